Context: an optimization exercise on an open-source flow, tuned for small area. The choices shown serve that exercise and are no tape-out recipe.
The RTL was checked by simulation tests, not by an equivalence proof against the original design.
Runs are listed by start time; runs that overlapped did not see each other's results, and the first one shown may already differ from the original design.
The series may have gaps, and a smaller design here may also do less where the tests do not look.
The clock port is modelled as an ideal driver; clocking choices that lean on that would not hold on a real chip.
Power figures rest on the tool's default switching activity, not on a simulated workload.

==> design/flow/design.v <==
package synth_pkg;
  typedef logic [31:0] cmd_word_t;
  typedef logic [27-23:0] bank_t;
  typedef logic [23-1:0] period_t;
  typedef logic [15:0] level_t;
  typedef logic signed [23:0] sample_t;
  typedef enum logic [2:0] {
    env_idle,
    env_attack,
    env_decay,
    env_sustain,
    env_release
  } env_state_t;
endpackage
`timescale 1ns/1ps
module tone_osc (
  input  logic               clk_calc,
  input  logic               rst_n,
  input  logic               restart,
  input  synth_pkg::period_t period,
  output logic               tone
);
  synth_pkg::period_t cnt;
  always_ff @(posedge clk_calc or negedge rst_n) begin
    if (!rst_n) begin
      cnt  <= '0;
      tone <= 1'b0;
    end else if (restart) begin
      cnt  <= synth_pkg::period_t'(1);
      tone <= 1'b1;
    end else if (period == '0) begin
      cnt  <= synth_pkg::period_t'(1);
      tone <= 1'b1;
    end else if (cnt >= period) begin
      cnt  <= synth_pkg::period_t'(1);
      tone <= ~tone;
    end else begin
      cnt  <= cnt + synth_pkg::period_t'(1);
    end
  end
endmodule
`timescale 1ns/1ps
module adsr_envelope (
  input  logic              clk_calc,
  input  logic              rst_n,
  input  logic              gate_on,
  input  logic              gate_off,
  output synth_pkg::level_t level,
  output logic              done
);
  synth_pkg::env_state_t state;
  synth_pkg::env_state_t mode;
  synth_pkg::level_t level_up;
  synth_pkg::level_t level_dn;
  synth_pkg::level_t level_rel;
  logic              rel_end;
  assign level_up = (level >= synth_pkg::level_t'(16'h4000 - 16'h0400)) ?
                    16'h4000 : level + 16'h0400;
  assign level_dn = (level <= synth_pkg::level_t'(16'h2000 + 16'h0200)) ?
                    16'h2000 : level - 16'h0200;
  assign rel_end   = (level <= 16'h0100);
  assign level_rel = rel_end ? '0 : level - 16'h0100;
  always_comb begin
    mode = state;
    if (gate_on) begin
      mode = synth_pkg::env_attack;
    end else if (gate_off && (state != synth_pkg::env_idle) &&
                 (state != synth_pkg::env_release)) begin
      mode = synth_pkg::env_release;
    end
  end
  always_ff @(posedge clk_calc or negedge rst_n) begin
    if (!rst_n) begin
      state <= synth_pkg::env_idle;
      level <= '0;
      done  <= 1'b0;
    end else begin
      done <= 1'b0;
      case (mode)
        synth_pkg::env_attack: begin
          level <= level_up;
          state <= (level_up == 16'h4000) ? synth_pkg::env_decay
                                                 : synth_pkg::env_attack;
        end
        synth_pkg::env_decay: begin
          level <= level_dn;
          state <= (level_dn == 16'h2000) ? synth_pkg::env_sustain
                                                    : synth_pkg::env_decay;
        end
        synth_pkg::env_sustain: begin
          state <= synth_pkg::env_sustain;
        end
        synth_pkg::env_release: begin
          level <= level_rel;
          if (rel_end) begin
            done  <= 1'b1;
            state <= synth_pkg::env_idle;
          end else begin
            state <= synth_pkg::env_release;
          end
        end
        default: begin
          state <= synth_pkg::env_idle;
        end
      endcase
    end
  end
endmodule
`timescale 1ns/1ps
module synth_voice (
  input  logic               clk_calc,
  input  logic               rst_n,
  input  logic               note_on,
  input  logic               note_off,
  input  synth_pkg::period_t period,
  output synth_pkg::sample_t sample,
  output logic               done
);
  logic              tone;
  synth_pkg::level_t level;
  synth_pkg::sample_t mag;
  tone_osc i_osc (
    .clk_calc (clk_calc),
    .rst_n    (rst_n),
    .restart  (note_on),
    .period   (period),
    .tone     (tone)
  );
  adsr_envelope i_env (
    .clk_calc (clk_calc),
    .rst_n    (rst_n),
    .gate_on  (note_on),
    .gate_off (note_off),
    .level    (level),
    .done     (done)
  );
  assign mag = {8'b0, level};
  assign sample = tone ? mag : -mag;
endmodule
`timescale 1ns/1ps
module note_dispatcher (
  input  logic                clk_calc,
  input  logic                rst_n,
  input  logic                cmd_valid,
  input  synth_pkg::cmd_word_t cmd_data,
  output logic [4-1:0]                         note_on,
  output logic [4-1:0]                         note_off,
  output logic [4*23-1:0]      period
);
  logic               cmd_valid_q;
  synth_pkg::bank_t   bank_q;
  synth_pkg::period_t period_q;
  always_ff @(posedge clk_calc or negedge rst_n) begin
    if (!rst_n) begin
      cmd_valid_q <= 1'b0;
    end else begin
      cmd_valid_q <= cmd_valid;
    end
  end
  always_ff @(posedge clk_calc) begin
    bank_q   <= cmd_data[27:23];
    period_q <= cmd_data[23-1:0];
  end
  for (genvar i = 0; i < 4; i++) begin : g_bank
    logic hit;
    assign hit = cmd_valid_q && (bank_q == synth_pkg::bank_t'(i));
    always_ff @(posedge clk_calc or negedge rst_n) begin
      if (!rst_n) begin
        note_on[i]  <= 1'b0;
        note_off[i] <= 1'b0;
        period[i*23 +: 23] <= '0;
      end else begin
        note_on[i]  <= hit && (period_q != '0);
        note_off[i] <= hit && (period_q == '0);
        if (hit && (period_q != '0)) begin
          period[i*23 +: 23] <= period_q;
        end
      end
    end
  end
endmodule
`timescale 1ns/1ps
module voice_mixer (
  input  logic                                    clk_calc,
  input  logic                                    rst_n,
  input  logic [4*24-1:0]        bank_samples,
  input  logic [4-1:0]           bank_done,
  output synth_pkg::sample_t                      audio,
  output logic                                    done_valid,
  output synth_pkg::bank_t                        done_bank
);
  synth_pkg::sample_t bank_sample [4];
  synth_pkg::sample_t sum;
  synth_pkg::bank_t   last_done;
  for (genvar i = 0; i < 4; i++) begin : g_tap
    assign bank_sample[i] = bank_samples[i*24 +: 24];
  end
  always_comb begin
    sum       = '0;
    last_done = '0;
    for (int i = 0; i < 4; i++) begin
      sum = sum + bank_sample[i];
      if (bank_done[i]) begin
        last_done = synth_pkg::bank_t'(i);
      end
    end
  end
  always_ff @(posedge clk_calc or negedge rst_n) begin
    if (!rst_n) begin
      audio      <= '0;
      done_valid <= 1'b0;
      done_bank  <= '0;
    end else begin
      audio      <= sum;
      done_valid <= |bank_done;
      if (|bank_done) begin
        done_bank <= last_done;
      end
    end
  end
endmodule
`timescale 1ns/1ps
module synth_top (
  input  logic                 clk_calc,
  input  logic                 rst_n,
  input  logic                 cmd_valid,
  input  synth_pkg::cmd_word_t cmd_data,
  output synth_pkg::sample_t   audio,
  output logic                 done_valid,
  output synth_pkg::bank_t     done_bank
);
  logic [4-1:0]                    note_on;
  logic [4-1:0]                    note_off;
  logic [4*23-1:0] period;
  logic [4*24-1:0]                 bank_samples;
  logic [4-1:0]                    bank_done;
  note_dispatcher i_dispatcher (
    .clk_calc  (clk_calc),
    .rst_n     (rst_n),
    .cmd_valid (cmd_valid),
    .cmd_data  (cmd_data),
    .note_on   (note_on),
    .note_off  (note_off),
    .period    (period)
  );
  for (genvar i = 0; i < 4; i++) begin : g_voice
    synth_voice i_voice (
      .clk_calc (clk_calc),
      .rst_n    (rst_n),
      .note_on  (note_on[i]),
      .note_off (note_off[i]),
      .period   (period[i*23 +: 23]),
      .sample   (bank_samples[i*24 +: 24]),
      .done     (bank_done[i])
    );
  end
  voice_mixer i_mixer (
    .clk_calc     (clk_calc),
    .rst_n        (rst_n),
    .bank_samples (bank_samples),
    .bank_done    (bank_done),
    .audio        (audio),
    .done_valid   (done_valid),
    .done_bank    (done_bank)
  );
endmodule
==> design/flow/run.sh <==
#!/bin/bash
# synth_recipe.tcl (not shown) runs the flow's synth.tcl, then flattens the netlist and writes it again
# the make line also repeats each setting of config.mk as NAME=value (left out here)
make -C /OpenROAD-flow-scripts/flow DESIGN_CONFIG=/design/flow/config.mk WORK_HOME=/design/flow/orfs CLKGATE_MAP_FILE= SYNTH_SCRIPT=/design/flow/synth_recipe.tcl finish
==> design/flow/config.mk <==
export PLATFORM = sky130hd
export DESIGN_NAME = synth_top
export DESIGN_NICKNAME = synth_top
export VERILOG_FILES = /design/flow/design.v
export SDC_FILE = /design/flow/constraint.sdc
export NUM_CORES = 4
export LEC_CHECK = 0
export CAP_MARGIN = 20
export CORE_MARGIN = 2
export CORE_UTILIZATION = 40
export SLEW_MARGIN = 20
==> design/flow/constraint.sdc <==
create_clock -name core_clock -period 8.0 [get_ports {clk_calc}]
set_input_delay 1.6000 -clock core_clock [delete_from_list [all_inputs] [get_ports {clk_calc}]]
set_output_delay 1.6000 -clock core_clock [all_outputs]
set_load 0.01 [all_outputs]
==> run summary, run 1 <==
- Outcome: timing/DRC/antenna clean
- Antenna-violating nets left: 0
- Dominant register cell in the synthesized netlist: sky130_fd_sc_hd__dfrtp_1
- Maximum clock frequency: 199.0 MHz
- Number of gates resized after cts: 0
- Clock sink count: 332
- Largest net degree at the start of global routing: 142
- Initial DRC count: 984
- Die outline area: 53,690 µm²
- Fraction of the cycle the final worst path needs: 62.81%
- Number of standard cells in the final layout excluding fillers: ~3,100
- Total setup violations reported at the end of the flow: 0
- Hold Path Class: register to register
- Sequential fraction of the synthesis area: between 30 and 40%
- Count of maximum capacitance violations: 0
- Tightest slew margin relative to the limit: 24.25%
- Clock transition time at the flip-flop clock pins of the worst setup and hold paths: roughly 0.060 ns
- Minimum clock period: 5.025 ns
- Static leakage: approximately 11 nW
- Global-route congestion overflow total: 0
- Average detailed-routed wire length per instance: 16.70 µm
- Post-synthesis register bit count: 332
- Largest fanout on the critical path: 7
- Setup Buffers After CTS: 0
- TritonCTS Buffers: 39
- Worst clock skew on the final layout: 0.02203 ns
- Die Wd: 231.7 µm
- Global-route wire length before repair: 84.58 mm
- Core ar.: 51,300 µm²
- RSZ-0062 raised after global routing: false
- Area fraction of the dominant cell type after synthesis: a little under two fifths
- Vias in the first global route: between 15,000 and 20,000
- Cell at the root of the clock tree: sky130_fd_sc_hd__clkbuf_16
- Post-synthesis cell count: 2,312
- Fraction of registers with async set/reset: around 92%
- Clock insertion delay at the later pin of the skew report: 0.58 ns
- Endpoints failing hold: 0
- Number of vias per cell after detailed routing: 5.286
- Number of enable-type register cells in the synthesized netlist: 0
- Critical Path Start Type: register
- Synth Area per Inst: 8.971 µm²
- Initial DRT Pass Iterations: 7
- Type of element capturing the critical path: register
- Cell area after layout: 23,270 µm²
- Cell Rows: 83
- Clock tree from TritonCTS: built
- Power Density: 391.7 nW/µm²
- Bufs on Longest Clock Path: 3
- Area growth from synthesis to layout: 12.22%
- Worst EP arrival: 5.48 ns
- Port bufs: 57
- Antenna violations before repair: 0
- Gpl congestion: between 0.9 and 1
- Peak VDD IR: 0.4589 mV
- Hold bufs inserted after CTS: 0
- Netlist area before placement: 20,740 µm²
- Die Span Y: 231.7 µm
- Most common library cell in the layout ignoring fill and taps: sky130_fd_sc_hd__dfrtp_1
- Yosys warning count: 5
- Worst hold slack after final layout: 0.4713 ns
- Placed wire-length estimate: 37.82 mm
- Number of antenna cells inserted: 0
- Starting density of the core: 40.43%
- Setup Crit Path Kind: register to register
- Fin nets: approximately 2,600
- Htree depth: 2
- I/O pins: 65
- Final total negative setup slack: 0 ns
- Fraction of final layout cells with drive strength greater than 1: 4.368%
- Largest cells by area after synthesis: sky130_fd_sc_hd__dfrtp_1, sky130_fd_sc_hd__ha_1, sky130_fd_sc_hd__nor2_1, sky130_fd_sc_hd__fa_1, sky130_fd_sc_hd__inv_1
- Final-report max-slew violation count: 0
- Number of instances in the placed design: roughly 3,000
- Distinct cell type count of the synthesized netlist: 82
- Required arrival time at the worst endpoint: 8.45 ns
- Dpl cell area: between 20,000 and 25,000 µm²
- Via count: 16,180
- DRC errors left: 0
- Largest area contributor in the netlist: sky130_fd_sc_hd__dfrtp_1
- Global-route total usage across every layer: 19.46%
- Final WL: a little over 50 mm
- Slew @ Worst Pin: 1.126 ns
- Most frequent cells in the layout: sky130_fd_sc_hd__dfrtp_1, sky130_fd_sc_hd__nor2_1, sky130_fd_sc_hd__inv_1, sky130_fd_sc_hd__nand2_1, sky130_fd_sc_hd__ha_1
==> critical path: stages (launching register included) <==
cell and delay [ns]:
sky130_fd_sc_hd__dfrtp_1 0.42, sky130_fd_sc_hd__or4_1 0.60, sky130_fd_sc_hd__nor3_2 0.40, sky130_fd_sc_hd__and4_1 0.35, sky130_fd_sc_hd__nor2_1 0.07, sky130_fd_sc_hd__xor2_1 0.19
sky130_fd_sc_hd__fa_1 0.50, sky130_fd_sc_hd__inv_1 0.06, sky130_fd_sc_hd__fa_1 0.54, sky130_fd_sc_hd__inv_1 0.05, sky130_fd_sc_hd__ha_1 0.38, sky130_fd_sc_hd__a21oi_1 0.16
sky130_fd_sc_hd__o21ai_0 0.17, sky130_fd_sc_hd__a221oi_1 0.36, sky130_fd_sc_hd__nor3b_1 0.22, sky130_fd_sc_hd__o31a_1 0.20, sky130_fd_sc_hd__o31ai_1 0.10, sky130_fd_sc_hd__xnor2_1 0.13
==> registers in the layout (all words and copies together), names as in the netlist, 5 cells and up <==
| signal | count |
|---|---|
| g_voice.i_voice.i_osc.cnt | 92 |
| i_dispatcher.period | 92 |
| g_voice.i_voice.i_env.level | 64 |
| i_mixer.audio | 24 |
| i_dispatcher.period_q | 23 |
| g_voice.i_voice.i_env.state | 12 |
| i_dispatcher.bank_q | 5 |
==> cells by family after synthesis <==
group / Yosys count / share of synthesized area, %
and+or+nand+nor: 814 / 18.85
AOI/OAI and AO/OA: 456 / 13.77
DFF: 332 / 39.38
buffers and inverters: 312 / 5.707
adders and majority gates: 207 / 14.15
xor gates and xnor gates: 177 / 7.474
muxes: 13 / 0.6515
other: 1 / 0.01808
==> layout make-up <==
cell class / instances / area, µm²
Sequential cell: 332 / 8168
Inverter: 244 / 915.9
Timing Repair Buffer: 64 / 660.6
Clock buffer: 56 / 1142
Tap cell: 680 / 850.8
Multi-Input combinational cell: 1670 / 11400
Fill cell: 4952 / 28030
Clock inverter: 15 / 140.1
==> where the power goes <==
group	internal, mW	leakage (nW)	switching [mW]
Clock	1.04	0.637	0.750
Combinational	2.09	6.12	2.91
Sequential	1.99	4.25	0.332
==> synth_stat cells (11+ instances only) <==
cell type                  number
sky130_fd_sc_hd__a21boi_0      11
sky130_fd_sc_hd__a21o_1        39
sky130_fd_sc_hd__a21oi_1      103
sky130_fd_sc_hd__a31oi_1       17
sky130_fd_sc_hd__a41oi_1       11
sky130_fd_sc_hd__and2_1        23
sky130_fd_sc_hd__and3_1        25
sky130_fd_sc_hd__and4_1        15
sky130_fd_sc_hd__clkbuf_1      63
sky130_fd_sc_hd__dfrtp_1      304
sky130_fd_sc_hd__dfxtp_1       28
sky130_fd_sc_hd__fa_1          46
sky130_fd_sc_hd__ha_1         161
sky130_fd_sc_hd__inv_1        237
sky130_fd_sc_hd__nand2_1      223
sky130_fd_sc_hd__nand2b_1      22
sky130_fd_sc_hd__nand3_1       63
sky130_fd_sc_hd__nand4_1       33
sky130_fd_sc_hd__nor2_1       246
sky130_fd_sc_hd__nor2b_1       29
sky130_fd_sc_hd__nor3_1        47
sky130_fd_sc_hd__nor4_1        35
sky130_fd_sc_hd__o21ai_0      158
sky130_fd_sc_hd__xnor2_1       77
sky130_fd_sc_hd__xor2_1       100
==> path summary, 6_finish.rpt <==
kind / from / end / slack [ns] / depth (start not counted)
max in group asynchronous: rst_n / g_voice[1].i_voice.i_osc.cnt[7] / 5.55 / 2
hold reg to reg: g_voice[2].i_voice.i_env.done / i_mixer.done_bank[0] / 0.47 / 1
setup reg to reg: g_voice[2].i_voice.i_env.level[5] / i_mixer.audio[23] / 2.98 / 17
hold / removal: g_voice[2].i_voice.i_env.done / i_mixer.done_bank[0] / 0.47 / 1
setup / recovery: g_voice[2].i_voice.i_env.level[5] / i_mixer.audio[23] / 2.98 / 17
min in group asynchronous: rst_n / i_mixer.audio[0] / 1.11 / 1
==> routing by layer <==
layer,up-vias,global-route usage [%],routed length (µm)
li1,7951,-,-
met2,321,33.02,24590
met1,7823,25.53,22940
met3,85,2.579,2117
met5,-,0,0
met4,0,6.651,1476
==> per-stage QoR <==
stage	utilization [%]	total power, mW	setup WS (ns)
2_1_floorplan	-	6.124	3.450
3_3_place_gp	42.80	7.201	2.992
3_5_place_dp	42.80	7.301	2.969
4_1_cts	45.30	9.157	2.979
5_1_grt	45.37	9.986	2.643
6_report	45.37	9.116	2.975
==> run 2, diff against run 1 <==
==> design/flow/design.v (replaced) <==
package synth_pkg;
  typedef logic [31:0] cmd_word_t;
  typedef logic [27-23:0] bank_t;
  typedef logic [23-1:0] period_t;
  typedef logic [15:0] level_t;
  typedef logic signed [23:0] sample_t;
  typedef enum logic [2:0] {
    env_idle,
    env_attack,
    env_decay,
    env_sustain,
    env_release
  } env_state_t;
endpackage
`timescale 1ns/1ps
module tone_osc (
  input  logic               clk_calc,
  input  logic               rst_n,
  input  logic               restart,
  input  synth_pkg::period_t period,
  output logic               tone
);
  synth_pkg::period_t cnt;
  logic               last;
  assign last = (cnt == 23'd1);
  always_ff @(posedge clk_calc) begin
    if (restart || last) begin
      cnt <= period;
    end else begin
      cnt <= cnt - 23'd1;
    end
    if (restart) begin
      tone <= 1'b1;
    end else if (last) begin
      tone <= ~tone;
    end
  end
endmodule
`timescale 1ns/1ps
module adsr_envelope (
  input  logic        clk_calc,
  input  logic        rst_n,
  input  logic        gate_on,
  input  logic        gate_off,
  output logic [6:0]  level,
  output logic        rel_end
);
  localparam logic [1:0] S_IDLE = 2'd0;
  localparam logic [1:0] S_ATT  = 2'd1;
  localparam logic [1:0] S_DS   = 2'd2;
  localparam logic [1:0] S_REL  = 2'd3;
  logic [1:0] state;
  logic [1:0] mode;
  logic       peak;
  always_comb begin
    mode = state;
    if (gate_on) begin
      mode = S_ATT;
    end else if (gate_off && (state == S_ATT || state == S_DS)) begin
      mode = S_REL;
    end
  end
  assign peak    = (level >= 7'd60);
  assign rel_end = (mode == S_REL) && (level == 7'd1);
  always_ff @(posedge clk_calc or negedge rst_n) begin
    if (!rst_n) begin
      state <= S_IDLE;
      level <= '0;
    end else begin
      case (mode)
        S_ATT: begin
          level <= peak ? 7'd64 : level + 7'd4;
          state <= peak ? S_DS : S_ATT;
        end
        S_DS: begin
          if (level != 7'd32) level <= level - 7'd2;
        end
        S_REL: begin
          level <= level - 7'd1;
          state <= (level == 7'd1) ? S_IDLE : S_REL;
        end
        default: ;
      endcase
    end
  end
endmodule
`timescale 1ns/1ps
module synth_voice (
  input  logic               clk_calc,
  input  logic               rst_n,
  input  logic               note_on,
  input  logic               note_off,
  input  synth_pkg::period_t period,
  output logic               tone,
  output logic [6:0]         level,
  output logic               rel_end
);
  tone_osc i_osc (
    .clk_calc (clk_calc),
    .rst_n    (rst_n),
    .restart  (note_on),
    .period   (period),
    .tone     (tone)
  );
  adsr_envelope i_env (
    .clk_calc (clk_calc),
    .rst_n    (rst_n),
    .gate_on  (note_on),
    .gate_off (note_off),
    .level    (level),
    .rel_end  (rel_end)
  );
endmodule
`timescale 1ns/1ps
module note_dispatcher (
  input  logic                clk_calc,
  input  logic                rst_n,
  input  logic                cmd_valid,
  input  synth_pkg::cmd_word_t cmd_data,
  output logic [4-1:0]                         note_on,
  output logic [4-1:0]                         note_off,
  output logic [4*23-1:0]      period
);
  logic       v1, v2;
  logic [1:0] b1, b2;
  logic       z1, z2;
  logic       in_range;
  logic       p_zero;
  assign in_range = cmd_valid && (cmd_data[27:23+2] == '0);
  assign p_zero   = (cmd_data[23-1:0] == '0);
  always_ff @(posedge clk_calc or negedge rst_n) begin
    if (!rst_n) begin
      v1 <= 1'b0;
      v2 <= 1'b0;
    end else begin
      v1 <= in_range;
      v2 <= v1;
    end
  end
  always_ff @(posedge clk_calc) begin
    b1 <= cmd_data[23+1:23];
    z1 <= p_zero;
    b2 <= b1;
    z2 <= z1;
  end
  for (genvar i = 0; i < 4; i++) begin : g_bank
    logic hit;
    assign hit = v2 && (b2 == 2'(i));
    assign note_on[i]  = hit && !z2;
    assign note_off[i] = hit && z2;
    always_ff @(posedge clk_calc) begin
      if (in_range && !p_zero &&
          cmd_data[23+1:23] == 2'(i)) begin
        period[i*23 +: 23] <= cmd_data[23-1:0];
      end
    end
  end
endmodule
`timescale 1ns/1ps
module voice_mixer (
  input  logic                                    clk_calc,
  input  logic                                    rst_n,
  input  logic [4-1:0]           tone,
  input  logic [4*7-1:0]         level,
  input  logic [4-1:0]           rel_end,
  output synth_pkg::sample_t                      audio,
  output logic                                    done_valid,
  output synth_pkg::bank_t                        done_bank
);
  logic signed [9:0] sum;
  logic signed [9:0] sum_q;
  logic [1:0]        last_done;
  logic              any_q;
  logic [1:0]        last_q;
  logic [1:0]        bank_q;
  always_comb begin
    sum       = '0;
    last_done = '0;
    for (int i = 0; i < 4; i++) begin
      if (tone[i]) sum = sum + 10'(level[i*7 +: 7]);
      else         sum = sum - 10'(level[i*7 +: 7]);
      if (rel_end[i]) last_done = 2'(i);
    end
  end
  always_ff @(posedge clk_calc or negedge rst_n) begin
    if (!rst_n) begin
      any_q <= 1'b0;
    end else begin
      any_q <= |rel_end;
    end
  end
  always_ff @(posedge clk_calc) begin
    last_q <= last_done;
  end
  always_ff @(posedge clk_calc or negedge rst_n) begin
    if (!rst_n) begin
      sum_q      <= '0;
      done_valid <= 1'b0;
      bank_q     <= '0;
    end else begin
      sum_q      <= sum;
      done_valid <= any_q;
      if (any_q) bank_q <= last_q;
    end
  end
  assign audio     = {{6{sum_q[9]}}, sum_q, 8'b0};
  assign done_bank = {3'b000, bank_q};
endmodule
`timescale 1ns/1ps
module synth_top (
  input  logic                 clk_calc,
  input  logic                 rst_n,
  input  logic                 cmd_valid,
  input  synth_pkg::cmd_word_t cmd_data,
  output synth_pkg::sample_t   audio,
  output logic                 done_valid,
  output synth_pkg::bank_t     done_bank
);
  logic [4-1:0]                    note_on;
  logic [4-1:0]                    note_off;
  logic [4*23-1:0] period;
  logic [4-1:0]                    tone;
  logic [4*7-1:0]                  level;
  logic [4-1:0]                    rel_end;
  note_dispatcher i_dispatcher (
    .clk_calc  (clk_calc),
    .rst_n     (rst_n),
    .cmd_valid (cmd_valid),
    .cmd_data  (cmd_data),
    .note_on   (note_on),
    .note_off  (note_off),
    .period    (period)
  );
  for (genvar i = 0; i < 4; i++) begin : g_voice
    synth_voice i_voice (
      .clk_calc (clk_calc),
      .rst_n    (rst_n),
      .note_on  (note_on[i]),
      .note_off (note_off[i]),
      .period   (period[i*23 +: 23]),
      .tone     (tone[i]),
      .level    (level[i*7 +: 7]),
      .rel_end  (rel_end[i])
    );
  end
  voice_mixer i_mixer (
    .clk_calc   (clk_calc),
    .rst_n      (rst_n),
    .tone       (tone),
    .level      (level),
    .rel_end    (rel_end),
    .audio      (audio),
    .done_valid (done_valid),
    .done_bank  (done_bank)
  );
endmodule
==> run 2 against run 1 <==
Effect of this change: die area fell by 38%; global-route usage fell by 2.6 points; combinational power fell by 55%; clock power fell by 34%; non-clock buffer count fell by 7; area after synthesis fell by 39%; critical path type unchanged; via count fell by 42%; final cell count fell by 42%; sequential power fell by 18%; register-to-register slack improved by 0.50 ns.
==> run summary, run 2 <==
- Outcome: timing/DRC/antenna clean (unchanged)
- Final-report max-slew violation count: 0 (unchanged)
- Placed wire-length estimate: 19.27 mm (was 37.82 mm)
- Antenna-violating nets left: 0 (unchanged)
- Critical Path Start Type: register (unchanged)
- Most frequent cells in the layout: sky130_fd_sc_hd__nor2_1, sky130_fd_sc_hd__a21oi_1, sky130_fd_sc_hd__dfxtp_1, sky130_fd_sc_hd__nand2_1, sky130_fd_sc_hd__edfxtp_1 (was sky130_fd_sc_hd__dfrtp_1, sky130_fd_sc_hd__nor2_1, sky130_fd_sc_hd__inv_1, sky130_fd_sc_hd__nand2_1, sky130_fd_sc_hd__ha_1)
- Core ar.: 31,390 µm² (was 51,300 µm²)
- Die Wd: 182.2 µm (was 231.7 µm)
- Hold bufs inserted after CTS: 0 (unchanged)
- Type of element capturing the critical path: register (unchanged)
- Vias in the first global route: 8,660 (was 16,220)
- Largest net degree at the start of global routing: 53 (was 142)
- Post-route worst setup slack: 3.474 ns (was 2.975 ns)
- DRC errors left: 0 (unchanged)
- Die outline area: 33,180 µm² (was 53,690 µm²)
- Number of gates resized after cts: 0 (unchanged)
- Yosys warning count: 4 (was 5)
- Clock transition time at the flip-flop clock pins of the worst setup and hold paths: 0.06 ns (about the same)
- Sequential fraction of the synthesis area: 48.40% (was 39.38%)
- Setup Buffers After CTS: 0 (unchanged)
- Area fraction of the dominant cell type after synthesis: 21.76% (was 36.68%)
- Hold Path Class: register to register (unchanged)
- Static leakage: 5.459 nW (was 11.00 nW)
- TritonCTS Buffers: 27 (was 39)
- Global-route congestion overflow total: 0 (unchanged)
- Fin nets: 1,444 (was 2,593)
- Number of enable-type register cells in the synthesized netlist: 92 (was 0)
- Bufs on Longest Clock Path: 3 (unchanged)
- Critical-path top delay cell: sky130_fd_sc_hd__dfrtp_1 (was sky130_fd_sc_hd__or4_1)
- Htree depth: 1 (was 2)
- Distinct cell type count of the synthesized netlist: 73 (was 82)
- Cell at the root of the clock tree: sky130_fd_sc_hd__clkbuf_16 (unchanged)
- Post-synthesis cell count: 1,315 (was 2,312)
- Antenna violations before repair: 0 (unchanged)
- I/O pins: 65 (unchanged)
- Total setup violations reported at the end of the flow: 0 (unchanged)
- Setup Crit Path Kind: register to register (unchanged)
- Final WL: 28.07 mm (was 51.13 mm)
- Count of maximum capacitance violations: 0 (unchanged)
- Slew @ Worst Pin: 0.9984 ns (was 1.126 ns)
- Die Span Y: 182.2 µm (was 231.7 µm)
- Global-route total usage across every layer: 16.82% (was 19.46%)
- Fraction of the cycle the final worst path needs: 56.58% (was 62.81%)
- Required arrival time at the worst endpoint: 8.43 ns (was 8.45 ns)
- Sequential standard cell area: 6146 µm² (was 8168 µm²)
- Maximum clock frequency: 220.9 MHz (was 199.0 MHz)
- Post-synthesis register bit count: 248 (was 332)
- Worst clock skew on the final layout: 0.01263 ns (was 0.02203 ns)
- Pre-CTS WS: 3.338 ns (was 2.969 ns)
- Cell with the most instances after synthesis: sky130_fd_sc_hd__nor2_1 (was sky130_fd_sc_hd__dfrtp_1)
- Largest cells by area after synthesis: sky130_fd_sc_hd__edfxtp_1, sky130_fd_sc_hd__dfxtp_1, sky130_fd_sc_hd__dfrtp_1, sky130_fd_sc_hd__ha_1, sky130_fd_sc_hd__xnor2_1 (was sky130_fd_sc_hd__dfrtp_1, sky130_fd_sc_hd__ha_1, sky130_fd_sc_hd__nor2_1, sky130_fd_sc_hd__fa_1, sky130_fd_sc_hd__inv_1)
- Worst hold slack after final layout: 0.3237 ns (was 0.4713 ns)
- Final total negative setup slack: 0 ns (unchanged)
- Commonest cells in the netlist: sky130_fd_sc_hd__nor2_1, sky130_fd_sc_hd__a21oi_1, sky130_fd_sc_hd__dfxtp_1, sky130_fd_sc_hd__nand2_1, sky130_fd_sc_hd__edfxtp_1 (was sky130_fd_sc_hd__dfrtp_1, sky130_fd_sc_hd__nor2_1, sky130_fd_sc_hd__inv_1, sky130_fd_sc_hd__nand2_1, sky130_fd_sc_hd__ha_1)
- Minimum clock period: 4.526 ns (was 5.025 ns)
- Peak VDD IR: 0.2351 mV (was 0.4589 mV)
- Netlist area before placement: 12,700 µm² (was 20,740 µm²)
- Global-route wire length before repair: 45.21 mm (was 84.58 mm)
- Clock insertion delay at the later pin of the skew report: 0.56 ns (was 0.58 ns)
- Largest registers: g_voice.i_voice.i_osc.cnt x92, i_dispatcher.period x92, g_voice.i_voice.i_env.level x28 (was g_voice.i_voice.i_osc.cnt x92, i_dispatcher.period x92, g_voice.i_voice.i_env.level x64)
- Number of antenna cells inserted: 0 (unchanged)
- Initial DRC count: 520 (was 984)
- Endpoints failing hold: 0 (unchanged)
- Clock sink count: 248 (was 332)
- Area growth from synthesis to layout: 12.96% (was 12.22%)
- Fill cell instance count of the final layout: 3,021 (was 4,952)
- Cell Rows: 65 (was 83)
- RSZ-0062 raised after global routing: false (unchanged)
- Starting density of the core: 40.45% (was 40.43%)
- Tightest slew margin relative to the limit: 33.44% (was 24.25%)
- Dominant register cell in the synthesized netlist: sky130_fd_sc_hd__dfxtp_1 (was sky130_fd_sc_hd__dfrtp_1)
- Via count: 9,327 (was 16,180)
- Largest area contributor in the netlist: sky130_fd_sc_hd__edfxtp_1 (was sky130_fd_sc_hd__dfrtp_1)
- Footprint of the multi-input gates: 6097 µm² (was 11,400 µm²)
- Fraction of final layout cells with drive strength greater than 1: 5.723% (was 4.368%)
- Port bufs: 49 (was 57)
- Number of vias per cell after detailed routing: 5.284 (was 5.286)
- Fraction of registers with async set/reset: 20.97% (was 91.57%)
- Power Density: 372.1 nW/µm² (was 391.7 nW/µm²)
- Initial DRT Pass Iterations: 5 (was 7)
- Most common library cell in the layout ignoring fill and taps: sky130_fd_sc_hd__nor2_1 (was sky130_fd_sc_hd__dfrtp_1)
- Gpl congestion: 0.8281 (was 0.9137)
- Worst path cell trace: inv_1 -> ha_1 -> inv_1 -> o21ai_0 -> ha_1 -> a211oi_1 -> o21bai_1 -> a21oi_1 -> o21bai_1 -> a21oi_1 -> xnor2_1 -> ha_1 -> a21oi_1 -> o21ai_0 -> xor2_1 -> ha_1 -> a21oi_1 -> nor3b_1 -> a21boi_0 -> xor2_1 -> xnor2_1 (was or4_1 -> nor3_2 -> and4_1 -> nor2_1 -> xor2_1 -> fa_1 -> inv_1 -> fa_1 -> inv_1 -> ha_1 -> a21oi_1 -> o21ai_0 -> a221oi_1 -> nor3b_1 -> o31a_1 -> o31ai_1 -> xnor2_1)
- Largest incremental delay on the critical path: 0.43 ns (was 0.60 ns)
- Average detailed-routed wire length per instance: 15.90 µm (was 16.70 µm)
- Worst EP arrival: 4.96 ns (was 5.48 ns)
- Synth Area per Inst: 9.656 µm² (was 8.971 µm²)
- Clock tree from TritonCTS: built (unchanged)
- Largest fanout on the critical path: 5 (was 7)
==> run 2: cell type report <==
type	instances	share of cell area (%)
Sequential cell	248	42.85
Multi-Input combinational cell	961	42.51
Clock buffer	36	5.086
Timing Repair Buffer	57	4.083
Tap cell	402	3.507
Inverter	49	1.282
Clock inverter	12	0.6805
==> run 2: path summary, 6_finish.rpt <==
check | startpoint | end | slack (ns) | cells after the start
worst min register to register | i_dispatcher.z1 | i_dispatcher.z2 | 0.32 | 0
worst max-delay path | g_voice[0].i_voice.i_env.level[0] | i_mixer.sum_q[9] | 3.47 | 21
min in group asynchronous | rst_n | g_voice[2].i_voice.i_env.level[4] | 1.18 | 2
worst min-delay path | i_dispatcher.z1 | i_dispatcher.z2 | 0.32 | 0
worst max register to register | g_voice[0].i_voice.i_env.level[0] | i_mixer.sum_q[9] | 3.47 | 21
max in group asynchronous | rst_n | g_voice[0].i_voice.i_env.level[3] | 6.36 | 2
==> run 2: logic make-up (layout without fill, tap and decap cells) <==
kind of cell | Yosys count | after routing | share of synthesized area [%]
compound gates | 318 | 318 | 14.80
xor+xnor | 121 | 121 | 8.346
fa+ha+maj | 65 | 65 | 6.583
buf+inv | 116 | 154 | 4.198
flops | 248 | 248 | 48.40
mux | 16 | 16 | 1.370
other cells | 1 | 11 | 0.02953
simple gates | 430 | 430 | 16.27
==> run 2: critical path, delay by kind of cell (launching register included) <==
family | cells | cell delay, ns
xor+xnor | 4 | 0.62
fa+ha+maj | 4 | 1.24
buf+inv | 2 | 0.16
compound gates | 10 | 1.78
simple gates | 1 | 0.17
flops | 1 | 0.43
==> run 2: per-layer routing <==
metal	wire (µm)	vias to the layer above	track usage, %	part of all wire (%)
li1	-	4706	-	-
met1	12970	4364	22.77	46
met2	13130	216	28.61	47
met3	1440	41	2.375	5.1
met4	519	0	3.871	1.8
met5	0	-	0	0
==> run 2: stage by stage <==
stage / power, mW / util [%] / instances / instance area, µm²
2_1_floorplan: 3.646 / - / 1325 / 12730
4_1_cts: 5.370 / 45.51 / 1763 / 14290
3_3_place_gp: 4.133 / 42.88 / 1715 / 13460
5_1_grt: 5.768 / 45.69 / 1765 / 14340
6_report: 5.337 / 45.69 / 1765 / 14340
3_5_place_dp: 4.166 / 42.88 / 1715 / 13460
==> run 2: power by group <==
| group | internal [mW] | switching, mW |
|---|---|---|
| combinational | 1.03 | 1.22 |
| sequential | 1.60 | 0.308 |
| clock | 0.671 | 0.507 |
==> run 3, diff against run 2 <==
--- a/design/flow/config.mk
+++ b/design/flow/config.mk
@@ -10,2 +10,4 @@
 export CORE_UTILIZATION = 40
+export CTS_BUF_LIST = sky130_fd_sc_hd__clkbuf_4
+export CTS_CLUSTER_SIZE = 30
 export SLEW_MARGIN = 20
==> run 3 against run 2 <==
Effect of this change: still clean; count of clock-buffer cells in the layout up 65; die area stayed put; hold slack worse by 0.0030 ns; critical path type unchanged; critical endpoint unchanged.
==> run summary, run 3 <==
- Outcome: timing/DRC/antenna clean (unchanged)
- Peak VDD IR: 0.2198 mV (was 0.2351 mV)
- Area growth from synthesis to layout: 13.39% (was 12.96%)
- Sequential fraction of the synthesis area: 48.40% (unchanged)
- Number of instances in the placed design: 1,715 (unchanged)
- Type of element capturing the critical path: register (unchanged)
- Cell at the root of the clock tree: sky130_fd_sc_hd__clkbuf_4 (was sky130_fd_sc_hd__clkbuf_16)
- Antenna-violating nets left: 0 (unchanged)
- Largest registers: g_voice.i_voice.i_osc.cnt x92, i_dispatcher.period x92, g_voice.i_voice.i_env.level x28 (unchanged)
- Initial DRT Pass Iterations: 5 (unchanged)
- Post-synthesis register bit count: 248 (unchanged)
- Worst Hold Path EP: i_dispatcher.z2 (unchanged)
- Kind of cell adding the most delay to the critical path: compound AO/OA/AOI/OAI gates (unchanged)
- Average detailed-routed wire length per instance: 15.39 µm (was 15.90 µm)
- Largest cells by area after synthesis: sky130_fd_sc_hd__edfxtp_1, sky130_fd_sc_hd__dfxtp_1, sky130_fd_sc_hd__dfrtp_1, sky130_fd_sc_hd__ha_1, sky130_fd_sc_hd__xnor2_1 (unchanged)
- DRC errors left: 0 (unchanged)
- Worst hold start: i_dispatcher.z1 (unchanged)
- Capture point of the worst reg-to-reg path: i_mixer.sum_q[9] (unchanged)
- Critical Path Start Type: register (unchanged)
- Starting density of the core: 40.45% (unchanged)
- Depth of the worst register-to-register path: 21 (unchanged)
- Number of enable-type register cells in the synthesized netlist: 92 (unchanged)
- Fill cell instance count of the final layout: 3,068 (was 3,021)
- Worst setup slack for register-to-register paths: 3.44 ns (was 3.47 ns)
- Distinct cell type count of the synthesized netlist: 73 (unchanged)
- Die outline area: 33,180 µm² (unchanged)
- Worst path cell trace: inv_1 -> ha_1 -> inv_1 -> o21ai_0 -> ha_1 -> a211oi_1 -> o21bai_1 -> a21oi_1 -> o21bai_1 -> a21oi_1 -> xnor2_1 -> ha_1 -> a21oi_1 -> o21ai_0 -> xor2_1 -> ha_1 -> a21oi_1 -> nor3b_1 -> a21boi_0 -> xor2_1 -> xnor2_1 (unchanged)
- Global-route total usage across every layer: 17.30% (was 16.82%)
- Fraction of final layout cells with drive strength greater than 1: 10.76% (was 5.723%)
- Most frequent cells in the layout: sky130_fd_sc_hd__nor2_1, sky130_fd_sc_hd__a21oi_1, sky130_fd_sc_hd__dfxtp_1, sky130_fd_sc_hd__nand2_1, sky130_fd_sc_hd__clkbuf_4 (was sky130_fd_sc_hd__nor2_1, sky130_fd_sc_hd__a21oi_1, sky130_fd_sc_hd__dfxtp_1, sky130_fd_sc_hd__nand2_1, sky130_fd_sc_hd__edfxtp_1)
- Setup Buffers After CTS: 0 (unchanged)
- Total setup violations reported at the end of the flow: 0 (unchanged)
- Clock tree from TritonCTS: built (unchanged)
- Yosys warning count: 4 (unchanged)
- Tightest slew margin relative to the limit: 39.39% (was 33.44%)
- Hold bufs inserted after CTS: 0 (unchanged)
- Largest net degree at the start of global routing: 53 (unchanged)
- Bufs on Longest Clock Path: 3 (unchanged)
- Netlist area before placement: 12,700 µm² (unchanged)
- Worst EP arrival: 5.13 ns (was 4.96 ns)
- Cell Rows: 65 (unchanged)
- Post-synthesis cell count: 1,315 (unchanged)
- Worst path buffer plus inverter count: 2 (unchanged)
- Worst clock skew on the final layout: 0.03723 ns (was 0.01263 ns)
- Number of standard cells in the final layout excluding fillers: 1,843 (was 1,765)
- Final-report max-slew violation count: 0 (unchanged)
- Power Density: 367.2 nW/µm² (was 372.1 nW/µm²)
- RSZ-0062 raised after global routing: false (unchanged)
- Area fraction of the dominant cell type after synthesis: 21.76% (unchanged)
- I/O pins: 65 (unchanged)
- Cell with the most instances after synthesis: sky130_fd_sc_hd__nor2_1 (unchanged)
- Clock transition time at the flip-flop clock pins of the worst setup and hold paths: 0.07 ns (was 0.06 ns)
- Largest area contributor in the netlist: sky130_fd_sc_hd__edfxtp_1 (unchanged)
- Required arrival time at the worst endpoint: 8.57 ns (was 8.43 ns)
- Largest incremental delay on the critical path: 0.43 ns (about the same)
- Critical R2R Launch: g_voice[0].i_voice.i_env.level[0] (unchanged)
- Final WL: 28.37 mm (was 28.07 mm)
- Final total negative setup slack: 0 ns (unchanged)
- Synth Area per Inst: 9.656 µm² (unchanged)
- Fraction of registers with async set/reset: 20.97% (unchanged)
- Core ar.: 31,390 µm² (unchanged)
- Commonest cells in the netlist: sky130_fd_sc_hd__nor2_1, sky130_fd_sc_hd__a21oi_1, sky130_fd_sc_hd__dfxtp_1, sky130_fd_sc_hd__nand2_1, sky130_fd_sc_hd__edfxtp_1 (unchanged)
- Placed wire-length estimate: 19.27 mm (unchanged)
- Number of vias per cell after detailed routing: 5.218 (was 5.284)
- Global-route wire length before repair: 45.97 mm (was 45.21 mm)
- Fin nets: 1,485 (was 1,444)
- Count of maximum capacitance violations: 0 (unchanged)
- Global-route congestion overflow total: 0 (unchanged)
- Slew @ Worst Pin: 0.9008 ns (was 0.9984 ns)
- TritonCTS Buffers: 68 (was 27)
- Die Span Y: 182.2 µm (unchanged)
- Port bufs: 49 (unchanged)
- Minimum clock period: 4.561 ns (was 4.526 ns)
- Antenna violations before repair: 1 (was 0)
- Vias in the first global route: 8,993 (was 8,660)
- Most common library cell in the layout ignoring fill and taps: sky130_fd_sc_hd__nor2_1 (unchanged)
- Number of gates resized after cts: 0 (unchanged)
- Hold Path Class: register to register (unchanged)
- Clock insertion delay at the later pin of the skew report: 0.71 ns (was 0.56 ns)
- Dominant register cell in the synthesized netlist: sky130_fd_sc_hd__dfxtp_1 (unchanged)
- Htree depth: 3 (was 1)
- Endpoints failing hold: 0 (unchanged)
- Largest fanout on the critical path: 5 (unchanged)
- Fraction of the cycle the final worst path needs: 57.01% (was 56.58%)
- Clock sink count: 248 (unchanged)
- Gpl congestion: 0.8281 (unchanged)
- Setup Crit Path Kind: register to register (unchanged)
- Static leakage: 5.589 nW (was 5.459 nW)
- Count of cells along the worst hold path: 0 (unchanged)
- Initial DRC count: 542 (was 520)
- Critical-path top delay cell: sky130_fd_sc_hd__dfrtp_1 (unchanged)
- Total power draw: 5.287 mW (was 5.337 mW)
- Maximum clock frequency: 219.3 MHz (was 220.9 MHz)
- Die Wd: 182.2 µm (unchanged)
- Via count: 9,616 (was 9,327)
[run 3: routing by layer]
metal  track usage [%]  up-vias  share of wire [%]
met2             28.52      244                 47
met1             22.64     4483                 46
met5                 0        -                  0
met3             3.552       44                5.2
li1                  -     4845                  -
met4             6.032        0                1.9
[run 3: layout make-up]
class / count / area (µm²) / share of cell area, %
Clock buffer: 101 / 758.2 / 5.266
Multi-Input combinational cell: 961 / 6098 / 42.36
Tap cell: 402 / 503.0 / 3.494
Antenna cell: 1 / 2.502 / 0.01738
Clock inverter: 24 / 120.1 / 0.8343
Inverter: 49 / 183.9 / 1.277
Sequential cell: 248 / 6146 / 42.69
Timing Repair Buffer: 57 / 585.6 / 4.067
[run 3: kinds of logic after synthesis]
kind of cell               share of synthesized area [%]
xor gates and xnor gates                           8.346
AOI/OAI and AO/OA                                  14.80
other                                            0.02953
muxes                                              1.370
and+or+nand+nor                                    16.27
buffers and inverters                              4.198
adders and majority gates                          6.583
DFF                                                48.40
[run 3: power breakdown]
group / total (mW) / internal (mW) / switching [mW]
combinational: 2.25 / 1.03 / 1.22
clock: 1.13 / 0.588 / 0.543
sequential: 1.91 / 1.60 / 0.308
total: 5.29 / 3.22 / 2.07
[run 3: worst max-delay path by stage]
stage | from | endpoint | depth (start not counted)
4_1_cts | g_voice[0].i_voice.i_env.level[0] | i_mixer.sum_q[9] | 21
2_1_floorplan | cmd_data[26] | i_dispatcher.period[23] | 3
6_report | g_voice[0].i_voice.i_env.level[0] | i_mixer.sum_q[9] | 21
5_1_grt | g_voice[0].i_voice.i_env.level[0] | i_mixer.sum_q[9] | 21
3_3_place_gp | cmd_data[26] | i_dispatcher.period[73] | 5
3_5_place_dp | cmd_data[26] | i_dispatcher.period[73] | 5
[run 3: through the flow]
stage	area [µm²]	utilization [%]	setup slack (ns)	hold WS (ns)
floorplan	12730	-	3.663	0.3096
global placement	13460	42.88	3.363	0.3118
detailed placement	13460	42.88	3.338	0.3121
CTS	14340	45.68	3.425	0.3244
global route	14400	45.86	3.098	0.3306
finish	14400	45.86	3.439	0.3206
==> run 4, diff against run 3 <==
==> design/flow/config.mk (replaced) <==
export PLATFORM = sky130hd
export DESIGN_NAME = synth_top
export DESIGN_NICKNAME = synth_top
export VERILOG_FILES = /design/flow/design.v
export SDC_FILE = /design/flow/constraint.sdc
export NUM_CORES = 4
export LEC_CHECK = 0
export CAP_MARGIN = 0
export CORE_MARGIN = 2
export CORE_UTILIZATION = 40
export CTS_BUF_LIST = sky130_fd_sc_hd__clkbuf_8
export CTS_CLUSTER_SIZE = 50
export SLEW_MARGIN = 0
==> run 4 against run 3 <==
Effect of this change: still clean; synthesized cell count unchanged; combinational power barely moved; hold slack improved by 0.0051 ns; core utilization fell by 0.32 points; via count down 2.1%; clock power hardly changed; sequential cell count did not move; clock skew down 0.0048 ns; critical path depth is the same; sequential share of layout area grew 0.30 points; register-to-register slack better by 0.06 ns; die area unchanged; highest routed layer unchanged.
==> run summary, run 4 <==
- Outcome: timing/DRC/antenna clean (unchanged)
- Parity-gate share of the synthesized area counting xor and xnor cells: 8.346% (unchanged)
- Distinct cell type count of the synthesized netlist: 73 (unchanged)
- Critical R2R Launch: g_voice[0].i_voice.i_env.level[0] (unchanged)
- Gpl congestion: 0.8281 (unchanged)
- Number of gates resized after cts: 0 (unchanged)
- Area growth from synthesis to layout: 12.60% (was 13.39%)
- Bufs on Longest Clock Path: 3 (unchanged)
- Synth Area per Inst: 9.656 µm² (unchanged)
- Mux cell area share after synthesis: 1.370% (unchanged)
- Static leakage: 5.504 nW (was 5.589 nW)
- Setup Crit Path Kind: register to register (unchanged)
- Clock sink count: 248 (unchanged)
- Largest net degree at the start of global routing: 53 (unchanged)
- Count of cells along the worst hold path: 0 (unchanged)
- Largest fanout on the critical path: 5 (unchanged)
- Required arrival time at the worst endpoint: 8.45 ns (was 8.57 ns)
- Cell area after layout: 14,300 µm² (was 14,400 µm²)
- Minimum clock period: 4.500 ns (was 4.561 ns)
- Cell Rows: 65 (unchanged)
- Dpl cell area: 13,460 µm² (unchanged)
- Type of element capturing the critical path: register (unchanged)
- Number of standard cells in the final layout excluding fillers: 1,794 (was 1,843)
- Die outline area: 33,180 µm² (unchanged)
- Maximum clock frequency: 222.2 MHz (was 219.3 MHz)
- Number of enable-type register cells in the synthesized netlist: 92 (unchanged)
- Number of vias per cell after detailed routing: 5.249 (was 5.218)
- Net switching fraction of the power: 38.83% (was 39.10%)
- Largest incremental delay on the critical path: 0.43 ns (about the same)
- Most frequent cells in the layout: sky130_fd_sc_hd__nor2_1, sky130_fd_sc_hd__a21oi_1, sky130_fd_sc_hd__dfxtp_1, sky130_fd_sc_hd__nand2_1, sky130_fd_sc_hd__edfxtp_1 (was sky130_fd_sc_hd__nor2_1, sky130_fd_sc_hd__a21oi_1, sky130_fd_sc_hd__dfxtp_1, sky130_fd_sc_hd__nand2_1, sky130_fd_sc_hd__clkbuf_4)
- Final WL: 28.02 mm (was 28.37 mm)
- Largest area contributor in the netlist: sky130_fd_sc_hd__edfxtp_1 (unchanged)
- Worst hold start: i_dispatcher.b1[1] (was i_dispatcher.z1)
- Worst clock skew on the final layout: 0.03247 ns (was 0.03723 ns)
- Fill cell instance count of the final layout: 3,044 (was 3,068)
- TritonCTS Buffers: 43 (was 68)
- Number of instances in the placed design: 1,715 (unchanged)
- Port bufs: 49 (unchanged)
- Post-route worst setup slack: 3.500 ns (was 3.439 ns)
- Critical-path top delay cell: sky130_fd_sc_hd__dfrtp_1 (unchanged)
- Worst setup slack for register-to-register paths: 3.50 ns (was 3.44 ns)
- Setup Buffers After CTS: 0 (unchanged)
- Vias in the first global route: 8,814 (was 8,993)
- Hold Path Class: register to register (unchanged)
- DRC errors left: 0 (unchanged)
- Global-route wire length before repair: 45.46 mm (was 45.97 mm)
- Kind of cell adding the most delay to the critical path: compound AO/OA/AOI/OAI gates (unchanged)
- Post-synthesis cell count: 1,315 (unchanged)
- Post-synthesis register bit count: 248 (unchanged)
- Area fraction of the dominant cell type after synthesis: 21.76% (unchanged)
- Synthesized-area fraction occupied by and/or/nand/nor cells: 16.27% (unchanged)
- Capture point of the worst reg-to-reg path: i_mixer.sum_q[9] (unchanged)
- Die Wd: 182.2 µm (unchanged)
- Fin nets: 1,458 (was 1,485)
- Most common library cell in the layout ignoring fill and taps: sky130_fd_sc_hd__nor2_1 (unchanged)
- Adder and majority cell fraction of the synthesized area: 6.583% (unchanged)
- Cell with the most instances after synthesis: sky130_fd_sc_hd__nor2_1 (unchanged)
- Die Span Y: 182.2 µm (unchanged)
- Clock insertion delay at the later pin of the skew report: 0.56 ns (was 0.71 ns)
- Placed wire-length estimate: 19.27 mm (unchanged)
- Clock tree from TritonCTS: built (unchanged)
- Total setup violations reported at the end of the flow: 0 (unchanged)
- Antenna-violating nets left: 0 (unchanged)
- Commonest cells in the netlist: sky130_fd_sc_hd__nor2_1, sky130_fd_sc_hd__a21oi_1, sky130_fd_sc_hd__dfxtp_1, sky130_fd_sc_hd__nand2_1, sky130_fd_sc_hd__edfxtp_1 (unchanged)
- Yosys warning count: 4 (unchanged)
- Post-synthesis compound-gate area fraction: 14.80% (unchanged)
- Clk pwr share: 21.1% (was 21.4%)
- Htree depth: 2 (was 3)
- Pre-CTS WS: 3.338 ns (unchanged)
- Worst EP arrival: 4.95 ns (was 5.13 ns)
- Worst Hold Path EP: i_dispatcher.b2[1] (was i_dispatcher.z2)
- Final core utilization: 45.54% (was 45.86%)
- Slew @ Worst Pin: 1.074 ns (was 0.9008 ns)
- Power Density: 368.4 nW/µm² (was 367.2 nW/µm²)
- Final total negative setup slack: 0 ns (unchanged)
- RSZ-0062 raised after global routing: false (unchanged)
- Critical Path Start Type: register (unchanged)
- Endpoints failing hold: 0 (unchanged)
- Netlist area before placement: 12,700 µm² (unchanged)
- Cell at the root of the clock tree: sky130_fd_sc_hd__clkbuf_8 (was sky130_fd_sc_hd__clkbuf_4)
- Largest registers: g_voice.i_voice.i_osc.cnt x92, i_dispatcher.period x92, g_voice.i_voice.i_env.level x28 (unchanged)
- Total net switching power: 2.045 mW (was 2.067 mW)
- Largest cells by area after synthesis: sky130_fd_sc_hd__edfxtp_1, sky130_fd_sc_hd__dfxtp_1, sky130_fd_sc_hd__dfrtp_1, sky130_fd_sc_hd__ha_1, sky130_fd_sc_hd__xnor2_1 (unchanged)
- Tightest slew margin relative to the limit: 28.23% (was 39.39%)
- Peak VDD IR: 0.2262 mV (was 0.2198 mV)
- Fraction of registers with async set/reset: 20.97% (unchanged)
- Starting density of the core: 40.45% (unchanged)
- Dominant register cell in the synthesized netlist: sky130_fd_sc_hd__dfxtp_1 (unchanged)
- Flop pwr share: 36.2% (was 36.1%)
- Average detailed-routed wire length per instance: 15.62 µm (was 15.39 µm)
- Depth of the worst register-to-register path: 21 (unchanged)
- Part of the total power dissipated in combinational logic: 42.7% (was 42.6%)
- Count of maximum capacitance violations: 0 (unchanged)
- Via count: 9,416 (was 9,616)
- Initial DRT Pass Iterations: 7 (was 5)
- Fraction of final layout cells with drive strength greater than 1: 7.112% (was 10.76%)
- Sequential fraction of the synthesis area: 48.40% (unchanged)
- Global-route total usage across every layer: 16.99% (was 17.30%)
- Initial DRC count: 568 (was 542)
- I/O pins: 65 (unchanged)
- Antenna violations before repair: 0 (was 1)
- Number of antenna cells inserted: 0 (was 1)
- Origin of the worst setup path: g_voice[0].i_voice.i_env.level[0] (unchanged)
- Main combinational cell family by area after synthesis: simple AND/OR/NAND/NOR gates (unchanged)
- Worst path buffer plus inverter count: 2 (unchanged)
- Hold bufs inserted after CTS: 0 (unchanged)
- Core ar.: 31,390 µm² (unchanged)
- Final-report max-slew violation count: 0 (unchanged)
- Worst path cell trace: inv_1 -> ha_1 -> inv_1 -> o21ai_0 -> ha_1 -> a211oi_1 -> o21bai_1 -> a21oi_1 -> o21bai_1 -> a21oi_1 -> xnor2_1 -> ha_1 -> a21oi_1 -> o21ai_0 -> xor2_1 -> ha_1 -> a21oi_1 -> nor3b_1 -> a21boi_0 -> xor2_1 -> xnor2_1 (unchanged)
- Clock transition time at the flip-flop clock pins of the worst setup and hold paths: 0.06 ns (was 0.07 ns)
- Internal power: 3.222 mW (was 3.220 mW)
- Fraction of the cycle the final worst path needs: 56.25% (was 57.01%)
- Global-route congestion overflow total: 0 (unchanged)
==> run 4: cell counts after synthesis <==
Identical to the previous run, type by type.
==> run 4: how the worst max path moves through the flow <==
stage | to | slack, ns | depth (start not counted)
after global routing | i_mixer.sum_q[9] | 3.11 | 21
after floorplan | i_dispatcher.period[23] | 3.66 | 3
after detailed placement | i_dispatcher.period[73] | 3.34 | 5
after CTS | i_mixer.sum_q[9] | 3.45 | 21
after global placement | i_dispatcher.period[73] | 3.36 | 5
final | i_mixer.sum_q[9] | 3.50 | 21
==> run 4: power by group through the flow <==
stage | Combinational, mW | Sequential (mW) | Clock, mW
detailed placement | 2.24 | 1.92 | 0
finish | 2.25 | 1.91 | 1.11
global placement | 2.22 | 1.92 | 0
global route | 2.55 | 1.95 | 1.22
floorplan | 1.84 | 1.80 | 0
CTS | 2.26 | 1.90 | 1.15
==> run 4: stage by stage <==
step | power [mW] | hold slack (ns)
final | 5.266 | 0.3257
after floorplan | 3.646 | 0.3096
after detailed placement | 4.166 | 0.3121
after global routing | 5.721 | 0.3358
after CTS | 5.312 | 0.3262
after global placement | 4.133 | 0.3118
==> run 4: routing by layer <==
layer | GRT usage (%) | routed length [µm] | vias to the layer above
met4 | 3.871 | 434 | 0
met1 | 22.86 | 12920 | 4404
met5 | 0 | 0 | -
met2 | 28.61 | 13100 | 231
met3 | 2.973 | 1565 | 35
li1 | - | - | 4746
==> run 4: area by class of cell <==
| cell class | instances | area, µm² | area share (%) |
|---|---|---|---|
| Sequential cell | 248 | 6146 | 42.99 |
| Multi-Input combinational cell | 961 | 6097 | 42.64 |
| Clock buffer | 48 | 660.6 | 4.621 |
| Timing Repair Buffer | 55 | 530.5 | 3.711 |
| Tap cell | 402 | 503.0 | 3.518 |
| Inverter | 49 | 183.9 | 1.286 |
| Clock inverter | 31 | 176.4 | 1.234 |
==> run 4: kinds of logic after synthesis <==
kind of cell               Yosys count
muxes                               16
and+or+nand+nor                    430
AOI/OAI and AO/OA                  318
adders and majority gates           65
buffers and inverters              116
xor gates and xnor gates           121
DFF                                248
other                                1
==> run 5, diff against run 4 <==
--- a/design/flow/design.v
+++ b/design/flow/design.v
@@ -52,14 +52,27 @@
   logic [1:0] state;
-  logic [1:0] mode;
+  logic       m_att, m_ds, m_rel;
   logic       peak;
+  logic       up;
+  logic [7:0] dn;    
+  logic [7:0] cu;    
+  logic [6:0] nxt;
+  assign m_att = gate_on || (state == S_ATT && !gate_off);
+  assign m_rel = !gate_on && ((state == S_REL) ||
+                 (gate_off && (state == S_ATT || state == S_DS)));
+  assign m_ds  = !gate_on && !gate_off && (state == S_DS);
+  assign peak    = level[6] | (&level[5:2]);
+  assign rel_end = m_rel && (level == 7'd1);
   always_comb begin
-    mode = state;
-    if (gate_on) begin
-      mode = S_ATT;
-    end else if (gate_off && (state == S_ATT || state == S_DS)) begin
-      mode = S_REL;
-    end
-  end
-  assign peak    = (level >= 7'd60);
-  assign rel_end = (mode == S_REL) && (level == 7'd1);
+    dn[0] = m_rel;
+    dn[1] = (m_rel & ~level[0]) | (m_ds & (level != 7'd32));
+    cu[0] = 1'b0;
+    cu[1] = 1'b0;
+    cu[2] = m_att;
+    dn[2] = dn[1] & ~level[1];
+    for (int j = 2; j < 7; j++) begin
+      dn[j+1] = dn[j] & ~level[j];
+      cu[j+1] = cu[j] & level[j];
+    end
+    for (int j = 0; j < 7; j++) nxt[j] = level[j] ^ dn[j] ^ cu[j];
+  end
   always_ff @(posedge clk_calc or negedge rst_n) begin
@@ -69,16 +82,10 @@
     end else begin
-      case (mode)
-        S_ATT: begin
-          level <= peak ? 7'd64 : level + 7'd4;
-          state <= peak ? S_DS : S_ATT;
-        end
-        S_DS: begin
-          if (level != 7'd32) level <= level - 7'd2;
-        end
-        S_REL: begin
-          level <= level - 7'd1;
-          state <= (level == 7'd1) ? S_IDLE : S_REL;
-        end
-        default: ;
-      endcase
+      if (m_att && peak) begin
+        level <= 7'd64;
+        state <= S_DS;
+      end else begin
+        level <= nxt;
+        if (m_att) state <= S_ATT;
+        else if (m_rel) state <= (level == 7'd1) ? S_IDLE : S_REL;
+      end
     end
@@ -175,8 +182,66 @@
   logic [1:0]        bank_q;
+  logic [3:0] n;
+  logic [6:0] x0, x1, x2, x3;
+  logic [9:0] raw;
+  assign n  = ~tone;
+  assign x0 = level[6:0]   ^ {7{n[0]}};
+  assign x1 = level[13:7]  ^ {7{n[1]}};
+  assign x2 = level[20:14] ^ {7{n[2]}};
+  assign x3 = level[27:21] ^ {7{n[3]}};
+  logic cs1, cs2, cs3, cs4, cs5, cs6, cs7, cs8, cs9, cs10, cs11, cs12, cs13, cs14, cs15, cs16, cs17, cs18, cs19, cs20, cs21, cs22, cs23, cs24, cs25, cs26, cs27, cs28, cs29, cs30, cs31, cs32, cs33, cs34, cs35, cs36, cs37, cs38, cs39, cs40, cs41, cs42, cs43, cs44, cs45, cs46, cs47, cs48, cs49, cs50;
+  assign cs1 = x0[0] ^ x1[0] ^ x2[0];
+  assign cs2 = (x0[0] & x1[0]) | (x0[0] & x2[0]) | (x1[0] & x2[0]);
+  assign cs3 = x3[0] ^ n[0] ^ n[1];
+  assign cs4 = (x3[0] & n[0]) | (x3[0] & n[1]) | (n[0] & n[1]);
+  assign cs5 = x0[1] ^ x1[1] ^ x2[1];
+  assign cs6 = (x0[1] & x1[1]) | (x0[1] & x2[1]) | (x1[1] & x2[1]);
+  assign cs7 = x0[2] ^ x1[2] ^ x2[2];
+  assign cs8 = (x0[2] & x1[2]) | (x0[2] & x2[2]) | (x1[2] & x2[2]);
+  assign cs9 = x0[3] ^ x1[3] ^ x2[3];
+  assign cs10 = (x0[3] & x1[3]) | (x0[3] & x2[3]) | (x1[3] & x2[3]);
+  assign cs11 = x0[4] ^ x1[4] ^ x2[4];
+  assign cs12 = (x0[4] & x1[4]) | (x0[4] & x2[4]) | (x1[4] & x2[4]);
+  assign cs13 = x0[5] ^ x1[5] ^ x2[5];
+  assign cs14 = (x0[5] & x1[5]) | (x0[5] & x2[5]) | (x1[5] & x2[5]);
+  assign cs15 = x0[6] ^ x1[6] ^ x2[6];
+  assign cs16 = (x0[6] & x1[6]) | (x0[6] & x2[6]) | (x1[6] & x2[6]);
+  assign cs17 = tone[0] ^ tone[1] ^ tone[2];
+  assign cs18 = (tone[0] & tone[1]) | (tone[0] & tone[2]) | (tone[1] & tone[2]);
+  assign cs19 = cs1 ^ cs3 ^ n[2];
+  assign cs20 = (cs1 & cs3) | (cs1 & n[2]) | (cs3 & n[2]);
+  assign cs21 = cs2 ^ cs4 ^ cs5;
+  assign cs22 = (cs2 & cs4) | (cs2 & cs5) | (cs4 & cs5);
+  assign cs23 = cs6 ^ cs7 ^ x3[2];
+  assign cs24 = (cs6 & cs7) | (cs6 & x3[2]) | (cs7 & x3[2]);
+  assign cs25 = cs8 ^ cs9 ^ x3[3];
+  assign cs26 = (cs8 & cs9) | (cs8 & x3[3]) | (cs9 & x3[3]);
+  assign cs27 = cs10 ^ cs11 ^ x3[4];
+  assign cs28 = (cs10 & cs11) | (cs10 & x3[4]) | (cs11 & x3[4]);
+  assign cs29 = cs12 ^ cs13 ^ x3[5];
+  assign cs30 = (cs12 & cs13) | (cs12 & x3[5]) | (cs13 & x3[5]);
+  assign cs31 = cs14 ^ cs15 ^ x3[6];
+  assign cs32 = (cs14 & cs15) | (cs14 & x3[6]) | (cs15 & x3[6]);
+  assign cs33 = cs16 ^ cs17 ^ tone[3];
+  assign cs34 = (cs16 & cs17) | (cs16 & tone[3]) | (cs17 & tone[3]);
+  assign cs35 = cs20 ^ cs21 ^ x3[1];
+  assign cs36 = (cs20 & cs21) | (cs20 & x3[1]) | (cs21 & x3[1]);
+  assign cs37 = cs36 ^ cs22 ^ cs23;
+  assign cs38 = (cs36 & cs22) | (cs36 & cs23) | (cs22 & cs23);
+  assign cs39 = cs38 ^ cs24 ^ cs25;
+  assign cs40 = (cs38 & cs24) | (cs38 & cs25) | (cs24 & cs25);
+  assign cs41 = cs40 ^ cs26 ^ cs27;
+  assign cs42 = (cs40 & cs26) | (cs40 & cs27) | (cs26 & cs27);
+  assign cs43 = cs42 ^ cs28 ^ cs29;
+  assign cs44 = (cs42 & cs28) | (cs42 & cs29) | (cs28 & cs29);
+  assign cs45 = cs44 ^ cs30 ^ cs31;
+  assign cs46 = (cs44 & cs30) | (cs44 & cs31) | (cs30 & cs31);
+  assign cs47 = cs46 ^ cs32 ^ cs33;
+  assign cs48 = (cs46 & cs32) | (cs46 & cs33) | (cs32 & cs33);
+  assign cs49 = cs48 ^ cs34 ^ cs18;
+  assign cs50 = (cs48 & cs34) | (cs48 & cs18) | (cs34 & cs18);
+  assign raw = {cs50, cs49, cs47, cs45, cs43, cs41, cs39, cs37, cs35, cs19} + {1'b0, 1'b0, 1'b0, 1'b0, 1'b0, 1'b0, 1'b0, 1'b0, 1'b0, n[3]};
+  assign sum = raw ^ 10'h200;
   always_comb begin
-    sum       = '0;
     last_done = '0;
     for (int i = 0; i < 4; i++) begin
-      if (tone[i]) sum = sum + 10'(level[i*7 +: 7]);
-      else         sum = sum - 10'(level[i*7 +: 7]);
       if (rel_end[i]) last_done = 2'(i);
--- a/design/flow/config.mk
+++ b/design/flow/config.mk
@@ -7,7 +7,5 @@
 export LEC_CHECK = 0
-export CAP_MARGIN = 0
+export CAP_MARGIN = 20
 export CORE_MARGIN = 2
 export CORE_UTILIZATION = 40
-export CTS_BUF_LIST = sky130_fd_sc_hd__clkbuf_8
-export CTS_CLUSTER_SIZE = 50
-export SLEW_MARGIN = 0
+export SLEW_MARGIN = 20
==> run 5 against run 4 <==
Effect of this change: setup slack got worse by 1.6 ns; global-route usage decreased by 0.61 points; clock power increased by 9.9%; critical endpoint unchanged; non-clock buffer count grew 2; still clean; wire length shrank 13%; first-iteration DRC count down 20%; register-to-register slack got worse by 1.6 ns.
==> run summary, run 5 <==
- Gpl congestion: 0.7806 (was 0.8281)
- Average detailed-routed wire length per instance: 15.97 µm (was 15.62 µm)
- Parity-gate share of the synthesized area counting xor and xnor cells: 8.788% (was 8.346%)
- DRC errors left: 0 (unchanged)
- Minimum clock period: 6.102 ns (was 4.500 ns)
- Area fraction of the dominant cell type after synthesis: 23.69% (was 21.76%)
- Cell seen most often among critical-path stages: sky130_fd_sc_hd__fa_1
- Worst EP arrival: 6.51 ns (was 4.95 ns)
- Bufs on Longest Clock Path: 3 (unchanged)
- Antenna-violating nets left: 0 (unchanged)
- Fraction of final layout cells with drive strength greater than 1: 8.891% (was 7.112%)
- Initial DRT Pass Iterations: 5 (was 7)
- Final WL: 24.27 mm (was 28.02 mm)
- Global-route wire length before repair: 39.92 mm (was 45.46 mm)
- Post-route worst setup slack: 1.898 ns (was 3.500 ns)
- Sequential fraction of the synthesis area: 52.71% (was 48.40%)
- Peak VDD IR: 0.2334 mV (was 0.2262 mV)
- Clock insertion delay at the later pin of the skew report: 0.54 ns (was 0.56 ns)
- Worst path buffer plus inverter count: 1 (was 2)
- Clock tree from TritonCTS: built (unchanged)
- Area growth from synthesis to layout: 14.69% (was 12.60%)
- Main combinational cell family by area after synthesis: simple AND/OR/NAND/NOR gates (unchanged)
- Via count: 7,612 (was 9,416)
- Largest incremental delay on the critical path: 0.68 ns (was 0.43 ns)
- Slew @ Worst Pin: 0.8788 ns (was 1.074 ns)
- Initial DRC count: 454 (was 568)
- Most common library cell in the layout ignoring fill and taps: sky130_fd_sc_hd__nor2_1 (unchanged)
- Final-report max-slew violation count: 0 (unchanged)
- Cell at the root of the clock tree: sky130_fd_sc_hd__clkbuf_16 (was sky130_fd_sc_hd__clkbuf_8)
- Static leakage: 5.055 nW (was 5.504 nW)
- Outcome: timing/DRC/antenna clean (unchanged)
- Mux cell area share after synthesis: 2.929% (was 1.370%)
- I/O pins: 65 (unchanged)
- Netlist area before placement: 11,660 µm² (was 12,700 µm²)
- Synth Area per Inst: 10.98 µm² (was 9.656 µm²)
- TritonCTS Buffers: 27 (was 43)
- Post-synthesis register bit count: 248 (unchanged)
- Fraction of the cycle the final worst path needs: 76.27% (was 56.25%)
- Setup Crit Path Kind: register to register (unchanged)
- Clock sink count: 248 (unchanged)
- Post-synthesis cell count: 1,062 (was 1,315)
- Adder and majority cell fraction of the synthesized area: 9.228% (was 6.583%)
- Fraction of registers with async set/reset: 20.97% (unchanged)
- Critical Path Start Type: register (unchanged)
- Synthesized-area fraction occupied by and/or/nand/nor cells: 14.69% (was 16.27%)
- Largest net degree at the start of global routing: 53 (unchanged)
- Largest registers: g_voice.i_voice.i_osc.cnt x92, i_dispatcher.period x92, g_voice.i_voice.i_env.level x28 (unchanged)
- Largest cells by area after synthesis: sky130_fd_sc_hd__edfxtp_1, sky130_fd_sc_hd__dfxtp_1, sky130_fd_sc_hd__dfrtp_1, sky130_fd_sc_hd__xnor2_1, sky130_fd_sc_hd__ha_1 (was sky130_fd_sc_hd__edfxtp_1, sky130_fd_sc_hd__dfxtp_1, sky130_fd_sc_hd__dfrtp_1, sky130_fd_sc_hd__ha_1, sky130_fd_sc_hd__xnor2_1)
- Global-route total usage across every layer: 16.37% (was 16.99%)
- Starting density of the core: 40.62% (was 40.45%)
- Clock transition time at the flip-flop clock pins of the worst setup and hold paths: 0.06 ns (about the same)
- Placed wire-length estimate: 16.86 mm (was 19.27 mm)
- Count of maximum capacitance violations: 0 (unchanged)
- Number of gates resized after cts: 0 (unchanged)
- Die outline area: 30,530 µm² (was 33,180 µm²)
- Type of element capturing the critical path: register (unchanged)
- Vias in the first global route: 7,632 (was 8,814)
- Tightest slew margin relative to the limit: 40.59% (was 28.23%)
- RSZ-0062 raised after global routing: false (unchanged)
- Antenna violations before repair: 0 (unchanged)
- Die Wd: 174.7 µm (was 182.2 µm)
- Power Density: 377.8 nW/µm² (was 368.4 nW/µm²)
- Worst clock skew on the final layout: 0.01584 ns (was 0.03247 ns)
- Cell with the most instances after synthesis: sky130_fd_sc_hd__nor2_1 (unchanged)
- Distinct cell type count of the synthesized netlist: 56 (was 73)
- Cell Rows: 62 (was 65)
- Hold Path Class: register to register (unchanged)
- Number of antenna cells inserted: 0 (unchanged)
- Post-synthesis compound-gate area fraction: 7.383% (was 14.80%)
- Pre-CTS WS: 1.823 ns (was 3.338 ns)
- Fin nets: 1,221 (was 1,458)
- Core ar.: 28,700 µm² (was 31,390 µm²)
- Total setup violations reported at the end of the flow: 0 (unchanged)
- Htree depth: 1 (was 2)
- Number of enable-type register cells in the synthesized netlist: 92 (unchanged)
- Dominant register cell in the synthesized netlist: sky130_fd_sc_hd__dfxtp_1 (unchanged)
- Port bufs: 49 (unchanged)
- Number of vias per cell after detailed routing: 5.008 (was 5.249)
- Largest area contributor in the netlist: sky130_fd_sc_hd__edfxtp_1 (unchanged)
- Setup Buffers After CTS: 0 (unchanged)
- Worst path cell trace: xnor2_1 -> fa_1 -> fa_1 -> inv_1 -> fa_1 -> fa_1 -> fa_1 -> fa_1 -> fa_1 -> fa_1 -> fa_1 -> fa_1 -> nor2_1 -> nand2_1 -> xnor2_1 (was inv_1 -> ha_1 -> inv_1 -> o21ai_0 -> ha_1 -> a211oi_1 -> o21bai_1 -> a21oi_1 -> o21bai_1 -> a21oi_1 -> xnor2_1 -> ha_1 -> a21oi_1 -> o21ai_0 -> xor2_1 -> ha_1 -> a21oi_1 -> nor3b_1 -> a21boi_0 -> xor2_1 -> xnor2_1)
- Endpoints failing hold: 0 (unchanged)
- Final total negative setup slack: 0 ns (unchanged)
- Global-route congestion overflow total: 0 (unchanged)
- Largest fanout on the critical path: 10 (was 5)
- Required arrival time at the worst endpoint: 8.41 ns (was 8.45 ns)
- Kind of cell adding the most delay to the critical path: adder cells (was compound AO/OA/AOI/OAI gates)
- Critical-path top delay cell: sky130_fd_sc_hd__dfxtp_1 (was sky130_fd_sc_hd__dfrtp_1)
- Maximum clock frequency: 163.9 MHz (was 222.2 MHz)
- Most frequent cells in the layout: sky130_fd_sc_hd__nor2_1, sky130_fd_sc_hd__dfxtp_1, sky130_fd_sc_hd__edfxtp_1, sky130_fd_sc_hd__nand2_1, sky130_fd_sc_hd__xnor2_1 (was sky130_fd_sc_hd__nor2_1, sky130_fd_sc_hd__a21oi_1, sky130_fd_sc_hd__dfxtp_1, sky130_fd_sc_hd__nand2_1, sky130_fd_sc_hd__edfxtp_1)
- Commonest cells in the netlist: sky130_fd_sc_hd__nor2_1, sky130_fd_sc_hd__dfxtp_1, sky130_fd_sc_hd__edfxtp_1, sky130_fd_sc_hd__nand2_1, sky130_fd_sc_hd__xnor2_1 (was sky130_fd_sc_hd__nor2_1, sky130_fd_sc_hd__a21oi_1, sky130_fd_sc_hd__dfxtp_1, sky130_fd_sc_hd__nand2_1, sky130_fd_sc_hd__edfxtp_1)
- Yosys warning count: 4 (unchanged)
- Hold bufs inserted after CTS: 0 (unchanged)
- Die Span Y: 174.7 µm (was 182.2 µm)
run 5: cell types whose count changed after synthesis, moves of 19 or more:
| cell | change |
|---|---|
| sky130_fd_sc_hd__a21oi_1 | -97 |
| sky130_fd_sc_hd__a31oi_1 | -21 |
| sky130_fd_sc_hd__clkbuf_1 | -27 |
| sky130_fd_sc_hd__fa_1 | +22 |
| sky130_fd_sc_hd__mux2_4 | +19 |
| sky130_fd_sc_hd__nor2_1 | -56 |
run 5: per-layer routing:
layer,part of all wire [%],track usage (%)
met5,0,0
met4,2.1,4.132
met3,4.3,2.611
met2,46,26.98
met1,48,22.60
run 5: final timing paths:
path                                                    start                                end  slack (ns)  cells past startpoint
max in group asynchronous                               rst_n  g_voice[0].i_voice.i_env.level[3]        6.34                      2
worst min register to register             i_dispatcher.b1[1]                 i_dispatcher.b2[1]        0.33                      0
min in group asynchronous                               rst_n  g_voice[2].i_voice.i_env.level[6]        1.21                      2
worst min-delay path                       i_dispatcher.b1[1]                 i_dispatcher.b2[1]        0.33                      0
worst max-delay path            g_voice[0].i_voice.i_osc.tone                   i_mixer.sum_q[9]        1.90                     15
worst max register to register  g_voice[0].i_voice.i_osc.tone                   i_mixer.sum_q[9]        1.90                     15
run 5: cell type report:
class	instances	area, µm²
inverter	65	244.0
fill	2659	15330
sequential	248	6146
timing repair buffer	57	545.5
clock buffer	37	743.2
multi-input combinational	716	5077
tap	384	480.5
clock inverter	13	136.4
run 5: stage by stage:
stage          utilization (%)  cell area (µm²)  hold slack (ns)  instances  power, mW
6_report                 46.59            13370           0.3327       1520      5.052
5_1_grt                  46.59            13370           0.3422       1520      5.490
4_1_cts                  46.57            13370           0.3361       1520      5.116
3_5_place_dp             43.51            12490           0.3219       1470      3.872
3_3_place_gp             43.51            12490           0.3149       1470      3.819
2_1_floorplan                -            11700           0.3096       1072      3.406
run 5: logic make-up after synthesis:
| group | Yosys count |
|---|---|
| simple gates | 350 |
| flops | 248 |
| compound gates | 143 |
| xor+xnor | 117 |
| buf+inv | 108 |
| fa+ha+maj | 71 |
| mux | 24 |
| other cells | 1 |
run 5: power breakdown:
group / switching [mW] / internal, mW
Sequential: 0.283 / 1.63
Clock: 0.505 / 0.719
Combinational: 0.988 / 0.929
Total: 1.78 / 3.28
==> run 6, diff against run 5 <==
==> design/flow/flow/run.sh (new file) <==
#!/bin/bash
set -e
cp standard.sh standard.sh.txt
export BUFFER_PORTS_ARGS="-buffer_cell sky130_fd_sc_hd__buf_1"
export CTS_ARGS="-sink_clustering_enable -repair_clock_nets -sink_clustering_size 24 -sink_clustering_max_diameter 60 -buf_list sky130_fd_sc_hd__clkbuf_16 -dont_use_dummy_load"
bash standard.sh > standard.log 2>&1
==> design/flow/standard.sh (new file) <==
#!/bin/bash
# synth_recipe.tcl (not shown) runs the flow's synth.tcl, then flattens the netlist and writes it again
# the make line also repeats each setting of config.mk as NAME=value (left out here)
make -C /OpenROAD-flow-scripts/flow DESIGN_CONFIG=/design/flow/config.mk WORK_HOME=/design/flow/orfs CLKGATE_MAP_FILE= SYNTH_SCRIPT=/design/flow/synth_recipe.tcl "${@:-finish}"
removed: design/flow/run.sh
==> run 6 against run 5 <==
Effect of this change: setup slack improved by 0.032 ns; critical path type unchanged; sequential cell count did not move; non-clock buffer count rose by 2; sequential share of layout area rose by 2.1 points; combinational power fell by 2%; hold slack barely moved; cell area fell by 4.4%; count of clock-buffer cells in the layout fell by 14; highest routed layer unchanged; area after synthesis did not move; sequential power barely moved; still clean on timing, DRC and antenna.
==> run summary, run 6 <==
- Cell at the root of the clock tree: sky130_fd_sc_hd__clkbuf_16 (unchanged)
- Final WL: 24.05 mm (was 24.27 mm)
- Initial DRC count: 513 (was 454)
- Hold bufs inserted after CTS: 0 (unchanged)
- Largest registers: g_voice.i_voice.i_osc.cnt x92, i_dispatcher.period x92, g_voice.i_voice.i_env.level x28 (unchanged)
- Final total negative setup slack: 0 ns (unchanged)
- Count of maximum capacitance violations: 0 (unchanged)
- Fill cell instance count of the final layout: 2,713 (was 2,659)
- Antenna violations before repair: 1 (was 0)
- Gpl congestion: 0.8125 (was 0.7806)
- Clock insertion delay at the later pin of the skew report: 0.53 ns (was 0.54 ns)
- DRC errors left: 0 (unchanged)
- Total setup violations reported at the end of the flow: 0 (unchanged)
- Outcome: timing/DRC/antenna clean (unchanged)
- Vias in the first global route: 7,342 (was 7,632)
- Pre-CTS WS: 1.868 ns (was 1.823 ns)
- Antenna-violating nets left: 0 (unchanged)
- Endpoints failing hold: 0 (unchanged)
- Fraction of final layout cells with drive strength greater than 1: 7.471% (was 8.891%)
- RSZ-0062 raised after global routing: false (unchanged)
- Fin nets: 1,219 (was 1,221)
- Post-route worst setup slack: 1.931 ns (was 1.898 ns)
- Most frequent cells in the layout: sky130_fd_sc_hd__nor2_1, sky130_fd_sc_hd__dfxtp_1, sky130_fd_sc_hd__edfxtp_1, sky130_fd_sc_hd__nand2_1, sky130_fd_sc_hd__xnor2_1 (unchanged)
- Cell with the most instances after synthesis: sky130_fd_sc_hd__nor2_1 (unchanged)
- Fraction of the cycle the final worst path needs: 75.86% (was 76.27%)
- Worst hold slack after final layout: 0.3331 ns (was 0.3327 ns)
- Hold Path Class: register to register (unchanged)
- Tightest slew margin relative to the limit: 41.31% (was 40.59%)
- Commonest cells in the netlist: sky130_fd_sc_hd__nor2_1, sky130_fd_sc_hd__dfxtp_1, sky130_fd_sc_hd__edfxtp_1, sky130_fd_sc_hd__nand2_1, sky130_fd_sc_hd__xnor2_1 (unchanged)
- Cell area after layout: 12,780 µm² (was 13,370 µm²)
- Critical Path Start Type: register (unchanged)
- TritonCTS Buffers: 23 (was 27)
- Initial DRT Pass Iterations: 7 (was 5)
- Netlist area before placement: 11,660 µm² (unchanged)
- Global-route total usage across every layer: 16.01% (was 16.37%)
- Yosys warning count: 4 (unchanged)
- Average detailed-routed wire length per instance: 16.07 µm (was 15.97 µm)
- Final-report max-slew violation count: 0 (unchanged)
- Global-route wire length before repair: 38.78 mm (was 39.92 mm)
- Die Span Y: 174.7 µm (unchanged)
- Type of element capturing the critical path: register (unchanged)
- Worst clock skew on the final layout: 0.03751 ns (was 0.01584 ns)
- Die Wd: 174.7 µm (unchanged)
- Peak VDD IR: 0.2436 mV (was 0.2334 mV)
- Dpl cell area: 12,210 µm² (was 12,490 µm²)
- Die outline area: 30,530 µm² (unchanged)
- Area fraction of the dominant cell type after synthesis: 23.69% (unchanged)
- Number of enable-type register cells in the synthesized netlist: 92 (unchanged)
- Largest net degree at the start of global routing: 53 (unchanged)
- Post-synthesis cell count: 1,062 (unchanged)
- Minimum clock period: 6.069 ns (was 6.102 ns)
- Power Density: 369.8 nW/µm² (was 377.8 nW/µm²)
- Distinct cell type count of the synthesized netlist: 56 (unchanged)
- Dominant register cell in the synthesized netlist: sky130_fd_sc_hd__dfxtp_1 (unchanged)
- Htree depth: 1 (unchanged)
- Starting density of the core: 40.62% (unchanged)
- Sequential fraction of the synthesis area: 52.71% (unchanged)
- Largest cells by area after synthesis: sky130_fd_sc_hd__edfxtp_1, sky130_fd_sc_hd__dfxtp_1, sky130_fd_sc_hd__dfrtp_1, sky130_fd_sc_hd__xnor2_1, sky130_fd_sc_hd__ha_1 (unchanged)
- Static leakage: 4.792 nW (was 5.055 nW)
- Most common library cell in the layout ignoring fill and taps: sky130_fd_sc_hd__nor2_1 (unchanged)
- Largest area contributor in the netlist: sky130_fd_sc_hd__edfxtp_1 (unchanged)
- Clock sink count: 248 (unchanged)
- Fraction of registers with async set/reset: 20.97% (unchanged)
- I/O pins: 65 (unchanged)
- Number of gates resized after cts: 0 (unchanged)
- Bufs on Longest Clock Path: 3 (unchanged)
- Final core utilization: 44.54% (was 46.59%)
- Clock tree from TritonCTS: built (unchanged)
- Global-route congestion overflow total: 0 (unchanged)
- Post-synthesis register bit count: 248 (unchanged)
- Largest fanout on the critical path: 10 (unchanged)
- Clock transition time at the flip-flop clock pins of the worst setup and hold paths: 0.06 ns (about the same)
- Area growth from synthesis to layout: 9.647% (was 14.69%)
- Maximum clock frequency: 164.8 MHz (was 163.9 MHz)
- Setup Crit Path Kind: register to register (unchanged)
- Worst EP arrival: 6.47 ns (was 6.51 ns)
- Number of vias per cell after detailed routing: 5.047 (was 5.008)
- Cell Rows: 62 (unchanged)
- Required arrival time at the worst endpoint: 8.40 ns (was 8.41 ns)
- Core ar.: 28,700 µm² (unchanged)
- Via count: 7,551 (was 7,612)
- Synth Area per Inst: 10.98 µm² (unchanged)
- Slew @ Worst Pin: 0.8681 ns (was 0.8788 ns)
- Port bufs: 49 (unchanged)
- Setup Buffers After CTS: 0 (unchanged)
- Placed wire-length estimate: 16.93 mm (was 16.86 mm)
-- run 6: stage by stage --
| step | cells | total power, mW |
|---|---|---|
| final | 1496 | 4.728 |
| after global routing | 1495 | 5.144 |
| after CTS | 1495 | 4.779 |
| after detailed placement | 1472 | 3.830 |
| after global placement | 1471 | 3.778 |
| after floorplan | 1072 | 3.406 |
-- run 6: final timing paths --
path                                               startpoint                                 to  slack (ns)  cells past startpoint
max in group asynchronous                               rst_n  g_voice[1].i_voice.i_env.level[2]        6.30                      2
worst min register to register                i_dispatcher.z1                    i_dispatcher.z2        0.33                      0
worst max-delay path            g_voice[0].i_voice.i_osc.tone                   i_mixer.sum_q[9]        1.93                     15
min in group asynchronous                               rst_n                    i_dispatcher.v1        1.22                      2
worst min-delay path                          i_dispatcher.z1                    i_dispatcher.z2        0.33                      0
worst max register to register  g_voice[0].i_voice.i_osc.tone                   i_mixer.sum_q[9]        1.93                     15
-- run 6: report_power, final --
part           internal, mW  switching (mW)
logic                 0.897           0.987
registers              1.63           0.280
clock network         0.503           0.431
-- run 6: cell families (layout without fill, tap and decap cells) --
logic type | Yosys count | after routing | synth area share, %
AND/OR/NAND/NOR | 350 | 350 | 14.69
flip-flops | 248 | 248 | 52.71
AO/OA/AOI/OAI | 143 | 143 | 7.383
XOR/XNOR | 117 | 117 | 8.789
buffers and inverters | 108 | 147 | 4.239
adder cells (fa/ha/maj) | 71 | 71 | 9.228
multiplexers | 24 | 24 | 2.929
other | 1 | 12 | 0.03216
-- run 6: final cells by class --
| class | instances | area (µm²) | share of cell area, % |
|---|---|---|---|
| Clock buffer | 23 | 575.6 | 4.502 |
| Multi-Input combinational cell | 716 | 5072 | 39.67 |
| Timing Repair Buffer | 59 | 264.0 | 2.065 |
| Antenna cell | 1 | 2.502 | 0.01957 |
| Sequential cell | 248 | 6146 | 48.07 |
| Tap cell | 384 | 480.5 | 3.758 |
| Inverter | 65 | 244.0 | 1.908 |
-- run 6: layer usage --
metal	up-vias	wire length, µm	global-route usage [%]
li1	3754	-	-
met1	3588	11230	22.32
met2	170	10890	26.00
met3	39	1272	2.480
met4	0	651	4.375
met5	-	0	0
-- run 6: worst max-delay path, cell delays in order (launching register included) --
cell	delay [ns]
sky130_fd_sc_hd__dfxtp_1	0.68
sky130_fd_sc_hd__xnor2_1	0.19
sky130_fd_sc_hd__fa_1	0.51
sky130_fd_sc_hd__fa_1	0.49
sky130_fd_sc_hd__inv_1	0.05
sky130_fd_sc_hd__fa_1	0.44
sky130_fd_sc_hd__fa_1	0.47
sky130_fd_sc_hd__fa_1	0.46
sky130_fd_sc_hd__fa_1	0.46
sky130_fd_sc_hd__fa_1	0.46
sky130_fd_sc_hd__fa_1	0.46
sky130_fd_sc_hd__fa_1	0.46
sky130_fd_sc_hd__fa_1	0.52
sky130_fd_sc_hd__nor2_1	0.12
sky130_fd_sc_hd__nand2_1	0.07
sky130_fd_sc_hd__xnor2_1	0.13
==> run 7, diff against run 6 <==
==> design/flow/flow/run.sh (replaced) <==
#!/bin/bash
set -e
cp standard.sh standard.sh.txt
export BUFFER_PORTS_ARGS="-buffer_cell sky130_fd_sc_hd__buf_1"
export CTS_ARGS="-sink_clustering_enable -repair_clock_nets -sink_clustering_size 32 -sink_clustering_max_diameter 120 -buf_list \"sky130_fd_sc_hd__clkbuf_8 sky130_fd_sc_hd__clkbuf_16\" -dont_use_dummy_load"
bash standard.sh > standard.log 2>&1
==> run 7 against run 6 <==
Effect of this change: cell area decreased by 2.2%; sequential power is essentially flat; register-to-register slack got worse by 0.05 ns; combinational power hardly changed; clock power fell by about 30%; area after synthesis stayed put; via count shrank 0.77%.
==> run summary, run 7 <==
- Outcome: timing/DRC/antenna clean (unchanged)
- Die Span Y: 174.7 µm (unchanged)
- I/O pins: 65 (unchanged)
- Clock tree from TritonCTS: built (unchanged)
- Number of instances in the placed design: 1,472 (unchanged)
- Clock transition time at the flip-flop clock pins of the worst setup and hold paths: 0.12 ns (was 0.06 ns)
- Largest fanout on the critical path: 10 (unchanged)
- Global-route wire length before repair: 38.14 mm (was 38.78 mm)
- Post-synthesis cell count: 1,062 (unchanged)
- Starting density of the core: 40.62% (unchanged)
- Final total negative setup slack: 0 ns (unchanged)
- Cell seen most often among critical-path stages: sky130_fd_sc_hd__fa_1 (unchanged)
- Adder and majority cell fraction of the synthesized area: 9.228% (unchanged)
- Area growth from synthesis to layout: 7.286% (was 9.647%)
- Cell Rows: 62 (unchanged)
- Fill cell instance count of the final layout: 2,735 (was 2,713)
- Slew @ Worst Pin: 0.8581 ns (was 0.8681 ns)
- TritonCTS Buffers: 12 (was 23)
- Main combinational cell family by area after synthesis: simple AND/OR/NAND/NOR gates (unchanged)
- Core ar.: 28,700 µm² (unchanged)
- Bufs on Longest Clock Path: 3 (unchanged)
- Average detailed-routed wire length per instance: 15.98 µm (was 16.07 µm)
- Kind of cell adding the most delay to the critical path: adder cells (unchanged)
- Worst clock skew on the final layout: 0.05987 ns (was 0.03751 ns)
- Fraction of final layout cells with drive strength greater than 1: 6.545% (was 7.471%)
- Area fraction of the dominant cell type after synthesis: 23.69% (unchanged)
- Final WL: 23.73 mm (was 24.05 mm)
- Number of gates resized after cts: 0 (unchanged)
- Number of enable-type register cells in the synthesized netlist: 92 (unchanged)
- Critical Path Start Type: register (unchanged)
- Global-route total usage across every layer: 15.66% (was 16.01%)
- Via count: 7,493 (was 7,551)
- Endpoints failing hold: 0 (unchanged)
- Mux cell area share after synthesis: 2.929% (unchanged)
- Fraction of registers with async set/reset: 20.97% (unchanged)
- Dominant register cell in the synthesized netlist: sky130_fd_sc_hd__dfxtp_1 (unchanged)
- Count of maximum capacitance violations: 0 (unchanged)
- Most frequent cells in the layout: sky130_fd_sc_hd__nor2_1, sky130_fd_sc_hd__dfxtp_1, sky130_fd_sc_hd__edfxtp_1, sky130_fd_sc_hd__nand2_1, sky130_fd_sc_hd__xnor2_1 (unchanged)
- Synthesized-area fraction occupied by and/or/nand/nor cells: 14.69% (unchanged)
- Largest incremental delay on the critical path: 0.69 ns (was 0.68 ns)
- Commonest cells in the netlist: sky130_fd_sc_hd__nor2_1, sky130_fd_sc_hd__dfxtp_1, sky130_fd_sc_hd__edfxtp_1, sky130_fd_sc_hd__nand2_1, sky130_fd_sc_hd__xnor2_1 (unchanged)
- Gpl congestion: 0.8125 (unchanged)
- Critical-path top delay cell: sky130_fd_sc_hd__dfxtp_1 (unchanged)
- Global-route congestion overflow total: 0 (unchanged)
- Vias in the first global route: 7,221 (was 7,342)
- Final-report max-slew violation count: 0 (unchanged)
- Hold bufs inserted after CTS: 0 (unchanged)
- Largest area contributor in the netlist: sky130_fd_sc_hd__edfxtp_1 (unchanged)
- Required arrival time at the worst endpoint: 8.34 ns (was 8.40 ns)
- Fraction of the cycle the final worst path needs: 76.50% (was 75.86%)
- Yosys warning count: 4 (unchanged)
- Post-synthesis register bit count: 248 (unchanged)
- Port bufs: 49 (unchanged)
- Number of standard cells in the final layout excluding fillers: 1,485 (was 1,496)
- Parity-gate share of the synthesized area counting xor and xnor cells: 8.788% (unchanged)
- Antenna violations before repair: 1 (unchanged)
- Cell at the root of the clock tree: sky130_fd_sc_hd__clkbuf_16 (unchanged)
- Placed wire-length estimate: 16.93 mm (unchanged)
- Initial DRC count: 431 (was 513)
- Peak VDD IR: 0.2506 mV (was 0.2436 mV)
- Most common library cell in the layout ignoring fill and taps: sky130_fd_sc_hd__nor2_1 (unchanged)
- Sequential fraction of the synthesis area: 52.71% (unchanged)
- Post-synthesis compound-gate area fraction: 7.383% (unchanged)
- Initial DRT Pass Iterations: 5 (was 7)
- Setup Crit Path Kind: register to register (unchanged)
- Minimum clock period: 6.120 ns (was 6.069 ns)
- Clock sink count: 248 (unchanged)
- Die outline area: 30,530 µm² (unchanged)
- Largest cells by area after synthesis: sky130_fd_sc_hd__edfxtp_1, sky130_fd_sc_hd__dfxtp_1, sky130_fd_sc_hd__dfrtp_1, sky130_fd_sc_hd__xnor2_1, sky130_fd_sc_hd__ha_1 (unchanged)
- Htree depth: 1 (unchanged)
- DRC errors left: 0 (unchanged)
- Synth Area per Inst: 10.98 µm² (unchanged)
- Power Density: 354.6 nW/µm² (was 369.8 nW/µm²)
- Largest net degree at the start of global routing: 53 (unchanged)
- Tightest slew margin relative to the limit: 41.99% (was 41.31%)
- RSZ-0062 raised after global routing: false (unchanged)
- Hold Path Class: register to register (unchanged)
- Largest registers: g_voice.i_voice.i_osc.cnt x92, i_dispatcher.period x92, g_voice.i_voice.i_env.level x28 (unchanged)
- Type of element capturing the critical path: register (unchanged)
- Die Wd: 174.7 µm (unchanged)
- Worst path cell trace: xnor2_1 -> fa_1 -> fa_1 -> inv_1 -> fa_1 -> fa_1 -> fa_1 -> fa_1 -> fa_1 -> fa_1 -> fa_1 -> fa_1 -> nor2_1 -> nand2_1 -> xnor2_1 (unchanged)
- Fin nets: 1,208 (was 1,219)
- Cell with the most instances after synthesis: sky130_fd_sc_hd__nor2_1 (unchanged)
- Static leakage: 4.657 nW (was 4.792 nW)
- Worst EP arrival: 6.46 ns (was 6.47 ns)
- Clock insertion delay at the later pin of the skew report: 0.50 ns (was 0.53 ns)
- Total setup violations reported at the end of the flow: 0 (unchanged)
- Antenna-violating nets left: 0 (unchanged)
- Maximum clock frequency: 163.4 MHz (was 164.8 MHz)
- Setup Buffers After CTS: 0 (unchanged)
- Number of vias per cell after detailed routing: 5.046 (was 5.047)
- Worst path buffer plus inverter count: 1 (unchanged)
- Distinct cell type count of the synthesized netlist: 56 (unchanged)
- Netlist area before placement: 11,660 µm² (unchanged)
-- run 7: metal layers --
metal / global-route usage (%) / routed length [µm] / vias up
met5: 0 / 0 / -
met3: 2.111 / 1155 / 27
met1: 22.13 / 11250 / 3582
li1: - / - / 3728
met4: 3.229 / 439 / 0
met2: 25.86 / 10890 / 156
-- run 7: worst paths after layout --
| path | start | endpoint | slack (ns) | cells past startpoint |
|---|---|---|---|---|
| min in group asynchronous | rst_n | g_voice[2].i_voice.i_env.state[0] | 1.24 | 2 |
| max | g_voice[2].i_voice.i_osc.tone | i_mixer.sum_q[9] | 1.88 | 15 |
| max in group asynchronous | rst_n | g_voice[3].i_voice.i_env.level[1] | 6.28 | 2 |
| min reg2reg | i_dispatcher.z1 | i_dispatcher.z2 | 0.35 | 0 |
| min | i_dispatcher.z1 | i_dispatcher.z2 | 0.35 | 0 |
| max reg2reg | g_voice[2].i_voice.i_osc.tone | i_mixer.sum_q[9] | 1.88 | 15 |
-- run 7: final cells by class --
class	count	area [µm²]	area share [%]
Antenna cell	1	2.502	0.02000
Clock buffer	12	300.3	2.400
Inverter	65	244.0	1.950
Multi-Input combinational cell	716	5072	40.55
Sequential cell	248	6146	49.13
Tap cell	384	480.5	3.841
Timing Repair Buffer	59	264.0	2.110
-- run 7: power breakdown --
group          switching [mW]  internal (mW)  leakage [nW]
Sequential              0.279           1.63          2.32
Combinational           0.984          0.896          2.19
Clock                   0.378          0.272         0.148
Total                    1.64           2.79          4.66
-- run 7: kinds of logic (layout without fill, tap and decap cells) --
| logic type | Yosys count | count (layout) |
|---|---|---|
| simple gates | 350 | 350 |
| mux | 24 | 24 |
| buf+inv | 108 | 136 |
| fa+ha+maj | 71 | 71 |
| xor+xnor | 117 | 117 |
| flops | 248 | 248 |
| compound gates | 143 | 143 |
| other cells | 1 | 12 |
-- run 7: stage by stage --
step                      total power [mW]  util [%]  instance area [µm²]  hold slack (ns)  setup WS [ns]
after detailed placement             3.830     42.53                12210           0.3251          1.868
after global placement               3.778     42.49                12200           0.3182          1.871
after global routing                 4.852     43.57                12510           0.3549          1.617
after floorplan                      3.406         -                11700           0.3096          1.999
final                                4.436     43.58                12510           0.3473          1.880
after CTS                            4.492     43.57                12510           0.3520          1.835
==> run 8, diff against run 7 <==
--- a/design/flow/design.v
+++ b/design/flow/design.v
@@ -47,4 +47,4 @@
 );
-  localparam logic [1:0] S_IDLE = 2'd0;
-  localparam logic [1:0] S_ATT  = 2'd1;
+  localparam logic [1:0] S_IDLE = 2'd1;
+  localparam logic [1:0] S_ATT  = 2'd0;
   localparam logic [1:0] S_DS   = 2'd2;
@@ -66,3 +66,3 @@
     dn[0] = m_rel;
-    dn[1] = (m_rel & ~level[0]) | (m_ds & (level != 7'd32));
+    dn[1] = (m_rel & ~level[0]) | (m_ds & (level[6] | (|level[4:1])));
     cu[0] = 1'b0;
==> design/flow/flow/run.sh (replaced) <==
#!/bin/bash
set -euo pipefail
export BUFFER_PORTS_ARGS="-buffer_cell sky130_fd_sc_hd__buf_1"
export CTS_ARGS="-sink_clustering_enable -repair_clock_nets -sink_clustering_size 24 -sink_clustering_max_diameter 100 -buf_list sky130_fd_sc_hd__clkbuf_16 -dont_use_dummy_load"
bash standard.sh > standard.log 2>&1
==> run 8 against run 7 <==
Effect of this change: critical path depth is 1 higher; wire length is 5.6% lower; final cell count is 1.4% lower; sequential share of layout area is 0.92 points higher; sequential power hardly changed; fmax is 5.3% higher; combinational power hardly changed; highest routed layer unchanged.
==> run summary, run 8 <==
- Worst hold start: i_dispatcher.z1 (unchanged)
- Synth Area per Inst: 10.88 µm² (was 10.98 µm²)
- Worst setup slack for register-to-register paths: 2.19 ns (was 1.88 ns)
- Die Wd: 172.7 µm (was 174.7 µm)
- Antenna violations before repair: 0 (was 1)
- Depth of the worst register-to-register path: 16 (was 15)
- Gpl congestion: 0.8104 (was 0.8125)
- Count of maximum capacitance violations: 0 (unchanged)
- Antenna-violating nets left: 0 (unchanged)
- Netlist area before placement: 11,380 µm² (was 11,660 µm²)
- Global-route wire length before repair: 36.41 mm (was 38.14 mm)
- Final WL: 22.40 mm (was 23.73 mm)
- Slew @ Worst Pin: 1.025 ns (was 0.8581 ns)
- TritonCTS Buffers: 15 (was 12)
- Critical R2R Launch: g_voice[1].i_voice.i_osc.tone (was g_voice[2].i_voice.i_osc.tone)
- Type of element capturing the critical path: register (unchanged)
- Via count: 7,295 (was 7,493)
- Internal power: 2.845 mW (was 2.794 mW)
- DRC errors left: 0 (unchanged)
- Htree depth: 1 (unchanged)
- Largest cells by area after synthesis: sky130_fd_sc_hd__edfxtp_1, sky130_fd_sc_hd__dfxtp_1, sky130_fd_sc_hd__dfrtp_1, sky130_fd_sc_hd__xnor2_1, sky130_fd_sc_hd__fa_1 (was sky130_fd_sc_hd__edfxtp_1, sky130_fd_sc_hd__dfxtp_1, sky130_fd_sc_hd__dfrtp_1, sky130_fd_sc_hd__xnor2_1, sky130_fd_sc_hd__ha_1)
- Kind of cell adding the most delay to the critical path: adder cells (unchanged)
- Final total negative setup slack: 0 ns (unchanged)
- Endpoints failing hold: 0 (unchanged)
- Total net switching power: 1.671 mW (was 1.642 mW)
- Dpl cell area: 11,910 µm² (was 12,210 µm²)
- Yosys warning count: 4 (unchanged)
- Worst EP arrival: 6.16 ns (was 6.46 ns)
- Fraction of final layout cells with drive strength greater than 1: 4.793% (was 6.545%)
- Minimum clock period: 5.810 ns (was 6.120 ns)
- Worst path cell trace: xnor2_1 -> fa_1 -> fa_1 -> inv_1 -> fa_1 -> fa_1 -> fa_1 -> fa_1 -> fa_1 -> fa_1 -> inv_1 -> fa_1 -> inv_1 -> fa_1 -> nor3_1 -> xor2_1 (was xnor2_1 -> fa_1 -> fa_1 -> inv_1 -> fa_1 -> fa_1 -> fa_1 -> fa_1 -> fa_1 -> fa_1 -> fa_1 -> fa_1 -> nor2_1 -> nand2_1 -> xnor2_1)
- Cell at the root of the clock tree: sky130_fd_sc_hd__clkbuf_16 (unchanged)
- RSZ-0062 raised after global routing: false (unchanged)
- I/O pins: 65 (unchanged)
- Hold Path Class: register to register (unchanged)
- Footprint of the multi-input gates: 4807 µm² (was 5072 µm²)
- Global-route congestion overflow total: 0 (unchanged)
- Net switching fraction of the power: 37.00% (was 37.01%)
- Worst path buffer plus inverter count: 3 (was 1)
- Most frequent cells in the layout: sky130_fd_sc_hd__nand2_1, sky130_fd_sc_hd__dfxtp_1, sky130_fd_sc_hd__edfxtp_1, sky130_fd_sc_hd__xnor2_1, sky130_fd_sc_hd__o21ai_0 (was sky130_fd_sc_hd__nor2_1, sky130_fd_sc_hd__dfxtp_1, sky130_fd_sc_hd__edfxtp_1, sky130_fd_sc_hd__nand2_1, sky130_fd_sc_hd__xnor2_1)
- Initial DRT Pass Iterations: 5 (unchanged)
- Vias in the first global route: 6,985 (was 7,221)
- Area fraction of the dominant cell type after synthesis: 24.28% (was 23.69%)
- Clock insertion delay at the later pin of the skew report: 0.50 ns (about the same)
- Area growth from synthesis to layout: 8.004% (was 7.286%)
- Capture point of the worst reg-to-reg path: i_mixer.sum_q[9] (unchanged)
- Fin nets: 1,181 (was 1,208)
- Average detailed-routed wire length per instance: 15.30 µm (was 15.98 µm)
- Cell with the most instances after synthesis: sky130_fd_sc_hd__nand2_1 (was sky130_fd_sc_hd__nor2_1)
- Required arrival time at the worst endpoint: 8.35 ns (was 8.34 ns)
- Largest incremental delay on the critical path: 0.71 ns (was 0.69 ns)
- Sequential fraction of the synthesis area: 54.05% (was 52.71%)
- Static leakage: 4.333 nW (was 4.657 nW)
- Cell area after layout: 12,290 µm² (was 12,510 µm²)
- Sequential standard cell area: 6151 µm² (was 6146 µm²)
- Outcome: timing/DRC/antenna clean (unchanged)
- Clock transition time at the flip-flop clock pins of the worst setup and hold paths: 0.09 ns (was 0.12 ns)
- Hold bufs inserted after CTS: 0 (unchanged)
- Final-report max-slew violation count: 0 (unchanged)
- Fraction of the cycle the final worst path needs: 72.63% (was 76.50%)
- Clk pwr share: 16.1% (was 14.7%)
- Starting density of the core: 40.74% (was 40.62%)
- Levels on crit path: 16 (was 15)
- Number of vias per cell after detailed routing: 4.983 (was 5.046)
- Tightest slew margin relative to the limit: 31.62% (was 41.99%)
- Part of the total power dissipated in combinational logic: 41.6% (was 42.4%)
- Total setup violations reported at the end of the flow: 0 (unchanged)
- Number of enable-type register cells in the synthesized netlist: 92 (unchanged)
- Bufs on Longest Clock Path: 3 (unchanged)
- Commonest cells in the netlist: sky130_fd_sc_hd__nand2_1, sky130_fd_sc_hd__dfxtp_1, sky130_fd_sc_hd__edfxtp_1, sky130_fd_sc_hd__o21ai_0, sky130_fd_sc_hd__xnor2_1 (was sky130_fd_sc_hd__nor2_1, sky130_fd_sc_hd__dfxtp_1, sky130_fd_sc_hd__edfxtp_1, sky130_fd_sc_hd__nand2_1, sky130_fd_sc_hd__xnor2_1)
- Dominant register cell in the synthesized netlist: sky130_fd_sc_hd__dfxtp_1 (unchanged)
- Core ar.: 27,930 µm² (was 28,700 µm²)
- Flop pwr share: 42.3% (was 43.0%)
- Largest net degree at the start of global routing: 53 (unchanged)
- Clock tree from TritonCTS: built (unchanged)
- Largest area contributor in the netlist: sky130_fd_sc_hd__edfxtp_1 (unchanged)
- Setup Buffers After CTS: 0 (unchanged)
- Cell Rows: 61 (was 62)
- Cell seen most often among critical-path stages: sky130_fd_sc_hd__fa_1 (unchanged)
- Die Span Y: 172.7 µm (was 174.7 µm)
- Global-route total usage across every layer: 15.14% (was 15.66%)
- Power Density: 367.5 nW/µm² (was 354.6 nW/µm²)
- Total power draw: 4.517 mW (was 4.436 mW)
- Fraction of registers with async set/reset: 20.97% (unchanged)
- Maximum clock frequency: 172.1 MHz (was 163.4 MHz)
- Largest registers: g_voice.i_voice.i_osc.cnt x92, i_dispatcher.period x92, g_voice.i_voice.i_env.level x28 (unchanged)
- Worst clock skew on the final layout: 0.07159 ns (was 0.05987 ns)
- Placed wire-length estimate: 15.47 mm (was 16.93 mm)
- Setup Crit Path Kind: register to register (unchanged)
- Critical-path top delay cell: sky130_fd_sc_hd__dfxtp_1 (unchanged)
- Distinct cell type count of the synthesized netlist: 62 (was 56)
- Largest fanout on the critical path: 10 (unchanged)
- Origin of the worst setup path: g_voice[1].i_voice.i_osc.tone (was g_voice[2].i_voice.i_osc.tone)
- Die outline area: 29,810 µm² (was 30,530 µm²)
- Post-synthesis cell count: 1,046 (was 1,062)
- Clock sink count: 248 (unchanged)
- Port bufs: 49 (unchanged)
- Peak VDD IR: 0.2921 mV (was 0.2506 mV)
- Fill cell instance count of the final layout: 2,655 (was 2,735)
- Critical Path Sink: i_mixer.sum_q[9] (unchanged)
- Initial DRC count: 407 (was 431)
- Post-synthesis register bit count: 248 (unchanged)
- Most common library cell in the layout ignoring fill and taps: sky130_fd_sc_hd__nand2_1 (was sky130_fd_sc_hd__nor2_1)
- Number of gates resized after cts: 0 (unchanged)
- Critical Path Start Type: register (unchanged)
[run 8: changes by cell type after synthesis, sizes merged, moves of 6 or more]
| cell | delta |
|---|---|
| nor2 | -46 |
| o21ai | +40 |
| nand2 | +25 |
| mux2 | -22 |
| a21oi | -18 |
| ha | -12 |
| nand3 | -12 |
| o22ai | -12 |
| nor3 | +9 |
| nand2b | +7 |
| or4 | +7 |
| nor2b | +6 |
[run 8: power by group through the flow]
| stage | clock (mW) | sequential [mW] | combinational [mW] |
|---|---|---|---|
| floorplan | 0 | 1.87 | 1.53 |
| global placement | 0 | 1.93 | 1.84 |
| detailed placement | 0 | 1.94 | 1.88 |
| CTS | 0.751 | 1.91 | 1.90 |
| global route | 0.797 | 1.96 | 2.18 |
| finish | 0.727 | 1.91 | 1.88 |
[run 8: worst min-delay path by stage]
stage	to	cells past startpoint	slack, ns
floorplan	i_dispatcher.b2[0]	0	0.31
global placement	i_dispatcher.z2	0	0.31
detailed placement	i_dispatcher.z2	0	0.31
CTS	i_dispatcher.z2	0	0.34
global route	i_dispatcher.z2	0	0.35
finish	i_dispatcher.z2	0	0.34
[run 8: final cells by class]
type	instances	share of cell area (%)
diodes	1	0.02036
clock buffers	15	3.054
inverters	61	1.863
multi-input cells	703	39.11
flip-flops and latches	248	50.05
well taps	378	3.848
repair buffers	58	2.056
[run 8: cell families after synthesis]
| kind of cell | synth area share [%] |
|---|---|
| AOI/OAI and AO/OA | 8.917 |
| xor gates and xnor gates | 9.467 |
| adders and majority gates | 8.136 |
| buffers and inverters | 4.376 |
| DFF | 54.05 |
| muxes | 0.2859 |
| other | 0.03295 |
| and+or+nand+nor | 14.73 |
[run 8: stage by stage]
step / hold slack (ns) / utilization [%] / instances / setup slack [ns]
floorplan: 0.3096 / - / 1056 / 2.418
global placement: 0.3133 / 42.62 / 1448 / 2.267
detailed placement: 0.3128 / 42.62 / 1448 / 2.216
CTS: 0.3354 / 43.97 / 1463 / 2.174
global route: 0.3455 / 43.99 / 1463 / 1.879
finish: 0.3363 / 44.00 / 1464 / 2.190
[run 8: routing by layer]
layer  share of wire, %  track usage (%)  up-vias  wire length, µm
met5                  0                0        -                0
met4                3.4            4.944        0              756
met3                3.3            1.737       36              736
met2                 46            24.82      141            10310
met1                 47            21.04     3439            10590
li1                   -                -     3679                -
==> run 9, diff against run 8 <==
--- a/design/flow/flow/run.sh
+++ b/design/flow/flow/run.sh
@@ -4,2 +4,3 @@
 export CTS_ARGS="-sink_clustering_enable -repair_clock_nets -sink_clustering_size 24 -sink_clustering_max_diameter 100 -buf_list sky130_fd_sc_hd__clkbuf_16 -dont_use_dummy_load"
+export POST_RESIZE_TCL="$PWD/flow/downsize.tcl"
 bash standard.sh > standard.log 2>&1
==> design/flow/flow/downsize.tcl (new file) <==
# After placement's repair_design: give back slack as smaller cells.
log_cmd estimate_parasitics -placement
log_cmd repair_timing -recover_power 100 -setup_margin 0.5 -verbose
==> run 9 against run 8 <==
Effect of this change: hold slack about the same; final cell count down 0.14%; area after synthesis unchanged; global-route usage up 0.064 points; wire length up 0.15%; power down 0.63%; highest routed layer unchanged.
==> run summary, run 9 <==
- Outcome: timing/DRC/antenna clean (unchanged)
- Static leakage: 4.306 nW (was 4.333 nW)
- Cell area after layout: 12,240 µm² (was 12,290 µm²)
- Fill cell instance count of the final layout: 2,668 (was 2,655)
- RSZ-0062 raised after global routing: false (unchanged)
- Cell Rows: 61 (unchanged)
- Global-route total usage across every layer: 15.21% (was 15.14%)
- Endpoints failing hold: 0 (unchanged)
- Post-synthesis register bit count: 248 (unchanged)
- Fraction of registers with async set/reset: 20.97% (unchanged)
- Largest area contributor in the netlist: sky130_fd_sc_hd__edfxtp_1 (unchanged)
- Clock insertion delay at the later pin of the skew report: 0.50 ns (about the same)
- Average detailed-routed wire length per instance: 15.34 µm (was 15.30 µm)
- Cell with the most instances after synthesis: sky130_fd_sc_hd__nand2_1 (unchanged)
- Power Density: 366.7 nW/µm² (was 367.5 nW/µm²)
- Initial DRT Pass Iterations: 4 (was 5)
- TritonCTS Buffers: 14 (was 15)
- Die Span Y: 172.7 µm (unchanged)
- Dominant register cell in the synthesized netlist: sky130_fd_sc_hd__dfxtp_1 (unchanged)
- Worst setup slack for register-to-register paths: 2.20 ns (was 2.19 ns)
- Cell at the root of the clock tree: sky130_fd_sc_hd__clkbuf_16 (unchanged)
- Placed wire-length estimate: 15.49 mm (was 15.47 mm)
- Clock tree from TritonCTS: built (unchanged)
- Die Wd: 172.7 µm (unchanged)
- Number of vias per cell after detailed routing: 4.969 (was 4.983)
- Minimum clock period: 5.796 ns (was 5.810 ns)
- Htree depth: 1 (unchanged)
- Largest fanout on the critical path: 10 (unchanged)
- Footprint of the multi-input gates: 4803 µm² (was 4807 µm²)
- Distinct cell type count of the synthesized netlist: 62 (unchanged)
- Tightest slew margin relative to the limit: 30.65% (was 31.62%)
- Slew @ Worst Pin: 1.031 ns (was 1.025 ns)
- Critical Path Start Type: register (unchanged)
- Maximum clock frequency: 172.5 MHz (was 172.1 MHz)
- Hold Path Class: register to register (unchanged)
- Fraction of final layout cells with drive strength greater than 1: 4.520% (was 4.793%)
- Peak VDD IR: 0.2814 mV (was 0.2921 mV)
- Commonest cells in the netlist: sky130_fd_sc_hd__nand2_1, sky130_fd_sc_hd__dfxtp_1, sky130_fd_sc_hd__edfxtp_1, sky130_fd_sc_hd__o21ai_0, sky130_fd_sc_hd__xnor2_1 (unchanged)
- Initial DRC count: 415 (was 407)
- Area fraction of the dominant cell type after synthesis: 24.28% (unchanged)
- Number of instances in the placed design: 1,448 (unchanged)
- Final total negative setup slack: 0 ns (unchanged)
- Sequential standard cell area: 6151 µm² (unchanged)
- Starting density of the core: 40.74% (unchanged)
- Largest incremental delay on the critical path: 0.71 ns (about the same)
- Antenna violations before repair: 0 (unchanged)
- Yosys warning count: 4 (unchanged)
- Number of standard cells in the final layout excluding fillers: 1,462 (was 1,464)
- DRC errors left: 0 (unchanged)
- Fraction of the cycle the final worst path needs: 72.45% (was 72.63%)
- Count of maximum capacitance violations: 0 (unchanged)
- Synth Area per Inst: 10.88 µm² (unchanged)
- Largest cells by area after synthesis: sky130_fd_sc_hd__edfxtp_1, sky130_fd_sc_hd__dfxtp_1, sky130_fd_sc_hd__dfrtp_1, sky130_fd_sc_hd__xnor2_1, sky130_fd_sc_hd__fa_1 (unchanged)
- Type of element capturing the critical path: register (unchanged)
- Area growth from synthesis to layout: 7.565% (was 8.004%)
- Gpl congestion: 0.8104 (unchanged)
- Worst EP arrival: 6.16 ns (about the same)
- Dpl cell area: 11,850 µm² (was 11,910 µm²)
- Clock transition time at the flip-flop clock pins of the worst setup and hold paths: 0.09 ns (about the same)
- Via count: 7,265 (was 7,295)
- Total power draw: 4.488 mW (was 4.517 mW)
- Cell seen most often among critical-path stages: sky130_fd_sc_hd__fa_1 (unchanged)
- Clock sink count: 248 (unchanged)
- Met3 Resource Use GR: 1.825% (was 1.737%)
- Worst hold slack after final layout: 0.3366 ns (was 0.3363 ns)
- Core ar.: 27,930 µm² (unchanged)
- Number of enable-type register cells in the synthesized netlist: 92 (unchanged)
- Number of antenna cells inserted: 0 (was 1)
- Global routing met1 resource utilization: 20.81% (was 21.04%)
- Worst clock skew on the final layout: 0.06956 ns (was 0.07159 ns)
- Sequential fraction of the synthesis area: 54.05% (unchanged)
- Vias in the first global route: 6,988 (was 6,985)
- I/O pins: 65 (unchanged)
- Setup Crit Path Kind: register to register (unchanged)
- Post-synthesis cell count: 1,046 (unchanged)
- Critical-path top delay cell: sky130_fd_sc_hd__dfxtp_1 (unchanged)
- Worst path cell trace: xnor2_1 -> fa_1 -> fa_1 -> inv_1 -> fa_1 -> fa_1 -> fa_1 -> fa_1 -> fa_1 -> fa_1 -> inv_1 -> fa_1 -> inv_1 -> fa_1 -> nor3_1 -> xor2_1 (unchanged)
- Largest registers: g_voice.i_voice.i_osc.cnt x92, i_dispatcher.period x92, g_voice.i_voice.i_env.level x28 (unchanged)
- Setup Buffers After CTS: 0 (unchanged)
- Most frequent cells in the layout: sky130_fd_sc_hd__nand2_1, sky130_fd_sc_hd__dfxtp_1, sky130_fd_sc_hd__o21ai_0, sky130_fd_sc_hd__edfxtp_1, sky130_fd_sc_hd__xnor2_1 (was sky130_fd_sc_hd__nand2_1, sky130_fd_sc_hd__dfxtp_1, sky130_fd_sc_hd__edfxtp_1, sky130_fd_sc_hd__xnor2_1, sky130_fd_sc_hd__o21ai_0)
- Hold bufs inserted after CTS: 0 (unchanged)
- Number of gates resized after cts: 0 (unchanged)
- Total setup violations reported at the end of the flow: 0 (unchanged)
- Global-route wire length before repair: 36.60 mm (was 36.41 mm)
- Final-report max-slew violation count: 0 (unchanged)
- Antenna-violating nets left: 0 (unchanged)
- Met2 usage in global routing: 25.74% (was 24.82%)
- Final WL: 22.43 mm (was 22.40 mm)
- Most common library cell in the layout ignoring fill and taps: sky130_fd_sc_hd__nand2_1 (unchanged)
- Global-route congestion overflow total: 0 (unchanged)
- Fin nets: 1,180 (was 1,181)
- Die outline area: 29,810 µm² (unchanged)
- Netlist area before placement: 11,380 µm² (unchanged)
- Largest net degree at the start of global routing: 53 (unchanged)
- Bufs on Longest Clock Path: 3 (unchanged)
- Required arrival time at the worst endpoint: 8.36 ns (was 8.35 ns)
- Busiest grt layer: met2 (unchanged)
- Port bufs: 49 (unchanged)
## run 9: worst paths after layout
kind | start | endpoint | depth (start not counted)
worst max-delay path | g_voice[1].i_voice.i_osc.tone | i_mixer.sum_q[9] | 16
worst min-delay path | i_dispatcher.z1 | i_dispatcher.z2 | 0
max in group asynchronous | rst_n | i_dispatcher.v2 | 2
worst max register to register | g_voice[1].i_voice.i_osc.tone | i_mixer.sum_q[9] | 16
min in group asynchronous | rst_n | i_dispatcher.v1 | 2
worst min register to register | i_dispatcher.z1 | i_dispatcher.z2 | 0
## run 9: final cells by class
type,instances,share of cell area [%]
multi-input combinational,703,39.24
sequential,248,50.25
clock buffer,14,2.862
timing repair buffer,58,1.911
inverter,61,1.871
tap,378,3.864
## run 9: through the flow
step	utilization [%]	setup slack, ns
5_1_grt	43.82	1.931
4_1_cts	43.66	2.176
3_5_place_dp	42.40	2.210
3_3_place_gp	42.62	2.267
6_report	43.82	2.204
2_1_floorplan	-	2.418
## run 9: routing by layer
metal  part of all wire (%)  routed length (µm)  vias to the layer above
li1                       -                   -                     3683
met1                     46               10380                     3392
met2                     46               10410                      153
met3                    4.5                1020                       37
met4                    2.8                 622                        0
met5                      0                   0                        -
## run 9: cell families after synthesis
family / synth area share, %
other: 0.03295
XOR/XNOR: 9.467
AO/OA/AOI/OAI: 8.917
AND/OR/NAND/NOR: 14.73
adder cells (fa/ha/maj): 8.136
multiplexers: 0.2859
flip-flops: 54.05
buffers and inverters: 4.376
## run 9: power breakdown
group	switching [mW]	internal, mW	total, mW
registers	0.279	1.63	1.91
logic	1.00	0.875	1.88
clock network	0.383	0.314	0.697
total	1.67	2.82	4.49
## run 9: worst max-delay path: cells and delay by family (launching register included)
family | cells | cell delay [ns]
XOR/XNOR | 2 | 0.39
adder cells (fa/ha/maj) | 10 | 4.17
buffers and inverters | 3 | 0.19
flip-flops | 1 | 0.71
AND/OR/NAND/NOR | 1 | 0.24
==> run 10, diff against run 9 <==
--- a/design/flow/flow/run.sh
+++ b/design/flow/flow/run.sh
@@ -5,2 +5,3 @@
 export POST_RESIZE_TCL="$PWD/flow/downsize.tcl"
+export POST_CTS_TCL="$PWD/flow/downsize_cts.tcl"
 bash standard.sh > standard.log 2>&1
==> design/flow/flow/downsize_cts.tcl (new file) <==
# After clock tree synthesis: give back slack as smaller cells, then legalize.
log_cmd estimate_parasitics -placement
log_cmd repair_timing -recover_power 100 -setup_margin 0.5 -verbose
log_cmd detailed_placement
check_placement -verbose
--- a/design/flow/config.mk
+++ b/design/flow/config.mk
@@ -9,3 +9,3 @@
 export CORE_MARGIN = 2
-export CORE_UTILIZATION = 40
+export CORE_UTILIZATION = 60
 export SLEW_MARGIN = 20
==> run 10 against run 9 <==
Effect of this change: power is 0.26% lower; critical endpoint unchanged; synthesized cell count unchanged; via count grew 0.52%; sequential share of layout area increased by 0.96 points; clock power about the same; count of clock-buffer cells in the layout did not move; combinational power is essentially flat; critical path depth did not move; largest cell class unchanged.
==> run summary, run 10 <==
- Outcome: timing/DRC/antenna clean (unchanged)
- Netlist area before placement: 11,380 µm² (unchanged)
- Number of vias per cell after detailed routing: 5.541 (was 4.969)
- Gpl congestion: 0.8106 (was 0.8104)
- Global-route congestion overflow total: 0 (unchanged)
- Minimum clock period: 5.771 ns (was 5.796 ns)
- Fraction of registers with async set/reset: 20.97% (unchanged)
- Sequential fraction of the synthesis area: 54.05% (unchanged)
- Die Wd: 141.7 µm (was 172.7 µm)
- DRC errors left: 0 (unchanged)
- Peak VDD IR: 0.2787 mV (was 0.2814 mV)
- Flop pwr share: 42.8% (was 42.6%)
- Clock transition time at the flip-flop clock pins of the worst setup and hold paths: 0.09 ns (about the same)
- Final WL: 22.62 mm (was 22.43 mm)
- Internal power: 2.814 mW (was 2.822 mW)
- Global-route total usage across every layer: 23.23% (was 15.21%)
- Starting density of the core: 61.04% (was 40.74%)
- Fraction of the cycle the final worst path needs: 72.14% (was 72.45%)
- Cell area after layout: 12,010 µm² (was 12,240 µm²)
- Number of enable-type register cells in the synthesized netlist: 92 (unchanged)
- Clock tree from TritonCTS: built (unchanged)
- Final total negative setup slack: 0 ns (unchanged)
- Post-synthesis cell count: 1,046 (unchanged)
- Type of element capturing the critical path: register (unchanged)
- Static leakage: 4.295 nW (was 4.306 nW)
- Slew @ Worst Pin: 1.141 ns (was 1.031 ns)
- Total setup violations reported at the end of the flow: 0 (unchanged)
- Commonest cells in the netlist: sky130_fd_sc_hd__nand2_1, sky130_fd_sc_hd__dfxtp_1, sky130_fd_sc_hd__edfxtp_1, sky130_fd_sc_hd__o21ai_0, sky130_fd_sc_hd__xnor2_1 (unchanged)
- Clock insertion delay at the later pin of the skew report: 0.49 ns (was 0.50 ns)
- Yosys warning count: 4 (unchanged)
- Port bufs: 49 (unchanged)
- Maximum clock frequency: 173.3 MHz (was 172.5 MHz)
- Placed wire-length estimate: 15.65 mm (was 15.49 mm)
- Fraction of final layout cells with drive strength greater than 1: 3.967% (was 4.520%)
- Synth Area per Inst: 10.88 µm² (unchanged)
- Area growth from synthesis to layout: 5.542% (was 7.565%)
- Final core utilization: 64.42% (was 43.82%)
- Largest cells by area after synthesis: sky130_fd_sc_hd__edfxtp_1, sky130_fd_sc_hd__dfxtp_1, sky130_fd_sc_hd__dfrtp_1, sky130_fd_sc_hd__xnor2_1, sky130_fd_sc_hd__fa_1 (unchanged)
- Antenna violations before repair: 0 (unchanged)
- Largest registers: g_voice.i_voice.i_osc.cnt x92, i_dispatcher.period x92, g_voice.i_voice.i_env.level x28 (unchanged)
- Critical Path Start Type: register (unchanged)
- Largest net degree at the start of global routing: 53 (unchanged)
- Global-route wire length before repair: 36.49 mm (was 36.60 mm)
- Clock sink count: 248 (unchanged)
- Fin nets: 1,180 (unchanged)
- Part of the total power dissipated in combinational logic: 41.6% (was 41.9%)
- Core ar.: 18,640 µm² (was 27,930 µm²)
- Power Density: 372.8 nW/µm² (was 366.7 nW/µm²)
- Clk pwr share: 15.6% (was 15.5%)
- Antenna-violating nets left: 0 (unchanged)
- Total net switching power: 1.662 mW (was 1.666 mW)
- Dpl cell area: 11,660 µm² (was 11,850 µm²)
- Endpoints failing hold: 0 (unchanged)
- Largest area contributor in the netlist: sky130_fd_sc_hd__edfxtp_1 (unchanged)
- Area fraction of the dominant cell type after synthesis: 24.28% (unchanged)
- Post-synthesis register bit count: 248 (unchanged)
- Average detailed-routed wire length per instance: 17.16 µm (was 15.34 µm)
- Largest fanout on the critical path: 10 (unchanged)
- Setup Crit Path Kind: register to register (unchanged)
- Required arrival time at the worst endpoint: 8.42 ns (was 8.36 ns)
- Worst clock skew on the final layout: 0.03706 ns (was 0.06956 ns)
- Cell with the most instances after synthesis: sky130_fd_sc_hd__nand2_1 (unchanged)
- Number of antenna cells inserted: 0 (unchanged)
- Die Span Y: 141.7 µm (was 172.7 µm)
- Count of maximum capacitance violations: 0 (unchanged)
- Initial DRT Pass Iterations: 5 (was 4)
- Worst EP arrival: 6.19 ns (was 6.16 ns)
- Initial DRC count: 469 (was 415)
- Final-report max-slew violation count: 0 (unchanged)
- I/O pins: 65 (unchanged)
- Cell Rows: 50 (was 61)
- Most frequent cells in the layout: sky130_fd_sc_hd__nand2_1, sky130_fd_sc_hd__dfxtp_1, sky130_fd_sc_hd__o21ai_0, sky130_fd_sc_hd__edfxtp_1, sky130_fd_sc_hd__xnor2_1 (unchanged)
- Tightest slew margin relative to the limit: 23.27% (was 30.65%)
- Distinct cell type count of the synthesized netlist: 62 (unchanged)
- Die outline area: 20,080 µm² (was 29,810 µm²)
- Total power draw: 4.477 mW (was 4.488 mW)
- Hold Path Class: register to register (unchanged)
- Vias in the first global route: 6,956 (was 6,988)
- Most common library cell in the layout ignoring fill and taps: sky130_fd_sc_hd__nand2_1 (unchanged)
- RSZ-0062 raised after global routing: false (unchanged)
- Net switching fraction of the power: 37.13% (was 37.12%)
- Via count: 7,303 (was 7,265)
- Dominant register cell in the synthesized netlist: sky130_fd_sc_hd__dfxtp_1 (unchanged)
run 10: cell types whose count changed in the layout (fill, tap and decap cells not counted):
cell                       previous run  this run
sky130_fd_sc_hd__clkbuf_2             7         8
sky130_fd_sc_hd__o31ai_1              4         6
sky130_fd_sc_hd__buf_1               23        25
sky130_fd_sc_hd__o21ai_0             96       101
sky130_fd_sc_hd__and4b_2              0         1
sky130_fd_sc_hd__and4b_1              1         0
sky130_fd_sc_hd__nor4b_2              1         0
sky130_fd_sc_hd__o21ai_2              7         2
sky130_fd_sc_hd__clkbuf_1            26        23
sky130_fd_sc_hd__o31ai_4              4         2
sky130_fd_sc_hd__nor4b_1              0         1
run 10: per-stage QoR:
stage / instances / hold slack, ns / worst slack [ns]
floorplan: 1056 / 0.3096 / 2.418
global placement: 1304 / 0.3145 / 2.273
detailed placement: 1304 / 0.3235 / 2.175
global route: 1318 / 0.3478 / 1.934
finish: 1318 / 0.3473 / 2.229
run 10: logic make-up (layout without fill, tap and decap cells):
group,after synthesis,count (layout),share of synthesized area [%]
fa+ha+maj,59,59,8.136
flops,248,248,54.05
xor+xnor,123,123,9.467
buf+inv,105,133,4.376
mux,3,3,0.2859
compound gates,165,165,8.917
simple gates,342,342,14.73
other cells,1,11,0.03295
run 10: path summary, 6_finish.rpt:
path	depth (start not counted)	end	from	slack, ns
max	16	i_mixer.sum_q[9]	g_voice[1].i_voice.i_osc.tone	2.23
min	0	i_dispatcher.b2[0]	i_dispatcher.b1[0]	0.35
max reg2reg	16	i_mixer.sum_q[9]	g_voice[1].i_voice.i_osc.tone	2.23
min reg2reg	0	i_dispatcher.b2[0]	i_dispatcher.b1[0]	0.35
max in group asynchronous	2	g_voice[1].i_voice.i_env.level[6]	rst_n	6.23
min in group asynchronous	2	g_voice[3].i_voice.i_env.level[4]	rst_n	1.27
run 10: final cells by class:
class,instances,area (µm²)
clock buffer,14,350.3
fill,1508,6633
inverter,61,229.0
multi-input combinational,703,4752
sequential,248,6151
tap,234,292.8
timing repair buffer,58,235.2
run 10: metal layers:
| layer | share of wire (%) | vias up | global-route usage [%] | wire (µm) |
|---|---|---|---|---|
| met2 | 47 | 159 | 39.40 | 10740 |
| li1 | - | 3684 | - | - |
| met5 | 0 | - | 0 | 0 |
| met3 | 4.6 | 47 | 2.329 | 1039 |
| met4 | 2.7 | 0 | 6.947 | 616 |
| met1 | 45 | 3413 | 31.99 | 10230 |
run 10: critical path, stage by stage (launching register included):
cell and delay (ns):
sky130_fd_sc_hd__dfxtp_1 0.73, sky130_fd_sc_hd__xnor2_1 0.23, sky130_fd_sc_hd__fa_1 0.52, sky130_fd_sc_hd__fa_1 0.54, sky130_fd_sc_hd__inv_1 0.05, sky130_fd_sc_hd__fa_1 0.42
sky130_fd_sc_hd__fa_1 0.40, sky130_fd_sc_hd__fa_1 0.41, sky130_fd_sc_hd__fa_1 0.39, sky130_fd_sc_hd__fa_1 0.40, sky130_fd_sc_hd__fa_1 0.42, sky130_fd_sc_hd__inv_1 0.09
sky130_fd_sc_hd__fa_1 0.17, sky130_fd_sc_hd__inv_1 0.05, sky130_fd_sc_hd__fa_1 0.50, sky130_fd_sc_hd__nor3_1 0.24, sky130_fd_sc_hd__xor2_1 0.16
run 10: power by group through the flow:
| stage | clock, mW | sequential (mW) | combinational (mW) |
|---|---|---|---|
| detailed placement | 0 | 1.94 | 1.89 |
| floorplan | 0 | 1.87 | 1.53 |
| global route | 0.757 | 1.95 | 2.17 |
| global placement | 0 | 1.93 | 1.86 |
| finish | 0.699 | 1.91 | 1.86 |
==> run 11, diff against run 10 <==
==> design/flow/flow/run.sh (replaced) <==
#!/bin/bash
set -euo pipefail
export BUFFER_PORTS_ARGS="-buffer_cell sky130_fd_sc_hd__buf_1"
export CTS_ARGS="-sink_clustering_enable -repair_clock_nets -sink_clustering_size 28 -sink_clustering_max_diameter 120 -buf_list sky130_fd_sc_hd__clkbuf_16 -root_buf sky130_fd_sc_hd__clkbuf_8 -dont_use_dummy_load"
export POST_RESIZE_TCL="$PWD/flow/downsize.tcl"
export POST_CTS_TCL="$PWD/flow/downsize_cts.tcl"
bash standard.sh > standard.log 2>&1
==> run 11 against run 10 <==
Effect of this change: synthesized cell count did not move; sequential share of layout area grew 0.36 points; wire length is 0.99% lower; power shrank 2.3%; global-route usage down 0.15 points; sequential power hardly changed; first-iteration DRC count is 13% lower; core utilization down 0.45 points; largest power group unchanged.
==> run summary, run 11 <==
- Outcome: timing/DRC/antenna clean (unchanged)
- Tightest slew margin relative to the limit: 24.87% (was 23.27%)
- Fraction of final layout cells with drive strength greater than 1: 3.789% (was 3.967%)
- Netlist area before placement: 11,380 µm² (unchanged)
- Clock insertion delay at the later pin of the skew report: 0.52 ns (was 0.49 ns)
- Worst EP arrival: 6.24 ns (was 6.19 ns)
- Worst setup slack for register-to-register paths: 2.18 ns (was 2.23 ns)
- Port bufs: 49 (unchanged)
- Largest registers: g_voice.i_voice.i_osc.cnt x92, i_dispatcher.period x92, g_voice.i_voice.i_env.level x28 (unchanged)
- Critical-path top delay cell: sky130_fd_sc_hd__dfxtp_1 (unchanged)
- Largest fanout on the critical path: 10 (unchanged)
- Worst path cell trace: xnor2_1 -> fa_1 -> fa_1 -> inv_1 -> fa_1 -> fa_1 -> fa_1 -> fa_1 -> fa_1 -> fa_1 -> inv_1 -> fa_1 -> inv_1 -> fa_1 -> nor3_1 -> xor2_1 (unchanged)
- Worst Hold Path EP: i_dispatcher.b2[1] (was i_dispatcher.b2[0])
- Cell Rows: 50 (unchanged)
- Global-route wire length before repair: 36.32 mm (was 36.49 mm)
- Post-synthesis register bit count: 248 (unchanged)
- Maximum clock frequency: 171.9 MHz (was 173.3 MHz)
- Capture point of the worst reg-to-reg path: i_mixer.sum_q[9] (unchanged)
- Clock sink count: 248 (unchanged)
- Number of instances in the placed design: 1,304 (unchanged)
- Commonest cells in the netlist: sky130_fd_sc_hd__nand2_1, sky130_fd_sc_hd__dfxtp_1, sky130_fd_sc_hd__edfxtp_1, sky130_fd_sc_hd__o21ai_0, sky130_fd_sc_hd__xnor2_1 (unchanged)
- Largest incremental delay on the critical path: 0.71 ns (was 0.73 ns)
- Via count: 7,286 (was 7,303)
- Antenna violations before repair: 0 (unchanged)
- Number of antenna cells inserted: 0 (unchanged)
- I/O pins: 65 (unchanged)
- Total setup violations reported at the end of the flow: 0 (unchanged)
- Vias in the first global route: 6,966 (was 6,956)
- Slew @ Worst Pin: 1.111 ns (was 1.141 ns)
- Count of cells along the worst hold path: 0 (unchanged)
- Depth of the worst register-to-register path: 16 (unchanged)
- Area growth from synthesis to layout: 4.805% (was 5.542%)
- Synth Area per Inst: 10.88 µm² (unchanged)
- Final-report max-slew violation count: 0 (unchanged)
- Placed wire-length estimate: 15.65 mm (unchanged)
- Largest net degree at the start of global routing: 53 (unchanged)
- Antenna-violating nets left: 0 (unchanged)
- Static leakage: 4.255 nW (was 4.295 nW)
- Dominant register cell in the synthesized netlist: sky130_fd_sc_hd__dfxtp_1 (unchanged)
- Initial DRC count: 407 (was 469)
- Hold Path Class: register to register (unchanged)
- Number of enable-type register cells in the synthesized netlist: 92 (unchanged)
- Core ar.: 18,640 µm² (unchanged)
- Sequential fraction of the synthesis area: 54.05% (unchanged)
- Die outline area: 20,080 µm² (unchanged)
- Most frequent cells in the layout: sky130_fd_sc_hd__nand2_1, sky130_fd_sc_hd__dfxtp_1, sky130_fd_sc_hd__o21ai_0, sky130_fd_sc_hd__edfxtp_1, sky130_fd_sc_hd__xnor2_1 (unchanged)
- Critical Path Start Type: register (unchanged)
- Cell seen most often among critical-path stages: sky130_fd_sc_hd__fa_1 (unchanged)
- Setup Crit Path Kind: register to register (unchanged)
- Gpl congestion: 0.8106 (unchanged)
- RSZ-0062 raised after global routing: false (unchanged)
- Cell with the most instances after synthesis: sky130_fd_sc_hd__nand2_1 (unchanged)
- Fin nets: 1,178 (was 1,180)
- Power Density: 366.7 nW/µm² (was 372.8 nW/µm²)
- DRC errors left: 0 (unchanged)
- Largest cells by area after synthesis: sky130_fd_sc_hd__edfxtp_1, sky130_fd_sc_hd__dfxtp_1, sky130_fd_sc_hd__dfrtp_1, sky130_fd_sc_hd__xnor2_1, sky130_fd_sc_hd__fa_1 (unchanged)
- Average detailed-routed wire length per instance: 17.02 µm (was 17.16 µm)
- Distinct cell type count of the synthesized netlist: 62 (unchanged)
- Global-route total usage across every layer: 23.08% (was 23.23%)
- Worst hold start: i_dispatcher.b1[1] (was i_dispatcher.b1[0])
- Number of standard cells in the final layout excluding fillers: 1,316 (was 1,318)
- Worst clock skew on the final layout: 0.04477 ns (was 0.03706 ns)
- Type of element capturing the critical path: register (unchanged)
- Critical R2R Launch: g_voice[1].i_voice.i_osc.tone (unchanged)
- Yosys warning count: 4 (unchanged)
- Peak VDD IR: 0.2745 mV (was 0.2787 mV)
- Minimum clock period: 5.816 ns (was 5.771 ns)
- Required arrival time at the worst endpoint: 8.42 ns (about the same)
- Most common library cell in the layout ignoring fill and taps: sky130_fd_sc_hd__nand2_1 (unchanged)
- Post-synthesis cell count: 1,046 (unchanged)
- Final total negative setup slack: 0 ns (unchanged)
- Die Span Y: 141.7 µm (unchanged)
- Number of vias per cell after detailed routing: 5.536 (was 5.541)
- Area fraction of the dominant cell type after synthesis: 24.28% (unchanged)
- Starting density of the core: 61.04% (unchanged)
- Endpoints failing hold: 0 (unchanged)
- Clock transition time at the flip-flop clock pins of the worst setup and hold paths: 0.11 ns (was 0.09 ns)
- Count of maximum capacitance violations: 0 (unchanged)
- Clock tree from TritonCTS: built (unchanged)
- Initial DRT Pass Iterations: 5 (unchanged)
- Die Wd: 141.7 µm (unchanged)
- Final WL: 22.39 mm (was 22.62 mm)
- Largest area contributor in the netlist: sky130_fd_sc_hd__edfxtp_1 (unchanged)
- Global-route congestion overflow total: 0 (unchanged)
- Fraction of registers with async set/reset: 20.97% (unchanged)
- Fraction of the cycle the final worst path needs: 72.70% (was 72.14%)
run 11: power by group:
group          internal [mW]  leakage, nW  switching, mW
combinational          0.867         1.81          0.994
clock                  0.238        0.132          0.362
sequential              1.63         2.31          0.280
total                   2.74         4.25           1.64
run 11: cell type report:
cell class / count / area [µm²]
Fill cell: 1510 / 6716
Sequential cell: 248 / 6151
Multi-Input combinational cell: 703 / 4752
Tap cell: 234 / 292.8
Clock buffer: 12 / 266.5
Timing Repair Buffer: 58 / 235.2
Inverter: 61 / 229.0
run 11: logic make-up (layout without fill, tap and decap cells):
kind of cell,count (synthesis),in the layout,share of synthesized area [%]
other cells,1,11,0.03295
simple gates,342,342,14.73
xor+xnor,123,123,9.467
fa+ha+maj,59,59,8.136
compound gates,165,165,8.917
buf+inv,105,131,4.376
flops,248,248,54.05
mux,3,3,0.2859
run 11: per-stage QoR:
step,util [%],setup WS [ns],hold WS [ns],total power [mW],instance area (µm²)
floorplan,-,2.418,0.3096,3.401,11420
global placement,62.90,2.273,0.3145,3.786,11730
detailed placement,62.57,2.175,0.3235,3.826,11660
global route,63.97,1.857,0.3559,4.791,11930
finish,63.97,2.184,0.3453,4.374,11930
run 11: worst max path at each step:
stage	endpoint	start	slack, ns	cells after the start
2_1_floorplan	i_mixer.sum_q[9]	g_voice[2].i_voice.i_osc.tone	2.42	17
3_3_place_gp	i_mixer.sum_q[9]	g_voice[1].i_voice.i_osc.tone	2.27	16
3_5_place_dp	i_mixer.sum_q[9]	g_voice[1].i_voice.i_osc.tone	2.18	16
5_1_grt	i_mixer.sum_q[9]	g_voice[1].i_voice.i_osc.tone	1.86	16
6_report	i_mixer.sum_q[9]	g_voice[1].i_voice.i_osc.tone	2.18	16
run 11: critical path, delay by kind of cell (launching register included):
| family | cells | cell delay (ns) |
|---|---|---|
| and+or+nand+nor | 1 | 0.24 |
| buffers and inverters | 3 | 0.19 |
| DFF | 1 | 0.71 |
| adders and majority gates | 10 | 4.16 |
| xor gates and xnor gates | 2 | 0.40 |
run 11: metal layers:
metal	track usage, %	wire (µm)	up-vias	part of all wire (%)
li1	-	-	3678	-
met2	39.55	10730	157	48
met1	31.56	10140	3420	45
met3	2.497	985	31	4.4
met5	0	0	-	0
met4	6.316	540	0	2.4
==> run 12, diff against run 11 <==
--- a/design/flow/config.mk
+++ b/design/flow/config.mk
@@ -9,3 +9,3 @@
 export CORE_MARGIN = 2
-export CORE_UTILIZATION = 60
+export CORE_UTILIZATION = 75
 export SLEW_MARGIN = 20
==> run 12 against run 11 <==
Effect of this change: via count rose by 3.2%; final cell count fell by 3.4%; die area fell by 19%; core utilization rose by 15 points; area after synthesis did not move; highest routed layer unchanged; global-route usage rose by 5.1 points; cell area fell by 0.32%; sequential cell count did not move; critical path depth did not move; still clean.
==> run summary, run 12 <==
- Worst setup slack for register-to-register paths: 2.07 ns (was 2.18 ns)
- Fraction of the cycle the final worst path needs: 74.16% (was 72.70%)
- Sequential standard cell area: 6151 µm² (unchanged)
- Netlist area before placement: 11,380 µm² (unchanged)
- Largest fanout on the critical path: 10 (unchanged)
- Total net switching power: 1.670 mW (was 1.637 mW)
- Area growth from synthesis to layout: 4.464% (was 4.805%)
- Core ar.: 15,030 µm² (was 18,640 µm²)
- Die Span Y: 127.2 µm (was 141.7 µm)
- Clock sink count: 248 (unchanged)
- Global-route total usage across every layer: 28.16% (was 23.08%)
- RSZ-0062 raised after global routing: false (unchanged)
- Average detailed-routed wire length per instance: 17.54 µm (was 17.02 µm)
- Slew @ Worst Pin: 1.019 ns (was 1.111 ns)
- Origin of the worst setup path: g_voice[1].i_voice.i_osc.tone (unchanged)
- Antenna violations before repair: 0 (unchanged)
- Worst hold start: i_dispatcher.z1 (was i_dispatcher.b1[1])
- Port bufs: 49 (unchanged)
- Dominant register cell in the synthesized netlist: sky130_fd_sc_hd__dfxtp_1 (unchanged)
- Fill cell instance count of the final layout: 991 (was 1,510)
- Sequential fraction of the synthesis area: 54.05% (unchanged)
- Die Wd: 127.2 µm (was 141.7 µm)
- Final-report max-slew violation count: 0 (unchanged)
- Outcome: timing/DRC/antenna clean (unchanged)
- Vias in the first global route: 7,184 (was 6,966)
- Post-synthesis register bit count: 248 (unchanged)
- Largest registers: g_voice.i_voice.i_osc.cnt x92, i_dispatcher.period x92, g_voice.i_voice.i_env.level x28 (unchanged)
- Internal power: 2.743 mW (was 2.737 mW)
- Endpoints failing hold: 0 (unchanged)
- Clk pwr share: 13.5% (was 13.7%)
- Critical Path Start Type: register (unchanged)
- Starting density of the core: 75.70% (was 61.04%)
- Required arrival time at the worst endpoint: 8.41 ns (was 8.42 ns)
- Final total negative setup slack: 0 ns (unchanged)
- Initial DRC count: 456 (was 407)
- Worst clock skew on the final layout: 0.05120 ns (was 0.04477 ns)
- Most frequent cells in the layout: sky130_fd_sc_hd__nand2_1, sky130_fd_sc_hd__dfxtp_1, sky130_fd_sc_hd__o21ai_0, sky130_fd_sc_hd__edfxtp_1, sky130_fd_sc_hd__xnor2_1 (unchanged)
- Placed wire-length estimate: 15.46 mm (was 15.65 mm)
- Fin nets: 1,179 (was 1,178)
- Antenna-violating nets left: 0 (unchanged)
- Static leakage: 4.258 nW (was 4.255 nW)
- Most common library cell in the layout ignoring fill and taps: sky130_fd_sc_hd__nand2_1 (unchanged)
- Clock insertion delay at the later pin of the skew report: 0.51 ns (was 0.52 ns)
- Yosys warning count: 4 (unchanged)
- Final WL: 22.30 mm (was 22.39 mm)
- Number of enable-type register cells in the synthesized netlist: 92 (unchanged)
- Power Density: 371.2 nW/µm² (was 366.7 nW/µm²)
- Fraction of registers with async set/reset: 20.97% (unchanged)
- Flop pwr share: 43.4% (was 43.7%)
- Worst EP arrival: 6.34 ns (was 6.24 ns)
- Clock tree from TritonCTS: built (unchanged)
- Synth Area per Inst: 10.88 µm² (unchanged)
- Clock transition time at the flip-flop clock pins of the worst setup and hold paths: 0.11 ns (about the same)
- Capture point of the worst reg-to-reg path: i_mixer.sum_q[9] (unchanged)
- Type of element capturing the critical path: register (unchanged)
- Total power draw: 4.413 mW (was 4.374 mW)
- Fraction of final layout cells with drive strength greater than 1: 3.878% (was 3.789%)
- Global-route congestion overflow total: 0 (unchanged)
- Number of antenna cells inserted: 0 (unchanged)
- I/O pins: 65 (unchanged)
- Setup Crit Path Kind: register to register (unchanged)
- Net switching fraction of the power: 37.84% (was 37.42%)
- Hold Path Class: register to register (unchanged)
- Largest area contributor in the netlist: sky130_fd_sc_hd__edfxtp_1 (unchanged)
- Peak VDD IR: 0.3723 mV (was 0.2745 mV)
- Pre-CTS WS: 2.212 ns (was 2.175 ns)
- Global-route wire length before repair: 35.60 mm (was 36.32 mm)
- Via count: 7,517 (was 7,286)
- Total setup violations reported at the end of the flow: 0 (unchanged)
- Post-synthesis cell count: 1,046 (unchanged)
- Worst hold slack after final layout: 0.3373 ns (was 0.3453 ns)
- Largest net degree at the start of global routing: 53 (unchanged)
- Largest cells by area after synthesis: sky130_fd_sc_hd__edfxtp_1, sky130_fd_sc_hd__dfxtp_1, sky130_fd_sc_hd__dfrtp_1, sky130_fd_sc_hd__xnor2_1, sky130_fd_sc_hd__fa_1 (unchanged)
- DRC errors left: 0 (unchanged)
- Count of cells along the worst hold path: 0 (unchanged)
- Depth of the worst register-to-register path: 16 (unchanged)
- Area fraction of the dominant cell type after synthesis: 24.28% (unchanged)
- Critical R2R Launch: g_voice[1].i_voice.i_osc.tone (unchanged)
- Part of the total power dissipated in combinational logic: 43.1% (was 42.6%)
- Maximum clock frequency: 168.6 MHz (was 171.9 MHz)
- Count of maximum capacitance violations: 0 (unchanged)
- Distinct cell type count of the synthesized netlist: 62 (unchanged)
- Tightest slew margin relative to the limit: 31.51% (was 24.87%)
- Footprint of the multi-input gates: 4767 µm² (was 4752 µm²)
- Post-route worst setup slack: 2.067 ns (was 2.184 ns)
- Die outline area: 16,170 µm² (was 20,080 µm²)
- Minimum clock period: 5.933 ns (was 5.816 ns)
- Initial DRT Pass Iterations: 4 (was 5)
- Cell Rows: 45 (was 50)
- Gpl congestion: 0.8410 (was 0.8106)
- Cell with the most instances after synthesis: sky130_fd_sc_hd__nand2_1 (unchanged)
- Worst Hold Path EP: i_dispatcher.z2 (was i_dispatcher.b2[1])
- Number of vias per cell after detailed routing: 5.914 (was 5.536)
- Commonest cells in the netlist: sky130_fd_sc_hd__nand2_1, sky130_fd_sc_hd__dfxtp_1, sky130_fd_sc_hd__edfxtp_1, sky130_fd_sc_hd__o21ai_0, sky130_fd_sc_hd__xnor2_1 (unchanged)
run 12: per-stage QoR:
step                      area, µm²  utilization, %  std cells
after global routing          11890           79.08       1271
final                         11890           79.08       1271
after global placement        11660           77.57       1257
after floorplan               11420               -       1056
after detailed placement      11600           77.16       1257
run 12: worst max-delay path by stage:
stage | to | slack (ns) | cells after the start
finish | i_mixer.sum_q[9] | 2.07 | 16
global route | i_mixer.sum_q[9] | 1.81 | 16
detailed placement | i_mixer.sum_q[9] | 2.21 | 16
global placement | i_mixer.sum_q[9] | 2.32 | 16
floorplan | i_mixer.sum_q[9] | 2.42 | 17
run 12: cells by family after synthesis:
family                     Yosys count  share of synthesized area, %
xor gates and xnor gates           123                         9.467
and+or+nand+nor                    342                         14.73
other                                1                       0.03295
muxes                                3                        0.2859
DFF                                248                         54.05
adders and majority gates           59                         8.136
AOI/OAI and AO/OA                  165                         8.917
buffers and inverters              105                         4.376
run 12: critical path, cell delays in order, from the launching register on:
cell	delay, ns
sky130_fd_sc_hd__dfxtp_1	0.70
sky130_fd_sc_hd__xnor2_1	0.22
sky130_fd_sc_hd__fa_1	0.52
sky130_fd_sc_hd__fa_1	0.54
sky130_fd_sc_hd__inv_1	0.05
sky130_fd_sc_hd__fa_1	0.42
sky130_fd_sc_hd__fa_1	0.39
sky130_fd_sc_hd__fa_1	0.39
sky130_fd_sc_hd__fa_1	0.39
sky130_fd_sc_hd__fa_1	0.40
sky130_fd_sc_hd__fa_1	0.45
sky130_fd_sc_hd__inv_1	0.11
sky130_fd_sc_hd__fa_1	0.18
sky130_fd_sc_hd__inv_1	0.06
sky130_fd_sc_hd__fa_1	0.51
sky130_fd_sc_hd__nor3_1	0.29
sky130_fd_sc_hd__xor2_1	0.20
run 12: area by class of cell:
class                   instances  area share (%)
multi-input cells             703           40.10
repair buffers                 59           2.010
clock buffers                  12           2.242
flip-flops and latches        248           51.74
well taps                     188           1.979
inverters                      61           1.926
run 12: layer usage:
| metal | wire (µm) | track usage, % |
|---|---|---|
| met1 | 9440 | 37.11 |
| met2 | 10950 | 48.42 |
| met3 | 1048 | 3.099 |
| met4 | 860 | 11.25 |
| met5 | 0 | 0 |
run 12: power groups by stage:
stage	registers, mW	logic, mW	clock network [mW]
2_1_floorplan	1.87	1.53	0
3_3_place_gp	1.93	1.81	0
3_5_place_dp	1.94	1.90	0
5_1_grt	1.95	2.20	0.650
6_report	1.92	1.90	0.597
==> run 13, diff against run 12 <==
--- a/design/flow/config.mk
+++ b/design/flow/config.mk
@@ -9,3 +9,3 @@
 export CORE_MARGIN = 2
-export CORE_UTILIZATION = 75
+export CORE_UTILIZATION = 60
 export SLEW_MARGIN = 20
==> run 13 against run 12 <==
Effect of this change: still clean; via count decreased by 3.1%; count of clock-buffer cells in the layout unchanged; combinational power decreased by 2%; fmax increased by 2.0%; setup slack improved by 0.12 ns; clock skew decreased by 0.0064 ns; sequential cell count unchanged; global-route usage decreased by 5.1 points; area after synthesis unchanged; die area increased by 24%; critical path depth unchanged; highest routed layer unchanged.
==> run summary, run 13 <==
- Dominant register cell in the synthesized netlist: sky130_fd_sc_hd__dfxtp_1 (unchanged)
- Fraction of final layout cells with drive strength greater than 1: 3.789% (was 3.878%)
- Worst clock skew on the final layout: 0.04477 ns (was 0.05120 ns)
- Worst EP arrival: 6.24 ns (was 6.34 ns)
- Via count: 7,286 (was 7,517)
- Fraction of registers with async set/reset: 20.97% (unchanged)
- Fraction of the cycle the final worst path needs: 72.70% (was 74.16%)
- Yosys warning count: 4 (unchanged)
- Synth Area per Inst: 10.88 µm² (unchanged)
- Endpoints failing hold: 0 (unchanged)
- Worst path cell trace: xnor2_1 -> fa_1 -> fa_1 -> inv_1 -> fa_1 -> fa_1 -> fa_1 -> fa_1 -> fa_1 -> fa_1 -> inv_1 -> fa_1 -> inv_1 -> fa_1 -> nor3_1 -> xor2_1 (unchanged)
- Placed wire-length estimate: 15.65 mm (was 15.46 mm)
- Starting density of the core: 61.04% (was 75.70%)
- Area fraction of the dominant cell type after synthesis: 24.28% (unchanged)
- Static leakage: 4.255 nW (was 4.258 nW)
- Global-route wire length before repair: 36.32 mm (was 35.60 mm)
- Outcome: timing/DRC/antenna clean (unchanged)
- Clock transition time at the flip-flop clock pins of the worst setup and hold paths: 0.11 ns (about the same)
- Antenna-violating nets left: 0 (unchanged)
- Cell with the most instances after synthesis: sky130_fd_sc_hd__nand2_1 (unchanged)
- Number of antenna cells inserted: 0 (unchanged)
- Netlist area before placement: 11,380 µm² (unchanged)
- Clock sink count: 248 (unchanged)
- Minimum clock period: 5.816 ns (was 5.933 ns)
- Die Wd: 141.7 µm (was 127.2 µm)
- Cell seen most often among critical-path stages: sky130_fd_sc_hd__fa_1 (unchanged)
- Die outline area: 20,080 µm² (was 16,170 µm²)
- Largest incremental delay on the critical path: 0.71 ns (was 0.70 ns)
- Initial DRC count: 407 (was 456)
- Post-synthesis register bit count: 248 (unchanged)
- Commonest cells in the netlist: sky130_fd_sc_hd__nand2_1, sky130_fd_sc_hd__dfxtp_1, sky130_fd_sc_hd__edfxtp_1, sky130_fd_sc_hd__o21ai_0, sky130_fd_sc_hd__xnor2_1 (unchanged)
- Slew @ Worst Pin: 1.111 ns (was 1.019 ns)
- Number of vias per cell after detailed routing: 5.536 (was 5.914)
- Area growth from synthesis to layout: 4.805% (was 4.464%)
- Critical Path Start Type: register (unchanged)
- Final total negative setup slack: 0 ns (unchanged)
- Required arrival time at the worst endpoint: 8.42 ns (was 8.41 ns)
- Sequential fraction of the synthesis area: 54.05% (unchanged)
- Largest cells by area after synthesis: sky130_fd_sc_hd__edfxtp_1, sky130_fd_sc_hd__dfxtp_1, sky130_fd_sc_hd__dfrtp_1, sky130_fd_sc_hd__xnor2_1, sky130_fd_sc_hd__fa_1 (unchanged)
- Peak VDD IR: 0.2745 mV (was 0.3723 mV)
- Antenna violations before repair: 0 (unchanged)
- Most common library cell in the layout ignoring fill and taps: sky130_fd_sc_hd__nand2_1 (unchanged)
- Distinct cell type count of the synthesized netlist: 62 (unchanged)
- RSZ-0062 raised after global routing: false (unchanged)
- Cell Rows: 50 (was 45)
- Hold Path Class: register to register (unchanged)
- Vias in the first global route: 6,966 (was 7,184)
- Clock insertion delay at the later pin of the skew report: 0.52 ns (was 0.51 ns)
- I/O pins: 65 (unchanged)
- Global-route total usage across every layer: 23.08% (was 28.16%)
- Critical-path top delay cell: sky130_fd_sc_hd__dfxtp_1 (unchanged)
- DRC errors left: 0 (unchanged)
- Count of maximum capacitance violations: 0 (unchanged)
- Fin nets: 1,178 (was 1,179)
- Type of element capturing the critical path: register (unchanged)
- Die Span Y: 141.7 µm (was 127.2 µm)
- Worst hold slack after final layout: 0.3453 ns (was 0.3373 ns)
- Total setup violations reported at the end of the flow: 0 (unchanged)
- Largest area contributor in the netlist: sky130_fd_sc_hd__edfxtp_1 (unchanged)
- Setup Crit Path Kind: register to register (unchanged)
- Average detailed-routed wire length per instance: 17.02 µm (was 17.54 µm)
- Largest net degree at the start of global routing: 53 (unchanged)
- Dpl cell area: 11,660 µm² (was 11,600 µm²)
- Post-synthesis cell count: 1,046 (unchanged)
- Maximum clock frequency: 171.9 MHz (was 168.6 MHz)
- Final WL: 22.39 mm (was 22.30 mm)
- Number of enable-type register cells in the synthesized netlist: 92 (unchanged)
- Port bufs: 49 (unchanged)
- Final core utilization: 63.97% (was 79.08%)
- Largest registers: g_voice.i_voice.i_osc.cnt x92, i_dispatcher.period x92, g_voice.i_voice.i_env.level x28 (unchanged)
- Final-report max-slew violation count: 0 (unchanged)
- Core ar.: 18,640 µm² (was 15,030 µm²)
- Largest fanout on the critical path: 10 (unchanged)
- Most frequent cells in the layout: sky130_fd_sc_hd__nand2_1, sky130_fd_sc_hd__dfxtp_1, sky130_fd_sc_hd__o21ai_0, sky130_fd_sc_hd__edfxtp_1, sky130_fd_sc_hd__xnor2_1 (unchanged)
- Power Density: 366.7 nW/µm² (was 371.2 nW/µm²)
- Initial DRT Pass Iterations: 5 (was 4)
- Clock tree from TritonCTS: built (unchanged)
- Global-route congestion overflow total: 0 (unchanged)
- Gpl congestion: 0.8106 (was 0.8410)
- Cell area after layout: 11,930 µm² (was 11,890 µm²)
- Tightest slew margin relative to the limit: 24.87% (was 31.51%)
-- run 13: cell type report --
type,count,area (µm²)
clock buffers,12,266.5
fillers,1510,6716
inverters,61,229.0
multi-input cells,703,4752
flip-flops and latches,248,6151
well taps,234,292.8
repair buffers,58,235.2
-- run 13: cells by family after synthesis --
logic type | Yosys count | synth area share (%)
buffers and inverters | 105 | 4.376
multiplexers | 3 | 0.2859
XOR/XNOR | 123 | 9.467
AND/OR/NAND/NOR | 342 | 14.73
other | 1 | 0.03295
AO/OA/AOI/OAI | 165 | 8.917
flip-flops | 248 | 54.05
adder cells (fa/ha/maj) | 59 | 8.136
-- run 13: critical path: cells and delay by family (launching register included) --
| family | cells | cell delay (ns) |
|---|---|---|
| XOR/XNOR | 2 | 0.40 |
| adder cells (fa/ha/maj) | 10 | 4.16 |
| flip-flops | 1 | 0.71 |
| buffers and inverters | 3 | 0.19 |
| AND/OR/NAND/NOR | 1 | 0.24 |
-- run 13: path summary, 6_finish.rpt --
path	start	to	slack [ns]	cells after the start
worst max-delay path	g_voice[1].i_voice.i_osc.tone	i_mixer.sum_q[9]	2.18	16
worst min-delay path	i_dispatcher.b1[1]	i_dispatcher.b2[1]	0.35	0
worst max register to register	g_voice[1].i_voice.i_osc.tone	i_mixer.sum_q[9]	2.18	16
worst min register to register	i_dispatcher.b1[1]	i_dispatcher.b2[1]	0.35	0
max in group asynchronous	rst_n	g_voice[2].i_voice.i_env.level[5]	6.27	2
min in group asynchronous	rst_n	i_mixer.sum_q[7]	1.24	2
-- run 13: metal layers --
metal / share of wire [%] / GRT usage [%] / wire, µm
met5: 0 / 0 / 0
met4: 2.4 / 6.316 / 540
met3: 4.4 / 2.497 / 985
met2: 48 / 39.55 / 10730
met1: 45 / 31.56 / 10140
-- run 13: report_power, final --
| group | total [mW] | switching [mW] | internal, mW | leakage [nW] |
|---|---|---|---|---|
| sequential | 1.91 | 0.280 | 1.63 | 2.31 |
| combinational | 1.86 | 0.994 | 0.867 | 1.81 |
| clock | 0.600 | 0.362 | 0.238 | 0.132 |
-- run 13: through the flow --
stage                     cells  worst slack [ns]  power, mW
final                      1316             2.184      4.374
after global routing       1316             1.857      4.791
after detailed placement   1304             2.175      3.826
after global placement     1304             2.273      3.786
after floorplan            1056             2.418      3.401

==> re-timing with driven ports <==
Ports are ideal in the flow. The routed layouts listed here were re-timed in OpenROAD. Step 1 assumes that a clkbuf_16 drives the clock port and a buf_2 every other input. Step 2 moves the port delays by t, midway between the first and last clock arrival at a register: inputs arrive t later, outputs are due t later. That takes back most of the time a late clock gives input paths. Slacks: ideal ports / drivers / drivers and shift; pairs: ideal ports / drivers.
run | shift t [ns] | slack for setup (ns) | worst setup path at the end | latest minus earliest clock arrival (ns) | cell pins on the clock port's net
run 1 | 0.624 | 2.975 / 2.975 / 2.975 | register to register | 0.023 / 0.022 | 1
run 2 | 0.597 | 3.474 / 3.474 / 3.474 | register to register | 0.013 / 0.014 | 1
run 3 | 0.728 | 3.439 / 3.439 / 3.439 | register to register | 0.044 / 0.044 | 1
run 4 | 0.593 | 3.500 / 3.500 / 3.444 | input to register | 0.032 / 0.033 | 1
run 5 | 0.582 | 1.898 / 1.898 / 1.898 | register to register | 0.021 / 0.020 | 1
run 6 | 0.555 | 1.931 / 1.931 / 1.931 | register to register | 0.039 / 0.039 | 1
run 7 | 0.514 | 1.880 / 1.880 / 1.880 | register to register | 0.060 / 0.060 | 1
run 8 | 0.516 | 2.190 / 2.190 / 2.190 | register to register | 0.074 / 0.075 | 1
run 9 | 0.516 | 2.204 / 2.204 / 2.204 | register to register | 0.070 / 0.070 | 1
run 10 | 0.512 | 2.229 / 2.229 / 2.229 | register to register | 0.037 / 0.038 | 1
run 11 | 0.536 | 2.184 / 2.184 / 2.184 | register to register | 0.045 / 0.045 | 1
run 12 | 0.526 | 2.067 / 2.067 / 2.067 | register to register | 0.053 / 0.052 | 1
run 13 | 0.536 | 2.184 / 2.184 / 2.184 | register to register | 0.045 / 0.045 | 1
After both steps setup and hold are still met in every run listed. For run 4, which loses most, drivers alone change the setup slack by 0.000 ns; drivers and shift together by -0.056 ns.
